This design comes from an exercise in tuning for small area on the open sky130 flow, not from production work.
Function was checked by simulation only, so behaviour that the tests miss may differ from the original.
Order is by start time. A run may have started before the one above it ended, and the first run may already hold edits.
Not every run is shown, and edits may drop behaviour that the tests do not exercise.

[flow/config.mk]
export PLATFORM = sky130hd
export DESIGN_NAME = uart_frame_parser
export DESIGN_NICKNAME = uart_frame_parser
export VERILOG_FILES = /design/flow/design.v
export SDC_FILE = /design/flow/constraint.sdc
export NUM_CORES = 4
export LEC_CHECK = 0
export CAP_MARGIN = 20
export CORE_MARGIN = 2
export CORE_UTILIZATION = 40
export SLEW_MARGIN = 20
[flow/constraint.sdc]
create_clock -name core_clock -period 8.0 [get_ports {clk}]
set_input_delay 1.6000 -clock core_clock [delete_from_list [all_inputs] [get_ports {clk}]]
set_output_delay 1.6000 -clock core_clock [all_outputs]
set_load 0.01 [all_outputs]
[flow/design.v]
`default_nettype none
`timescale 1ns/100ps
package uart_proto_pkg;
    localparam logic [7:0] SOF_BYTE  = 8'hA5;   
    localparam logic [7:0] CMD_RESET = 8'hFF;   
    typedef enum logic [1:0] {
        SIZE_BYTE = 2'd0,
        SIZE_HALF = 2'd1,
        SIZE_WORD = 2'd2,
        SIZE_RSVD = 2'd3     
    } size_e;
    typedef struct packed {
        logic       rw;      
        logic       inc;     
        size_e      size;
        logic [3:0] len;     
    } cmd_fields_t;
    typedef enum logic [1:0] {
        FLD_CMD  = 2'd0,
        FLD_ADDR = 2'd1,
        FLD_DATA = 2'd2,
        FLD_CRC  = 2'd3
    } field_e;
endpackage
`default_nettype wire
`default_nettype none
`timescale 1ns/100ps
package parser_status_pkg;
    typedef enum logic [7:0] {
        ST_OK      = 8'h00,
        ST_CRC_ERR = 8'h01,
        ST_CMD_INV = 8'h02      
    } status_e;
    localparam int MAX_DATA_BYTES = 64;
    localparam int DATA_COUNT_W = 7;
endpackage
`default_nettype wire
`default_nettype none
`timescale 1ns/100ps
module frame_sync (
    input  wire        clk,
    input  wire        rst,
    input  wire  [7:0] rx_data,
    input  wire        rx_valid,
    output logic       rx_ready,
    output logic                   out_valid,
    input  wire                    out_ready,
    output logic [7:0]             out_data,
    output uart_proto_pkg::field_e out_field,
    output logic                   out_last      
);
    typedef enum logic [2:0] {
        S_HUNT,
        S_CMD,
        S_ADDR,
        S_DATA,
        S_CRC
    } state_t;
    state_t                      state;
    logic                        rx_en;         
    logic [1:0]                  addr_cnt;
    logic [6:0]                  data_cnt;
    logic [6:0]                  data_len;      
    logic [6:0]                  beats;
    logic [6:0]                  len_calc;
    logic                        accept;
    logic                        load;
    uart_proto_pkg::cmd_fields_t cmd_in;
    assign rx_ready = rx_en && (!out_valid || out_ready);
    assign accept   = rx_valid && rx_ready;
    assign load     = accept && (state != S_HUNT);    
    assign cmd_in   = rx_data;
    always_comb begin
        beats = {3'b000, cmd_in.len} + 7'd1;
        if (cmd_in.rw) begin
            len_calc = 7'd0;
        end else begin
            case (cmd_in.size)
                uart_proto_pkg::SIZE_BYTE: len_calc = beats;
                uart_proto_pkg::SIZE_HALF: len_calc = beats << 1;
                uart_proto_pkg::SIZE_WORD: len_calc = beats << 2;
                default:                   len_calc = 7'd0;      
            endcase
        end
    end
    always_ff @(posedge clk) begin
        if (rst) begin
            state     <= S_HUNT;
            rx_en     <= 1'b0;
            out_valid <= 1'b0;
            addr_cnt  <= 2'd0;
            data_cnt  <= 7'd0;
            data_len  <= 7'd0;
        end else begin
            rx_en <= 1'b1;
            if (load) begin
                out_valid <= 1'b1;
            end else if (out_ready) begin
                out_valid <= 1'b0;
            end
            if (accept) begin
                case (state)
                    S_HUNT: begin
                        if (rx_data == uart_proto_pkg::SOF_BYTE) state <= S_CMD;
                    end
                    S_CMD: begin
                        data_len <= len_calc;
                        addr_cnt <= 2'd0;
                        state    <= (rx_data == uart_proto_pkg::CMD_RESET) ? S_CRC : S_ADDR;
                    end
                    S_ADDR: begin
                        addr_cnt <= addr_cnt + 2'd1;
                        data_cnt <= 7'd0;
                        if (addr_cnt == 2'd3) state <= (data_len == 7'd0) ? S_CRC : S_DATA;
                    end
                    S_DATA: begin
                        data_cnt <= data_cnt + 7'd1;
                        if (data_cnt + 7'd1 == data_len) state <= S_CRC;
                    end
                    default: state <= S_HUNT;    
                endcase
            end
        end
    end
    always_ff @(posedge clk) begin
        if (load) begin
            out_data <= rx_data;
            out_last <= (state == S_CRC);
            case (state)
                S_CMD:   out_field <= uart_proto_pkg::FLD_CMD;
                S_ADDR:  out_field <= uart_proto_pkg::FLD_ADDR;
                S_DATA:  out_field <= uart_proto_pkg::FLD_DATA;
                default: out_field <= uart_proto_pkg::FLD_CRC;
            endcase
        end
    end
endmodule
`default_nettype wire
`default_nettype none
`timescale 1ns/100ps
module crc8_check (
    input  wire                    clk,
    input  wire                    rst,
    input  wire                    in_valid,
    output logic                   in_ready,
    input  wire  [7:0]             in_data,
    input  uart_proto_pkg::field_e in_field,
    input  wire                    in_last,
    output logic                   out_valid,
    input  wire                    out_ready,
    output logic [7:0]             out_data,
    output uart_proto_pkg::field_e out_field,
    output logic                   out_last,
    output logic                   out_crc_ok    
);
    localparam logic [7:0] CRC_POLY = 8'h07;
    logic [7:0] crc_q;       
    logic       accept;
    function automatic logic [7:0] crc8_next(input logic [7:0] crc, input logic [7:0] data);
        logic [7:0] c;
        c = crc ^ data;
        for (int i = 0; i < 8; i++) begin
            c = c[7] ? ((c << 1) ^ CRC_POLY) : (c << 1);
        end
        crc8_next = c;
    endfunction
    assign in_ready = !out_valid || out_ready;
    assign accept   = in_valid && in_ready;
    always_ff @(posedge clk) begin
        if (rst) begin
            crc_q     <= 8'h00;
            out_valid <= 1'b0;
        end else begin
            if (accept) begin
                out_valid <= 1'b1;
            end else if (out_ready) begin
                out_valid <= 1'b0;
            end
            if (accept) begin
                if (in_last) begin
                    crc_q <= 8'h00;                      
                end else begin
                    crc_q <= crc8_next(crc_q, in_data);
                end
            end
        end
    end
    always_ff @(posedge clk) begin
        if (accept) begin
            out_data   <= in_data;
            out_field  <= in_field;
            out_last   <= in_last;
            out_crc_ok <= in_last && (in_data == crc_q);
        end
    end
endmodule
`default_nettype wire
`default_nettype none
`timescale 1ns/100ps
module frame_assembler (
    input  wire                                            clk,
    input  wire                                            rst,
    input  wire                                            in_valid,
    output logic                                           in_ready,
    input  wire  [7:0]                                     in_data,
    input  uart_proto_pkg::field_e                         in_field,
    input  wire                                            in_last,
    input  wire                                            in_crc_ok,
    output logic                                           frame_valid,
    input  wire                                            frame_ready,
    output logic [7:0]                                     frame_cmd,
    output logic [31:0]                                    frame_addr,
    output logic [parser_status_pkg::MAX_DATA_BYTES*8-1:0] frame_data,
    output logic [parser_status_pkg::DATA_COUNT_W-1:0]     frame_count,
    output logic [7:0]                                     frame_status,
    output logic                                           soft_reset
);
    uart_proto_pkg::cmd_fields_t                    work_cmd;
    logic [31:0]                                    work_addr;
    logic [parser_status_pkg::MAX_DATA_BYTES*8-1:0] work_data;
    logic [parser_status_pkg::DATA_COUNT_W-1:0]     work_cnt;
    logic [1:0]                                     addr_idx;
    logic                       accept;
    logic                       last_beat;
    logic                       is_reset;
    logic                       good_reset;
    parser_status_pkg::status_e verdict;
    assign in_ready   = !in_last || !frame_valid || frame_ready;
    assign accept     = in_valid && in_ready;
    assign last_beat  = accept && in_last;
    assign is_reset   = (work_cmd == uart_proto_pkg::CMD_RESET);
    assign good_reset = is_reset && in_crc_ok;
    always_comb begin
        if (!is_reset && (work_cmd.size == uart_proto_pkg::SIZE_RSVD)) begin
            verdict = parser_status_pkg::ST_CMD_INV;
        end else if (!in_crc_ok) begin
            verdict = parser_status_pkg::ST_CRC_ERR;
        end else begin
            verdict = parser_status_pkg::ST_OK;
        end
    end
    always_ff @(posedge clk) begin
        if (rst) begin
            addr_idx <= 2'd0;
            work_cnt <= '0;
        end else if (accept) begin
            case (in_field)
                uart_proto_pkg::FLD_CMD: begin
                    addr_idx <= 2'd0;
                    work_cnt <= '0;
                end
                uart_proto_pkg::FLD_ADDR: addr_idx <= addr_idx + 2'd1;
                uart_proto_pkg::FLD_DATA: work_cnt <= work_cnt + 1'b1;
                default: ;
            endcase
        end
    end
    always_ff @(posedge clk) begin
        if (accept) begin
            case (in_field)
                uart_proto_pkg::FLD_CMD: begin
                    work_cmd  <= in_data;
                    work_addr <= '0;      
                    work_data <= '0;      
                end
                uart_proto_pkg::FLD_ADDR: work_addr[{addr_idx, 3'b000} +: 8] <= in_data;
                uart_proto_pkg::FLD_DATA: work_data[{work_cnt[5:0], 3'b000} +: 8] <= in_data;
                default: ;
            endcase
        end
    end
    always_ff @(posedge clk) begin
        if (rst) begin
            frame_valid <= 1'b0;
            soft_reset  <= 1'b0;
        end else begin
            soft_reset <= last_beat && good_reset;
            if (last_beat && !good_reset) begin
                frame_valid <= 1'b1;
            end else if (frame_ready) begin
                frame_valid <= 1'b0;
            end
        end
    end
    always_ff @(posedge clk) begin
        if (last_beat && !good_reset) begin
            frame_cmd    <= work_cmd;
            frame_addr   <= work_addr;
            frame_data   <= work_data;
            frame_count  <= work_cnt;
            frame_status <= verdict;
        end
    end
endmodule
`default_nettype wire
`default_nettype none
`timescale 1ns/100ps
module uart_frame_parser (
    input  wire          clk,
    input  wire          rst,
    input  wire  [7:0]   rx_data,
    input  wire          rx_valid,
    output logic         rx_ready,
    output logic         frame_valid,
    input  wire          frame_ready,
    output logic [7:0]   frame_cmd,
    output logic [31:0]  frame_addr,
    output logic [511:0] frame_data,
    output logic [6:0]   frame_count,
    output logic [7:0]   frame_status,
    output logic         soft_reset
);
    logic                   fs_valid;
    logic                   fs_ready;
    logic [7:0]             fs_data;
    uart_proto_pkg::field_e fs_field;
    logic                   fs_last;
    logic                   ck_valid;
    logic                   ck_ready;
    logic [7:0]             ck_data;
    uart_proto_pkg::field_e ck_field;
    logic                   ck_last;
    logic                   ck_crc_ok;
    frame_sync u_frame_sync (
        .clk       (clk),
        .rst       (rst),
        .rx_data   (rx_data),
        .rx_valid  (rx_valid),
        .rx_ready  (rx_ready),
        .out_valid (fs_valid),
        .out_ready (fs_ready),
        .out_data  (fs_data),
        .out_field (fs_field),
        .out_last  (fs_last)
    );
    crc8_check u_crc8_check (
        .clk        (clk),
        .rst        (rst),
        .in_valid   (fs_valid),
        .in_ready   (fs_ready),
        .in_data    (fs_data),
        .in_field   (fs_field),
        .in_last    (fs_last),
        .out_valid  (ck_valid),
        .out_ready  (ck_ready),
        .out_data   (ck_data),
        .out_field  (ck_field),
        .out_last   (ck_last),
        .out_crc_ok (ck_crc_ok)
    );
    frame_assembler u_frame_assembler (
        .clk          (clk),
        .rst          (rst),
        .in_valid     (ck_valid),
        .in_ready     (ck_ready),
        .in_data      (ck_data),
        .in_field     (ck_field),
        .in_last      (ck_last),
        .in_crc_ok    (ck_crc_ok),
        .frame_valid  (frame_valid),
        .frame_ready  (frame_ready),
        .frame_cmd    (frame_cmd),
        .frame_addr   (frame_addr),
        .frame_data   (frame_data),
        .frame_count  (frame_count),
        .frame_status (frame_status),
        .soft_reset   (soft_reset)
    );
endmodule
`default_nettype wire
[flow/run.sh]
#!/bin/bash
# synth_recipe.tcl (not shown) runs the flow's synth.tcl, then flattens the netlist and writes it again
# the make line also repeats each setting of config.mk as NAME=value (left out here)
make -C /OpenROAD-flow-scripts/flow DESIGN_CONFIG=/design/flow/config.mk WORK_HOME=/design/flow/orfs CLKGATE_MAP_FILE= SYNTH_SCRIPT=/design/flow/synth_recipe.tcl finish
==> results of run 1 <==
## routing by layer
layer  part of all wire, %  vias up  track usage (%)
met2                    48      911             32.6
met3                   6.3      166             4.06
met4                   3.0        0             6.97
li1                      -    12100                -
met1                    42    13100             27.2
met5                     0        -                0
## flip-flops by register name (all words and copies together), names as in the netlist, 2 cells and up
register                        count
u_frame_assembler.frame_data      512
u_frame_assembler.work_data       512
u_frame_assembler.frame_addr       32
u_frame_assembler.work_addr        32
u_crc8_check.crc_q                  8
u_crc8_check.out_data               8
u_frame_assembler.frame_cmd         8
u_frame_assembler.work_cmd          8
u_frame_sync.out_data               8
u_frame_assembler.frame_count       7
u_frame_assembler.work_cnt          7
u_frame_sync.data_cnt               7
u_frame_sync.data_len               7
u_frame_sync.state                  3
u_crc8_check.out_field              2
u_frame_assembler.addr_idx          2
u_frame_assembler.frame_status      2
u_frame_sync.addr_cnt               2
u_frame_sync.out_field              2
## through the flow
stage                     std cells  worst slack (ps)  setup TNS, ps  hold slack [ps]  instance area, um^2
after global placement         4932              3240              0              405                53300
after detailed placement       4932              3210              0              414                53300
after global routing           5159              3160              0              440                57200
final                          5159              3150              0              425                57200
after CTS                      5158              3200              0              428                57200
after floorplan                2976             -7250       -4904400              400                45900
## worst max-delay path, cell delays in order
cell	delay, ps
clkdlybuf4s50_1	520
nand4b_1	250
nor2_1	90
nor2b_1	200
clkdlybuf4s50_1	590
## cells by family after synthesis
family | after synthesis | share of synthesized area [%]
AOI/OAI and AO/OA | 212 | 2.69
DFF | 1177 | 76.2
and+or+nand+nor | 925 | 9.26
other | 1 | 0.00819
buffers and inverters | 195 | 1.74
xor gates and xnor gates | 40 | 0.765
adders and majority gates | 14 | 0.382
muxes | 407 | 8.90
## area by class of cell
cell class / count / area [um^2]
Timing Repair Buffer: 622 / 6230
Sequential cell: 1177 / 34900
Tap cell: 1512 / 1890
Clock buffer: 142 / 3110
Clock inverter: 84 / 797
Fill cell: 9728 / 56800
Inverter: 18 / 71.3
Multi-Input combinational cell: 1604 / 10200
## synth_stat cells, drive strengths merged, types with 14 or more instances
cell / number / area share, %
inv: 18 / 0.15
xor2: 15 / 0.29
xnor2: 25 / 0.48
buf: 28 / 0.37
nor2: 509 / 4.6
a21oi: 157 / 1.7
edfxtp: 1136 / 74
clkbuf: 149 / 1.2
nor3: 22 / 0.32
ha: 14 / 0.38
mux2i: 403 / 8.8
nand2: 166 / 1.4
dfxtp: 41 / 1.8
nand3: 130 / 1.5
nor2b: 31 / 0.42
## worst max-delay path by stage
stage / endpoint / cells past startpoint / slack (ps) / from
finish: rx_ready / 5 / 3150 / frame_ready
global route: rx_ready / 5 / 3160 / frame_ready
CTS: rx_ready / 5 / 3200 / frame_ready
detailed placement: rx_ready / 5 / 3210 / frame_ready
global placement: rx_ready / 5 / 3240 / frame_ready
floorplan: u_frame_assembler.work_cnt[5]$_SDFFE_PP0P_ / 6 / -7250 / frame_ready
==> impl_metrics.env, run 1 <==
export IMPL_critical_path_class="in -> out"
export IMPL_synth_top_flop_cell="edfxtp_1"
export IMPL_drt_initial_drc_count=2287
export IMPL_r2r_slack_ps=4360
export IMPL_final_nets=3569
export IMPL_die_area_mm2=0.117
export IMPL_cts_buffer_depth=3
export IMPL_synth_distinct_cells=70
export IMPL_antenna_cells=0
export IMPL_maxSlewHeadroom_pct=24.7
export IMPL_clk_insertion_delay_late_ps=720
export IMPL_core_mm2=0.114
export IMPL_holdBufCountCts=0
export IMPL_cts_resized=0
export IMPL_hold_class="reg -> reg"
export IMPL_grt_first_pass_wirelength_um=174000
export IMPL_htree_levels=3
export IMPL_holdPathStages=0
export IMPL_die_h_um=342
export IMPL_start_util_pct=40.2
export IMPL_overflow=0
export IMPL_timing_fmax_ghz=0.206
export IMPL_dp_hpwl_um=74700
export IMPL_postCtsSetupBuffers=0
export IMPL_finalSetupViolCount=0
export IMPL_wl_um=122000
export IMPL_syn_to_final_growth_pct=24.8
export IMPL_yosysSeqAreaShare_pct=76.2
export IMPL_cts_clk_slew_worst_paths_ps=60
export IMPL_worstPathArrival_ps=3250
export IMPL_async_reset_ff_share_pct=0
export IMPL_fin_skew_ps=17.3
export IMPL_final_cell_mix="1136 x edfxtp_1, 575 x clkdlybuf4s50_1, 472 x nor2_1"
export IMPL_die_w_um=342
export IMPL_synth_cells=2971
export IMPL_drt_pass1_iter_count=7
export IMPL_syn_cell_area_mm2=0.0458
export IMPL_pin_count=582
export IMPL_yosysWarnings=3
export IMPL_cp_start_kind="input port"
export IMPL_tightest_slew_ps=1130
export IMPL_r2r_start="u_frame_assembler.work_cnt[2]$_SDFFE_PP0P_"
export IMPL_final_max_slew_viol_count=0
export IMPL_holdCritStartpoint="u_frame_sync.out_field[1]$_DFFE_PP_"
export IMPL_vias=26300
export IMPL_post_route_util_pct=50.2
export IMPL_min_period_ps=4850
export IMPL_numCtsBuffers=120
export IMPL_period_share_pct=60.7
export IMPL_vias_per_cell=5.10
export IMPL_rsz0062_at_grt="false"
export IMPL_worstPathMaxFanout=6
export IMPL_final_common_cell="edfxtp_1"
export IMPL_hold_viol_final=0
export IMPL_r2r_end="u_frame_assembler.work_data[339]$_SDFFCE_PN0P_"
export IMPL_required_ps=6400
export IMPL_drcViolationCount=0
export IMPL_postRouteAntennaNets=0
export IMPL_wl_per_cell_um=23.6
export IMPL_io_buffers=575
export IMPL_avgSynthCellArea_um2=15.4
export IMPL_antenna_found_initial=0
export IMPL_drive_gt1_share_pct=8.20
export IMPL_cts_tree="done"
export IMPL_cts_root_buffer="clkbuf_16"
export IMPL_min_to="u_crc8_check.out_field[1]$_DFFE_PP_"
export IMPL_maxCapViolCount=0
export IMPL_endpoint_kind="output pin"
export IMPL_status="complete, no violations"
export IMPL_synth_edf_count=1136
export IMPL_r2r_cells=8
export IMPL_grt_usage_pct=20.2
export IMPL_gp_congestion=0.768
export IMPL_rows=124
export IMPL_synth_seq_cells=1177
export IMPL_grt_pass1_vias=25700
export IMPL_grt_max_degree=204
export IMPL_cts_sinks=1177
Power of run 1 is not shown: the default activity estimate is doubtful for this run.
==> run 2, diff against run 1 <==
==> flow/design.v (replaced) <==
`default_nettype none
`timescale 1ns/100ps
package uart_proto_pkg;
    localparam logic [7:0] SOF_BYTE  = 8'hA5;   
    localparam logic [7:0] CMD_RESET = 8'hFF;   
    typedef enum logic [1:0] {
        SIZE_BYTE = 2'd0,
        SIZE_HALF = 2'd1,
        SIZE_WORD = 2'd2,
        SIZE_RSVD = 2'd3     
    } size_e;
    typedef struct packed {
        logic       rw;      
        logic       inc;     
        size_e      size;
        logic [3:0] len;     
    } cmd_fields_t;
    typedef enum logic [1:0] {
        FLD_CMD  = 2'd0,
        FLD_ADDR = 2'd1,
        FLD_DATA = 2'd2,
        FLD_CRC  = 2'd3
    } field_e;
endpackage
`default_nettype wire
`default_nettype none
`timescale 1ns/100ps
package parser_status_pkg;
    typedef enum logic [7:0] {
        ST_OK      = 8'h00,
        ST_CRC_ERR = 8'h01,
        ST_CMD_INV = 8'h02      
    } status_e;
    localparam int MAX_DATA_BYTES = 64;
    localparam int DATA_COUNT_W = 7;
endpackage
`default_nettype wire
`default_nettype none
`timescale 1ns/100ps
module uart_frame_parser (
    input  wire          clk,
    input  wire          rst,
    input  wire  [7:0]   rx_data,
    input  wire          rx_valid,
    output logic         rx_ready,
    output logic         frame_valid,
    input  wire          frame_ready,
    output logic [7:0]   frame_cmd,
    output logic [31:0]  frame_addr,
    output logic [511:0] frame_data,
    output logic [6:0]   frame_count,
    output logic [7:0]   frame_status,
    output logic         soft_reset
);
    typedef enum logic [2:0] {
        S_HUNT = 3'd0,
        S_CMD  = 3'd1,
        S_ADDR = 3'd2,
        S_DATA = 3'd3,
        S_CRC  = 3'd4
    } state_t;
    state_t      state;
    logic        done;        
    logic [7:0]  cmd_q;
    logic [7:0]  crc_q;       
    logic [6:0]  cnt_q;       
    logic [31:0] addr_q;
    logic [511:0] data_q;
    logic        accept;
    logic        is_cmd;
    logic [7:0]  zdata;       
    logic [7:0]  crc_next;
    logic        no_data;
    logic [5:0]  last_idx;    
    logic        crc_zero;
    logic        good_reset;
    logic        cmd_inv;
    function automatic logic [7:0] crc8_next(input logic [7:0] crc, input logic [7:0] data);
        logic [7:0] c;
        c = crc ^ data;
        for (int i = 0; i < 8; i++) begin
            c = c[7] ? ((c << 1) ^ 8'h07) : (c << 1);
        end
        crc8_next = c;
    endfunction
    assign rx_ready = !done || frame_ready;
    assign accept   = rx_valid && rx_ready;
    assign is_cmd   = (state == S_CMD);
    assign zdata    = is_cmd ? 8'h00 : rx_data;
    assign crc_next = crc8_next(is_cmd ? 8'h00 : crc_q, rx_data);
    assign no_data  = cmd_q[7] || (cmd_q[5:4] == 2'd3);
    always_comb begin
        case (cmd_q[5:4])
            2'd0:    last_idx = {2'b00, cmd_q[3:0]};
            2'd1:    last_idx = {1'b0, cmd_q[3:0], 1'b1};
            default: last_idx = {cmd_q[3:0], 2'b11};
        endcase
    end
    assign crc_zero   = (crc_q == 8'h00);
    assign good_reset = (cmd_q == 8'hFF) && crc_zero;
    assign frame_valid  = done && !good_reset;
    assign soft_reset   = done && good_reset;
    assign frame_cmd    = cmd_q;
    assign frame_addr   = addr_q;
    assign frame_data   = data_q;
    assign frame_count  = cnt_q;
    assign cmd_inv      = (cmd_q[5:4] == 2'd3) && (cmd_q != 8'hFF);
    assign frame_status = {6'b0, cmd_inv, !cmd_inv && !crc_zero};
    always_ff @(posedge clk) begin
        if (rst) begin
            state <= S_HUNT;
            done  <= 1'b0;
        end else begin
            if (done && (frame_ready || good_reset)) done <= 1'b0;
            if (accept) begin
                case (state)
                    S_HUNT: if (rx_data == 8'hA5) state <= S_CMD;
                    S_CMD:  state <= (rx_data == 8'hFF) ? S_CRC : S_ADDR;
                    S_ADDR: if (cnt_q[1:0] == 2'd3) state <= no_data ? S_CRC : S_DATA;
                    S_DATA: if (cnt_q[5:0] == last_idx) state <= S_CRC;
                    default: begin
                        state <= S_HUNT;
                        done  <= 1'b1;
                    end
                endcase
            end
        end
    end
    always_ff @(posedge clk) begin
        if (accept) begin
            if (state != S_HUNT) crc_q <= crc_next;
            case (state)
                S_CMD:  begin
                    cmd_q <= rx_data;
                    cnt_q <= 7'd0;
                end
                S_ADDR: cnt_q[1:0] <= cnt_q[1:0] + 2'd1;
                S_DATA: cnt_q <= cnt_q + 7'd1;
                default: ;
            endcase
        end
    end
    always_ff @(posedge clk) begin
        for (int i = 0; i < 4; i++) begin
            if (accept && (is_cmd || (state == S_ADDR && cnt_q[1:0] == i[1:0])))
                addr_q[8*i +: 8] <= zdata;
        end
        for (int k = 0; k < 64; k++) begin
            if (accept && (is_cmd || (state == S_DATA && cnt_q[5:0] == k[5:0])))
                data_q[8*k +: 8] <= zdata;
        end
    end
endmodule
`default_nettype wire
==> impl_metrics.env, run 2 <==
export IMPL_min_period_ps=4370
export IMPL_dp_hpwl_um=39500
export IMPL_finalSetupViolCount=0
export IMPL_cts_clk_slew_worst_paths_ps=60
export IMPL_synth_top_cell_area_share_pct=90.8
export IMPL_fin_skew_ps=9.99
export IMPL_cp_slowest_cell="clkdlybuf4s50_1"
export IMPL_use_met2_pct=39.8
export IMPL_use_met3_pct=6.98
export IMPL_overflow=0
export IMPL_worstPathMaxFanout=4
export IMPL_vias_per_cell=4.94
export IMPL_cp_start_kind="input port"
export IMPL_numCtsBuffers=56
export IMPL_gr_max_usage_layer="met2"
export IMPL_drive_gt1_share_pct=7.00
export IMPL_final_common_cell="clkdlybuf4s50_1"
export IMPL_die_h_um=221
export IMPL_start_util_pct=40.4
export IMPL_tightest_slew_ps=1110
export IMPL_syn_cell_area_mm2=0.0188
export IMPL_drt_pass1_iter_count=5
export IMPL_wl_per_cell_um=27.7
export IMPL_grt_usage_pct=23.5
export IMPL_holdBufCountCts=0
export IMPL_synthTopCellsByCount="567 x edfxtp_1, 64 x o21ai_0, 43 x nand2_1"
export IMPL_postRouteAntennaNets=0
export IMPL_hold_class="reg -> reg"
export IMPL_maxSlewHeadroom_pct=25.5
export IMPL_critical_path_class="in -> out"
export IMPL_antenna_cells=0
export IMPL_cts_tree="done"
export IMPL_wl_um=59200
export IMPL_grt_first_pass_wirelength_um=78600
export IMPL_drt_initial_drc_count=848
export IMPL_htree_levels=2
export IMPL_vias=10500
export IMPL_synth_cells=857
export IMPL_grtUsageMet1_pct=28.8
export IMPL_cp_common_cell="clkdlybuf4s50_1"
export IMPL_final_max_slew_viol_count=0
export IMPL_rsz0062_at_grt="false"
export IMPL_cts_buffer_depth=3
export IMPL_io_buffers=575
export IMPL_async_reset_ff_share_pct=0
export IMPL_period_share_pct=54.6
export IMPL_clk_insertion_delay_late_ps=590
export IMPL_yosysTopAreaCell="edfxtp_1"
export IMPL_cp_slowest_stage_delay_ps=550
export IMPL_largest_reg_flops=512
export IMPL_final_setup_tns_ps=0
export IMPL_top_register="data_q"
export IMPL_grt_pass1_vias=10200
export IMPL_pin_count=582
export IMPL_core_mm2=0.0465
export IMPL_maxCapViolCount=0
export IMPL_endpoint_kind="output pin"
export IMPL_synth_top_flop_cell="edfxtp_1"
export IMPL_avgSynthCellArea_um2=21.9
export IMPL_r2r_slack_ps=4780
export IMPL_final_nets=1502
export IMPL_reg_top3="data_q (512), addr_q (32)"
export IMPL_cp_cell_sequence="clkdlybuf4s50_1 > nand2b_1 > clkdlybuf4s50_1"
export IMPL_yosysSeqAreaShare_pct=91.2
export IMPL_final_cell_mix="575 x clkdlybuf4s50_1, 567 x edfxtp_1, 56 x clkbuf_16"
export IMPL_synth_most_common_cell="edfxtp_1"
export IMPL_cts_resized=0
export IMPL_postCtsSetupBuffers=0
export IMPL_synth_seq_cells=571
export IMPL_timing_fmax_ghz=0.229
export IMPL_cts_sinks=571
export IMPL_drcViolationCount=0
export IMPL_n_fill_cell=3551
export IMPL_die_w_um=221
export IMPL_grt_max_degree=69
export IMPL_cts_root_buffer="clkbuf_16"
export IMPL_syn_to_final_growth_pct=44.2
export IMPL_synth_distinct_cells=44
export IMPL_status="complete, no violations"
export IMPL_hold_viol_final=0
export IMPL_synth_top_cells_by_area="edfxtp_1 91%, o21ai_0 1.7%, xnor2_1 1.0%, nand2_1 0.86%, xor2_1 0.84%"
export IMPL_gp_congestion=0.792
export IMPL_critPathBufInv=2
export IMPL_whs_ps=629
export IMPL_required_ps=6400
export IMPL_die_area_mm2=0.0486
export IMPL_synth_edf_count=567
export IMPL_yosysWarnings=1
export IMPL_worstPathArrival_ps=2770
export IMPL_rows=79
export IMPL_antenna_found_initial=1
export IMPL_cpLargestDelayFamily="buffers and inverters"
[run 2: changes by cell type after synthesis, sizes merged, moves of 28 or more]
cell | before | now
dfxtp | 41 | 4
nor2 | 509 | 19
nand3 | 130 | 5
nor2b | 31 | 3
clkbuf | 149 | 22
a21oi | 157 | 9
edfxtp | 1136 | 567
nand2 | 166 | 43
o21ai | 9 | 67
mux2i | 403 | 3
[run 2: worst paths after layout]
kind,from,endpoint,cells past startpoint
hold reg to reg,state[2]$_SDFFE_PP0P_,done$_SDFF_PP0_,2
hold / removal,state[2]$_SDFFE_PP0P_,done$_SDFF_PP0_,2
setup / recovery,frame_ready,rx_ready,3
setup reg to reg,state[1]$_SDFFE_PP0P_,data_q[8]$_DFFE_PP_,5
[run 2: logic make-up after synthesis]
| kind of cell | share of synthesized area [%] |
|---|---|
| DFF | 91.2 |
| buffers and inverters | 0.974 |
| xor gates and xnor gates | 1.87 |
| AOI/OAI and AO/OA | 2.63 |
| other | 0.0200 |
| adders and majority gates | 0.267 |
| and+or+nand+nor | 2.87 |
| muxes | 0.160 |
[run 2: area by class of cell]
type | count | area [um^2] | share of cell area, %
flip-flops and latches | 571 | 17100 | 63.3
repair buffers | 598 | 5920 | 21.9
clock buffers | 68 | 1450 | 5.35
well taps | 607 | 759 | 2.81
multi-input cells | 252 | 1500 | 5.55
inverters | 7 | 26.3 | 0.0972
clock inverters | 32 | 282 | 1.04
[run 2: layer usage]
| metal | share of wire (%) | routed length [um] |
|---|---|---|
| met5 | 0 | 0 |
| met4 | 3.2 | 1910 |
| met3 | 8.7 | 5150 |
| met2 | 51 | 30000 |
| met1 | 37 | 22100 |
[run 2: per-stage QoR]
step	cell area [um^2]	cells	utilization, %	setup WS [ps]
floorplan	18800	862	-	4560
global placement	25300	2031	54.4	2840
detailed placement	25300	2031	54.4	2890
CTS	27000	2131	58.1	3500
global route	27000	2135	58.2	3570
finish	27000	2135	58.2	3630
[run 2: worst register-to-register path: stages, from the launching register on]
cell and delay [ps]:
dfxtp_1 500, nor2b_1 290, nand2_1 220, or3_1 660
buf_4 320, o21ai_0 840
Power of run 2 is not shown: the default activity estimate is doubtful for this run.
==> run 3, diff against run 2 <==
--- a/flow/design.v
+++ b/flow/design.v
@@ -69,5 +69,4 @@
     logic        accept;
     logic        is_cmd;
-    logic [7:0]  zdata;       
     logic [7:0]  crc_next;
     logic        no_data;
@@ -87,5 +86,4 @@
     assign accept   = rx_valid && rx_ready;
     assign is_cmd   = (state == S_CMD);
-    assign zdata    = is_cmd ? 8'h00 : rx_data;
     assign crc_next = crc8_next(is_cmd ? 8'h00 : crc_q, rx_data);
     assign no_data  = cmd_q[7] || (cmd_q[5:4] == 2'd3);
@@ -141,13 +139,19 @@
         end
     end
+    logic        keep;        
+    logic [3:0]  aw;          
+    logic [63:0] dw;          
+    assign keep = !(accept && is_cmd);
+    always_comb begin
+        for (int i = 0; i < 4; i++)
+            aw[i] = accept && (state == S_ADDR) && (cnt_q[1:0] == i[1:0]);
+        for (int k = 0; k < 64; k++)
+            dw[k] = accept && (state == S_DATA) && (cnt_q[5:0] == k[5:0]);
+    end
     always_ff @(posedge clk) begin
-        for (int i = 0; i < 4; i++) begin
-            if (accept && (is_cmd || (state == S_ADDR && cnt_q[1:0] == i[1:0])))
-                addr_q[8*i +: 8] <= zdata;
-        end
-        for (int k = 0; k < 64; k++) begin
-            if (accept && (is_cmd || (state == S_DATA && cnt_q[5:0] == k[5:0])))
-                data_q[8*k +: 8] <= zdata;
-        end
+        for (int i = 0; i < 4; i++)
+            addr_q[8*i +: 8] <= (rx_data & {8{aw[i]}}) | (addr_q[8*i +: 8] & {8{keep}});
+        for (int k = 0; k < 64; k++)
+            data_q[8*k +: 8] <= (rx_data & {8{dw[k]}}) | (data_q[8*k +: 8] & {8{keep}});
     end
 endmodule
==> flow/flow/run.sh (new file) <==
#!/bin/bash
# Standard layout, with the port buffers made of the smallest buffer cell.
set -euo pipefail
bash standard.sh "BUFFER_PORTS_ARGS=-buffer_cell sky130_fd_sc_hd__buf_1" finish > make_finish.log 2>&1
==> flow/standard.sh (new file) <==
#!/bin/bash
# synth_recipe.tcl (not shown) runs the flow's synth.tcl, then flattens the netlist and writes it again
# the make line also repeats each setting of config.mk as NAME=value (left out here)
make -C /OpenROAD-flow-scripts/flow DESIGN_CONFIG=/design/flow/config.mk WORK_HOME=/design/flow/orfs CLKGATE_MAP_FILE= SYNTH_SCRIPT=/design/flow/synth_recipe.tcl "${@:-finish}"
--- a/flow/config.mk
+++ b/flow/config.mk
@@ -6,4 +6,5 @@
 export NUM_CORES = 4
 export LEC_CHECK = 0
+export ABC_AREA = 1
 export CAP_MARGIN = 20
 export CORE_MARGIN = 2
removed: flow/run.sh
==> impl_metrics.env, run 3 <==
export IMPL_cp_slowest_stage_delay_ps=760
export IMPL_yosysSeqAreaShare_pct=63.0
export IMPL_grt_first_pass_wirelength_um=94400
export IMPL_min_period_ps=4020
export IMPL_largest_reg_flops=512
export IMPL_drt_initial_drc_count=1491
export IMPL_cp_common_cell="nand2_1"
export IMPL_worst_slack_ps=3980
export IMPL_pin_count=582
export IMPL_syn_to_final_growth_pct=23.5
export IMPL_min_to="data_q[281]$_DFF_P_"
export IMPL_maxSlewHeadroom_pct=30.2
export IMPL_dp_hpwl_um=42800
export IMPL_r2r_cells=7
export IMPL_place_inst=3150
export IMPL_final_setup_tns_ps=0
export IMPL_cp_cell_sequence="buf_1 > inv_1 > nand2_1 > nand2_1 > nor2_1 > inv_8 > buf_12 > buf_16 > nand2_1 > o21ai_0"
export IMPL_drcViolationCount=0
export IMPL_numCtsBuffers=56
export IMPL_cts_tree="done"
export IMPL_n_fill_cell=4548
export IMPL_avgSynthCellArea_um2=8.87
export IMPL_core_mm2=0.0456
export IMPL_holdBufCountCts=0
export IMPL_timing_fmax_ghz=0.249
export IMPL_grt_usage_pct=26.0
export IMPL_endpoint_kind="flip-flop"
export IMPL_async_reset_ff_share_pct=0
export IMPL_worstPathArrival_ps=4450
export IMPL_vias=16500
export IMPL_synth_seq_cells=571
export IMPL_required_ps=8440
export IMPL_synth_edf_count=23
export IMPL_critical_path_class="in -> reg"
export IMPL_drive_gt1_share_pct=5.55
export IMPL_postRouteAntennaNets=0
export IMPL_final_max_slew_viol_count=0
export IMPL_r2r_start="state[0]$_SDFFE_PP0P_"
export IMPL_synth_top_cell_area_share_pct=59.2
export IMPL_antenna_cells=0
export IMPL_synthTopCellsByCount="652 x nand2_1, 548 x dfxtp_1, 518 x o21ai_0"
export IMPL_final_cell_mix="652 x nand2_1, 575 x buf_1, 548 x dfxtp_1"
export IMPL_synth_distinct_cells=33
export IMPL_period_share_pct=50.2
export IMPL_critPathBufInv=5
export IMPL_postCtsSetupBuffers=0
export IMPL_cp_start_kind="input port"
export IMPL_synth_top_cells_by_area="dfxtp_1 59%, o21ai_0 14%, nand2_1 13%, edfxtp_1 3.7%, clkbuf_1 2.1%"
export IMPL_maxCapViolCount=0
export IMPL_io_buffers=575
export IMPL_whs_ps=453
export IMPL_start_util_pct=40.6
export IMPL_cpLargestDelayFamily="buffers and inverters"
export IMPL_hold_viol_final=0
export IMPL_final_nets=2625
export IMPL_hold_class="reg -> reg"
export IMPL_gp_congestion=0.830
export IMPL_yosysTopAreaCell="dfxtp_1"
export IMPL_die_h_um=219
export IMPL_fin_skew_ps=15.3
export IMPL_worstPathMaxFanout=204
export IMPL_antenna_found_initial=0
export IMPL_cp_slowest_cell="nor2_1"
export IMPL_synth_cells=2087
export IMPL_holdPathStages=2
export IMPL_wl_per_cell_um=20.0
export IMPL_drt_pass1_iter_count=6
export IMPL_wl_um=65100
export IMPL_cts_buffer_depth=3
export IMPL_grt_pass1_vias=15200
export IMPL_rows=78
export IMPL_htree_levels=2
export IMPL_cts_sinks=571
export IMPL_rsz0062_at_grt="false"
export IMPL_final_common_cell="nand2_1"
export IMPL_holdCritStartpoint="data_q[281]$_DFF_P_"
export IMPL_cts_clk_slew_worst_paths_ps=60
export IMPL_top_register="data_q"
export IMPL_r2r_slack_ps=4500
export IMPL_instances_no_fill=3249
export IMPL_finalSetupViolCount=0
export IMPL_cts_root_buffer="clkbuf_16"
export IMPL_yosysWarnings=1
export IMPL_status="complete, no violations"
export IMPL_grt_max_degree=268
export IMPL_r2r_end="data_q[265]$_DFF_P_"
export IMPL_synth_top_flop_cell="dfxtp_1"
export IMPL_die_area_mm2=0.0480
export IMPL_synth_most_common_cell="nand2_1"
export IMPL_reg_top3="data_q (512), addr_q (32)"
export IMPL_dpl_worst_slack_ps=3570
export IMPL_cts_resized=0
export IMPL_clk_insertion_delay_late_ps=610
export IMPL_syn_cell_area_mm2=0.0185
export IMPL_vias_per_cell=5.06
export IMPL_die_w_um=219
export IMPL_tightest_slew_ps=1050
export IMPL_overflow=0
==> run 3: cell families (layout without fill, tap and decap cells) <==
family                   after synthesis  in the layout  synth area share, %
AO/OA/AOI/OAI                        558            558                 15.1
flip-flops                           571            571                 63.0
adder cells (fa/ha/maj)                4              4                0.270
XOR/XNOR                              22             22                 1.04
buffers and inverters                168            725                 3.84
AND/OR/NAND/NOR                      763            763                 16.8
other                                  1              6               0.0202
==> run 3: worst min-delay path: cells and delay by family (launching register included) <==
| family | cells | cell delay [ps] |
|---|---|---|
| simple gates | 1 | 50 |
| flops | 1 | 320 |
| compound gates | 1 | 50 |
==> run 3: layout make-up <==
class                   instances  area, um^2  share of cell area (%)
clock buffers                  78        1610                    7.03
clock inverters                20         245                    1.07
inverters                      40         158                   0.689
multi-input cells            1353        6170                    27.0
flip-flops and latches        571       11700                    51.0
well taps                     600         751                    3.28
repair buffers                587        2280                    9.97
==> run 3: worst max-delay path by stage <==
stage,startpoint,end,slack (ps),cells past startpoint
3_3_place_gp,frame_ready,data_q[88]$_DFF_P_,3670,9
5_1_grt,frame_ready,data_q[172]$_DFF_P_,3740,10
2_1_floorplan,frame_ready,cnt_q[2]$_SDFFCE_PN0P_,4530,8
6_report,frame_ready,data_q[265]$_DFF_P_,3980,10
3_5_place_dp,frame_ready,data_q[400]$_DFF_P_,3570,9
4_1_cts,frame_ready,data_q[345]$_DFF_P_,4190,9
==> run 3: metrics by stage <==
stage / cell area [um^2] / utilization [%]
2_1_floorplan: 18500 / -
3_3_place_gp: 21000 / 46.1
3_5_place_dp: 21000 / 46.1
4_1_cts: 22800 / 50.1
5_1_grt: 22900 / 50.2
6_report: 22900 / 50.2
==> run 3: metal layers <==
metal | global-route usage (%) | wire, um
met5 | 0 | 0
met2 | 41.8 | 30500
met1 | 33.7 | 27400
met4 | 11.0 | 2620
met3 | 5.65 | 4620
Power of run 3 is not shown: the default activity estimate is doubtful for this run.
==> run 4, diff against run 3 <==
==> flow/flow/run.sh (replaced) <==
#!/bin/bash
# Standard layout, with the port buffers made of the smallest buffer cell
# and no dummy loads added by clock tree synthesis.
set -euo pipefail
bash standard.sh \
  "BUFFER_PORTS_ARGS=-buffer_cell sky130_fd_sc_hd__buf_1" \
  "CTS_ARGS=-sink_clustering_enable -repair_clock_nets -dont_use_dummy_load -buf_list {sky130_fd_sc_hd__clkbuf_4 sky130_fd_sc_hd__clkbuf_8}" \
  finish > make_finish.log 2>&1
--- a/flow/config.mk
+++ b/flow/config.mk
@@ -9,4 +9,4 @@
 export CAP_MARGIN = 20
 export CORE_MARGIN = 2
-export CORE_UTILIZATION = 40
+export CORE_UTILIZATION = 65
 export SLEW_MARGIN = 20
==> impl_metrics.env, run 4 <==
export IMPL_pin_count=582
export IMPL_wl_um=63300
export IMPL_cts_clk_slew_worst_paths_ps=50
export IMPL_cp_slowest_cell="nor2_1"
export IMPL_min_period_ps=4020
export IMPL_cts_buffer_depth=3
export IMPL_rsz0062_at_grt="false"
export IMPL_die_h_um=173
export IMPL_final_max_slew_viol_count=0
export IMPL_wl_per_cell_um=21.0
export IMPL_drive_gt1_share_pct=5.54
export IMPL_critical_path_class="in -> reg"
export IMPL_tightest_slew_ps=1030
export IMPL_synth_top_flop_cell="dfxtp_1"
export IMPL_gp_congestion=0.898
export IMPL_cp_slowest_stage_delay_ps=790
export IMPL_start_util_pct=66.3
export IMPL_final_common_cell="nand2_1"
export IMPL_holdBufCountCts=0
export IMPL_drt_initial_drc_count=1920
export IMPL_yosysSeqAreaShare_pct=63.0
export IMPL_grt_pass1_vias=16000
export IMPL_n_fill_cell=2084
export IMPL_synth_most_common_cell="nand2_1"
export IMPL_place_inst=2929
export IMPL_hold_class="reg -> reg"
export IMPL_cts_sinks=571
export IMPL_dpl_cell_area_mm2=0.0207
export IMPL_fin_skew_ps=65.0
export IMPL_required_ps=8380
export IMPL_instances_no_fill=3014
export IMPL_final_area_mm2=0.0219
export IMPL_core_mm2=0.0279
export IMPL_final_cell_mix="652 x nand2_1, 575 x buf_1, 548 x dfxtp_1"
export IMPL_cp_start_kind="input port"
export IMPL_io_buffers=575
export IMPL_drt_pass1_iter_count=6
export IMPL_vias_per_cell=5.71
export IMPL_cp_cell_sequence="buf_1 > inv_1 > nand2_1 > nand2_1 > nor2_1 > inv_8 > buf_12 > buf_16 > nand2_1 > o21ai_0"
export IMPL_vias=17200
export IMPL_top_register="data_q"
export IMPL_final_nets=2654
export IMPL_period_share_pct=50.3
export IMPL_numCtsBuffers=84
export IMPL_cts_tree="done"
export IMPL_synth_seq_cells=571
export IMPL_synthTopCellsByCount="652 x nand2_1, 548 x dfxtp_1, 518 x o21ai_0"
export IMPL_yosysTopAreaCell="dfxtp_1"
export IMPL_avgSynthCellArea_um2=8.87
export IMPL_dp_hpwl_um=42400
export IMPL_yosysWarnings=1
export IMPL_timing_fmax_ghz=0.249
export IMPL_hold_viol_final=0
export IMPL_final_setup_tns_ps=0
export IMPL_largest_reg_flops=512
export IMPL_rows=61
export IMPL_syn_to_final_growth_pct=18.4
export IMPL_cp_common_cell="nand2_1"
export IMPL_synth_top_cell_area_share_pct=59.2
export IMPL_cts_resized=0
export IMPL_whs_ps=455
export IMPL_grt_max_degree=275
export IMPL_antenna_cells=0
export IMPL_cts_root_buffer="clkbuf_8"
export IMPL_drcViolationCount=0
export IMPL_worstPathArrival_ps=4400
export IMPL_maxCapViolCount=0
export IMPL_antenna_found_initial=0
export IMPL_clk_insertion_delay_late_ps=620
export IMPL_postRouteAntennaNets=0
export IMPL_endpoint_kind="flip-flop"
export IMPL_syn_cell_area_mm2=0.0185
export IMPL_grt_first_pass_wirelength_um=95000
export IMPL_die_area_mm2=0.0299
export IMPL_synth_edf_count=23
export IMPL_grt_usage_pct=40.7
export IMPL_htree_levels=3
export IMPL_die_w_um=173
export IMPL_maxSlewHeadroom_pct=31.5
export IMPL_worstPathMaxFanout=209
export IMPL_status="complete, no violations"
export IMPL_finalSetupViolCount=0
export IMPL_synth_top_cells_by_area="dfxtp_1 59%, o21ai_0 14%, nand2_1 13%, edfxtp_1 3.7%, clkbuf_1 2.1%"
export IMPL_synth_distinct_cells=33
export IMPL_async_reset_ff_share_pct=0
export IMPL_postCtsSetupBuffers=0
export IMPL_overflow=0
export IMPL_synth_cells=2087
export IMPL_reg_top3="data_q (512), addr_q (32)"
==> run 4: cell counts after synthesis <==
No cell type changed its count.
==> run 4: final cells by class <==
class	instances	area, um^2	area share (%)
Tap cell	378	473	2.16
Timing Repair Buffer	588	2310	10.5
Sequential cell	571	11700	53.2
Multi-Input combinational cell	1353	6170	28.1
Clock buffer	84	1160	5.27
Inverter	40	160	0.730
==> run 4: stage by stage <==
stage               setup WS [ps]  util, %
global route                 3790     78.5
floorplan                    4530        -
global placement             3720     74.2
CTS                          4140     78.4
detailed placement           3540     74.2
finish                       3980     78.5
==> run 4: cell families after synthesis <==
family,Yosys count,synth area share (%)
compound gates,558,15.1
fa+ha+maj,4,0.270
buf+inv,168,3.84
xor+xnor,22,1.04
flops,571,63.0
simple gates,763,16.8
other cells,1,0.0202
==> run 4: worst max-delay path, delay by kind of cell <==
family                 cells  cell delay, ps
AOI/OAI and AO/OA          1             110
buffers and inverters      5            1270
and+or+nand+nor            4            1240
==> run 4: worst paths after layout <==
kind         slack [ps]                   from  cells after the start             endpoint
min                 450    data_q[131]$_DFF_P_                      2  data_q[131]$_DFF_P_
max                3980            frame_ready                     10  data_q[223]$_DFF_P_
min reg2reg         450    data_q[131]$_DFF_P_                      2  data_q[131]$_DFF_P_
max reg2reg        4470  state[0]$_SDFFE_PP0P_                      7  data_q[223]$_DFF_P_
==> run 4: metal layers <==
| metal | vias to the layer above | GRT usage, % | wire length (um) |
|---|---|---|---|
| met5 | - | 0 | 0 |
| met4 | 0 | 23.9 | 3730 |
| met3 | 202 | 10.6 | 6770 |
| met2 | 1086 | 65.0 | 29200 |
| met1 | 8062 | 50.1 | 23600 |
| li1 | 7862 | - | - |
Power of run 4 is not shown: the default activity estimate is doubtful for this run.
==> run 5, diff against run 4 <==
==> flow/flow/run.sh (replaced) <==
#!/bin/bash
# Standard layout, with the port buffers made of the smallest buffer cell
# and a clock tree of clkbuf_8 leaves over clusters of about 16 registers,
# with no dummy loads.
set -euo pipefail
bash standard.sh \
  "BUFFER_PORTS_ARGS=-buffer_cell sky130_fd_sc_hd__buf_1" \
  "CTS_ARGS=-sink_clustering_enable -repair_clock_nets -dont_use_dummy_load -buf_list {sky130_fd_sc_hd__clkbuf_8} -sink_clustering_size 16 -sink_clustering_max_diameter 50" \
  finish > make_finish.log 2>&1
==> impl_metrics.env, run 5 <==
export IMPL_rsz0062_at_grt="false"
export IMPL_dp_hpwl_um=42400
export IMPL_period_share_pct=49.4
export IMPL_cts_resized=0
export IMPL_r2r_slack_ps=4550
export IMPL_fin_skew_ps=68.1
export IMPL_core_mm2=0.0279
export IMPL_seq_area_mm2=0.0117
export IMPL_hold_class="reg -> reg"
export IMPL_whs_ps=461
export IMPL_die_area_mm2=0.0299
export IMPL_holdCritStartpoint="data_q[167]$_DFF_P_"
export IMPL_postCtsSetupBuffers=0
export IMPL_numCtsBuffers=42
export IMPL_n_fill_cell=2157
export IMPL_maxSlewHeadroom_pct=32.7
export IMPL_pin_count=582
export IMPL_antenna_cells=0
export IMPL_final_setup_tns_ps=0
export IMPL_synth_most_common_cell="nand2_1"
export IMPL_cts_clk_slew_worst_paths_ps=100
export IMPL_instances_no_fill=2972
export IMPL_synth_edf_count=23
export IMPL_final_nets=2612
export IMPL_cp_start_kind="input port"
export IMPL_cts_buffer_depth=3
export IMPL_yosysWarnings=1
export IMPL_io_buffers=575
export IMPL_holdBufCountCts=0
export IMPL_drcViolationCount=0
export IMPL_tightest_slew_ps=1010
export IMPL_cts_sinks=571
export IMPL_synth_top_cell_area_share_pct=59.2
export IMPL_cts_root_buffer="clkbuf_8"
export IMPL_syn_cell_area_mm2=0.0185
export IMPL_synth_top_cells_by_area="dfxtp_1 59%, o21ai_0 14%, nand2_1 13%, edfxtp_1 3.7%, clkbuf_1 2.1%"
export IMPL_vias_per_cell=5.71
export IMPL_syn_to_final_growth_pct=15.3
export IMPL_min_period_ps=3950
export IMPL_place_inst=2929
export IMPL_yosysSeqAreaShare_pct=63.0
export IMPL_grt_first_pass_wirelength_um=92900
export IMPL_antenna_found_initial=0
export IMPL_final_cell_mix="652 x nand2_1, 575 x buf_1, 548 x dfxtp_1"
export IMPL_timing_fmax_ghz=0.253
export IMPL_hold_viol_final=0
export IMPL_async_reset_ff_share_pct=0
export IMPL_multi_input_area_mm2=0.00617
export IMPL_maxCapViolCount=0
export IMPL_die_h_um=173
export IMPL_reg_top3="data_q (512), addr_q (32)"
export IMPL_finalSetupViolCount=0
export IMPL_status="complete, no violations"
export IMPL_vias=17000
export IMPL_largest_reg_flops=512
export IMPL_holdPathStages=2
export IMPL_final_common_cell="nand2_1"
export IMPL_r2r_end="data_q[223]$_DFF_P_"
export IMPL_endpoint_kind="flip-flop"
export IMPL_synthTopCellsByCount="652 x nand2_1, 548 x dfxtp_1, 518 x o21ai_0"
export IMPL_worstPathArrival_ps=4370
export IMPL_critical_path_class="in -> reg"
export IMPL_grt_max_degree=275
export IMPL_postRouteAntennaNets=0
export IMPL_drive_gt1_share_pct=4.01
export IMPL_synth_distinct_cells=33
export IMPL_overflow=0
export IMPL_required_ps=8420
export IMPL_drt_initial_drc_count=1851
export IMPL_rows=61
export IMPL_grt_pass1_vias=15600
export IMPL_avgSynthCellArea_um2=8.87
export IMPL_yosysTopAreaCell="dfxtp_1"
export IMPL_r2r_start="state[0]$_SDFFE_PP0P_"
export IMPL_gp_congestion=0.898
export IMPL_start_util_pct=66.3
export IMPL_synth_cells=2087
export IMPL_die_w_um=173
export IMPL_synth_seq_cells=571
export IMPL_top_register="data_q"
export IMPL_final_max_slew_viol_count=0
export IMPL_worstPathMaxFanout=209
export IMPL_synth_top_flop_cell="dfxtp_1"
export IMPL_drt_pass1_iter_count=6
export IMPL_r2r_cells=7
export IMPL_min_to="data_q[167]$_DFF_P_"
export IMPL_wl_um=62200
export IMPL_cts_tree="done"
export IMPL_clk_insertion_delay_late_ps=610
export IMPL_grt_usage_pct=39.8
export IMPL_wl_per_cell_um=20.9
export IMPL_htree_levels=2
[run 5: cell counts after synthesis]
Identical to the previous run, type by type.
[run 5: final cells by class]
type / instances / share of cell area, %
sequential: 571 / 54.6
inverter: 40 / 0.750
timing repair buffer: 588 / 10.8
clock buffer: 42 / 2.71
tap: 378 / 2.22
multi-input combinational: 1353 / 28.9
[run 5: cells by family after synthesis]
group | after synthesis | synth area share (%)
XOR/XNOR | 22 | 1.04
buffers and inverters | 168 | 3.84
AND/OR/NAND/NOR | 763 | 16.8
AO/OA/AOI/OAI | 558 | 15.1
other | 1 | 0.0202
flip-flops | 571 | 63.0
adder cells (fa/ha/maj) | 4 | 0.270
[run 5: through the flow]
stage               setup WS, ps  area, um^2  util, %
floorplan                   4530       18500        -
global placement            3720       20700     74.2
detailed placement          3540       20700     74.2
CTS                         4170       21300     76.3
global route                3820       21300     76.4
finish                      4050       21300     76.4
[run 5: worst max path at each step]
stage	from	to	slack [ps]	cells past startpoint
global placement	frame_ready	data_q[375]$_DFF_P_	3720	9
CTS	frame_ready	data_q[83]$_DFF_P_	4170	10
detailed placement	frame_ready	data_q[398]$_DFF_P_	3540	10
floorplan	frame_ready	cnt_q[2]$_SDFFCE_PN0P_	4530	8
finish	frame_ready	data_q[223]$_DFF_P_	4050	10
global route	frame_ready	data_q[244]$_DFF_P_	3820	10
[run 5: metal layers]
layer / GRT usage [%] / routed length (um)
met5: 0 / 0
met4: 22.5 / 3880
met3: 9.21 / 6460
met2: 64.0 / 28500
met1: 49.7 / 23400
[run 5: worst max-delay path: stages]
cell and delay, ps:
buf_1 70, inv_1 50, nand2_1 70, nand2_1 190, nor2_1 790, inv_8 450, buf_12 360, buf_16 360
nand2_1 190, o21ai_0 110
Power of run 5 is not shown: the default activity estimate is doubtful for this run.
==> run 6, diff against run 5 <==
--- a/flow/config.mk
+++ b/flow/config.mk
@@ -9,4 +9,4 @@
 export CAP_MARGIN = 20
 export CORE_MARGIN = 2
-export CORE_UTILIZATION = 65
+export CORE_UTILIZATION = 75
 export SLEW_MARGIN = 20
==> impl_metrics.env, run 6 <==
export IMPL_status="stopped before the end"
export IMPL_stop_stage="3_2_place_iop"
export IMPL_stop_error="[ERROR PPL-0024] Number of IO pins (582) exceeds maximum number of available positions (576). Increase the die perimeter from 644.54um to 791.52um."
export IMPL_synth_cells=2087
export IMPL_synth_top_cell_area_share_pct=59.2
export IMPL_async_reset_ff_share_pct=0
export IMPL_yosysWarnings=1
export IMPL_synth_distinct_cells=33
export IMPL_synth_top_flop_cell="dfxtp_1"
export IMPL_syn_cell_area_mm2=0.0185
export IMPL_synth_top_cells_by_area="dfxtp_1 59%, o21ai_0 14%, nand2_1 13%, edfxtp_1 3.7%, clkbuf_1 2.1%"
export IMPL_avgSynthCellArea_um2=8.87
export IMPL_synth_seq_cells=571
export IMPL_die_h_um=161
export IMPL_start_util_pct=76.4
export IMPL_rows=57
export IMPL_synthTopCellsByCount="652 x nand2_1, 548 x dfxtp_1, 518 x o21ai_0"
export IMPL_yosysTopAreaCell="dfxtp_1"
export IMPL_die_w_um=161
export IMPL_synth_most_common_cell="nand2_1"
export IMPL_synth_edf_count=23
export IMPL_yosysSeqAreaShare_pct=63.0
[run 6: cell counts after synthesis]
No cell type changed its count.
[run 6: cell families after synthesis]
| kind of cell | Yosys count | synth area share [%] |
|---|---|---|
| AOI/OAI and AO/OA | 558 | 15.1 |
| xor gates and xnor gates | 22 | 1.04 |
| adders and majority gates | 4 | 0.270 |
| buffers and inverters | 168 | 3.84 |
| DFF | 571 | 63.0 |
| other | 1 | 0.0202 |
| and+or+nand+nor | 763 | 16.8 |
==> run 7, diff against run 6 <==
--- a/flow/config.mk
+++ b/flow/config.mk
@@ -9,4 +9,4 @@
 export CAP_MARGIN = 20
 export CORE_MARGIN = 2
-export CORE_UTILIZATION = 75
+export CORE_UTILIZATION = 85
 export SLEW_MARGIN = 20
==> impl_metrics.env, run 7 <==
export IMPL_status="stopped before the end"
export IMPL_stop_stage="3_2_place_iop"
export IMPL_synth_top_cell_area_share_pct=59.2
export IMPL_synth_edf_count=23
export IMPL_stop_error="[ERROR PPL-0024] Number of IO pins (582) exceeds maximum number of available positions (542). Increase the die perimeter from 606.42um to 791.52um."
export IMPL_synth_distinct_cells=33
export IMPL_synth_seq_cells=571
export IMPL_synth_cells=2087
export IMPL_start_util_pct=85.7
export IMPL_async_reset_ff_share_pct=0
export IMPL_yosysSeqAreaShare_pct=63.0
export IMPL_synth_comb_area_leader="simple AND/OR/NAND/NOR gates"
export IMPL_rows=54
export IMPL_yosysTopAreaCell="dfxtp_1"
export IMPL_avgSynthCellArea_um2=8.87
export IMPL_die_w_um=152
export IMPL_die_h_um=152
export IMPL_syn_cell_area_mm2=0.0185
export IMPL_synth_simple_gate_area_share_pct=16.8
export IMPL_synthAdderAreaFrac_pct=0.270
export IMPL_synthMuxAreaShare_pct=0
export IMPL_yosysWarnings=1
export IMPL_synth_top_flop_cell="dfxtp_1"
export IMPL_synthXorXnorAreaFrac_pct=1.04
export IMPL_synth_most_common_cell="nand2_1"
export IMPL_synthTopCellsByCount="652 x nand2_1, 548 x dfxtp_1, 518 x o21ai_0"
export IMPL_synth_compound_area_share_pct=15.1
export IMPL_synth_top_cells_by_area="dfxtp_1 59%, o21ai_0 14%, nand2_1 13%, edfxtp_1 3.7%, clkbuf_1 2.1%"
-- run 7: cells by family after synthesis --
logic type,Yosys count
and+or+nand+nor,763
DFF,571
AOI/OAI and AO/OA,558
buffers and inverters,168
xor gates and xnor gates,22
adders and majority gates,4
other,1
==> run 8, diff against run 7 <==
--- a/flow/design.v
+++ b/flow/design.v
@@ -143,9 +143,15 @@
     logic [63:0] dw;          
     assign keep = !(accept && is_cmd);
+    logic [7:0]  drow;
+    logic [7:0]  dcol;
     always_comb begin
         for (int i = 0; i < 4; i++)
             aw[i] = accept && (state == S_ADDR) && (cnt_q[1:0] == i[1:0]);
+        for (int j = 0; j < 8; j++) begin
+            drow[j] = accept && (state == S_DATA) && (cnt_q[5:3] == j[2:0]);
+            dcol[j] = (cnt_q[2:0] == j[2:0]);
+        end
         for (int k = 0; k < 64; k++)
-            dw[k] = accept && (state == S_DATA) && (cnt_q[5:0] == k[5:0]);
+            dw[k] = drow[k / 8] && dcol[k % 8];
     end
     always_ff @(posedge clk) begin
--- a/flow/config.mk
+++ b/flow/config.mk
@@ -9,4 +9,4 @@
 export CAP_MARGIN = 20
 export CORE_MARGIN = 2
-export CORE_UTILIZATION = 85
+export CORE_UTILIZATION = 65
 export SLEW_MARGIN = 20
==> impl_metrics.env, run 8 <==
export IMPL_hold_class="reg -> reg"
export IMPL_avgSynthCellArea_um2=8.86
export IMPL_syn_to_final_growth_pct=15.4
export IMPL_start_util_pct=66.1
export IMPL_grt_usage_pct=39.8
export IMPL_multi_input_area_mm2=0.00608
export IMPL_dp_hpwl_um=41300
export IMPL_synth_most_common_cell="nand2_1"
export IMPL_final_common_cell="nand2_1"
export IMPL_worstPathArrival_ps=4300
export IMPL_core_mm2=0.0279
export IMPL_r2r_end="data_q[290]$_DFF_P_"
export IMPL_reg_top3="data_q (512), addr_q (32)"
export IMPL_timing_fmax_ghz=0.258
export IMPL_r2r_start="state[2]$_SDFFE_PP0P_"
export IMPL_grt_first_pass_wirelength_um=90100
export IMPL_use_met2_pct=64.2
export IMPL_synth_top_cells_by_area="dfxtp_1 60%, nand2_1 14%, o21ai_0 12%, edfxtp_1 3.8%, o21ai_1 2.4%"
export IMPL_postCtsSetupBuffers=0
export IMPL_worst_slack_ps=4120
export IMPL_synthXorXnorAreaFrac_pct=1.18
export IMPL_synth_comb_area_leader="simple AND/OR/NAND/NOR gates"
export IMPL_cts_sinks=571
export IMPL_drt_pass1_iter_count=7
export IMPL_seq_area_mm2=0.0117
export IMPL_grt_pass1_vias=15100
export IMPL_final_cell_mix="682 x nand2_1, 575 x buf_1, 548 x dfxtp_1"
export IMPL_rows=61
export IMPL_drcViolationCount=0
export IMPL_holdBufCountCts=0
export IMPL_r2r_slack_ps=4750
export IMPL_pin_count=582
export IMPL_finalSetupViolCount=0
export IMPL_drt_initial_drc_count=1713
export IMPL_numCtsBuffers=43
export IMPL_required_ps=8420
export IMPL_cts_tree="done"
export IMPL_grt_max_degree=232
export IMPL_largest_reg_flops=512
export IMPL_async_reset_ff_share_pct=0
export IMPL_synthAdderAreaFrac_pct=0.408
export IMPL_min_period_ps=3880
export IMPL_synth_edf_count=23
export IMPL_top_register="data_q"
export IMPL_overflow=0
export IMPL_endpoint_kind="flip-flop"
export IMPL_drive_gt1_share_pct=3.17
export IMPL_grtUsageMet1_pct=48.0
export IMPL_yosysTopAreaCell="dfxtp_1"
export IMPL_worstPathMaxFanout=192
export IMPL_holdCritStartpoint="data_q[498]$_DFF_P_"
export IMPL_clk_insertion_delay_late_ps=590
export IMPL_synthMuxAreaShare_pct=0
export IMPL_synth_top_flop_cell="dfxtp_1"
export IMPL_final_area_mm2=0.0213
export IMPL_dpl_cell_area_mm2=0.0207
export IMPL_vias_per_cell=5.66
export IMPL_cts_clk_slew_worst_paths_ps=90
export IMPL_cts_buffer_depth=3
export IMPL_syn_cell_area_mm2=0.0184
export IMPL_min_to="data_q[498]$_DFF_P_"
export IMPL_gr_max_usage_layer="met2"
export IMPL_fin_skew_ps=44.5
export IMPL_synth_compound_area_share_pct=15.2
export IMPL_critical_path_class="in -> reg"
export IMPL_gp_congestion=0.891
export IMPL_die_area_mm2=0.0297
export IMPL_period_share_pct=48.5
export IMPL_synth_top_cell_area_share_pct=59.6
export IMPL_cts_root_buffer="clkbuf_8"
export IMPL_antenna_found_initial=2
export IMPL_cts_resized=0
export IMPL_final_nets=2608
export IMPL_maxCapViolCount=0
export IMPL_rsz0062_at_grt="false"
export IMPL_hold_viol_final=0
export IMPL_synth_cells=2079
export IMPL_postRouteAntennaNets=0
export IMPL_synth_distinct_cells=30
export IMPL_r2r_cells=7
export IMPL_dpl_worst_slack_ps=3500
export IMPL_final_max_slew_viol_count=0
export IMPL_wl_per_cell_um=20.8
export IMPL_vias=16800
export IMPL_use_met3_pct=11.1
export IMPL_io_buffers=575
export IMPL_n_fill_cell=2130
export IMPL_cp_start_kind="input port"
export IMPL_synth_simple_gate_area_share_pct=16.1
export IMPL_wl_um=61700
export IMPL_status="complete, no violations"
export IMPL_tightest_slew_ps=1040
export IMPL_holdPathStages=2
export IMPL_final_setup_tns_ps=0
export IMPL_htree_levels=2
export IMPL_synth_seq_cells=571
export IMPL_die_w_um=172
export IMPL_yosysSeqAreaShare_pct=63.3
export IMPL_crit_path_start="frame_ready"
export IMPL_maxSlewHeadroom_pct=30.6
export IMPL_synthTopCellsByCount="682 x nand2_1, 548 x dfxtp_1, 458 x o21ai_0"
export IMPL_yosysWarnings=1
export IMPL_die_h_um=172
==> run 8: cell types whose count changed after synthesis, sizes merged, moves of 3 or more <==
cell	before	now
nor3	7	4
buf	26	34
nor2	44	41
clkbuf	102	93
==> run 8: logic make-up (layout without fill, tap and decap cells) <==
group | count (synthesis) | count (layout)
compound gates | 557 | 557
xor+xnor | 24 | 24
fa+ha+maj | 6 | 6
buf+inv | 167 | 671
flops | 571 | 571
other cells | 1 | 9
simple gates | 753 | 753
==> run 8: worst max-delay path, stage by stage <==
cell,delay (ps)
buf_1,60
inv_1,50
nand2_1,80
nand2_1,190
nor2_1,770
inv_8,490
buf_6,550
nand2_1,170
o21ai_0,110
==> run 8: how the worst max path moves through the flow <==
stage	end	slack [ps]	cells past startpoint
floorplan	rx_ready	4660	2
global placement	data_q[278]$_DFF_P_	3620	9
detailed placement	data_q[338]$_DFF_P_	3500	9
CTS	data_q[290]$_DFF_P_	4110	9
global route	data_q[311]$_DFF_P_	3900	9
finish	data_q[290]$_DFF_P_	4120	9
==> run 8: stage by stage <==
step	hold slack [ps]	util, %	std cells
floorplan	464	-	2084
global placement	436	74.1	2923
detailed placement	443	74.1	2923
CTS	462	76.3	2966
global route	479	76.3	2969
finish	460	76.3	2969
==> run 8: routing by layer <==
metal  part of all wire, %  up-vias
li1                      -     7748
met1                    37     7939
met2                    47      905
met3                    11      207
met4                   6.0        0
met5                     0        -
==> run 8: layout make-up <==
type | count | area share [%]
well taps | 378 | 2.22
flip-flops and latches | 571 | 54.9
inverters | 40 | 0.789
clock buffers | 43 | 2.78
multi-input cells | 1346 | 28.6
diodes | 3 | 0.0353
repair buffers | 588 | 10.7
Power of run 8 is not shown: the default activity estimate is doubtful for this run.
==> run 9, diff against run 8 <==
--- a/flow/design.v
+++ b/flow/design.v
@@ -53,12 +53,5 @@
     output logic         soft_reset
 );
-    typedef enum logic [2:0] {
-        S_HUNT = 3'd0,
-        S_CMD  = 3'd1,
-        S_ADDR = 3'd2,
-        S_DATA = 3'd3,
-        S_CRC  = 3'd4
-    } state_t;
-    state_t      state;
+    logic        st_hunt, st_cmd, st_addr, st_data, st_crc;
     logic        done;        
     logic [7:0]  cmd_q;
@@ -85,5 +78,5 @@
     assign rx_ready = !done || frame_ready;
     assign accept   = rx_valid && rx_ready;
-    assign is_cmd   = (state == S_CMD);
+    assign is_cmd   = st_cmd;
     assign crc_next = crc8_next(is_cmd ? 8'h00 : crc_q, rx_data);
     assign no_data  = cmd_q[7] || (cmd_q[5:4] == 2'd3);
@@ -105,21 +98,25 @@
     assign cmd_inv      = (cmd_q[5:4] == 2'd3) && (cmd_q != 8'hFF);
     assign frame_status = {6'b0, cmd_inv, !cmd_inv && !crc_zero};
+    logic addr_end, data_end;
+    assign addr_end = (cnt_q[1:0] == 2'd3);
+    assign data_end = (cnt_q[5:0] == last_idx);
     always_ff @(posedge clk) begin
         if (rst) begin
-            state <= S_HUNT;
-            done  <= 1'b0;
+            st_hunt <= 1'b1;
+            st_cmd  <= 1'b0;
+            st_addr <= 1'b0;
+            st_data <= 1'b0;
+            st_crc  <= 1'b0;
+            done    <= 1'b0;
         end else begin
             if (done && (frame_ready || good_reset)) done <= 1'b0;
             if (accept) begin
-                case (state)
-                    S_HUNT: if (rx_data == 8'hA5) state <= S_CMD;
-                    S_CMD:  state <= (rx_data == 8'hFF) ? S_CRC : S_ADDR;
-                    S_ADDR: if (cnt_q[1:0] == 2'd3) state <= no_data ? S_CRC : S_DATA;
-                    S_DATA: if (cnt_q[5:0] == last_idx) state <= S_CRC;
-                    default: begin
-                        state <= S_HUNT;
-                        done  <= 1'b1;
-                    end
-                endcase
+                st_hunt <= (st_hunt && rx_data != 8'hA5) || st_crc;
+                st_cmd  <= st_hunt && rx_data == 8'hA5;
+                st_addr <= (st_cmd && rx_data != 8'hFF) || (st_addr && !addr_end);
+                st_data <= (st_addr && addr_end && !no_data) || (st_data && !data_end);
+                st_crc  <= (st_cmd && rx_data == 8'hFF) || (st_addr && addr_end && no_data)
+                           || (st_data && data_end);
+                if (st_crc) done <= 1'b1;
             end
         end
@@ -127,14 +124,11 @@
     always_ff @(posedge clk) begin
         if (accept) begin
-            if (state != S_HUNT) crc_q <= crc_next;
-            case (state)
-                S_CMD:  begin
-                    cmd_q <= rx_data;
-                    cnt_q <= 7'd0;
-                end
-                S_ADDR: cnt_q[1:0] <= cnt_q[1:0] + 2'd1;
-                S_DATA: cnt_q <= cnt_q + 7'd1;
-                default: ;
-            endcase
+            if (!st_hunt) crc_q <= crc_next;
+            if (st_cmd) begin
+                cmd_q <= rx_data;
+                cnt_q <= 7'd0;
+            end
+            if (st_addr) cnt_q[1:0] <= cnt_q[1:0] + 2'd1;
+            if (st_data) cnt_q <= cnt_q + 7'd1;
         end
     end
@@ -147,7 +141,7 @@
     always_comb begin
         for (int i = 0; i < 4; i++)
-            aw[i] = accept && (state == S_ADDR) && (cnt_q[1:0] == i[1:0]);
+            aw[i] = accept && st_addr && (cnt_q[1:0] == i[1:0]);
         for (int j = 0; j < 8; j++) begin
-            drow[j] = accept && (state == S_DATA) && (cnt_q[5:3] == j[2:0]);
+            drow[j] = accept && st_data && (cnt_q[5:3] == j[2:0]);
             dcol[j] = (cnt_q[2:0] == j[2:0]);
         end
==> impl_metrics.env, run 9 <==
export IMPL_worstPathArrival_ps=2310
export IMPL_rows=62
export IMPL_antenna_cells=0
export IMPL_place_inst=2912
export IMPL_vias_per_cell=5.65
export IMPL_cp_slowest_stage_delay_ps=530
export IMPL_timing_fmax_ghz=0.256
export IMPL_rsz0062_at_grt="false"
export IMPL_synth_distinct_cells=31
export IMPL_instances_no_fill=2956
export IMPL_holdCritStartpoint="data_q[195]$_DFF_P_"
export IMPL_cts_tree="done"
export IMPL_syn_cell_area_mm2=0.0188
export IMPL_grt_max_degree=248
export IMPL_reg_top3="data_q (512), addr_q (32)"
export IMPL_pin_count=582
export IMPL_die_h_um=174
export IMPL_finalSetupViolCount=0
export IMPL_drcViolationCount=0
export IMPL_hold_viol_final=0
export IMPL_worstPathMaxFanout=3
export IMPL_maxSlewHeadroom_pct=30.2
export IMPL_cts_clk_slew_worst_paths_ps=90
export IMPL_cts_buffer_depth=3
export IMPL_synth_edf_count=23
export IMPL_clk_insertion_delay_late_ps=590
export IMPL_syn_to_final_growth_pct=12.9
export IMPL_holdPathStages=2
export IMPL_yosysWarnings=1
export IMPL_io_buffers=575
export IMPL_synth_top_cells_by_area="dfxtp_1 58%, nand2_1 13%, o21ai_0 13%, edfxtp_1 3.7%, buf_6 3.5%"
export IMPL_grt_pass1_vias=15100
export IMPL_cts_resized=0
export IMPL_wl_um=61500
export IMPL_dp_hpwl_um=41900
export IMPL_maxCapViolCount=0
export IMPL_whs_ps=460
export IMPL_largest_reg_flops=512
export IMPL_wl_per_cell_um=20.8
export IMPL_required_ps=6400
export IMPL_r2r_start="done$_SDFF_PP0_"
export IMPL_vias=16700
export IMPL_cts_sinks=573
export IMPL_yosysTopAreaCell="dfxtp_1"
export IMPL_yosysSeqAreaShare_pct=62.1
export IMPL_final_cell_mix="664 x nand2_1, 575 x buf_1, 550 x dfxtp_1"
export IMPL_gp_congestion=0.942
export IMPL_min_to="data_q[195]$_DFF_P_"
export IMPL_numCtsBuffers=44
export IMPL_drt_pass1_iter_count=7
export IMPL_hold_class="reg -> reg"
export IMPL_dpl_cell_area_mm2=0.0207
export IMPL_synth_top_flop_cell="dfxtp_1"
export IMPL_grt_usage_pct=38.6
export IMPL_final_max_slew_viol_count=0
export IMPL_synthTopCellsByCount="664 x nand2_1, 550 x dfxtp_1, 497 x o21ai_0"
export IMPL_die_area_mm2=0.0304
export IMPL_fin_skew_ps=48.5
export IMPL_synth_most_common_cell="nand2_1"
export IMPL_core_mm2=0.0286
export IMPL_cts_root_buffer="clkbuf_8"
export IMPL_period_share_pct=48.8
export IMPL_final_common_cell="nand2_1"
export IMPL_critical_path_class="reg -> out"
export IMPL_synth_seq_cells=573
export IMPL_postCtsSetupBuffers=0
export IMPL_r2r_slack_ps=5290
export IMPL_synth_cells=2064
export IMPL_crit_path_start="crc_q[4]$_DFFE_PP_"
export IMPL_cp_slowest_cell="nor3b_1"
export IMPL_cp_start_kind="flip-flop"
export IMPL_antenna_found_initial=0
export IMPL_die_w_um=174
export IMPL_htree_levels=2
export IMPL_min_period_ps=3910
export IMPL_tightest_slew_ps=1040
export IMPL_r2r_end="data_q[292]$_DFF_P_"
export IMPL_final_area_mm2=0.0213
export IMPL_top_register="data_q"
export IMPL_status="complete, no violations"
export IMPL_start_util_pct=65.8
export IMPL_final_nets=2592
export IMPL_cp_cell_sequence="nor2_1 > nand2_1 > nor3_1 > nor3b_1 > nand2_1 > nor2_1 > buf_1"
export IMPL_final_setup_tns_ps=0
export IMPL_r2r_cells=7
export IMPL_postRouteAntennaNets=0
export IMPL_avgSynthCellArea_um2=9.13
export IMPL_endpoint_kind="output pin"
export IMPL_synth_top_cell_area_share_pct=58.4
export IMPL_overflow=0
export IMPL_async_reset_ff_share_pct=0
export IMPL_holdBufCountCts=0
export IMPL_grt_first_pass_wirelength_um=91300
export IMPL_drive_gt1_share_pct=3.34
export IMPL_drt_initial_drc_count=1667
[run 9: worst max path at each step]
stage	endpoint	slack (ps)	cells past startpoint
6_report	soft_reset	4090	7
2_1_floorplan	rx_ready	4660	2
3_3_place_gp	addr_q[18]$_DFF_P_	3700	9
4_1_cts	soft_reset	4070	7
5_1_grt	soft_reset	3890	7
3_5_place_dp	data_q[411]$_DFF_P_	3590	9
[run 9: area by class of cell]
class | count | area (um^2)
sequential | 573 | 11700
multi-input combinational | 1326 | 6050
inverter | 43 | 179
fill | 2303 | 7350
timing repair buffer | 586 | 2250
clock buffer | 44 | 606
tap | 384 | 480
[run 9: per-stage QoR]
stage / worst slack (ps) / util, %
after global placement: 3700 / 72.2
after global routing: 3890 / 74.3
after detailed placement: 3590 / 72.2
after floorplan: 4660 / -
final: 4090 / 74.3
after CTS: 4070 / 74.3
[run 9: cells by family (layout without fill, tap and decap cells)]
family,count (synthesis),in the layout,synth area share [%]
AOI/OAI and AO/OA,563,563,15.0
xor gates and xnor gates,24,24,1.28
adders and majority gates,6,6,0.399
buffers and inverters,170,673,5.89
DFF,573,573,62.1
other,1,6,0.0199
and+or+nand+nor,727,727,15.3
[run 9: critical path: cells and delay by family (launching register included)]
family        cells  cell delay [ps]
simple gates      6             1120
buf+inv           1              190
flops             1              410
[run 9: per-layer routing]
metal	part of all wire (%)	track usage, %	vias up
met1	37	47.4	7973
met5	0	0	-
met3	9.8	9.54	164
met4	5.4	19.0	0
li1	-	-	7705
met2	47	63.6	865
Power of run 9 is not shown: the default activity estimate is doubtful for this run.
==> run 10, diff against run 9 <==
==> flow/design.v: back to that of run 8 <==
==> flow/flow/run.sh (replaced) <==
#!/bin/bash
# Standard layout, with
#  - the port buffers made of the smallest buffer cell,
#  - over-sized logic gates with few loads downsized after placement resizing,
#  - a clock tree of clkbuf_8 leaves over clusters of about 16 registers, with no dummy loads.
set -euo pipefail
bash standard.sh \
  "BUFFER_PORTS_ARGS=-buffer_cell sky130_fd_sc_hd__buf_1" \
  "POST_RESIZE_TCL=$PWD/flow/downsize.tcl" \
  "CTS_ARGS=-sink_clustering_enable -repair_clock_nets -dont_use_dummy_load -buf_list {sky130_fd_sc_hd__clkbuf_8} -sink_clustering_size 16 -sink_clustering_max_diameter 50" \
  finish > make_finish.log 2>&1
==> flow/flow/downsize.tcl (new file) <==
# Sourced after the resize step of placement (POST_RESIZE_TCL).
# Synthesis sizes some logic gates for loads they do not have. Swap each logic
# gate that drives at most 16 pins for the size-1 (or size-0) cell of the same
# function, then let repair_design fix any slew or load it breaks.
# Registers, clock cells and tie cells are left as they are.
set db [ord::get_db]
set n 0
foreach inst [[ord::get_db_block] getInsts] {
  set mname [[$inst getMaster] getName]
  if {![regexp {^(sky130_fd_sc_hd__[a-z0-9]+)_([0-9]+)$} $mname -> base size]} continue
  if {[regexp {df|clk|conb|tap|fill|decap} $base]} continue
  set fanout 0
  foreach it [$inst getITerms] {
    if {[$it isOutputSignal] && [$it getNet] != "NULL"} {
      set fanout [llength [[$it getNet] getITerms]]
    }
  }
  if {$fanout > 16} continue
  foreach s {0 1} {
    if {$s >= $size} break
    set m [$db findMaster ${base}_$s]
    if {$m != "NULL"} {
      if {[$m getWidth] < [[$inst getMaster] getWidth]} {
        replace_cell [$inst getName] ${base}_$s
        incr n
      }
      break
    }
  }
}
puts "downsize.tcl: downsized $n instances"
estimate_parasitics -placement
repair_design_helper
==> impl_metrics.env, run 10 <==
export IMPL_die_h_um=172
export IMPL_wl_per_cell_um=20.8
export IMPL_core_mm2=0.0279
export IMPL_maxSlewHeadroom_pct=24.7
export IMPL_final_setup_tns_ps=0
export IMPL_drt_initial_drc_count=1607
export IMPL_seq_area_mm2=0.0117
export IMPL_wl_um=61700
export IMPL_async_reset_ff_share_pct=0
export IMPL_postCtsSetupBuffers=0
export IMPL_drive_gt1_share_pct=2.47
export IMPL_clk_insertion_delay_late_ps=590
export IMPL_synth_top_flop_cell="dfxtp_1"
export IMPL_fin_skew_ps=44.8
export IMPL_worstPathMaxFanout=231
export IMPL_period_share_pct=49.1
export IMPL_synth_seq_cells=571
export IMPL_grt_max_degree=232
export IMPL_reg_top3="data_q (512), addr_q (32)"
export IMPL_required_ps=8410
export IMPL_rsz0062_at_grt="false"
export IMPL_die_area_mm2=0.0297
export IMPL_crit_path_start="frame_ready"
export IMPL_holdCritStartpoint="data_q[178]$_DFF_P_"
export IMPL_status="complete, no violations"
export IMPL_synth_most_common_cell="nand2_1"
export IMPL_grt_usage_pct=39.5
export IMPL_io_buffers=575
export IMPL_final_nets=2608
export IMPL_multi_input_area_mm2=0.00597
export IMPL_hold_viol_final=0
export IMPL_numCtsBuffers=43
export IMPL_synth_distinct_cells=30
export IMPL_cts_root_buffer="clkbuf_8"
export IMPL_start_util_pct=66.1
export IMPL_critical_path_class="in -> reg"
export IMPL_maxCapViolCount=0
export IMPL_yosysSeqAreaShare_pct=63.3
export IMPL_tightest_slew_ps=1130
export IMPL_synth_cells=2079
export IMPL_dp_hpwl_um=41300
export IMPL_final_cell_mix="684 x nand2_1, 578 x buf_1, 548 x dfxtp_1"
export IMPL_hold_class="reg -> reg"
export IMPL_top_register="data_q"
export IMPL_gp_congestion=0.891
export IMPL_htree_levels=2
export IMPL_vias=16900
export IMPL_final_common_cell="nand2_1"
export IMPL_r2r_slack_ps=4720
export IMPL_r2r_start="state[2]$_SDFFE_PP0P_"
export IMPL_antenna_found_initial=1
export IMPL_timing_fmax_ghz=0.255
export IMPL_syn_cell_area_mm2=0.0184
export IMPL_endpoint_kind="flip-flop"
export IMPL_cp_start_kind="input port"
export IMPL_synth_top_cells_by_area="dfxtp_1 60%, nand2_1 14%, o21ai_0 12%, edfxtp_1 3.8%, o21ai_1 2.4%"
export IMPL_cts_tree="done"
export IMPL_avgSynthCellArea_um2=8.86
export IMPL_synthTopCellsByCount="682 x nand2_1, 548 x dfxtp_1, 458 x o21ai_0"
export IMPL_cts_clk_slew_worst_paths_ps=80
export IMPL_cts_sinks=571
export IMPL_final_max_slew_viol_count=0
export IMPL_grt_pass1_vias=15100
export IMPL_cts_resized=0
export IMPL_min_period_ps=3930
export IMPL_pin_count=582
export IMPL_syn_to_final_growth_pct=14.7
export IMPL_die_w_um=172
export IMPL_synth_top_cell_area_share_pct=59.6
export IMPL_rows=61
export IMPL_synth_edf_count=23
export IMPL_drt_pass1_iter_count=7
export IMPL_cts_buffer_depth=3
export IMPL_worstPathArrival_ps=4340
export IMPL_n_fill_cell=2208
export IMPL_holdBufCountCts=0
export IMPL_vias_per_cell=5.68
export IMPL_grt_first_pass_wirelength_um=89600
export IMPL_drcViolationCount=0
export IMPL_finalSetupViolCount=0
export IMPL_overflow=0
export IMPL_postRouteAntennaNets=0
export IMPL_largest_reg_flops=512
export IMPL_yosysWarnings=1
export IMPL_yosysTopAreaCell="dfxtp_1"
run 10: layer usage:
layer	vias up	GRT usage (%)	share of wire [%]
met5	-	0	0
met4	0	22.8	6.3
met3	208	10.9	10
met2	934	64.1	47
met1	7956	47.3	37
li1	7765	-	-
run 10: worst paths after layout:
check	end	cells past startpoint
max reg2reg	data_q[179]$_DFF_P_	7
min	data_q[178]$_DFF_P_	2
max	data_q[179]$_DFF_P_	9
min reg2reg	data_q[178]$_DFF_P_	2
run 10: metrics by stage:
step                      instances  worst slack (ps)  util, %  cell area [um^2]  hold WS, ps
after floorplan                2084              4660        -             18400          464
after global placement         2923              3620     74.1             20700          436
after detailed placement       2923              3510     73.7             20500          442
after CTS                      2966              4110     75.8             21100          463
after global routing           2967              3930     75.8             21100          483
final                          2968              4070     75.9             21100          462
run 10: area by class of cell:
class / instances / area share [%]
diodes: 2 / 0.0237
clock buffers: 43 / 2.80
inverters: 40 / 0.793
multi-input cells: 1346 / 28.3
flip-flops and latches: 571 / 55.2
well taps: 378 / 2.24
repair buffers: 588 / 10.7
run 10: critical path, stage by stage:
cell	delay, ps
buf_1	70
inv_1	50
nand2_1	80
nand2_1	180
nor2_1	750
inv_8	490
buf_12	540
nand2_1	180
o21ai_0	110
run 10: cell families after synthesis:
logic type / count (synthesis) / synth area share [%]
xor+xnor: 24 / 1.18
buf+inv: 167 / 3.74
flops: 571 / 63.3
fa+ha+maj: 6 / 0.408
simple gates: 753 / 16.1
compound gates: 557 / 15.2
other cells: 1 / 0.0204
Power of run 10 is not shown: the default activity estimate is doubtful for this run.
==> run 11, diff against run 10 <==
--- a/flow/config.mk
+++ b/flow/config.mk
@@ -10,3 +10,4 @@
 export CORE_MARGIN = 2
 export CORE_UTILIZATION = 65
+export PLACE_DENSITY = 0.85
 export SLEW_MARGIN = 20
==> impl_metrics.env, run 11 <==
export IMPL_rsz0062_at_grt="false"
export IMPL_syn_to_final_growth_pct=14.8
export IMPL_period_share_pct=55.1
export IMPL_vias_per_cell=5.65
export IMPL_yosysTopAreaCell="dfxtp_1"
export IMPL_synth_top_flop_cell="dfxtp_1"
export IMPL_avgSynthCellArea_um2=8.86
export IMPL_post_route_util_pct=75.9
export IMPL_grt_pass1_vias=15400
export IMPL_r2r_end="data_q[322]$_DFF_P_"
export IMPL_final_common_cell="nand2_1"
export IMPL_n_fill_cell=2114
export IMPL_htree_levels=2
export IMPL_final_cell_mix="684 x nand2_1, 577 x buf_1, 548 x dfxtp_1"
export IMPL_drive_gt1_share_pct=2.55
export IMPL_cts_tree="done"
export IMPL_hold_class="reg -> reg"
export IMPL_holdBufCountCts=0
export IMPL_final_nets=2609
export IMPL_pin_count=582
export IMPL_yosysSeqAreaShare_pct=63.3
export IMPL_worstPathArrival_ps=4800
export IMPL_rows=61
export IMPL_die_w_um=172
export IMPL_vias=16800
export IMPL_hold_viol_final=0
export IMPL_r2r_start="state[2]$_SDFFE_PP0P_"
export IMPL_cts_buffer_depth=3
export IMPL_largest_reg_flops=512
export IMPL_synth_most_common_cell="nand2_1"
export IMPL_synth_cells=2079
export IMPL_clk_insertion_delay_late_ps=600
export IMPL_core_mm2=0.0279
export IMPL_cts_resized=0
export IMPL_io_buffers=575
export IMPL_wl_um=60900
export IMPL_grt_max_degree=219
export IMPL_worstPathMaxFanout=218
export IMPL_r2r_cells=7
export IMPL_synth_top_cells_by_area="dfxtp_1 60%, nand2_1 14%, o21ai_0 12%, edfxtp_1 3.8%, o21ai_1 2.4%"
export IMPL_min_to="data_q[262]$_DFF_P_"
export IMPL_timing_fmax_ghz=0.227
export IMPL_status="complete, no violations"
export IMPL_drt_pass1_iter_count=6
export IMPL_postRouteAntennaNets=0
export IMPL_synth_edf_count=23
export IMPL_yosysWarnings=1
export IMPL_drt_initial_drc_count=1775
export IMPL_min_period_ps=4410
export IMPL_maxSlewHeadroom_pct=28.2
export IMPL_start_util_pct=66.1
export IMPL_critical_path_class="in -> reg"
export IMPL_synth_distinct_cells=30
export IMPL_cts_root_buffer="clkbuf_8"
export IMPL_tightest_slew_ps=1070
export IMPL_reg_top3="data_q (512), addr_q (32)"
export IMPL_die_area_mm2=0.0297
export IMPL_numCtsBuffers=44
export IMPL_cts_clk_slew_worst_paths_ps=90
export IMPL_cts_sinks=571
export IMPL_r2r_slack_ps=4210
export IMPL_holdCritStartpoint="data_q[262]$_DFF_P_"
export IMPL_final_max_slew_viol_count=0
export IMPL_gp_congestion=0.929
export IMPL_grt_usage_pct=39.0
export IMPL_antenna_found_initial=3
export IMPL_maxCapViolCount=0
export IMPL_async_reset_ff_share_pct=0
export IMPL_holdPathStages=2
export IMPL_dp_hpwl_um=40700
export IMPL_overflow=0
export IMPL_endpoint_kind="flip-flop"
export IMPL_synthTopCellsByCount="682 x nand2_1, 548 x dfxtp_1, 458 x o21ai_0"
export IMPL_final_setup_tns_ps=0
export IMPL_finalSetupViolCount=0
export IMPL_required_ps=8400
export IMPL_wl_per_cell_um=20.5
export IMPL_grt_first_pass_wirelength_um=88800
export IMPL_top_register="data_q"
export IMPL_syn_cell_area_mm2=0.0184
export IMPL_fin_skew_ps=69.1
export IMPL_drcViolationCount=0
export IMPL_synth_seq_cells=571
export IMPL_dpl_cell_area_mm2=0.0205
export IMPL_synth_top_cell_area_share_pct=59.6
export IMPL_postCtsSetupBuffers=0
export IMPL_final_area_mm2=0.0211
export IMPL_cp_start_kind="input port"
export IMPL_die_h_um=172
==> run 11: per-stage QoR <==
| stage | cells | setup slack (ps) | hold WS (ps) |
|---|---|---|---|
| floorplan | 2084 | 4660 | 464 |
| global placement | 2923 | 3690 | 436 |
| detailed placement | 2923 | 3570 | 443 |
| CTS | 2967 | 4160 | 463 |
| global route | 2970 | 3410 | 475 |
| finish | 2970 | 3590 | 463 |
==> run 11: cells by family (layout without fill, tap and decap cells) <==
kind of cell	Yosys count	after routing	share of synthesized area, %
other cells	1	9	0.0204
fa+ha+maj	6	6	0.408
xor+xnor	24	24	1.18
compound gates	557	557	15.2
buf+inv	167	672	3.74
simple gates	753	753	16.1
flops	571	571	63.3
==> run 11: worst max path at each step <==
stage,end,depth (start not counted),startpoint
global placement,data_q[341]$_DFF_P_,9,frame_ready
finish,data_q[322]$_DFF_P_,9,frame_ready
floorplan,rx_ready,2,frame_ready
global route,data_q[322]$_DFF_P_,9,frame_ready
CTS,data_q[322]$_DFF_P_,9,frame_ready
detailed placement,data_q[322]$_DFF_P_,9,frame_ready
==> run 11: metal layers <==
metal  track usage [%]  vias to the layer above  wire length, um
li1                  -                     7757                -
met2              63.1                      917            28600
met5                 0                        -                0
met4              23.1                        0             3870
met3              10.9                      229             6040
met1              46.5                     7870            22400
==> run 11: critical path: stages <==
cell	delay [ps]
buf_1	90
inv_1	60
nand2_1	70
nand2_1	160
nor2_1	770
clkinv_8	820
buf_4	710
nand2_1	180
o21ai_0	120
==> run 11: area by class of cell <==
cell class                      instances  area [um^2]  share of cell area [%]
Timing Repair Buffer                  588         2260                    10.7
Sequential cell                       571        11700                    55.2
Antenna cell                            3         7.51                  0.0355
Multi-Input combinational cell       1346         5970                    28.2
Clock buffer                           44          606                    2.86
Tap cell                              378          473                    2.24
Inverter                               40          164                   0.775
Power of run 11 is not shown: the default activity estimate is doubtful for this run.
==> run 12, diff against run 11 <==
--- a/flow/config.mk
+++ b/flow/config.mk
@@ -7,7 +7,6 @@
 export LEC_CHECK = 0
 export ABC_AREA = 1
-export CAP_MARGIN = 20
+export CAP_MARGIN = 5
 export CORE_MARGIN = 2
 export CORE_UTILIZATION = 65
-export PLACE_DENSITY = 0.85
-export SLEW_MARGIN = 20
+export SLEW_MARGIN = 5
==> impl_metrics.env, run 12 <==
export IMPL_io_buffers=575
export IMPL_maxSlewHeadroom_pct=23.2
export IMPL_holdBufCountCts=0
export IMPL_synth_top_flop_cell="dfxtp_1"
export IMPL_critical_path_class="in -> reg"
export IMPL_synth_edf_count=23
export IMPL_dpl_worst_slack_ps=3510
export IMPL_worstPathArrival_ps=4490
export IMPL_synthAdderAreaFrac_pct=0.408
export IMPL_reg_top3="data_q (512), addr_q (32)"
export IMPL_numCtsBuffers=43
export IMPL_grt_first_pass_wirelength_um=89600
export IMPL_top_register="data_q"
export IMPL_yosysTopAreaCell="dfxtp_1"
export IMPL_place_inst=2923
export IMPL_cts_sinks=571
export IMPL_n_fill_cell=2209
export IMPL_clk_insertion_delay_late_ps=590
export IMPL_cts_buffer_depth=3
export IMPL_die_area_mm2=0.0297
export IMPL_status="complete, no violations"
export IMPL_worstPathMaxFanout=192
export IMPL_wl_per_cell_um=20.8
export IMPL_fin_skew_ps=46.5
export IMPL_cts_resized=0
export IMPL_htree_levels=2
export IMPL_gp_congestion=0.891
export IMPL_tightest_slew_ps=1150
export IMPL_synth_seq_cells=571
export IMPL_timing_fmax_ghz=0.251
export IMPL_required_ps=8500
export IMPL_die_w_um=172
export IMPL_dpl_cell_area_mm2=0.0205
export IMPL_synth_simple_gate_area_share_pct=16.1
export IMPL_die_h_um=172
export IMPL_dp_hpwl_um=41300
export IMPL_synth_most_common_cell="nand2_1"
export IMPL_syn_to_final_growth_pct=14.7
export IMPL_endpoint_kind="flip-flop"
export IMPL_synth_compound_area_share_pct=15.2
export IMPL_start_util_pct=66.1
export IMPL_final_area_mm2=0.0211
export IMPL_period_share_pct=49.9
export IMPL_vias=16900
export IMPL_cts_clk_slew_worst_paths_ps=100
export IMPL_async_reset_ff_share_pct=0
export IMPL_final_common_cell="nand2_1"
export IMPL_min_period_ps=3990
export IMPL_maxCapViolCount=0
export IMPL_yosysSeqAreaShare_pct=63.3
export IMPL_instances_no_fill=2968
export IMPL_worst_slack_ps=4010
export IMPL_synth_comb_area_leader="simple AND/OR/NAND/NOR gates"
export IMPL_finalSetupViolCount=0
export IMPL_synth_top_cells_by_area="dfxtp_1 60%, nand2_1 14%, o21ai_0 12%, edfxtp_1 3.8%, o21ai_1 2.4%"
export IMPL_final_cell_mix="684 x nand2_1, 578 x buf_1, 548 x dfxtp_1"
export IMPL_antenna_found_initial=1
export IMPL_cts_tree="done"
export IMPL_grt_usage_pct=39.5
export IMPL_synthTopCellsByCount="682 x nand2_1, 548 x dfxtp_1, 458 x o21ai_0"
export IMPL_core_mm2=0.0279
export IMPL_synth_top_cell_area_share_pct=59.6
export IMPL_final_nets=2608
export IMPL_drcViolationCount=0
export IMPL_rsz0062_at_grt="false"
export IMPL_grt_max_degree=232
export IMPL_rows=61
export IMPL_vias_per_cell=5.68
export IMPL_synth_cells=2079
export IMPL_avgSynthCellArea_um2=8.86
export IMPL_synthXorXnorAreaFrac_pct=1.18
export IMPL_hold_class="reg -> reg"
export IMPL_drive_gt1_share_pct=2.47
export IMPL_grt_pass1_vias=15100
export IMPL_synth_distinct_cells=30
export IMPL_wl_um=61700
export IMPL_cp_start_kind="input port"
export IMPL_overflow=0
export IMPL_postRouteAntennaNets=0
export IMPL_pin_count=582
export IMPL_synthMuxAreaShare_pct=0
export IMPL_largest_reg_flops=512
export IMPL_yosysWarnings=1
export IMPL_syn_cell_area_mm2=0.0184
export IMPL_drt_initial_drc_count=1615
export IMPL_cts_root_buffer="clkbuf_8"
export IMPL_drt_pass1_iter_count=5
export IMPL_final_setup_tns_ps=0
export IMPL_postCtsSetupBuffers=0
export IMPL_hold_viol_final=0
export IMPL_final_max_slew_viol_count=0
## run 12: area by class of cell
class / count / area [um^2] / share of cell area (%)
sequential: 571 / 11700 / 55.2
multi-input combinational: 1346 / 5970 / 28.3
timing repair buffer: 588 / 2260 / 10.7
clock buffer: 43 / 592 / 2.80
tap: 378 / 473 / 2.24
inverter: 40 / 168 / 0.794
antenna: 2 / 5.00 / 0.0237
## run 12: per-layer routing
layer	track usage [%]	routed length, um	vias to the layer above
met4	22.8	3830	0
met2	64.1	28900	925
met1	47.3	22600	7961
met5	0	0	-
li1	-	-	7762
met3	10.9	6380	210
## run 12: metrics by stage
step | hold slack, ps | util, %
after floorplan | 464 | -
after CTS | 463 | 75.8
after detailed placement | 442 | 73.7
after global placement | 436 | 74.1
final | 461 | 75.8
after global routing | 483 | 75.8
## run 12: worst max-delay path: stages
cell and delay [ps]:
buf_1 70, inv_1 60, nand2_1 70, nand2_1 220, nor2_1 270, inv_8 720, buf_4 980, nand2_1 140
o21ai_0 120
## run 12: path summary, 6_finish.rpt
path | start | end | slack [ps] | cells past startpoint
setup reg to reg | state[2]$_SDFFE_PP0P_ | data_q[246]$_DFF_P_ | 4630 | 7
hold reg to reg | data_q[310]$_DFF_P_ | data_q[310]$_DFF_P_ | 460 | 2
hold / removal | data_q[310]$_DFF_P_ | data_q[310]$_DFF_P_ | 460 | 2
setup / recovery | frame_ready | data_q[246]$_DFF_P_ | 4010 | 9
## run 12: kinds of logic (layout without fill, tap and decap cells)
| group | count (synthesis) | in the layout |
|---|---|---|
| AOI/OAI and AO/OA | 557 | 557 |
| xor gates and xnor gates | 24 | 24 |
| adders and majority gates | 6 | 6 |
| buffers and inverters | 167 | 671 |
| DFF | 571 | 571 |
| other | 1 | 8 |
| and+or+nand+nor | 753 | 753 |
Power of run 12 is not shown: the default activity estimate is doubtful for this run.
==> run 13, diff against run 12 <==
--- a/flow/design.v
+++ b/flow/design.v
@@ -83,6 +83,8 @@
         crc8_next = c;
     endfunction
+    logic        take;
     assign rx_ready = !done || frame_ready;
     assign accept   = rx_valid && rx_ready;
+    assign take     = rx_valid;
     assign is_cmd   = (state == S_CMD);
     assign crc_next = crc8_next(is_cmd ? 8'h00 : crc_q, rx_data);
@@ -111,7 +113,8 @@
         end else begin
             if (done && (frame_ready || good_reset)) done <= 1'b0;
-            if (accept) begin
+            if (state == S_HUNT) begin
+                if (accept && rx_data == 8'hA5) state <= S_CMD;
+            end else if (take) begin
                 case (state)
-                    S_HUNT: if (rx_data == 8'hA5) state <= S_CMD;
                     S_CMD:  state <= (rx_data == 8'hFF) ? S_CRC : S_ADDR;
                     S_ADDR: if (cnt_q[1:0] == 2'd3) state <= no_data ? S_CRC : S_DATA;
@@ -126,6 +129,6 @@
     end
     always_ff @(posedge clk) begin
-        if (accept) begin
-            if (state != S_HUNT) crc_q <= crc_next;
+        if (take && state != S_HUNT) begin
+            crc_q <= crc_next;
             case (state)
                 S_CMD:  begin
@@ -142,12 +145,12 @@
     logic [3:0]  aw;          
     logic [63:0] dw;          
-    assign keep = !(accept && is_cmd);
+    assign keep = !(take && is_cmd);
     logic [7:0]  drow;
     logic [7:0]  dcol;
     always_comb begin
         for (int i = 0; i < 4; i++)
-            aw[i] = accept && (state == S_ADDR) && (cnt_q[1:0] == i[1:0]);
+            aw[i] = take && (state == S_ADDR) && (cnt_q[1:0] == i[1:0]);
         for (int j = 0; j < 8; j++) begin
-            drow[j] = accept && (state == S_DATA) && (cnt_q[5:3] == j[2:0]);
+            drow[j] = take && (state == S_DATA) && (cnt_q[5:3] == j[2:0]);
             dcol[j] = (cnt_q[2:0] == j[2:0]);
         end
--- a/flow/config.mk
+++ b/flow/config.mk
@@ -7,6 +7,6 @@
 export LEC_CHECK = 0
 export ABC_AREA = 1
-export CAP_MARGIN = 5
+export CAP_MARGIN = 20
 export CORE_MARGIN = 2
 export CORE_UTILIZATION = 65
-export SLEW_MARGIN = 5
+export SLEW_MARGIN = 20
==> impl_metrics.env, run 13 <==
export IMPL_gr_max_usage_layer="met2"
export IMPL_cts_tree="done"
export IMPL_antenna_found_initial=1
export IMPL_pin_count=582
export IMPL_final_setup_tns_ps=0
export IMPL_synth_top_flop_cell="dfxtp_1"
export IMPL_syn_to_final_growth_pct=13.3
export IMPL_vias_per_cell=6.22
export IMPL_synth_most_common_cell="o21ai_0"
export IMPL_yosysSeqAreaShare_pct=60.4
export IMPL_worstPathMaxFanout=8
export IMPL_wl_um=65800
export IMPL_postRouteAntennaNets=0
export IMPL_status="complete, no violations"
export IMPL_tightest_slew_ps=1100
export IMPL_postCtsSetupBuffers=0
export IMPL_final_area_mm2=0.0219
export IMPL_gp_congestion=0.872
export IMPL_timing_fmax_ghz=0.269
export IMPL_wl_per_cell_um=22.0
export IMPL_fin_skew_ps=31.0
export IMPL_cts_clk_slew_worst_paths_ps=100
export IMPL_start_util_pct=65.6
export IMPL_final_cell_mix="1040 x o21ai_0, 578 x buf_1, 548 x dfxtp_1"
export IMPL_grt_usage_pct=40.3
export IMPL_required_ps=6400
export IMPL_synth_distinct_cells=29
export IMPL_rows=63
export IMPL_die_w_um=176
export IMPL_final_common_cell="o21ai_0"
export IMPL_top_register="data_q"
export IMPL_yosysWarnings=1
export IMPL_largest_reg_flops=512
export IMPL_use_met2_pct=61.7
export IMPL_holdBufCountCts=0
export IMPL_drt_pass1_iter_count=6
export IMPL_dpl_cell_area_mm2=0.0212
export IMPL_rsz0062_at_grt="false"
export IMPL_cts_sinks=571
export IMPL_overflow=0
export IMPL_maxCapViolCount=0
export IMPL_yosysTopAreaCell="dfxtp_1"
export IMPL_die_h_um=176
export IMPL_hold_class="reg -> reg"
export IMPL_synth_seq_cells=571
export IMPL_endpoint_kind="output pin"
export IMPL_drcViolationCount=0
export IMPL_period_share_pct=46.4
export IMPL_synth_edf_count=23
export IMPL_dp_hpwl_um=42700
export IMPL_reg_top3="data_q (512), addr_q (32)"
export IMPL_avgSynthCellArea_um2=9.01
export IMPL_drive_gt1_share_pct=2.77
export IMPL_io_buffers=575
export IMPL_grtUsageMet1_pct=53.0
export IMPL_vias=18600
export IMPL_final_max_slew_viol_count=0
export IMPL_hold_viol_final=0
export IMPL_synth_cells=2141
export IMPL_cts_resized=0
export IMPL_min_period_ps=3720
export IMPL_worstPathArrival_ps=2120
export IMPL_critical_path_class="reg -> out"
export IMPL_grt_first_pass_wirelength_um=98000
export IMPL_cts_root_buffer="clkbuf_8"
export IMPL_core_mm2=0.0294
export IMPL_async_reset_ff_share_pct=0
export IMPL_final_nets=2615
export IMPL_clk_insertion_delay_late_ps=580
export IMPL_use_met3_pct=8.72
export IMPL_synthTopCellsByCount="1040 x o21ai_0, 548 x dfxtp_1, 170 x clkbuf_1"
export IMPL_maxSlewHeadroom_pct=26.7
export IMPL_grt_pass1_vias=16400
export IMPL_drt_initial_drc_count=2151
export IMPL_numCtsBuffers=44
export IMPL_cts_buffer_depth=3
export IMPL_die_area_mm2=0.0311
export IMPL_synth_top_cell_area_share_pct=56.9
export IMPL_synth_top_cells_by_area="dfxtp_1 57%, o21ai_0 27%, edfxtp_1 3.6%, clkbuf_1 3.3%, nand2_1 2.6%"
export IMPL_grt_max_degree=207
export IMPL_syn_cell_area_mm2=0.0193
export IMPL_htree_levels=2
export IMPL_cp_start_kind="flip-flop"
export IMPL_finalSetupViolCount=0
## run 13: changes by cell type after synthesis, moves of 15 or more
cell | previous run | this run
buf_2 | 23 | 8
o21ai_1 | 89 | 49
nand2_1 | 682 | 135
o21ai_0 | 458 | 1040
clkbuf_1 | 93 | 170
## run 13: layout make-up
| class | count | area, um^2 |
|---|---|---|
| clock buffers | 44 | 606 |
| diodes | 2 | 5.00 |
| inverters | 41 | 170 |
| repair buffers | 593 | 2290 |
| flip-flops and latches | 571 | 11700 |
| multi-input cells | 1346 | 6650 |
| fillers | 2437 | 7530 |
| well taps | 390 | 488 |
## run 13: worst paths after layout
kind                                            end  slack, ps                   from  cells past startpoint
worst max-delay path                     soft_reset       4280     cmd_q[5]$_DFFE_PP_                      5
worst min register to register   data_q[20]$_DFF_P_        470     data_q[20]$_DFF_P_                      2
worst max register to register  data_q[243]$_DFF_P_       5080  state[2]$_SDFFE_PP0P_                      6
worst min-delay path             data_q[20]$_DFF_P_        470     data_q[20]$_DFF_P_                      2
## run 13: logic make-up after synthesis
| kind of cell | share of synthesized area [%] |
|---|---|
| fa+ha+maj | 0.389 |
| flops | 60.4 |
| other cells | 0.0194 |
| compound gates | 28.5 |
| simple gates | 4.90 |
| xor+xnor | 0.998 |
| buf+inv | 4.72 |
## run 13: critical path: stages (launching register included)
cell and delay [ps]:
edfxtp_1 540, nand2_1 180, nor3_1 330, nand2_1 130
nor2_1 90, buf_1 250
## run 13: metrics by stage
stage | hold slack, ps | setup slack (ps) | instances | utilization [%]
after floorplan | 479 | 4570 | 2146 | -
after global placement | 454 | 3990 | 2941 | 72.7
after detailed placement | 459 | 3950 | 2941 | 72.3
after CTS | 473 | 4320 | 2985 | 74.3
after global routing | 487 | 4160 | 2985 | 74.4
final | 470 | 4280 | 2987 | 74.4
## run 13: routing by layer
layer | vias to the layer above | share of wire, % | wire length [um]
met5 | - | 0 | 0
met4 | 0 | 6.2 | 4100
met3 | 208 | 11 | 7300
met2 | 1166 | 45 | 29900
met1 | 8869 | 37 | 24600
li1 | 8333 | - | -
Power of run 13 is not shown: the default activity estimate is doubtful for this run.
==> run 14, diff against run 13 <==
--- a/flow/design.v
+++ b/flow/design.v
@@ -58,8 +58,10 @@
         S_ADDR = 3'd2,
         S_DATA = 3'd3,
-        S_CRC  = 3'd4
+        S_CRC  = 3'd4,
+        S_SHOW = 3'd5      
     } state_t;
     state_t      state;
     logic        done;        
+    logic        hunt;        
     logic [7:0]  cmd_q;
     logic [7:0]  crc_q;       
@@ -84,4 +86,6 @@
     endfunction
     logic        take;
+    assign done     = (state == S_SHOW);
+    assign hunt     = (state == S_HUNT) || done;
     assign rx_ready = !done || frame_ready;
     assign accept   = rx_valid && rx_ready;
@@ -110,9 +114,8 @@
         if (rst) begin
             state <= S_HUNT;
-            done  <= 1'b0;
         end else begin
-            if (done && (frame_ready || good_reset)) done <= 1'b0;
-            if (state == S_HUNT) begin
+            if (hunt) begin
                 if (accept && rx_data == 8'hA5) state <= S_CMD;
+                else if (done && (frame_ready || good_reset)) state <= S_HUNT;
             end else if (take) begin
                 case (state)
@@ -120,8 +123,5 @@
                     S_ADDR: if (cnt_q[1:0] == 2'd3) state <= no_data ? S_CRC : S_DATA;
                     S_DATA: if (cnt_q[5:0] == last_idx) state <= S_CRC;
-                    default: begin
-                        state <= S_HUNT;
-                        done  <= 1'b1;
-                    end
+                    default: state <= S_SHOW;
                 endcase
             end
@@ -129,5 +129,5 @@
     end
     always_ff @(posedge clk) begin
-        if (take && state != S_HUNT) begin
+        if (take && !hunt) begin
             crc_q <= crc_next;
             case (state)
==> impl_metrics.env, run 14 <==
export IMPL_wl_per_cell_um=22.3
export IMPL_worstPathArrival_ps=4730
export IMPL_dp_hpwl_um=43300
export IMPL_cts_sinks=570
export IMPL_grt_first_pass_wirelength_um=98800
export IMPL_drt_initial_drc_count=2178
export IMPL_status="complete, no violations"
export IMPL_postCtsSetupBuffers=0
export IMPL_yosysWarnings=1
export IMPL_critical_path_class="reg -> reg"
export IMPL_overflow=0
export IMPL_holdBufCountCts=0
export IMPL_final_cell_mix="1040 x o21ai_0, 577 x buf_1, 547 x dfxtp_1"
export IMPL_endpoint_kind="flip-flop"
export IMPL_hold_class="reg -> reg"
export IMPL_wl_um=66700
export IMPL_final_area_mm2=0.0219
export IMPL_die_h_um=177
export IMPL_multi_input_area_mm2=0.00668
export IMPL_numCtsBuffers=44
export IMPL_syn_cell_area_mm2=0.0194
export IMPL_hold_viol_final=0
export IMPL_n_fill_cell=2396
export IMPL_synth_most_common_cell="o21ai_0"
export IMPL_drcViolationCount=0
export IMPL_async_reset_ff_share_pct=0
export IMPL_min_period_ps=4220
export IMPL_syn_to_final_growth_pct=13.0
export IMPL_timing_fmax_ghz=0.237
export IMPL_avgSynthCellArea_um2=9.02
export IMPL_gp_congestion=0.894
export IMPL_finalSetupViolCount=0
export IMPL_synth_top_cells_by_area="dfxtp_1 57%, o21ai_0 27%, edfxtp_1 3.6%, clkbuf_1 3.4%, nand2_1 2.5%"
export IMPL_core_mm2=0.0295
export IMPL_final_nets=2620
export IMPL_synth_distinct_cells=29
export IMPL_synth_top_cell_area_share_pct=56.5
export IMPL_cts_resized=0
export IMPL_htree_levels=2
export IMPL_fin_skew_ps=39.4
export IMPL_reg_top3="data_q (512), addr_q (32)"
export IMPL_period_share_pct=52.8
export IMPL_final_setup_tns_ps=0
export IMPL_synth_seq_cells=570
export IMPL_io_buffers=575
export IMPL_cts_clk_slew_worst_paths_ps=100
export IMPL_grt_usage_pct=40.7
export IMPL_die_area_mm2=0.0312
export IMPL_largest_reg_flops=512
export IMPL_cp_start_kind="flip-flop"
export IMPL_rsz0062_at_grt="false"
export IMPL_drive_gt1_share_pct=2.77
export IMPL_synthTopCellsByCount="1040 x o21ai_0, 547 x dfxtp_1, 176 x clkbuf_1"
export IMPL_antenna_cells=0
export IMPL_final_max_slew_viol_count=0
export IMPL_dpl_cell_area_mm2=0.0213
export IMPL_pin_count=582
export IMPL_cts_tree="done"
export IMPL_maxSlewHeadroom_pct=25.8
export IMPL_start_util_pct=65.7
export IMPL_synth_edf_count=23
export IMPL_cts_buffer_depth=3
export IMPL_die_w_um=177
export IMPL_yosysTopAreaCell="dfxtp_1"
export IMPL_seq_area_mm2=0.0116
export IMPL_synth_cells=2148
export IMPL_clk_insertion_delay_late_ps=580
export IMPL_rows=63
export IMPL_drt_pass1_iter_count=5
export IMPL_final_common_cell="o21ai_0"
export IMPL_worstPathMaxFanout=129
export IMPL_required_ps=8500
export IMPL_postRouteAntennaNets=0
export IMPL_top_register="data_q"
export IMPL_tightest_slew_ps=1110
export IMPL_grt_max_degree=334
export IMPL_vias=18500
export IMPL_cts_root_buffer="clkbuf_8"
export IMPL_maxCapViolCount=0
export IMPL_synth_top_flop_cell="dfxtp_1"
export IMPL_vias_per_cell=6.20
export IMPL_grt_pass1_vias=16800
export IMPL_yosysSeqAreaShare_pct=60.1
export IMPL_antenna_found_initial=0
[run 14: cell count changes in the layout (fill, tap and decap cells not counted), sizes merged, moves of 2 or more]
| cell | previous run | this run |
|---|---|---|
| nor4 | 4 | 0 |
| nand4 | 2 | 6 |
| nand2 | 137 | 141 |
| clkinv | 7 | 2 |
| inv | 34 | 40 |
| diode | 2 | 0 |
| buf | 593 | 591 |
| nor2 | 42 | 50 |
| o21ai | 1089 | 1092 |
| a21oi | 9 | 6 |
| nor3 | 5 | 1 |
[run 14: metrics by stage]
stage / setup slack (ps) / utilization, % / hold slack (ps) / std cells
after floorplan: 4670 / - / 486 / 2153
after global placement: 3800 / 72.7 / 453 / 2945
after detailed placement: 3820 / 72.1 / 459 / 2945
after CTS: 3970 / 74.1 / 472 / 2989
after global routing: 3490 / 74.2 / 488 / 2990
final: 3780 / 74.2 / 472 / 2990
[run 14: cell type report]
type	instances	area share, %
Sequential cell	570	53.2
Inverter	42	0.766
Timing Repair Buffer	591	10.5
Tap cell	390	2.23
Clock buffer	44	2.77
Multi-Input combinational cell	1353	30.5
[run 14: cell families (layout without fill, tap and decap cells)]
family          count (synthesis)  count (layout)  synth area share (%)
compound gates               1100            1100                  28.4
xor+xnor                       22              22                 0.995
fa+ha+maj                       6               6                 0.388
buf+inv                       230             677                  4.66
flops                         570             570                  60.1
other cells                     1               6                0.0194
simple gates                  219             219                  5.38
[run 14: worst paths after layout]
| check | endpoint | cells after the start | start | slack (ps) |
|---|---|---|---|---|
| worst max-delay path | data_q[431]$_DFF_P_ | 7 | state[1]$_SDFFE_PP0P_ | 3780 |
| worst min-delay path | data_q[95]$_DFF_P_ | 2 | data_q[95]$_DFF_P_ | 470 |
| worst max register to register | data_q[431]$_DFF_P_ | 7 | state[1]$_SDFFE_PP0P_ | 3780 |
| worst min register to register | data_q[95]$_DFF_P_ | 2 | data_q[95]$_DFF_P_ | 470 |
[run 14: worst max-delay path, cell delays in order, from the launching register on]
cell and delay, ps:
dfxtp_1 350, inv_1 90, nand3_4 510, buf_4 820
buf_4 900, buf_4 930, o21ai_0 220, o21ai_0 130
[run 14: layer usage]
metal / global-route usage, % / share of wire (%)
met5: 0 / 0
met4: 24.5 / 6.9
met3: 9.71 / 11
met2: 64.4 / 46
met1: 50.5 / 37
Power of run 14 is not shown: the default activity estimate is doubtful for this run.
==> run 15, diff against run 14 <==
--- a/flow/design.v
+++ b/flow/design.v
@@ -58,10 +58,8 @@
         S_ADDR = 3'd2,
         S_DATA = 3'd3,
-        S_CRC  = 3'd4,
-        S_SHOW = 3'd5      
+        S_CRC  = 3'd4
     } state_t;
     state_t      state;
     logic        done;        
-    logic        hunt;        
     logic [7:0]  cmd_q;
     logic [7:0]  crc_q;       
@@ -86,6 +84,4 @@
     endfunction
     logic        take;
-    assign done     = (state == S_SHOW);
-    assign hunt     = (state == S_HUNT) || done;
     assign rx_ready = !done || frame_ready;
     assign accept   = rx_valid && rx_ready;
@@ -114,8 +110,9 @@
         if (rst) begin
             state <= S_HUNT;
+            done  <= 1'b0;
         end else begin
-            if (hunt) begin
+            if (done && (frame_ready || good_reset)) done <= 1'b0;
+            if (state == S_HUNT) begin
                 if (accept && rx_data == 8'hA5) state <= S_CMD;
-                else if (done && (frame_ready || good_reset)) state <= S_HUNT;
             end else if (take) begin
                 case (state)
@@ -123,5 +120,8 @@
                     S_ADDR: if (cnt_q[1:0] == 2'd3) state <= no_data ? S_CRC : S_DATA;
                     S_DATA: if (cnt_q[5:0] == last_idx) state <= S_CRC;
-                    default: state <= S_SHOW;
+                    default: begin
+                        state <= S_HUNT;
+                        done  <= 1'b1;
+                    end
                 endcase
             end
@@ -129,16 +129,18 @@
     end
     always_ff @(posedge clk) begin
-        if (take && !hunt) begin
+        if (take && state != S_HUNT) begin
             crc_q <= crc_next;
-            case (state)
-                S_CMD:  begin
-                    cmd_q <= rx_data;
-                    cnt_q <= 7'd0;
-                end
-                S_ADDR: cnt_q[1:0] <= cnt_q[1:0] + 2'd1;
-                S_DATA: cnt_q <= cnt_q + 7'd1;
-                default: ;
-            endcase
+            if (is_cmd) cmd_q <= rx_data;
         end
+    end
+    logic [1:0] cnt_lo;
+    logic [4:0] cnt_hi;
+    logic       cnt_up;
+    assign cnt_up = take && (state == S_ADDR || state == S_DATA);
+    assign cnt_lo = cnt_q[1:0] + {1'b0, cnt_up};
+    assign cnt_hi = cnt_q[6:2] + {4'b0, cnt_up && (state == S_DATA) && (cnt_q[1:0] == 2'd3)};
+    always_ff @(posedge clk) begin
+        if (take && is_cmd) cnt_q <= 7'd0;
+        else                cnt_q <= {cnt_hi, cnt_lo};
     end
     logic        keep;        
--- a/flow/config.mk
+++ b/flow/config.mk
@@ -6,5 +6,4 @@
 export NUM_CORES = 4
 export LEC_CHECK = 0
-export ABC_AREA = 1
 export CAP_MARGIN = 20
 export CORE_MARGIN = 2
==> impl_metrics.env, run 15 <==
export IMPL_synth_seq_cells=571
export IMPL_tightest_slew_ps=1180
export IMPL_timing_fmax_ghz=0.230
export IMPL_final_setup_tns_ps=0
export IMPL_final_max_slew_viol_count=0
export IMPL_drt_initial_drc_count=1502
export IMPL_endpoint_kind="output pin"
export IMPL_grt_max_degree=207
export IMPL_synthTopCellsByCount="555 x dfxtp_1, 544 x a22o_1, 96 x clkbuf_1"
export IMPL_gp_congestion=0.907
export IMPL_pin_count=582
export IMPL_whs_ps=482
export IMPL_syn_cell_area_mm2=0.0183
export IMPL_vias=15000
export IMPL_clk_insertion_delay_late_ps=580
export IMPL_cts_resized=0
export IMPL_drcViolationCount=0
export IMPL_die_area_mm2=0.0295
export IMPL_synthAdderAreaFrac_pct=0.205
export IMPL_avgSynthCellArea_um2=12.3
export IMPL_grt_first_pass_wirelength_um=85300
export IMPL_synth_most_common_cell="dfxtp_1"
export IMPL_maxSlewHeadroom_pct=20.6
export IMPL_yosysSeqAreaShare_pct=63.5
export IMPL_synth_cells=1481
export IMPL_min_period_ps=4360
export IMPL_io_buffers=575
export IMPL_numCtsBuffers=43
export IMPL_async_reset_ff_share_pct=0
export IMPL_largest_reg_flops=512
export IMPL_final_common_cell="buf_1"
export IMPL_maxCapViolCount=0
export IMPL_wl_per_cell_um=25.4
export IMPL_hold_viol_final=0
export IMPL_cp_common_cell="nor4_1"
export IMPL_synth_distinct_cells=47
export IMPL_postCtsSetupBuffers=0
export IMPL_grt_usage_pct=38.1
export IMPL_period_share_pct=54.5
export IMPL_rows=61
export IMPL_rsz0062_at_grt="false"
export IMPL_final_nets=1991
export IMPL_synth_comb_area_leader="compound AO/OA/AOI/OAI gates"
export IMPL_yosysWarnings=1
export IMPL_synth_top_flop_cell="dfxtp_1"
export IMPL_synth_simple_gate_area_share_pct=3.67
export IMPL_yosysTopAreaCell="dfxtp_1"
export IMPL_fin_skew_ps=34.7
export IMPL_synth_top_cells_by_area="dfxtp_1 61%, a22o_1 26%, edfxtp_1 2.6%, clkbuf_1 2.0%, nor2_1 1.7%"
export IMPL_cp_slowest_cell="nor4_1"
export IMPL_reg_top3="data_q (512), addr_q (32)"
export IMPL_synthMuxAreaShare_pct=0.164
export IMPL_htree_levels=2
export IMPL_drt_pass1_iter_count=5
export IMPL_die_w_um=172
export IMPL_core_mm2=0.0277
export IMPL_syn_to_final_growth_pct=14.8
export IMPL_cts_root_buffer="clkbuf_8"
export IMPL_wl_um=59800
export IMPL_antenna_found_initial=1
export IMPL_synth_edf_count=16
export IMPL_cts_buffer_depth=3
export IMPL_hold_class="reg -> reg"
export IMPL_vias_per_cell=6.37
export IMPL_grt_pass1_vias=13400
export IMPL_die_h_um=172
export IMPL_cts_tree="done"
export IMPL_cp_start_kind="flip-flop"
export IMPL_cts_clk_slew_worst_paths_ps=80
export IMPL_cp_cell_sequence="nor4_1 > nand4_1 > nor4_1 > and2_1 > buf_1"
export IMPL_dp_hpwl_um=39600
export IMPL_start_util_pct=65.9
export IMPL_top_register="data_q"
export IMPL_drive_gt1_share_pct=3.50
export IMPL_critical_path_class="reg -> out"
export IMPL_cts_sinks=571
export IMPL_status="complete, no violations"
export IMPL_holdBufCountCts=0
export IMPL_synth_compound_area_share_pct=27.0
export IMPL_worstPathMaxFanout=4
export IMPL_final_cell_mix="570 x buf_1, 555 x dfxtp_1, 544 x a22o_1"
export IMPL_overflow=0
export IMPL_required_ps=6400
export IMPL_synth_top_cell_area_share_pct=60.8
export IMPL_worstPathArrival_ps=2760
export IMPL_finalSetupViolCount=0
export IMPL_cp_slowest_stage_delay_ps=590
export IMPL_postRouteAntennaNets=0
export IMPL_synthXorXnorAreaFrac_pct=1.87
## run 15: through the flow
stage               utilization [%]  cell area, um^2  std cells  setup slack (ps)
global route                   75.7            21000       2353              3620
detailed placement             73.5            20400       2309              3910
CTS                            75.7            21000       2352              3670
finish                         75.7            21000       2354              3640
global placement               73.7            20400       2309              3970
floorplan                         -            18300       1486              4620
## run 15: path summary, 6_finish.rpt
path                              start             endpoint  slack (ps)  cells after the start
setup / recovery     crc_q[6]$_DFFE_PP_           soft_reset        3640                      5
hold reg to reg     data_q[119]$_DFF_P_  data_q[119]$_DFF_P_         480                      1
setup reg to reg  state[0]$_SDFFE_PP0P_  data_q[330]$_DFF_P_        4860                      4
hold / removal      data_q[119]$_DFF_P_  data_q[119]$_DFF_P_         480                      1
## run 15: critical path: cells and delay by family, from the launching register on
kind / cells / cell delay, ps
flops: 1 / 470
buf+inv: 1 / 230
simple gates: 4 / 1500
## run 15: layout make-up
cell class | instances | area [um^2]
antenna | 2 | 5.00
clock buffer | 43 | 592
fill | 2024 | 6730
inverter | 8 | 30.0
multi-input combinational | 763 | 6000
sequential | 571 | 11600
tap | 378 | 473
timing repair buffer | 589 | 2280
## run 15: layer usage
layer  part of all wire, %  global-route usage, %
met5                     0                      0
met4                   5.0                   18.5
met3                    11                   10.3
met2                    47                   60.1
met1                    38                   48.5
## run 15: cell families after synthesis
kind of cell	after synthesis
compound gates	567
xor+xnor	36
flops	571
fa+ha+maj	3
other cells	1
simple gates	148
mux	3
buf+inv	152
Power of run 15 is not shown: the default activity estimate is doubtful for this run.
==> run 16, diff against run 15 <==
--- a/flow/config.mk
+++ b/flow/config.mk
@@ -6,4 +6,5 @@
 export NUM_CORES = 4
 export LEC_CHECK = 0
+export ABC_AREA = 1
 export CAP_MARGIN = 20
 export CORE_MARGIN = 2
==> impl_metrics.env, run 16 <==
export IMPL_n_fill_cell=2352
export IMPL_core_mm2=0.0295
export IMPL_dp_hpwl_um=42400
export IMPL_final_nets=2613
export IMPL_maxCapViolCount=0
export IMPL_cts_root_buffer="clkbuf_8"
export IMPL_drt_pass1_iter_count=5
export IMPL_clk_insertion_delay_late_ps=600
export IMPL_drcViolationCount=0
export IMPL_critical_path_class="reg -> out"
export IMPL_overflow=0
export IMPL_final_setup_tns_ps=0
export IMPL_pin_count=582
export IMPL_status="complete, no violations"
export IMPL_yosysSeqAreaShare_pct=60.0
export IMPL_antenna_found_initial=4
export IMPL_numCtsBuffers=44
export IMPL_io_buffers=575
export IMPL_cp_common_cell="nor2_1"
export IMPL_vias_per_cell=6.15
export IMPL_yosysTopAreaCell="dfxtp_1"
export IMPL_required_ps=6400
export IMPL_syn_cell_area_mm2=0.0193
export IMPL_hold_class="reg -> reg"
export IMPL_largest_reg_flops=512
export IMPL_synth_edf_count=16
export IMPL_grt_max_degree=247
export IMPL_timing_fmax_ghz=0.236
export IMPL_cts_buffer_depth=3
export IMPL_postCtsSetupBuffers=0
export IMPL_cp_slowest_stage_delay_ps=780
export IMPL_finalSetupViolCount=0
export IMPL_grt_usage_pct=40.2
export IMPL_min_period_ps=4240
export IMPL_whs_ps=470
export IMPL_postRouteAntennaNets=0
export IMPL_grt_first_pass_wirelength_um=97800
export IMPL_holdBufCountCts=0
export IMPL_yosysWarnings=1
export IMPL_synth_top_flop_cell="dfxtp_1"
export IMPL_die_h_um=176
export IMPL_synth_distinct_cells=31
export IMPL_hold_viol_final=0
export IMPL_rows=63
export IMPL_place_inst=2942
export IMPL_cp_slowest_cell="nor4_1"
export IMPL_top_register="data_q"
export IMPL_instances_no_fill=2990
export IMPL_final_max_slew_viol_count=0
export IMPL_drive_gt1_share_pct=2.89
export IMPL_drt_initial_drc_count=2189
export IMPL_cts_clk_slew_worst_paths_ps=80
export IMPL_synth_top_cells_by_area="dfxtp_1 58%, o21ai_0 25%, clkbuf_1 3.3%, o21ai_1 2.9%, edfxtp_1 2.5%"
export IMPL_cts_tree="done"
export IMPL_synthTopCellsByCount="979 x o21ai_0, 555 x dfxtp_1, 170 x clkbuf_1"
export IMPL_start_util_pct=65.5
export IMPL_worstPathMaxFanout=9
export IMPL_maxSlewHeadroom_pct=27.3
export IMPL_die_area_mm2=0.0311
export IMPL_async_reset_ff_share_pct=0
export IMPL_wl_per_cell_um=22.1
export IMPL_fin_skew_ps=36.5
export IMPL_syn_to_final_growth_pct=12.9
export IMPL_avgSynthCellArea_um2=9.03
export IMPL_synth_top_cell_area_share_pct=57.5
export IMPL_endpoint_kind="output pin"
export IMPL_vias=18400
export IMPL_final_common_cell="o21ai_0"
export IMPL_synth_cells=2138
export IMPL_synth_seq_cells=571
export IMPL_cp_cell_sequence="nand2_1 > nor4_1 > nor2_1 > nor2_1 > buf_1"
export IMPL_synth_most_common_cell="o21ai_0"
export IMPL_htree_levels=2
export IMPL_die_w_um=176
export IMPL_period_share_pct=53.1
export IMPL_wl_um=66000
export IMPL_grt_pass1_vias=16600
export IMPL_rsz0062_at_grt="false"
export IMPL_final_cell_mix="979 x o21ai_0, 581 x buf_1, 555 x dfxtp_1"
export IMPL_cts_sinks=571
export IMPL_reg_top3="data_q (512), addr_q (32)"
export IMPL_cp_start_kind="flip-flop"
export IMPL_cts_resized=0
export IMPL_gp_congestion=0.945
export IMPL_worstPathArrival_ps=2640
export IMPL_tightest_slew_ps=1090
## run 16: layout make-up
class | instances | area, um^2 | area share (%)
flip-flops and latches | 571 | 11600 | 53.2
multi-input cells | 1343 | 6640 | 30.5
repair buffers | 595 | 2300 | 10.5
clock buffers | 44 | 606 | 2.78
well taps | 390 | 488 | 2.24
inverters | 43 | 170 | 0.780
diodes | 4 | 10.0 | 0.0459
## run 16: critical path: cells and delay by family (launching register included)
family / cells / cell delay [ps]
and+or+nand+nor: 4 / 1350
DFF: 1 / 540
buffers and inverters: 1 / 160
## run 16: worst paths after layout
path	start	end	slack, ps	cells past startpoint
worst max-delay path	cmd_q[5]$_DFFE_PP_	frame_status[0]	3760	5
worst min-delay path	data_q[317]$_DFF_P_	data_q[317]$_DFF_P_	470	2
worst max register to register	state[2]$_SDFFE_PP0P_	crc_q[2]$_DFFE_PP_	4540	12
worst min register to register	data_q[317]$_DFF_P_	data_q[317]$_DFF_P_	470	2
## run 16: routing by layer
| metal | track usage, % | vias to the layer above | wire, um |
|---|---|---|---|
| li1 | - | 8317 | - |
| met1 | 50.3 | 8731 | 24500 |
| met2 | 64.3 | 1133 | 30600 |
| met3 | 9.95 | 210 | 7140 |
| met4 | 21.8 | 0 | 3820 |
| met5 | 0 | - | 0 |
## run 16: logic make-up after synthesis
group | Yosys count | synth area share (%)
AO/OA/AOI/OAI | 1099 | 28.5
flip-flops | 571 | 60.0
buffers and inverters | 229 | 4.66
AND/OR/NAND/NOR | 213 | 5.58
XOR/XNOR | 22 | 0.998
adder cells (fa/ha/maj) | 3 | 0.194
other | 1 | 0.0194
## run 16: through the flow
stage                     utilization, %  setup slack (ps)  area [um^2]
after floorplan                        -              4570        19300
after global placement              72.6              3650        21400
after detailed placement            71.9              3580        21200
after CTS                           73.9              3830        21800
after global routing                74.0              3730        21800
final                               74.0              3760        21800
Power of run 16 is not shown: the default activity estimate is doubtful for this run.
==> run 17, diff against run 16 <==
--- a/flow/flow/run.sh
+++ b/flow/flow/run.sh
@@ -8,4 +8,4 @@
   "BUFFER_PORTS_ARGS=-buffer_cell sky130_fd_sc_hd__buf_1" \
   "POST_RESIZE_TCL=$PWD/flow/downsize.tcl" \
-  "CTS_ARGS=-sink_clustering_enable -repair_clock_nets -dont_use_dummy_load -buf_list {sky130_fd_sc_hd__clkbuf_8} -sink_clustering_size 16 -sink_clustering_max_diameter 50" \
+  "CTS_ARGS=-sink_clustering_enable -repair_clock_nets -dont_use_dummy_load -buf_list {sky130_fd_sc_hd__clkbuf_8} -sink_clustering_size 18 -sink_clustering_max_diameter 60" \
   finish > make_finish.log 2>&1
--- a/flow/config.mk
+++ b/flow/config.mk
@@ -6,5 +6,4 @@
 export NUM_CORES = 4
 export LEC_CHECK = 0
-export ABC_AREA = 1
 export CAP_MARGIN = 20
 export CORE_MARGIN = 2
==> impl_metrics.env, run 17 <==
export IMPL_status="complete, no violations"
export IMPL_worstPathArrival_ps=2770
export IMPL_grt_first_pass_wirelength_um=85100
export IMPL_synth_seq_cells=571
export IMPL_synth_edf_count=16
export IMPL_numCtsBuffers=37
export IMPL_endpoint_kind="output pin"
export IMPL_cts_resized=0
export IMPL_drive_gt1_share_pct=3.20
export IMPL_die_w_um=172
export IMPL_synth_top_flop_cell="dfxtp_1"
export IMPL_grt_pass1_vias=13300
export IMPL_critical_path_class="reg -> out"
export IMPL_drt_pass1_iter_count=7
export IMPL_period_share_pct=54.7
export IMPL_final_nets=1985
export IMPL_final_area_mm2=0.0209
export IMPL_synth_distinct_cells=47
export IMPL_htree_levels=2
export IMPL_finalSetupViolCount=0
export IMPL_tightest_slew_ps=1120
export IMPL_rows=61
export IMPL_drcViolationCount=0
export IMPL_cts_root_buffer="clkbuf_8"
export IMPL_wl_per_cell_um=25.4
export IMPL_synth_cells=1481
export IMPL_grt_max_degree=207
export IMPL_gp_congestion=0.907
export IMPL_largest_reg_flops=512
export IMPL_cts_clk_slew_worst_paths_ps=100
export IMPL_grt_usage_pct=38.1
export IMPL_drt_initial_drc_count=1402
export IMPL_die_area_mm2=0.0295
export IMPL_min_period_ps=4370
export IMPL_synth_top_cells_by_area="dfxtp_1 61%, a22o_1 26%, edfxtp_1 2.6%, clkbuf_1 2.0%, nor2_1 1.7%"
export IMPL_overflow=0
export IMPL_cts_sinks=571
export IMPL_pin_count=582
export IMPL_min_to="data_q[43]$_DFF_P_"
export IMPL_syn_to_final_growth_pct=14.4
export IMPL_r2r_cells=4
export IMPL_antenna_found_initial=1
export IMPL_r2r_start="state[0]$_SDFFE_PP0P_"
export IMPL_io_buffers=575
export IMPL_synth_top_cell_area_share_pct=60.8
export IMPL_rsz0062_at_grt="false"
export IMPL_start_util_pct=65.9
export IMPL_wl_um=59600
export IMPL_dp_hpwl_um=39600
export IMPL_final_max_slew_viol_count=0
export IMPL_avgSynthCellArea_um2=12.3
export IMPL_yosysTopAreaCell="dfxtp_1"
export IMPL_synth_most_common_cell="dfxtp_1"
export IMPL_yosysWarnings=1
export IMPL_holdPathStages=1
export IMPL_worstPathMaxFanout=4
export IMPL_reg_top3="data_q (512), addr_q (32)"
export IMPL_postCtsSetupBuffers=0
export IMPL_maxSlewHeadroom_pct=25.1
export IMPL_cp_start_kind="flip-flop"
export IMPL_vias=14900
export IMPL_dpl_cell_area_mm2=0.0204
export IMPL_top_register="data_q"
export IMPL_holdBufCountCts=0
export IMPL_r2r_end="cmd_q[2]$_DFFE_PP_"
export IMPL_yosysSeqAreaShare_pct=63.5
export IMPL_required_ps=6400
export IMPL_die_h_um=172
export IMPL_final_common_cell="buf_1"
export IMPL_core_mm2=0.0277
export IMPL_cts_buffer_depth=3
export IMPL_holdCritStartpoint="data_q[43]$_DFF_P_"
export IMPL_timing_fmax_ghz=0.229
export IMPL_clk_insertion_delay_late_ps=590
export IMPL_synthTopCellsByCount="555 x dfxtp_1, 544 x a22o_1, 96 x clkbuf_1"
export IMPL_syn_cell_area_mm2=0.0183
export IMPL_hold_viol_final=0
export IMPL_async_reset_ff_share_pct=0
export IMPL_final_setup_tns_ps=0
export IMPL_hold_class="reg -> reg"
export IMPL_maxCapViolCount=0
export IMPL_cts_tree="done"
export IMPL_r2r_slack_ps=4820
export IMPL_vias_per_cell=6.36
export IMPL_final_cell_mix="570 x buf_1, 555 x dfxtp_1, 544 x a22o_1"
export IMPL_postRouteAntennaNets=0
export IMPL_fin_skew_ps=36.8
==> run 17: changes by cell type after synthesis, sizes merged, moves of 32 or more <==
cell / delta
inv: -35
clkbuf: -74
a22o: +544
nor2: +42
buf: +32
nand2: -110
o21ai: -1083
==> run 17: through the flow <==
step	instances	util [%]	hold WS (ps)	setup WS (ps)
5_1_grt	2347	75.4	500	3600
4_1_cts	2346	75.4	489	3640
6_report	2347	75.4	487	3630
3_3_place_gp	2309	73.7	460	3970
3_5_place_dp	2309	73.5	462	3910
2_1_floorplan	1486	-	522	4620
==> run 17: area by class of cell <==
cell class / instances / area [um^2]
Fill cell: 2027 / 6810
Multi-Input combinational cell: 763 / 6000
Antenna cell: 1 / 2.50
Sequential cell: 571 / 11600
Clock buffer: 37 / 509
Timing Repair Buffer: 589 / 2280
Inverter: 8 / 30.0
Tap cell: 378 / 473
==> run 17: per-layer routing <==
metal / vias up / GRT usage, % / part of all wire (%)
li1: 6502 / - / -
met1: 7347 / 48.6 / 38
met2: 891 / 59.6 / 46
met3: 189 / 10.8 / 10
met4: 0 / 18.7 / 5.3
met5: - / 0 / 0
==> run 17: how the worst max path moves through the flow <==
stage	start	to	slack, ps	cells after the start
floorplan	frame_ready	rx_ready	4620	1
global placement	rx_valid	cmd_q[4]$_DFFE_PP_	3970	4
detailed placement	rx_valid	cmd_q[6]$_DFFE_PP_	3910	4
CTS	crc_q[6]$_DFFE_PP_	soft_reset	3640	5
global route	crc_q[6]$_DFFE_PP_	soft_reset	3600	5
finish	crc_q[6]$_DFFE_PP_	soft_reset	3630	5
==> run 17: critical path, cell delays in order, from the launching register on <==
cell,delay [ps]
edfxtp_1,480
nor4_1,580
nand4_1,160
nor4_1,530
and2_1,230
buf_1,220
==> run 17: logic make-up after synthesis <==
| group | after synthesis | synth area share (%) |
|---|---|---|
| DFF | 571 | 63.5 |
| AOI/OAI and AO/OA | 567 | 27.0 |
| buffers and inverters | 152 | 3.64 |
| and+or+nand+nor | 148 | 3.67 |
| xor gates and xnor gates | 36 | 1.87 |
| adders and majority gates | 3 | 0.206 |
| muxes | 3 | 0.164 |
| other | 1 | 0.0205 |
Power of run 17 is not shown: the default activity estimate is doubtful for this run.
==> run 18, diff against run 17 <==
--- a/flow/flow/run.sh
+++ b/flow/flow/run.sh
@@ -8,4 +8,4 @@
   "BUFFER_PORTS_ARGS=-buffer_cell sky130_fd_sc_hd__buf_1" \
   "POST_RESIZE_TCL=$PWD/flow/downsize.tcl" \
-  "CTS_ARGS=-sink_clustering_enable -repair_clock_nets -dont_use_dummy_load -buf_list {sky130_fd_sc_hd__clkbuf_8} -sink_clustering_size 18 -sink_clustering_max_diameter 60" \
+  "CTS_ARGS=-sink_clustering_enable -repair_clock_nets -dont_use_dummy_load -buf_list {sky130_fd_sc_hd__clkbuf_8} -sink_clustering_size 16 -sink_clustering_max_diameter 50" \
   finish > make_finish.log 2>&1
--- a/flow/config.mk
+++ b/flow/config.mk
@@ -8,4 +8,4 @@
 export CAP_MARGIN = 20
 export CORE_MARGIN = 2
-export CORE_UTILIZATION = 65
+export CORE_UTILIZATION = 69
 export SLEW_MARGIN = 20
==> impl_metrics.env, run 18 <==
export IMPL_drt_initial_drc_count=1977
export IMPL_synth_top_cells_by_area="dfxtp_1 61%, a22o_1 26%, edfxtp_1 2.6%, clkbuf_1 2.0%, nor2_1 1.7%"
export IMPL_synth_top_cell_area_share_pct=60.8
export IMPL_syn_to_final_growth_pct=14.5
export IMPL_grt_usage_pct=40.9
export IMPL_rows=59
export IMPL_async_reset_ff_share_pct=0
export IMPL_period_share_pct=52.0
export IMPL_tightest_slew_ps=1260
export IMPL_cts_root_buffer="clkbuf_8"
export IMPL_gp_congestion=0.877
export IMPL_route_met2_wl_um=27500
export IMPL_drive_gt1_share_pct=3.35
export IMPL_final_setup_tns_ps=0
export IMPL_clk_insertion_delay_late_ps=600
export IMPL_dpl_worst_slack_ps=3810
export IMPL_largest_reg_flops=512
export IMPL_synth_seq_cells=571
export IMPL_final_cell_mix="571 x buf_1, 555 x dfxtp_1, 544 x a22o_1"
export IMPL_synthTopCellsByCount="555 x dfxtp_1, 544 x a22o_1, 96 x clkbuf_1"
export IMPL_drt_met1_wl_um=22600
export IMPL_whs_ps=482
export IMPL_final_common_cell="buf_1"
export IMPL_synth_edf_count=16
export IMPL_required_ps=6400
export IMPL_final_nets=1989
export IMPL_die_area_mm2=0.0278
export IMPL_place_inst=2263
export IMPL_postRouteAntennaNets=0
export IMPL_numCtsBuffers=44
export IMPL_wl_met3_um=6360
export IMPL_vias_per_cell=6.55
export IMPL_top_layer="met4"
export IMPL_overflow=0
export IMPL_maxCapViolCount=0
export IMPL_avgSynthCellArea_um2=12.3
export IMPL_grt_pass1_vias=13900
export IMPL_top_register="data_q"
export IMPL_cts_buffer_depth=3
export IMPL_endpoint_kind="output pin"
export IMPL_worstPathMaxFanout=4
export IMPL_drcViolationCount=0
export IMPL_finalSetupViolCount=0
export IMPL_synth_top_flop_cell="dfxtp_1"
export IMPL_critical_path_class="reg -> out"
export IMPL_rsz0062_at_grt="false"
export IMPL_die_w_um=167
export IMPL_cts_clk_slew_worst_paths_ps=100
export IMPL_htree_levels=2
export IMPL_worstPathArrival_ps=2560
export IMPL_grt_max_degree=264
export IMPL_fin_skew_ps=41.8
export IMPL_core_mm2=0.0261
export IMPL_cp_start_kind="flip-flop"
export IMPL_instances_no_fill=2309
export IMPL_wl_um=59900
export IMPL_n_fill_cell=1658
export IMPL_pin_count=582
export IMPL_synth_cells=1481
export IMPL_grt_first_pass_wirelength_um=89200
export IMPL_yosysSeqAreaShare_pct=63.5
export IMPL_holdBufCountCts=0
export IMPL_worst_slack_ps=3840
export IMPL_postCtsSetupBuffers=0
export IMPL_cts_sinks=571
export IMPL_start_util_pct=70.1
export IMPL_cts_resized=0
export IMPL_synth_distinct_cells=47
export IMPL_die_h_um=167
export IMPL_vias=15100
export IMPL_yosysWarnings=1
export IMPL_synth_most_common_cell="dfxtp_1"
export IMPL_wl_per_cell_um=26.0
export IMPL_yosysTopAreaCell="dfxtp_1"
export IMPL_seq_area_mm2=0.0116
export IMPL_hold_class="reg -> reg"
export IMPL_cts_tree="done"
export IMPL_syn_cell_area_mm2=0.0183
export IMPL_multi_input_area_mm2=0.00600
export IMPL_hold_viol_final=0
export IMPL_timing_fmax_ghz=0.240
export IMPL_maxSlewHeadroom_pct=16.3
export IMPL_io_buffers=575
export IMPL_drt_pass1_iter_count=7
export IMPL_status="complete, no violations"
export IMPL_antenna_found_initial=2
export IMPL_reg_top3="data_q (512), addr_q (32)"
export IMPL_dp_hpwl_um=39700
export IMPL_min_period_ps=4160
export IMPL_final_max_slew_viol_count=0
[run 18: final cells by class]
cell class                      count  share of cell area (%)
Sequential cell                   571                    55.4
Multi-Input combinational cell    763                    28.7
Timing Repair Buffer              586                    10.8
Clock buffer                       44                    2.89
Tap cell                          335                    2.00
Inverter                            8                   0.144
Antenna cell                        2                  0.0239
[run 18: worst paths after layout]
path	start	to	slack, ps	cells past startpoint
worst max-delay path	crc_q[3]$_DFFE_PP_	soft_reset	3840	5
worst min-delay path	data_q[408]$_DFF_P_	data_q[408]$_DFF_P_	480	1
worst max register to register	state[0]$_SDFFE_PP0P_	cmd_q[0]$_DFFE_PP_	4560	4
worst min register to register	data_q[408]$_DFF_P_	data_q[408]$_DFF_P_	480	1
[run 18: critical path: stages (launching register included)]
cell and delay (ps):
edfxtp_1 480, nor4_1 410, nand4_1 160, nor4_1 470, and2_1 210, buf_1 250
[run 18: cells by family after synthesis]
kind of cell / count (synthesis) / share of synthesized area (%)
other cells: 1 / 0.0205
fa+ha+maj: 3 / 0.206
simple gates: 148 / 3.67
mux: 3 / 0.164
compound gates: 567 / 27.0
xor+xnor: 36 / 1.87
buf+inv: 152 / 3.64
flops: 571 / 63.5
[run 18: stage by stage]
stage               area [um^2]  util [%]
finish                    20900      80.3
global route              20900      80.3
CTS                       20900      80.3
detailed placement        20300      77.9
global placement          20400      78.1
floorplan                 18300         -
[run 18: routing by layer]
metal / GRT usage, % / vias up
li1: - / 6506
met5: 0 / -
met2: 63.5 / 1015
met4: 20.7 / 0
met3: 10.0 / 197
met1: 53.8 / 7396
Power of run 18 is not shown: the default activity estimate is doubtful for this run.
==> run 19, diff against run 18 <==
--- a/flow/flow/run.sh
+++ b/flow/flow/run.sh
@@ -8,4 +8,4 @@
   "BUFFER_PORTS_ARGS=-buffer_cell sky130_fd_sc_hd__buf_1" \
   "POST_RESIZE_TCL=$PWD/flow/downsize.tcl" \
-  "CTS_ARGS=-sink_clustering_enable -repair_clock_nets -dont_use_dummy_load -buf_list {sky130_fd_sc_hd__clkbuf_8} -sink_clustering_size 16 -sink_clustering_max_diameter 50" \
+  "CTS_ARGS=-sink_clustering_enable -repair_clock_nets -dont_use_dummy_load -buf_list {sky130_fd_sc_hd__clkbuf_8} -sink_clustering_size 18 -sink_clustering_max_diameter 60" \
   finish > make_finish.log 2>&1
==> impl_metrics.env, run 19 <==
export IMPL_maxCapViolCount=0
export IMPL_grt_usage_pct=40.9
export IMPL_worstPathArrival_ps=2510
export IMPL_final_common_cell="buf_1"
export IMPL_pin_count=582
export IMPL_r2r_cells=4
export IMPL_holdBufCountCts=0
export IMPL_top_register="data_q"
export IMPL_vias_per_cell=6.52
export IMPL_largest_reg_flops=512
export IMPL_cp_start_kind="flip-flop"
export IMPL_synth_distinct_cells=47
export IMPL_cts_tree="done"
export IMPL_finalSetupViolCount=0
export IMPL_r2r_end="cmd_q[7]$_DFFE_PP_"
export IMPL_yosysWarnings=1
export IMPL_final_area_mm2=0.0208
export IMPL_final_max_slew_viol_count=0
export IMPL_status="complete, no violations"
export IMPL_r2r_slack_ps=4590
export IMPL_cts_buffer_depth=3
export IMPL_hold_viol_final=0
export IMPL_drt_initial_drc_count=1841
export IMPL_drive_gt1_share_pct=3.05
export IMPL_die_area_mm2=0.0278
export IMPL_dp_hpwl_um=39700
export IMPL_critical_path_class="reg -> out"
export IMPL_io_buffers=575
export IMPL_grt_pass1_vias=13800
export IMPL_die_w_um=167
export IMPL_period_share_pct=51.4
export IMPL_whs_ps=487
export IMPL_reg_top3="data_q (512), addr_q (32)"
export IMPL_cts_clk_slew_worst_paths_ps=110
export IMPL_numCtsBuffers=38
export IMPL_final_cell_mix="571 x buf_1, 555 x dfxtp_1, 544 x a22o_1"
export IMPL_synth_seq_cells=571
export IMPL_postRouteAntennaNets=0
export IMPL_synth_top_flop_cell="dfxtp_1"
export IMPL_synth_most_common_cell="dfxtp_1"
export IMPL_multi_input_area_mm2=0.00600
export IMPL_synth_top_cells_by_area="dfxtp_1 61%, a22o_1 26%, edfxtp_1 2.6%, clkbuf_1 2.0%, nor2_1 1.7%"
export IMPL_drcViolationCount=0
export IMPL_drt_pass1_iter_count=6
export IMPL_min_period_ps=4110
export IMPL_rsz0062_at_grt="false"
export IMPL_rows=59
export IMPL_cp_slowest_stage_delay_ps=500
export IMPL_holdCritStartpoint="addr_q[21]$_DFF_P_"
export IMPL_postCtsSetupBuffers=0
export IMPL_die_h_um=167
export IMPL_synth_top_cell_area_share_pct=60.8
export IMPL_required_ps=6400
export IMPL_yosysSeqAreaShare_pct=63.5
export IMPL_hold_class="reg -> reg"
export IMPL_cts_sinks=571
export IMPL_final_setup_tns_ps=0
export IMPL_worstPathMaxFanout=4
export IMPL_grt_max_degree=264
export IMPL_maxSlewHeadroom_pct=24.1
export IMPL_synthTopCellsByCount="555 x dfxtp_1, 544 x a22o_1, 96 x clkbuf_1"
export IMPL_final_nets=1983
export IMPL_overflow=0
export IMPL_cp_cell_sequence="nor4_1 > nand4_1 > nor4_1 > and2_1 > buf_1"
export IMPL_cts_resized=0
export IMPL_syn_cell_area_mm2=0.0183
export IMPL_avgSynthCellArea_um2=12.3
export IMPL_seq_area_mm2=0.0116
export IMPL_yosysTopAreaCell="dfxtp_1"
export IMPL_vias=15000
export IMPL_clk_insertion_delay_late_ps=590
export IMPL_wl_um=59700
export IMPL_tightest_slew_ps=1140
export IMPL_antenna_found_initial=1
export IMPL_timing_fmax_ghz=0.243
export IMPL_fin_skew_ps=58.1
export IMPL_n_fill_cell=1685
export IMPL_cts_root_buffer="clkbuf_8"
export IMPL_dpl_cell_area_mm2=0.0203
export IMPL_synth_edf_count=16
export IMPL_endpoint_kind="output pin"
export IMPL_cp_common_cell="nor4_1"
export IMPL_holdPathStages=1
export IMPL_start_util_pct=70.1
export IMPL_core_mm2=0.0261
export IMPL_htree_levels=2
export IMPL_cp_slowest_cell="edfxtp_1"
export IMPL_r2r_start="state[0]$_SDFFE_PP0P_"
export IMPL_gp_congestion=0.877
export IMPL_async_reset_ff_share_pct=0
export IMPL_grt_first_pass_wirelength_um=88900
export IMPL_syn_to_final_growth_pct=14.1
export IMPL_synth_cells=1481
export IMPL_min_to="addr_q[21]$_DFF_P_"
export IMPL_wl_per_cell_um=25.9
export IMPL_post_route_util_pct=80.0
==> run 19: worst max-delay path by stage <==
stage / startpoint / slack (ps) / to
2_1_floorplan: frame_ready / 4620 / rx_ready
3_3_place_gp: rx_valid / 4110 / cmd_q[1]$_DFFE_PP_
3_5_place_dp: rx_data[7] / 3810 / crc_q[3]$_DFFE_PP_
4_1_cts: crc_q[6]$_DFFE_PP_ / 3930 / soft_reset
5_1_grt: crc_q[3]$_DFFE_PP_ / 3640 / soft_reset
6_report: crc_q[6]$_DFFE_PP_ / 3890 / soft_reset
==> run 19: cells by family (layout without fill, tap and decap cells) <==
| group | Yosys count | after routing | synth area share (%) |
|---|---|---|---|
| compound gates | 567 | 567 | 27.0 |
| other cells | 1 | 8 | 0.0205 |
| mux | 3 | 3 | 0.164 |
| fa+ha+maj | 3 | 3 | 0.206 |
| simple gates | 148 | 148 | 3.67 |
| xor+xnor | 36 | 36 | 1.87 |
| flops | 571 | 571 | 63.5 |
| buf+inv | 152 | 632 | 3.64 |
==> run 19: layer usage <==
layer | share of wire (%) | global-route usage, % | up-vias
li1 | - | - | 6503
met1 | 38 | 52.8 | 7360
met2 | 46 | 63.8 | 953
met3 | 10 | 10.6 | 192
met4 | 6.0 | 21.2 | 0
met5 | 0 | 0 | -
==> run 19: area by class of cell <==
class,instances,area share (%)
sequential,571,55.6
timing repair buffer,586,10.9
multi-input combinational,763,28.8
clock buffer,38,2.51
antenna,2,0.0240
tap,335,2.01
inverter,8,0.144
==> run 19: worst max-delay path: cells and delay by family, from the launching register on <==
family	cells	cell delay (ps)
and+or+nand+nor	4	1170
buffers and inverters	1	240
DFF	1	500
==> run 19: through the flow <==
stage	cells	worst slack, ps
3_5_place_dp	2263	3810
4_1_cts	2301	3930
3_3_place_gp	2263	4110
5_1_grt	2302	3640
2_1_floorplan	1486	4620
6_report	2303	3890
Power of run 19 is not shown: the default activity estimate is doubtful for this run.

==> re-timing with driven ports <==
In the flow no input, the clock included, has a driving cell. The finished layouts below were timed again as built, in two steps.
Step 1, drivers: a clkbuf_16 drives clk and a buf_2 each remaining input, both assumed.
Step 2, shift: input delay + t, output delay - t, t = (earliest + latest rising clock arrival at the registers) / 2. This alone moves slack from input paths to output paths.
Three values: no drivers, after step 1, after step 2; two values: the first two.
run | t (ns) | slack for setup (ns) | latest minus earliest clock arrival (ns) | worst register clock-pin slew, ns
run 1 | 0.782 | 3.147 / 3.100 / 3.100 | 0.020 / 0.020 | 0.06 / 0.06
run 2 | 0.643 | 3.631 / 3.601 / 3.297 | 0.015 / 0.015 | 0.06 / 0.06
run 3 | 0.657 | 3.985 / 4.008 / 3.352 | 0.022 / 0.023 | 0.07 / 0.07
run 4 | 0.633 | 3.979 / 4.000 / 3.367 | 0.083 / 0.083 | 0.07 / 0.07
run 5 | 0.625 | 4.048 / 4.066 / 3.441 | 0.069 / 0.069 | 0.10 / 0.10
run 8 | 0.617 | 4.118 / 4.125 / 3.508 | 0.046 / 0.047 | 0.10 / 0.10
run 9 | 0.619 | 4.093 / 4.039 / 3.891 | 0.049 / 0.049 | 0.10 / 0.10
run 10 | 0.613 | 4.072 / 4.078 / 3.465 | 0.045 / 0.045 | 0.10 / 0.10
run 11 | 0.617 | 3.593 / 3.560 / 2.944 | 0.069 / 0.069 | 0.11 / 0.11
run 12 | 0.613 | 4.011 / 4.025 / 3.412 | 0.046 / 0.046 | 0.10 / 0.10
run 13 | 0.623 | 4.285 / 4.235 / 3.850 | 0.041 / 0.041 | 0.10 / 0.10
run 14 | 0.616 | 3.779 / 3.779 / 3.513 | 0.048 / 0.048 | 0.10 / 0.10
run 15 | 0.613 | 3.643 / 3.593 / 3.887 | 0.036 / 0.037 | 0.10 / 0.10
run 16 | 0.633 | 3.755 / 3.705 / 3.457 | 0.037 / 0.037 | 0.10 / 0.10
run 17 | 0.617 | 3.625 / 3.575 / 3.863 | 0.043 / 0.043 | 0.12 / 0.12
run 18 | 0.620 | 3.840 / 3.792 / 3.697 | 0.053 / 0.054 | 0.10 / 0.10
run 19 | 0.611 | 3.888 / 3.837 / 3.759 | 0.064 / 0.064 | 0.11 / 0.11
After both steps setup and hold are still met in every run listed. The setup slack of run 11, which loses most, moves by -0.033 ns with the drivers and by -0.649 ns with both steps.
